Background: an optimization exercise with open tools, aiming at small area, a short achievable clock period and few clock cycles per item. Do not read the settings as production practice. Where RTL was checked, it was by simulation tests only, not by an equivalence proof against the original. The runs stand in the order in which they began. Some may have run side by side, so a run need not build on the results above it, and the first need not be the original design. Some runs may be left out. An edit can pass the tests and still lose a function that they never use. No functional check of the RTL was part of runs 1 to 6 and 10 to 12. Power is estimated from default activity; no workload was simulated.

--- flow/config.mk ---
export PLATFORM = sky130hd
export DESIGN_NAME = segment_crossbar
export DESIGN_NICKNAME = segment_crossbar
export VERILOG_FILES = /design/flow/design.v
export SDC_FILE = /design/flow/constraint.sdc
export NUM_CORES = 4
export LEC_CHECK = 0
export CAP_MARGIN = 20
export CORE_MARGIN = 2
export CORE_UTILIZATION = 40
export SLEW_MARGIN = 20
--- flow/constraint.sdc ---
create_clock -name core_clock -period 7.5 [get_ports {clk}]
set_input_delay 1.5000 -clock core_clock [delete_from_list [all_inputs] [get_ports {clk}]]
set_output_delay 1.5000 -clock core_clock [all_outputs]
set_load 0.01 [all_outputs]
--- flow/design.v ---
`timescale 1ns/1ns
`default_nettype none
package xbar_pkg;
    typedef struct packed {
        logic [3-1:0]  first_pmt;
        logic [4-1:0] pmt_count;
        logic                     width_gear;
        logic [1:0]               depth_gear;
    } lmt_cfg_t;
    typedef enum logic {
        REQ_WRITE  = 1'b0,
        REQ_SEARCH = 1'b1
    } req_op_t;
    typedef struct packed {
        logic [32-1:0] data;
        logic [32-1:0] care;
    } wr_view_t;
    typedef struct packed {
        logic [32-1:0] key;
        logic [32-1:0] reserved;
    } srch_view_t;
    typedef union packed {
        wr_view_t   wr;
        srch_view_t srch;
    } req_payload_u;
    typedef struct packed {
        req_op_t                          op;
        logic [$clog2(2)-1:0]  lmt;
        logic [5-1:0]        addr;
        req_payload_u                     payload;
    } xbar_req_t;
    typedef struct packed {
        logic                      wr_en;
        logic                      srch_en;
        logic [3-1:0] addr;
        logic [16-1:0]  data;
        logic [16-1:0]  care;
    } lane_cmd_t;
    typedef struct packed {
        logic                             valid;
        logic [$clog2(2)-1:0]  lmt;
        logic [3-1:0]          first_pmt;
        logic                             width_gear;
        logic [1:0]                       depth_gear;
        logic [8-1:0]          member;
    } srch_tag_t;
    typedef struct packed {
        logic [$clog2(2)-1:0]  lmt;
        logic                             found;
        logic [5-1:0]        match_addr;
        logic [32-1:0]         matchlines;
    } xbar_resp_t;
endpackage
`default_nettype wire
`timescale 1ns/1ns
`default_nettype none
module tcam_block (
    input  logic                      clk,
    input  logic                      rst_n,
    input  logic                      advance,
    input  xbar_pkg::lane_cmd_t       cmd,
    output logic [8-1:0]  matchline
);
    logic [16-1:0] value_q [8];
    logic [16-1:0] care_q  [8];
    logic [8-1:0] valid_q;
    logic [8-1:0] hit;
    logic [8-1:0] ml_q;
    logic                     wr_take;
    assign wr_take = cmd.wr_en && advance;
    always_ff @(posedge clk or negedge rst_n) begin
        if (!rst_n) begin
            valid_q <= '0;
        end else if (wr_take) begin
            valid_q[cmd.addr] <= 1'b1;
        end
    end
    always_ff @(posedge clk) begin
        if (wr_take) begin
            value_q[cmd.addr] <= cmd.data;
            care_q[cmd.addr]  <= cmd.care;
        end
    end
    always_comb begin
        for (int e = 0; e < 8; e++) begin
            hit[e] = valid_q[e] && (((value_q[e] ^ cmd.data) & care_q[e]) == '0);
        end
    end
    always_ff @(posedge clk) begin
        if (advance) begin
            ml_q <= cmd.srch_en ? hit : '0;
        end
    end
    assign matchline = ml_q;
endmodule
`default_nettype wire
`timescale 1ns/1ns
`default_nettype none
module lane_decode (
    input  xbar_pkg::xbar_req_t                    req,
    input  logic                                   req_fire,
    input  logic [2*10-1:0] cfg,
    output logic [8*37-1:0] lanes,
    output xbar_pkg::srch_tag_t                    tag
);
    localparam int ID_W   = 3;
    localparam int SPAN_W = 3 + 2;
    xbar_pkg::lmt_cfg_t      sel;
    logic [SPAN_W-1:0]       span_end;
    logic [8-1:0] member;
    assign sel      = cfg[req.lmt*10 +: 10];
    assign span_end = {2'b00, sel.first_pmt} + {1'b0, sel.pmt_count};
    always_comb begin
        for (int b = 0; b < 8; b++) begin
            member[b] = (SPAN_W'(b) >= {2'b00, sel.first_pmt}) && (SPAN_W'(b) < span_end);
        end
    end
    for (genvar b = 0; b < 8; b++) begin : g_lane
        logic [ID_W-1:0]      rel;
        logic                 col;
        logic [2-1:0] row;
        xbar_pkg::lane_cmd_t  cmd;
        always_comb begin
            rel = ID_W'(b) - sel.first_pmt;
            col = sel.width_gear & rel[0];
            row = sel.width_gear ? rel[2:1] : rel[2-1:0];
            cmd = '0;
            if (req_fire && member[b]) begin
                if (req.op == xbar_pkg::REQ_WRITE) begin
                    cmd.wr_en = (row == req.addr[5-1:3]);
                    cmd.addr  = req.addr[3-1:0];
                    cmd.data  = req.payload.wr.data[col*16 +: 16];
                    cmd.care  = req.payload.wr.care[col*16 +: 16];
                end else begin
                    cmd.srch_en = 1'b1;
                    cmd.data    = req.payload.srch.key[col*16 +: 16];
                    cmd.care    = '1;
                end
            end
        end
        assign lanes[b*37 +: 37] = cmd;
    end
    always_comb begin
        tag            = '0;
        tag.valid      = req_fire && (req.op == xbar_pkg::REQ_SEARCH);
        tag.lmt        = req.lmt;
        tag.first_pmt  = sel.first_pmt;
        tag.width_gear = sel.width_gear;
        tag.depth_gear = sel.depth_gear;
        tag.member     = member;
    end
endmodule
`default_nettype wire
`timescale 1ns/1ns
`default_nettype none
module route_execute (
    input  logic                                   clk,
    input  logic                                   rst_n,
    input  logic                                   advance,
    input  logic [8*37-1:0] lanes_in,
    input  logic [16-1:0]             tag_in,
    output logic [8*37-1:0] lanes,
    output logic [16-1:0]             tag
);
    localparam int LANE_W = 37;
    localparam int TAG_W  = 16;
    logic [8-1:0] wr_en_q;
    logic [8-1:0] srch_en_q;
    logic                    tag_valid_q;
    logic [8-1:0] wr_en_in;
    logic [8-1:0] srch_en_in;
    for (genvar b = 0; b < 8; b++) begin : g_en
        assign wr_en_in[b]   = lanes_in[b*LANE_W + LANE_W - 1];
        assign srch_en_in[b] = lanes_in[b*LANE_W + LANE_W - 2];
    end
    always_ff @(posedge clk or negedge rst_n) begin
        if (!rst_n) begin
            wr_en_q     <= '0;
            srch_en_q   <= '0;
            tag_valid_q <= 1'b0;
        end else if (advance) begin
            wr_en_q     <= wr_en_in;
            srch_en_q   <= srch_en_in;
            tag_valid_q <= tag_in[TAG_W-1];
        end
    end
    logic [8*LANE_W-1:0] lane_q;
    logic [TAG_W-1:0]               tag_q;
    always_ff @(posedge clk) begin
        if (advance) begin
            lane_q <= lanes_in;
            tag_q  <= tag_in;
        end
    end
    for (genvar b = 0; b < 8; b++) begin : g_out
        assign lanes[b*LANE_W +: LANE_W] = {wr_en_q[b], srch_en_q[b], lane_q[b*LANE_W +: LANE_W-2]};
    end
    assign tag = {tag_valid_q, tag_q[TAG_W-2:0]};
endmodule
`default_nettype wire
`timescale 1ns/1ns
`default_nettype none
module match_result (
    input  logic                                       clk,
    input  logic                                       rst_n,
    input  logic [8*8-1:0]      matchlines,
    input  xbar_pkg::srch_tag_t                        tag_in,
    input  logic                                       resp_ready,
    output logic                                       advance,
    output xbar_pkg::xbar_resp_t                       resp,
    output logic                                       resp_valid
);
    localparam int ID_W   = 3;
    localparam int ADDR_W = 5;
    xbar_pkg::srch_tag_t                         tag_q;
    logic                                        tag_valid_q;
    logic [4-1:0][8-1:0]  row_ml;
    logic [32-1:0]                    lmt_ml;
    logic                                        found;
    logic [ADDR_W-1:0]                           first_hit;
    xbar_pkg::xbar_resp_t                        resp_q;
    logic                                        resp_valid_q;
    assign advance = !(resp_valid_q && !resp_ready);
    always_ff @(posedge clk or negedge rst_n) begin
        if (!rst_n) begin
            tag_valid_q <= 1'b0;
        end else if (advance) begin
            tag_valid_q <= tag_in.valid;
        end
    end
    always_ff @(posedge clk) begin
        if (advance) begin
            tag_q <= tag_in;
        end
    end
    always_comb begin
        logic [ID_W-1:0]      rel;
        logic [2-1:0] row;
        row_ml = '1;
        for (int b = 0; b < 8; b++) begin
            rel = ID_W'(b) - tag_q.first_pmt;
            row = tag_q.width_gear ? rel[2:1] : rel[2-1:0];
            if (tag_q.member[b]) begin
                row_ml[row] = row_ml[row] & matchlines[b*8 +: 8];
            end
        end
        for (int r = 0; r < 4; r++) begin
            lmt_ml[r*8 +: 8] =
                (r < (1 << tag_q.depth_gear)) ? row_ml[r] : '0;
        end
    end
    always_comb begin
        found     = |lmt_ml;
        first_hit = '0;
        for (int e = 32 - 1; e >= 0; e--) begin
            if (lmt_ml[e]) begin
                first_hit = ADDR_W'(e);
            end
        end
    end
    always_ff @(posedge clk or negedge rst_n) begin
        if (!rst_n) begin
            resp_valid_q <= 1'b0;
        end else if (advance) begin
            resp_valid_q <= tag_valid_q;
        end
    end
    always_ff @(posedge clk) begin
        if (advance) begin
            resp_q.lmt        <= tag_q.lmt;
            resp_q.found      <= found;
            resp_q.match_addr <= first_hit;
            resp_q.matchlines <= lmt_ml;
        end
    end
    assign resp       = resp_q;
    assign resp_valid = resp_valid_q;
endmodule
`default_nettype wire
`timescale 1ns/1ns
`default_nettype none
module segment_crossbar (
    input  logic                                   clk,
    input  logic                                   rst_n,
    input  logic [19:0]                            cfg,
    input  logic [70:0]                            req,
    input  logic                                   req_valid,
    output logic                                   req_ready,
    output logic [38:0]                            resp,
    output logic                                   resp_valid,
    input  logic                                   resp_ready
);
    xbar_pkg::xbar_req_t                        req_s;
    xbar_pkg::xbar_resp_t                       resp_s;
    logic                                       advance;
    logic                                       req_fire;
    localparam int LANE_W = 37;
    logic [8*LANE_W-1:0]             dec_lanes;
    xbar_pkg::srch_tag_t                        dec_tag;
    logic [8*LANE_W-1:0]             exe_lanes;
    xbar_pkg::srch_tag_t                        exe_tag;
    logic [8*8-1:0]      pmt_ml;
    assign req_s     = req;
    assign resp      = resp_s;
    assign req_ready = advance;
    assign req_fire  = req_valid && advance;
    lane_decode u_decode (
        .req      (req_s),
        .req_fire (req_fire),
        .cfg      (cfg),
        .lanes    (dec_lanes),
        .tag      (dec_tag)
    );
    route_execute u_execute (
        .clk      (clk),
        .rst_n    (rst_n),
        .advance  (advance),
        .lanes_in (dec_lanes),
        .tag_in   (dec_tag),
        .lanes    (exe_lanes),
        .tag      (exe_tag)
    );
    for (genvar b = 0; b < 8; b++) begin : g_pmt
        tcam_block u_pmt (
            .clk       (clk),
            .rst_n     (rst_n),
            .advance   (advance),
            .cmd       (exe_lanes[b*LANE_W +: LANE_W]),
            .matchline (pmt_ml[b*8 +: 8])
        );
    end
    match_result u_result (
        .clk        (clk),
        .rst_n      (rst_n),
        .matchlines (pmt_ml),
        .tag_in     (exe_tag),
        .resp_ready (resp_ready),
        .advance    (advance),
        .resp       (resp_s),
        .resp_valid (resp_valid)
    );
endmodule
`default_nettype wire
--- flow/run.sh ---
#!/bin/bash
# synth_recipe.tcl (not shown) runs the flow's synth.tcl, then flattens the netlist and writes it again
# the make line also repeats each setting of config.mk as NAME=value (left out here)
make -C /OpenROAD-flow-scripts/flow DESIGN_CONFIG=/design/flow/config.mk WORK_HOME=/design/flow/orfs CLKGATE_MAP_FILE= SYNTH_SCRIPT=/design/flow/synth_recipe.tcl finish
==> reports/metrics.json, run 1 <==
{
  "yosys": {
    "yosysSeqAreaShare_pct": 72.74,
    "ys_ff_latch": 2544,
    "synth_cells": 6773,
    "yosys.cell_types.count": 116,
    "postSynth.asyncResetShare_pct": 3.263,
    "synth.cell_area_sq_um": 104500,
    "synthesis.area_per_instance_sq_um": 15.42,
    "synthesis.yosys.warnings": 4,
    "ys_dominant_reg_cell": "sky130_fd_sc_hd__edfxtp_1",
    "number_of_enable_type_register_cells_in_the_synthesized_netlist": 2461
  },
  "power": {
    "netSwitchingPower_mw": 11.41,
    "p_leak_nw": 42.99,
    "seq_power_share_pct": 47.3,
    "total_power_mw": 38.64,
    "power_per_cell_area_nw_per_um2": 320.3,
    "worst_ir_drop_vdd_v": 0.0002248,
    "power_frac_clock_pct": 35.0,
    "share_comb_of_total_power_pct": 17.7,
    "switching_fraction_pct": 29.52,
    "cell_internal_pwr_mw": 27.24
  },
  "cts": {
    "cts-htree-levels": 5,
    "cts_root_buf": "sky130_fd_sc_hd__clkbuf_16",
    "tritoncts_num_sinks": 2544,
    "post_cts.repair.setup_buffers": 0,
    "clock_edge_transition_at_the_registers_on_the_reported_setup_and_hold_paths_ns": 0.07,
    "clkLatencyLatePin_ns": 0.94,
    "cts_buffers": 286,
    "post_cts_hold_fix_bufs": 0,
    "cts_tree": "done",
    "clk_path_buf_depth": 4,
    "post_cts.resized_instances": 0
  },
  "hold_path": {
    "worst_hold_path_type": "flop to flop"
  },
  "timing": {
    "slew_viol_final": 0,
    "max-slew-margin-rel_pct": 18.32,
    "finalCritPeriodShare_pct": 94.97,
    "setup_viol": 0,
    "maximum_operating_frequency_mhz": 140.4,
    "final-hold-violation-count": 0,
    "fin_setup_tns_ns": 0,
    "timing_worst_slew_pin_value_ns": 1.194,
    "setup_repair_after_global_routing_missed_its_margin": "false",
    "fin_clk_skew_ns": 0.06779,
    "period_needed_ns": 7.123
  },
  "worst_setup_path": {
    "path_cells": "inv_1 -> ha_1 -> xnor2_2 -> a21oi_1 -> ha_1 -> and2b_1 -> buf_4 -> o2111ai_1 -> nand4_1 -> nand4_1 -> o21ai_1 -> a31oi_2 -> o21ai_1 -> a21oi_1 -> a21oi_1 -> a211oi_1 -> o31ai_1 -> o21ai_1 -> nand2_1 -> a41o_1 -> a21oi_1 -> o31ai_1 -> a2111oi_1 -> a2111oi_2",
    "path_delay_family": "compound AO/OA/AOI/OAI gates",
    "critical_path_required_ns": 8.18,
    "worstPathArrival_ns": 7.80,
    "end_kind": "flop",
    "worstSetupStartpointType": "flop",
    "critical_path_buf_inv_count": 2,
    "worst_path_largest_cell_delay_ns": 0.62,
    "cp_common_cell": "sky130_fd_sc_hd__a21oi_1",
    "crit_slowest_cell": "sky130_fd_sc_hd__o21ai_1",
    "timing.setup.critical_path_class": "flop to flop",
    "critPathMaxFanout": 11
  },
  "final_layout": {
    "finalNetCount": 7324,
    "num-fill-cells": 22400,
    "drive_above_1_share_pct": 11.57,
    "post_layout_nonfiller_instances": 10760,
    "area.growth.synth_to_final_pct": 15.49
  },
  "detailed_routing": {
    "wl_per_cell_um": 28.24,
    "detailedRoute.firstIterationViolations": 6238,
    "first_drt_pass_iteration_count": 6,
    "routed_via_count": 60400,
    "detailed_route_drc_error_count": 0,
    "drtAntennaViolNets": 0,
    "detail_route.vias_per_cell": 5.611,
    "totalWireLength_mm": 304.0
  },
  "place": {
    "placed_instance_count": 10270,
    "gp_congestion": 1.031,
    "detailed_place_hpwl_mm": 214.2,
    "buffer_ports.inserted": 135
  },
  "global_route": {
    "met2_usage_pct": 35.40,
    "met3_usage_pct": 3.162,
    "first_global_vias": 58450,
    "grt_busiest_layer": "met2",
    "grt_start_max_net_pins": 59,
    "global_route.usage.total_pct": 22.62,
    "global_route.usage.met1_pct": 31.85,
    "first_pass_grt_wire_length_mm": 433.3,
    "overflow": 0,
    "antenna_violations_before_repair": 22
  },
  "die": {
    "die_h_um": 515.0,
    "die_x_um": 515.0,
    "initial_utilization_pct": 40.22,
    "fp-row-count": 187,
    "die_area_sq_um": 265200,
    "core-area_sq_um": 259700,
    "io-pin-count": 136
  },
  "status": {
    "status": "timing/DRC/antenna clean"
  },
  "run": {
    "max_cap_viol_count": 0
  }
}
==> synth_stat cells, types with 30 or more instances <==
cell type	number	area, sq um
sky130_fd_sc_hd__a2111oi_0	46	402.9
sky130_fd_sc_hd__a211oi_1	65	488.0
sky130_fd_sc_hd__a21o_1	60	450.4
sky130_fd_sc_hd__a21oi_1	115	575.6
sky130_fd_sc_hd__a221oi_1	60	525.5
sky130_fd_sc_hd__a222oi_1	65	650.6
sky130_fd_sc_hd__a22o_1	60	525.5
sky130_fd_sc_hd__a22oi_1	308	2312
sky130_fd_sc_hd__a31oi_1	73	456.7
sky130_fd_sc_hd__and2_1	40	250.2
sky130_fd_sc_hd__buf_1	40	150.1
sky130_fd_sc_hd__clkbuf_1	231	867.1
sky130_fd_sc_hd__dfrtp_1	83	2077
sky130_fd_sc_hd__edfxtp_1	2461	73900
sky130_fd_sc_hd__ha_1	71	888.4
sky130_fd_sc_hd__inv_1	64	240.2
sky130_fd_sc_hd__mux2i_1	44	440.4
sky130_fd_sc_hd__nand2_1	328	1231
sky130_fd_sc_hd__nand3_1	134	670.6
sky130_fd_sc_hd__nand4_1	114	713.2
sky130_fd_sc_hd__nor2_1	510	1914
sky130_fd_sc_hd__nor2b_1	41	256.5
sky130_fd_sc_hd__nor3_1	73	365.4
sky130_fd_sc_hd__nor4_1	30	187.7
sky130_fd_sc_hd__o211ai_1	33	247.7
sky130_fd_sc_hd__o21ai_0	97	485.5
sky130_fd_sc_hd__o22ai_1	32	200.2
sky130_fd_sc_hd__xor2_1	1034	9056
==> sequential cells by signal (all words and copies together), names as in the netlist <==
signal and count:
u_execute.lane_q 280, u_execute.tag_q 15, u_result.tag_q 15, g_pmt.u_pmt.care_q 1024, g_pmt.u_pmt.ml_q 64, u_result.resp_q 39
u_execute.wr_en_q 8, u_execute.srch_en_q 8, u_result.tag_valid_q 1, u_result.resp_valid_q 1, g_pmt.u_pmt.value_q 1024, g_pmt.u_pmt.valid_q 64
u_execute.tag_valid_q 1
==> logic make-up (layout without fill, tap and decap cells) <==
group | after synthesis | after routing | share of synthesized area [%]
DFF | 2544 | 2544 | 72.74
and+or+nand+nor | 1408 | 1408 | 6.298
AOI/OAI and AO/OA | 1274 | 1274 | 9.321
xor gates and xnor gates | 1051 | 1051 | 8.834
buffers and inverters | 369 | 953 | 1.391
adders and majority gates | 72 | 72 | 0.8696
muxes | 55 | 55 | 0.5510
other | 0 | 5 | 0
==> routing by layer <==
layer | vias to the layer above | wire [um]
met3 | 491 | 17450
li1 | 26870 | -
met5 | - | 49
met4 | 6 | 13160
met1 | 31040 | 133400
met2 | 1986 | 139900
==> metrics by stage <==
stage	instance area, sq um	utilization, %	hold slack, ns	setup WS [ns]
after floorplan	104500	-	0.4003	0.2463
after global placement	111500	42.93	0.4015	0.6848
after detailed placement	111500	42.94	0.4052	0.6646
after CTS	120500	46.40	0.3835	0.5726
after global routing	120600	46.45	0.3977	0.007287
final	120600	46.45	0.3837	0.3770
==> power groups by stage <==
stage / logic, mW / clock network [mW] / registers, mW
finish: 6.85 / 13.5 / 18.3
global route: 7.29 / 14.3 / 18.4
CTS: 6.76 / 13.8 / 18.3
detailed placement: 6.73 / 0 / 18.6
global placement: 6.75 / 0 / 18.6
floorplan: 4.18 / 0 / 17.6
==> final cells by class <==
cell class                      count  area [sq um]  share of cell area, %
Timing Repair Buffer              394          3381                  2.802
Tap cell                         3402          4257                  3.528
Clock buffer                      353          7597                  6.298
Clock inverter                    135          1391                  1.153
Multi-Input combinational cell   3860         27750                  23.00
Antenna cell                        5         12.51                0.01037
Sequential cell                  2544         75980                  62.98
Inverter                           71         274.0                 0.2271
==> placed cells by master, fill, tap and decap left out, drive strengths merged, types with 61 or more instances in the layout <==
cell,instances
a31oi,74
xor2,1035
a221oi,61
a211oi,68
nand3,134
nor2,510
dfrtp,83
inv,80
buf,261
a222oi,65
ha,71
o21ai,123
clkbuf,353
nor3,76
nand2,328
clkinv,87
a22oi,309
nand4,114
a21oi,119
edfxtp,2461
clkdlybuf4s50,133
==> worst paths after layout <==
path                                startpoint                        end  slack (ns)  cells after the start
hold / removal             u_execute.tag_q[13]         u_result.tag_q[13]        0.38                      0
setup / recovery            u_result.tag_q[12]        u_result.resp_q[32]        0.38                     24
hold reg to reg            u_execute.tag_q[13]         u_result.tag_q[13]        0.38                      0
max in group asynchronous                rst_n  g_pmt[3].u_pmt.valid_q[6]        5.66                      2
min in group asynchronous                rst_n       u_result.tag_valid_q        0.57                      1
setup reg to reg            u_result.tag_q[12]        u_result.resp_q[32]        0.38                     24
==> run 2: changes to the inputs <==
==> flow/design.v (replaced) <==
`timescale 1ns/1ns
`default_nettype none
package xbar_pkg;
    typedef struct packed {
        logic [3-1:0]  first_pmt;
        logic [4-1:0] pmt_count;
        logic                     width_gear;
        logic [1:0]               depth_gear;
    } lmt_cfg_t;
    typedef enum logic {
        REQ_WRITE  = 1'b0,
        REQ_SEARCH = 1'b1
    } req_op_t;
    typedef struct packed {
        logic [32-1:0] data;
        logic [32-1:0] care;
    } wr_view_t;
    typedef struct packed {
        logic [32-1:0] key;
        logic [32-1:0] reserved;
    } srch_view_t;
    typedef union packed {
        wr_view_t   wr;
        srch_view_t srch;
    } req_payload_u;
    typedef struct packed {
        req_op_t                          op;
        logic [$clog2(2)-1:0]  lmt;
        logic [5-1:0]        addr;
        req_payload_u                     payload;
    } xbar_req_t;
    typedef struct packed {
        logic                      wr_en;
        logic                      srch_en;
        logic [3-1:0] addr;
        logic [16-1:0]  data;
        logic [16-1:0]  care;
    } lane_cmd_t;
    typedef struct packed {
        logic                             valid;
        logic [$clog2(2)-1:0]  lmt;
        logic [3-1:0]          first_pmt;
        logic                             width_gear;
        logic [1:0]                       depth_gear;
        logic [8-1:0]          member;
    } srch_tag_t;
    typedef struct packed {
        logic [$clog2(2)-1:0]  lmt;
        logic                             found;
        logic [5-1:0]        match_addr;
        logic [32-1:0]         matchlines;
    } xbar_resp_t;
endpackage
`default_nettype wire
`timescale 1ns/1ns
`default_nettype none
module tcam_block (
    input  logic        clk,
    input  logic [7:0]  we,
    input  logic [15:0] wp,
    input  logic [15:0] wq,
    input  logic [15:0] kp,
    input  logic [15:0] kq,
    output logic [7:0]  hit
);
    for (genvar e = 0; e < 8; e++) begin : g_ent
        logic [15:0] n0_q, n1_q;
        always_ff @(posedge clk) begin
            if (we[e]) begin
                n0_q <= wp;
                n1_q <= wq;
            end
        end
        assign hit[e] = ~|(~((n0_q | kq) & (n1_q | kp)));
    end
endmodule
`default_nettype wire
`timescale 1ns/1ns
`default_nettype none
module match_result (
    input  logic [7:0][7:0] hit,
    input  logic [7:0]      s_used,
    input  logic [7:0]      s_tbl,
    input  logic [7:0][1:0] s_row,
    input  logic [3:0]      row_ok,
    input  logic            lmt,
    output logic [31:0]     ml
);
    always_comb begin
        for (int r = 0; r < 4; r++) begin
            for (int e = 0; e < 8; e++) begin
                logic m;
                m = row_ok[r];
                for (int s = 0; s < 8; s++) begin
                    if (s_used[s] && s_tbl[s] == lmt && s_row[s] == 2'(r))
                        m = m & hit[s][e];
                end
                ml[r*8+e] = m;
            end
        end
    end
endmodule
`default_nettype wire
`timescale 1ns/1ns
`default_nettype none
module segment_crossbar (
    input  logic        clk,
    input  logic        rst_n,
    input  logic [19:0] cfg,
    input  logic [70:0] req,
    input  logic        req_valid,
    output logic        req_ready,
    output logic [38:0] resp,
    output logic        resp_valid,
    input  logic        resp_ready
);
    logic [3:0] cnt0, cnt1, cnt_f, cnt_g;
    logic       w0, w1, w_f, w_g;
    logic [1:0] d0, d1;
    logic       big1;
    assign cnt0 = cfg[6:3];
    assign w0   = cfg[2];
    assign d0   = cfg[1:0];
    assign cnt1 = cfg[16:13];
    assign w1   = cfg[12];
    assign d1   = cfg[11:10];
    assign big1  = cnt1 > cnt0;
    assign cnt_f = big1 ? cnt1 : cnt0;
    assign cnt_g = big1 ? cnt0 : cnt1;
    assign w_f   = big1 ? w1 : w0;
    assign w_g   = big1 ? w0 : w1;
    logic [7:0]      s_used;
    logic [7:0]      s_tbl;
    logic [7:0][1:0] s_row;
    logic [7:0]      s_hi;
    for (genvar j = 0; j < 8; j++) begin : g_pos
        localparam int S = (j % 2 == 0) ? j / 2 : 4 + j / 2;
        logic       in_f;
        logic [3:0] rel;
        logic       w;
        assign in_f     = 4'(j) < cnt_f;
        assign rel      = in_f ? 4'(j) : 4'(j) - cnt_f;
        assign w        = in_f ? w_f : w_g;
        assign s_used[S] = 5'(j) < ({1'b0, cnt_f} + {1'b0, cnt_g});
        assign s_tbl[S]  = in_f ? big1 : ~big1;
        assign s_row[S]  = w ? rel[2:1] : rel[1:0];
        assign s_hi[S]   = w & rel[0];
    end
    logic [1:0][3:0] row_ok;
    assign row_ok[0] = {d0[1], d0[1], d0[1] | d0[0], 1'b1};
    assign row_ok[1] = {d1[1], d1[1], d1[1] | d1[0], 1'b1};
    logic        rdy_q;
    logic        acc;
    logic        op;
    logic        lmt;
    logic [4:0]  addr;
    logic [31:0] data, care;
    logic [31:0] bus_p, bus_q;
    assign acc  = req_valid & rdy_q;
    assign op   = req[70];
    assign lmt  = req[69];
    assign addr = req[68:64];
    assign data = req[63:32];
    assign care = req[31:0];
    assign bus_p = data  | ({32{~op}} & ~care);
    assign bus_q = ~data | ({32{~op}} & ~care);
    logic [7:0][7:0] hit;
    for (genvar s = 0; s < 8; s++) begin : g_slot
        logic [15:0] kp, kq, wp, wq;
        logic        blk_we;
        if (s < 4) begin : g_lo
            assign kp = bus_p[15:0];
            assign kq = bus_q[15:0];
        end else begin : g_mx
            assign kp = s_hi[s] ? bus_p[31:16] : bus_p[15:0];
            assign kq = s_hi[s] ? bus_q[31:16] : bus_q[15:0];
        end
        assign wp = {kp[15:1], kp[0] & rst_n};
        assign wq = {kq[15:1], kq[0] & rst_n};
        assign blk_we = acc & ~op & s_used[s] & (s_tbl[s] == lmt) & (s_row[s] == addr[4:3]);
        logic [7:0] we;
        for (genvar e = 0; e < 8; e++) begin : g_we
            assign we[e] = ~rst_n | (blk_we & (addr[2:0] == 3'(e)));
        end
        tcam_block u_pmt (
            .clk (clk),
            .we  (we),
            .wp  (wp),
            .wq  (wq),
            .kp  (kp),
            .kq  (kq),
            .hit (hit[s])
        );
    end
    logic [31:0] ml;
    match_result u_result (
        .hit    (hit),
        .s_used (s_used),
        .s_tbl  (s_tbl),
        .s_row  (s_row),
        .row_ok (row_ok[lmt]),
        .lmt    (lmt),
        .ml     (ml)
    );
    logic        s1_v;
    logic        s1_lmt;
    logic [31:0] s1_ml;
    always_ff @(posedge clk or negedge rst_n) begin
        if (!rst_n) s1_v <= 1'b0;
        else if (rdy_q) s1_v <= acc & op;
    end
    always_ff @(posedge clk) begin
        if (rdy_q) begin
            s1_lmt <= lmt;
            s1_ml  <= ml;
        end
    end
    logic        found;
    logic [4:0]  first_hit;
    logic [38:0] in_d;
    always_comb begin
        found     = |s1_ml;
        first_hit = '0;
        for (int e = 31; e >= 0; e--) begin
            if (s1_ml[e]) first_hit = 5'(e);
        end
    end
    assign in_d = {s1_lmt, found, first_hit, s1_ml};
    logic        out_v, sk_v;
    logic [38:0] out_d, sk_d;
    logic        load;
    logic        sk_v_n;
    assign load   = ~out_v | resp_ready;
    assign sk_v_n = sk_v ? ~resp_ready : (out_v & ~resp_ready & s1_v);
    always_ff @(posedge clk or negedge rst_n) begin
        if (!rst_n) begin
            out_v <= 1'b0;
            sk_v  <= 1'b0;
            rdy_q <= 1'b1;
        end else begin
            out_v <= load ? (sk_v | s1_v) : 1'b1;
            sk_v  <= sk_v_n;
            rdy_q <= ~sk_v_n;
        end
    end
    always_ff @(posedge clk) begin
        if (load) out_d <= sk_v ? sk_d : in_d;
        if (!sk_v) sk_d <= in_d;
    end
    assign req_ready  = rdy_q;
    assign resp       = out_d;
    assign resp_valid = out_v;
endmodule
`default_nettype wire
--- a/flow/config.mk
+++ b/flow/config.mk
@@ -11 +11,2 @@
 export SLEW_MARGIN = 20
+export SYNTH_HIERARCHICAL = 1
==> reports/metrics.json, run 2 <==
{
  "power": {
    "switching_fraction": {"value": 26.00, "unit": "%", "change": "was 29.52%"},
    "power_frac_clock": {"value": 34.6, "unit": "%", "change": "was 35.0%"},
    "p_leak": {"value": 31.67, "unit": "nW", "change": "was 42.99 nW"},
    "seq_power_share": {"value": 51.4, "unit": "%", "change": "was 47.3%"},
    "worst_ir_drop_vdd": {"value": 0.0002425, "unit": "V", "change": "was 0.0002248 V"},
    "power_per_cell_area": {"value": 303.6, "unit": "nW/um^2", "change": "was 320.3 nW/um^2"},
    "netSwitchingPower": {"value": 7.663, "unit": "mW", "change": "was 11.41 mW"},
    "share_comb_of_total_power": {"value": 14.1, "unit": "%", "change": "was 17.7%"},
    "cell_internal_pwr": {"value": 21.81, "unit": "mW", "change": "was 27.24 mW"}
  },
  "timing": {
    "layout_setup_ws": {"value": 1.149, "unit": "ns", "change": "was 0.3770 ns"},
    "period_needed": {"value": 6.351, "unit": "ns", "change": "was 7.123 ns"},
    "whs": {"value": 0.4670, "unit": "ns", "change": "was 0.3837 ns"},
    "max-slew-margin-rel": {"value": 16.63, "unit": "%", "change": "was 18.32%"},
    "maximum_operating_frequency": {"value": 157.5, "unit": "MHz", "change": "was 140.4 MHz"},
    "final-hold-violation-count": {"value": 0, "change": "unchanged"},
    "setup_viol": {"value": 0, "change": "unchanged"},
    "setup_repair_after_global_routing_missed_its_margin": {"value": "false", "change": "unchanged"},
    "fin_setup_tns": {"value": 0, "unit": "ns", "change": "unchanged"},
    "finalCritPeriodShare": {"value": 84.68, "unit": "%", "change": "was 94.97%"},
    "slew_viol_final": {"value": 0, "change": "unchanged"},
    "timing_worst_slew_pin_value": {"value": 1.248, "unit": "ns", "change": "was 1.194 ns"},
    "fin_clk_skew": {"value": 0.03668, "unit": "ns", "change": "was 0.06779 ns"}
  },
  "yosys": {
    "synthesis.area_per_instance": {"value": 15.32, "unit": "sq um", "change": "was 15.42 sq um"},
    "synthesis.yosys.warnings": {"value": 9, "change": "was 4"},
    "synth.cell_area": {"value": 83260, "unit": "sq um", "change": "was 104500 sq um"},
    "ys_ff_latch": {"value": 2163, "change": "was 2544"},
    "synthDominantAreaCellType": {"value": "sky130_fd_sc_hd__edfxtp_1", "change": "unchanged"},
    "synth_cells": {"value": 5433, "change": "was 6773"},
    "synth_top_cell_area_share": {"value": 76.46, "unit": "%", "change": "was 70.75%"},
    "synth.area.top_cells": {"value": "sky130_fd_sc_hd__edfxtp_1 76%, sky130_fd_sc_hd__o22ai_1 7.9%, sky130_fd_sc_hd__nor2_1 3.7%", "change": "was sky130_fd_sc_hd__edfxtp_1 71%, sky130_fd_sc_hd__xor2_1 8.7%, sky130_fd_sc_hd__a22oi_1 2.2%"},
    "yosysSeqAreaShare": {"value": 77.52, "unit": "%", "change": "was 72.74%"},
    "yosys.cell_types.count": {"value": 84, "change": "was 116"},
    "postSynth.asyncResetShare": {"value": 0.1849, "unit": "%", "change": "was 3.263%"},
    "yosys.cell_count.top_type": {"value": "sky130_fd_sc_hd__edfxtp_1", "change": "unchanged"},
    "ys_top_cells_by_count": {"value": "2120 x sky130_fd_sc_hd__edfxtp_1, 1048 x sky130_fd_sc_hd__o22ai_1, 823 x sky130_fd_sc_hd__nor2_1, 164 x sky130_fd_sc_hd__buf_4, 151 x sky130_fd_sc_hd__nand4_1", "change": "was 2461 x sky130_fd_sc_hd__edfxtp_1, 1034 x sky130_fd_sc_hd__xor2_1, 510 x sky130_fd_sc_hd__nor2_1, 328 x sky130_fd_sc_hd__nand2_1, 308 x sky130_fd_sc_hd__a22oi_1"},
    "ys_dominant_reg_cell": {"value": "sky130_fd_sc_hd__edfxtp_1", "change": "unchanged"},
    "number_of_enable_type_register_cells_in_the_synthesized_netlist": {"value": 2120, "change": "was 2461"}
  },
  "die": {
    "die_x": {"value": 460.2, "unit": "um", "change": "was 515.0 um"},
    "die_h": {"value": 460.2, "unit": "um", "change": "was 515.0 um"},
    "io-pin-count": {"value": 136, "change": "unchanged"},
    "fp-row-count": {"value": 167, "change": "was 187"},
    "core-area": {"value": 207100, "unit": "sq um", "change": "was 259700 sq um"},
    "die_area": {"value": 211800, "unit": "sq um", "change": "was 265200 sq um"},
    "initial_utilization": {"value": 40.21, "unit": "%", "change": "was 40.22%"}
  },
  "final_layout": {
    "finalNetCount": {"value": 5918, "change": "was 7324"},
    "commonest_non_fill_non_tap_cell_in_the_layout": {"value": "sky130_fd_sc_hd__edfxtp_1", "change": "unchanged"},
    "num-fill-cells": {"value": 17610, "change": "was 22400"},
    "area.growth.synth_to_final": {"value": 16.59, "unit": "%", "change": "was 15.49%"},
    "top_regs": {"value": "g_slot.u_pmt.g_ent.n0_q (1024), g_slot.u_pmt.g_ent.n1_q (1024)", "change": "was g_pmt.u_pmt.care_q (1024), g_pmt.u_pmt.value_q (1024), u_execute.lane_q (280)"},
    "post_layout_nonfiller_instances": {"value": 8783, "change": "was 10760"},
    "drive_above_1_share": {"value": 14.72, "unit": "%", "change": "was 11.57%"},
    "layout_common_cells": {"value": "2120 x sky130_fd_sc_hd__edfxtp_1, 1048 x sky130_fd_sc_hd__o22ai_1, 820 x sky130_fd_sc_hd__nor2_1, 345 x sky130_fd_sc_hd__buf_4, 208 x sky130_fd_sc_hd__clkbuf_16", "change": "was 2461 x sky130_fd_sc_hd__edfxtp_1, 1034 x sky130_fd_sc_hd__xor2_1, 482 x sky130_fd_sc_hd__nor2_1, 328 x sky130_fd_sc_hd__nand2_1, 308 x sky130_fd_sc_hd__a22oi_1"}
  },
  "detailed_routing": {
    "detailed_route_drc_error_count": {"value": 0, "change": "unchanged"},
    "first_drt_pass_iteration_count": {"value": 6, "change": "unchanged"},
    "detailedRoute.firstIterationViolations": {"value": 6154, "change": "was 6238"},
    "routed_via_count": {"value": 51880, "change": "was 60400"},
    "totalWireLength": {"value": 253.2, "unit": "mm", "change": "was 304.0 mm"},
    "detail_route.vias_per_cell": {"value": 5.907, "change": "was 5.611"},
    "wl_per_cell": {"value": 28.83, "unit": "um", "change": "was 28.24 um"},
    "drtAntennaViolNets": {"value": 0, "change": "unchanged"}
  },
  "place": {
    "preCtsSetupSlack": {"value": 0.3147, "unit": "ns", "change": "was 0.6646 ns"},
    "detailed_place_hpwl": {"value": 159.7, "unit": "mm", "change": "was 214.2 mm"},
    "buffer_ports.inserted": {"value": 129, "change": "was 135"},
    "gp_congestion": {"value": 0.9364, "change": "was 1.031"},
    "placed_instance_count": {"value": 8383, "change": "was 10270"}
  },
  "worst_setup_path": {
    "worst-r2r-cell-count": {"value": 7, "change": "was 24"},
    "reg2reg_setup_slack": {"value": 2.93, "unit": "ns", "change": "was 0.38 ns"},
    "crit-reg2reg-capture": {"value": "g_slot[4].u_pmt.g_ent[0].n1_q[6]", "change": "was u_result.resp_q[32]"},
    "r2r_start": {"value": "rdy_q", "change": "was u_result.tag_q[12]"},
    "timing.setup.critical_path_class": {"value": "input port to flop", "change": "was flop to flop"},
    "worst_setup_path_endpoint": {"value": "s1_ml[6]", "change": "was u_result.resp_q[32]"},
    "worstSetupStartpointType": {"value": "input port", "change": "was flop"},
    "end_kind": {"value": "flop", "change": "unchanged"},
    "critPathLaunch": {"value": "cfg[6]", "change": "was u_result.tag_q[12]"},
    "worstPathArrival": {"value": 7.08, "unit": "ns", "change": "was 7.80 ns"},
    "critPathMaxFanout": {"value": 62, "change": "was 11"},
    "critical_path_required": {"value": 8.23, "unit": "ns", "change": "was 8.18 ns"}
  },
  "cts": {
    "post_cts.resized_instances": {"value": 0, "change": "unchanged"},
    "cts_root_buf": {"value": "sky130_fd_sc_hd__clkbuf_16", "change": "unchanged"},
    "cts-htree-levels": {"value": 4, "change": "was 5"},
    "cts_tree": {"value": "done", "change": "unchanged"},
    "post_cts.repair.setup_buffers": {"value": 0, "change": "unchanged"},
    "clkLatencyLatePin": {"value": 0.86, "unit": "ns", "change": "was 0.94 ns"},
    "clock_edge_transition_at_the_registers_on_the_reported_setup_and_hold_paths": {"value": 0.06, "unit": "ns", "change": "was 0.07 ns"},
    "post_cts_hold_fix_bufs": {"value": 0, "change": "unchanged"},
    "tritoncts_num_sinks": {"value": 2163, "change": "was 2544"},
    "clk_path_buf_depth": {"value": 3, "change": "was 4"},
    "cts_buffers": {"value": 208, "change": "was 286"}
  },
  "global_route": {
    "antenna_violations_before_repair": {"value": 9, "change": "was 22"},
    "first_global_vias": {"value": 49520, "change": "was 58450"},
    "overflow": {"value": 0, "change": "unchanged"},
    "first_pass_grt_wire_length": {"value": 357.2, "unit": "mm", "change": "was 433.3 mm"},
    "grt_start_max_net_pins": {"value": 67, "change": "was 59"},
    "global_route.usage.total": {"value": 23.39, "unit": "%", "change": "was 22.62%"}
  },
  "run": {
    "max_cap_viol_count": {"value": 0, "change": "unchanged"}
  },
  "hold_path": {
    "worst_hold_path_type": {"value": "flop to flop", "change": "unchanged"}
  },
  "status": {
    "status": {"value": "timing/DRC/antenna clean", "change": "unchanged"}
  }
}
## run 2: metal layers
layer	part of all wire, %	global-route usage, %	vias to the layer above
met1	40	31.26	26470
met3	8.8	4.730	410
met5	0	0	-
met2	48	38.00	2487
li1	-	-	22510
met4	3.4	8.284	0
## run 2: cell type report
class	instances	area [sq um]	share of cell area, %
sequential	2163	64540	66.49
clock buffer	266	5453	5.617
inverter	64	280.3	0.2887
antenna	8	20.02	0.02062
tap	2788	3488	3.594
clock inverter	119	1156	1.191
multi-input combinational	2844	17090	17.60
timing repair buffer	531	5044	5.196
## run 2: power by group through the flow
stage | combinational [mW] | clock [mW] | sequential (mW)
final | 4.15 | 10.2 | 15.1
after global routing | 4.40 | 10.8 | 15.2
after CTS | 4.11 | 10.3 | 15.1
after detailed placement | 4.10 | 0 | 15.4
after global placement | 4.06 | 0 | 15.3
after floorplan | 2.23 | 0 | 15.3
## run 2: critical path, cell delays in order
cell	delay, ns
sky130_fd_sc_hd__clkdlybuf4s50_1	0.68
sky130_fd_sc_hd__inv_1	0.20
sky130_fd_sc_hd__ha_1	0.40
sky130_fd_sc_hd__o21a_2	0.19
sky130_fd_sc_hd__o31a_1	0.51
sky130_fd_sc_hd__o21ai_4	0.18
sky130_fd_sc_hd__buf_4	0.23
sky130_fd_sc_hd__a31o_2	0.27
sky130_fd_sc_hd__a22oi_2	0.25
sky130_fd_sc_hd__buf_12	0.28
sky130_fd_sc_hd__nor2_1	0.09
sky130_fd_sc_hd__a21oi_1	0.14
sky130_fd_sc_hd__buf_4	0.29
sky130_fd_sc_hd__o22ai_1	0.11
sky130_fd_sc_hd__nor2_1	0.15
sky130_fd_sc_hd__nand4_1	0.26
sky130_fd_sc_hd__nor2_1	0.20
sky130_fd_sc_hd__buf_4	0.19
sky130_fd_sc_hd__nor2_1	0.05
sky130_fd_sc_hd__nand3_1	0.11
sky130_fd_sc_hd__o2111ai_1	0.12
sky130_fd_sc_hd__nor3_1	0.37
sky130_fd_sc_hd__buf_4	0.18
## run 2: metrics by stage
| step | power (mW) | instance area, sq um | util (%) |
|---|---|---|---|
| global placement | 19.41 | 90230 | 43.58 |
| floorplan | 17.55 | 83350 | - |
| CTS | 29.58 | 96880 | 46.79 |
| global route | 30.42 | 97050 | 46.87 |
| finish | 29.47 | 97070 | 46.88 |
| detailed placement | 19.49 | 90270 | 43.60 |
## run 2: worst min path at each step
stage | start | endpoint | cells after the start
after CTS | sk_d[5] | sk_d[5] | 2
after global placement | sk_d[37] | sk_d[37] | 2
after detailed placement | sk_d[5] | sk_d[5] | 2
final | sk_d[5] | sk_d[5] | 2
after floorplan | sk_d[34] | sk_d[34] | 2
after global routing | sk_d[28] | sk_d[28] | 1
## run 2: cells by family (layout without fill, tap and decap cells)
family          count (synthesis)  after routing  synth area share [%]
other cells                     2             11              0.009020
xor+xnor                       30             30                0.3426
flops                        2163           2163                 77.52
buf+inv                       427            980                 2.965
compound gates               1453           1453                 11.13
mux                            58             58                0.7454
simple gates                 1289           1289                 7.107
fa+ha+maj                      11             11                0.1743
## run 2: Yosys stat by module (local to each module, per instance)
module | flops+latches | copies in the design
tcam_block | 256 | 8
match_result | 0 | 1
segment_crossbar | 115 | 1
==> run 3: changes to the inputs <==
--- a/flow/config.mk
+++ b/flow/config.mk
@@ -9,3 +9,3 @@
 export CORE_MARGIN = 2
-export CORE_UTILIZATION = 40
+export CORE_UTILIZATION = 65
 export SLEW_MARGIN = 20
==> reports/metrics.json, run 3 <==
{
  "cts": {
    "clock_edge_transition_at_the_registers_on_the_reported_setup_and_hold_paths": {"value": 0.06, "unit": "ns", "change": "about the same"},
    "clkLatencyLatePin": {"value": 0.83, "unit": "ns", "change": "was 0.86 ns"},
    "cts_tree": {"value": "done", "change": "unchanged"},
    "cts_root_buf": {"value": "sky130_fd_sc_hd__clkbuf_16", "change": "unchanged"},
    "cts_buffers": {"value": 200, "change": "was 208"},
    "clk_path_buf_depth": {"value": 3, "change": "unchanged"},
    "cts-htree-levels": {"value": 4, "change": "unchanged"},
    "post_cts_hold_fix_bufs": {"value": 0, "change": "unchanged"},
    "post_cts.resized_instances": {"value": 0, "change": "unchanged"},
    "tritoncts_num_sinks": {"value": 2163, "change": "unchanged"},
    "post_cts.repair.setup_buffers": {"value": 0, "change": "unchanged"}
  },
  "place": {
    "detailed_place_hpwl": {"value": 147.4, "unit": "mm", "change": "was 159.7 mm"},
    "gp_congestion": {"value": 0.9682, "change": "was 0.9364"},
    "placed_instance_count": {"value": 7239, "change": "was 8383"},
    "buffer_ports.inserted": {"value": 129, "change": "unchanged"},
    "preCtsSetupSlack": {"value": 0.5410, "unit": "ns", "change": "was 0.3147 ns"}
  },
  "die": {
    "die_area": {"value": 131000, "unit": "sq um", "change": "was 211800 sq um"},
    "die_x": {"value": 361.9, "unit": "um", "change": "was 460.2 um"},
    "die_h": {"value": 361.9, "unit": "um", "change": "was 460.2 um"},
    "fp-row-count": {"value": 131, "change": "was 167"},
    "io-pin-count": {"value": 136, "change": "unchanged"},
    "core-area": {"value": 127400, "unit": "sq um", "change": "was 207100 sq um"},
    "initial_utilization": {"value": 65.37, "unit": "%", "change": "was 40.21%"}
  },
  "global_route": {
    "grt_start_max_net_pins": {"value": 66, "change": "was 67"},
    "antenna_violations_before_repair": {"value": 21, "change": "was 9"},
    "first_pass_grt_wire_length": {"value": 341.3, "unit": "mm", "change": "was 357.2 mm"},
    "overflow": {"value": 0, "change": "unchanged"},
    "first_global_vias": {"value": 50030, "change": "was 49520"},
    "global_route.usage.total": {"value": 36.41, "unit": "%", "change": "was 23.39%"}
  },
  "hold_path": {
    "worst_hold_path.num_cells": {"value": 2, "change": "unchanged"},
    "worst_hold_path_type": {"value": "flop to flop", "change": "unchanged"},
    "hold_path_origin": {"value": "sk_d[13]", "change": "was sk_d[5]"}
  },
  "run": {
    "max_cap_viol_count": {"value": 0, "change": "unchanged"}
  },
  "power": {
    "p_leak": {"value": 31.42, "unit": "nW", "change": "was 31.67 nW"},
    "power_per_cell_area": {"value": 306.3, "unit": "nW/um^2", "change": "was 303.6 nW/um^2"},
    "worst_ir_drop_vdd": {"value": 0.0002596, "unit": "V", "change": "was 0.0002425 V"}
  },
  "worst_setup_path": {
    "path_cells": {"value": "clkdlybuf4s50_1 -> inv_1 -> ha_1 -> o21a_2 -> o31ai_4 -> a21oi_2 -> buf_4 -> nor3_1 -> o21a_1 -> or2_2 -> a21oi_1 -> buf_4 -> o22ai_1 -> nor2_1 -> nand4_1 -> nor2_1 -> buf_4 -> nor2_1 -> nand4_1 -> o221ai_1 -> nor3_1 -> buf_4", "change": "was clkdlybuf4s50_1 -> inv_1 -> ha_1 -> o21a_2 -> o31a_1 -> o21ai_4 -> buf_4 -> a31o_2 -> a22oi_2 -> buf_12 -> nor2_1 -> a21oi_1 -> buf_4 -> o22ai_1 -> nor2_1 -> nand4_1 -> nor2_1 -> buf_4 -> nor2_1 -> nand3_1 -> o2111ai_1 -> nor3_1 -> buf_4"},
    "critPathMaxFanout": {"value": 26, "change": "was 62"},
    "critical_path_required": {"value": 8.18, "unit": "ns", "change": "was 8.23 ns"},
    "worst_path_largest_cell_delay": {"value": 0.78, "unit": "ns", "change": "was 0.68 ns"},
    "r2r_start": {"value": "rdy_q", "change": "unchanged"},
    "path_delay_family": {"value": "buffers and inverters", "change": "unchanged"},
    "cp_common_cell": "sky130_fd_sc_hd__buf_4",
    "end_kind": {"value": "flop", "change": "unchanged"},
    "worst-path-stages": {"value": 22, "change": "was 23"},
    "worstPathArrival": {"value": 7.01, "unit": "ns", "change": "was 7.08 ns"},
    "worst_setup_path_endpoint": {"value": "s1_ml[20]", "change": "was s1_ml[6]"},
    "crit_slowest_cell": {"value": "sky130_fd_sc_hd__clkdlybuf4s50_1", "change": "unchanged"},
    "critical_path_buf_inv_count": {"value": 6, "change": "was 7"},
    "timing.setup.critical_path_class": {"value": "input port to flop", "change": "unchanged"},
    "reg2reg_setup_slack": {"value": 3.66, "unit": "ns", "change": "was 2.93 ns"},
    "worst-r2r-cell-count": {"value": 9, "change": "was 7"},
    "worstSetupStartpointType": {"value": "input port", "change": "unchanged"},
    "critPathLaunch": {"value": "cfg[6]", "change": "unchanged"},
    "crit-reg2reg-capture": {"value": "g_slot[4].u_pmt.g_ent[5].n0_q[8]", "change": "was g_slot[4].u_pmt.g_ent[0].n1_q[6]"}
  },
  "timing": {
    "fin_setup_tns": {"value": 0, "unit": "ns", "change": "unchanged"},
    "setup_viol": {"value": 0, "change": "unchanged"},
    "maximum_operating_frequency": {"value": 157.8, "unit": "MHz", "change": "was 157.5 MHz"},
    "period_needed": {"value": 6.336, "unit": "ns", "change": "was 6.351 ns"},
    "final-hold-violation-count": {"value": 0, "change": "unchanged"},
    "max-slew-margin-rel": {"value": 21.69, "unit": "%", "change": "was 16.63%"},
    "slew_viol_final": {"value": 0, "change": "unchanged"},
    "timing_worst_slew_pin_value": {"value": 1.174, "unit": "ns", "change": "was 1.248 ns"},
    "setup_repair_after_global_routing_missed_its_margin": {"value": "false", "change": "unchanged"},
    "fin_clk_skew": {"value": 0.02613, "unit": "ns", "change": "was 0.03668 ns"},
    "layout_setup_ws": {"value": 1.164, "unit": "ns", "change": "was 1.149 ns"},
    "finalCritPeriodShare": {"value": 84.48, "unit": "%", "change": "was 84.68%"}
  },
  "yosys": {
    "synthesis.yosys.warnings": {"value": 9, "change": "unchanged"},
    "synth_top_cell_area_share": {"value": 76.46, "unit": "%", "change": "unchanged"},
    "synth.cell_area": {"value": 83260, "unit": "sq um", "change": "unchanged"},
    "ys_top_cells_by_count": {"value": "2120 x sky130_fd_sc_hd__edfxtp_1, 1048 x sky130_fd_sc_hd__o22ai_1, 823 x sky130_fd_sc_hd__nor2_1, 164 x sky130_fd_sc_hd__buf_4, 151 x sky130_fd_sc_hd__nand4_1", "change": "unchanged"},
    "yosys.cell_count.top_type": {"value": "sky130_fd_sc_hd__edfxtp_1", "change": "unchanged"},
    "yosysSeqAreaShare": {"value": 77.52, "unit": "%", "change": "unchanged"},
    "yosys.cell_types.count": {"value": 84, "change": "unchanged"},
    "postSynth.asyncResetShare": {"value": 0.1849, "unit": "%", "change": "unchanged"},
    "synthesis.area_per_instance": {"value": 15.32, "unit": "sq um", "change": "unchanged"},
    "ys_dominant_reg_cell": {"value": "sky130_fd_sc_hd__edfxtp_1", "change": "unchanged"},
    "synth_cells": {"value": 5433, "change": "unchanged"},
    "ys_ff_latch": {"value": 2163, "change": "unchanged"},
    "synth.area.top_cells": {"value": "sky130_fd_sc_hd__edfxtp_1 76%, sky130_fd_sc_hd__o22ai_1 7.9%, sky130_fd_sc_hd__nor2_1 3.7%", "change": "unchanged"},
    "synthDominantAreaCellType": {"value": "sky130_fd_sc_hd__edfxtp_1", "change": "unchanged"},
    "number_of_enable_type_register_cells_in_the_synthesized_netlist": {"value": 2120, "change": "unchanged"}
  },
  "final_layout": {
    "sequential_cell_area": {"value": 64540, "unit": "sq um", "change": "unchanged"},
    "multi_input_comb_area": {"value": 17060, "unit": "sq um", "change": "was 17090 sq um"},
    "drive_above_1_share": {"value": 14.26, "unit": "%", "change": "was 14.72%"},
    "utilization": {"value": 74.75, "unit": "%", "change": "was 46.88%"},
    "finalNetCount": {"value": 5885, "change": "was 5918"},
    "commonest_non_fill_non_tap_cell_in_the_layout": {"value": "sky130_fd_sc_hd__edfxtp_1", "change": "unchanged"},
    "layout_common_cells": {"value": "2120 x sky130_fd_sc_hd__edfxtp_1, 1048 x sky130_fd_sc_hd__o22ai_1, 820 x sky130_fd_sc_hd__nor2_1, 320 x sky130_fd_sc_hd__buf_4, 204 x sky130_fd_sc_hd__clkbuf_16", "change": "was 2120 x sky130_fd_sc_hd__edfxtp_1, 1048 x sky130_fd_sc_hd__o22ai_1, 820 x sky130_fd_sc_hd__nor2_1, 345 x sky130_fd_sc_hd__buf_4, 208 x sky130_fd_sc_hd__clkbuf_16"},
    "post_layout_nonfiller_instances": {"value": 7614, "change": "was 8783"},
    "num-fill-cells": {"value": 7682, "change": "was 17610"},
    "top_regs": {"value": "g_slot.u_pmt.g_ent.n0_q (1024), g_slot.u_pmt.g_ent.n1_q (1024)", "change": "unchanged"},
    "area.growth.synth_to_final": {"value": 14.34, "unit": "%", "change": "was 16.59%"}
  },
  "detailed_routing": {
    "wl_per_cell": {"value": 31.45, "unit": "um", "change": "was 28.83 um"},
    "totalWireLength": {"value": 239.5, "unit": "mm", "change": "was 253.2 mm"},
    "routed_via_count": {"value": 52740, "change": "was 51880"},
    "detailed_route_drc_error_count": {"value": 0, "change": "unchanged"},
    "detail_route.vias_per_cell": {"value": 6.926, "change": "was 5.907"},
    "detailedRoute.firstIterationViolations": {"value": 7602, "change": "was 6154"},
    "drtAntennaViolNets": {"value": 0, "change": "unchanged"},
    "first_drt_pass_iteration_count": {"value": 6, "change": "unchanged"}
  },
  "status": {
    "status": {"value": "timing/DRC/antenna clean", "change": "unchanged"}
  }
}
==> run 3: per-module statistics from Yosys, one instance, submodules excluded <==
module            cells  cell area (sq um)  flip-flops and latches
tcam_block          504               9075                     256
match_result        315               2117                       0
segment_crossbar   1086               8541                     115
==> run 3: worst min path at each step <==
stage | to | slack [ns]
finish | sk_d[13] | 0.47
global route | sk_d[3] | 0.49
CTS | sk_d[3] | 0.47
detailed placement | sk_d[18] | 0.46
global placement | sk_d[37] | 0.44
floorplan | sk_d[34] | 0.42
==> run 3: per-layer routing <==
metal | track usage [%] | share of wire (%) | vias up | wire length, um
met5 | 0 | 0.045 | - | 108
met3 | 8.362 | 13 | 581 | 30750
met1 | 53.68 | 38 | 26260 | 91890
met2 | 53.02 | 44 | 3483 | 106200
met4 | 15.49 | 4.4 | 16 | 10510
li1 | - | - | 22400 | -
==> run 3: where the power goes <==
group	internal [mW]	leakage [nW]	total [mW]	switching (mW)
Sequential	14.8	20.6	15.1	0.388
Clock	5.54	3.12	9.89	4.35
Combinational	1.34	7.70	4.13	2.79
==> run 3: cell families after synthesis <==
kind of cell | after synthesis | share of synthesized area (%)
AND/OR/NAND/NOR | 1289 | 7.107
AO/OA/AOI/OAI | 1453 | 11.13
multiplexers | 58 | 0.7454
XOR/XNOR | 30 | 0.3426
other | 2 | 0.009020
adder cells (fa/ha/maj) | 11 | 0.1743
buffers and inverters | 427 | 2.965
flip-flops | 2163 | 77.52
==> run 3: metrics by stage <==
stage	instance area [sq um]	power (mW)	hold WS (ns)
after global routing	95190	29.95	0.4865
after detailed placement	88780	19.40	0.4551
final	95190	29.16	0.4705
after floorplan	83350	17.55	0.4225
after global placement	88780	19.28	0.4449
after CTS	95180	29.12	0.4724
==> run 3: worst min-delay path: stages (launching register included) <==
cell and delay (ns):
sky130_fd_sc_hd__dfxtp_1 0.31, sky130_fd_sc_hd__nand2_1 0.04, sky130_fd_sc_hd__o21ai_0 0.08
==> run 3: cell type report <==
type | instances | area share (%)
clock inverter | 121 | 1.157
timing repair buffer | 506 | 5.070
tap | 1662 | 2.185
antenna | 4 | 0.01052
sequential | 2163 | 67.80
inverter | 64 | 0.2918
clock buffer | 250 | 5.565
multi-input combinational | 2844 | 17.92
==> run 4: changes to the inputs <==
--- a/flow/design.v
+++ b/flow/design.v
@@ -131,6 +131,6 @@
     assign w_g   = big1 ? w0 : w1;
-    logic [7:0]      s_used;
-    logic [7:0]      s_tbl;
-    logic [7:0][1:0] s_row;
-    logic [7:0]      s_hi;
+    logic [7:0]      s_used_d, s_used;
+    logic [7:0]      s_tbl_d, s_tbl;
+    logic [7:0][1:0] s_row_d, s_row;
+    logic [7:0]      s_hi_d, s_hi;
     for (genvar j = 0; j < 8; j++) begin : g_pos
@@ -140,9 +140,15 @@
         logic       w;
-        assign in_f     = 4'(j) < cnt_f;
-        assign rel      = in_f ? 4'(j) : 4'(j) - cnt_f;
-        assign w        = in_f ? w_f : w_g;
-        assign s_used[S] = 5'(j) < ({1'b0, cnt_f} + {1'b0, cnt_g});
-        assign s_tbl[S]  = in_f ? big1 : ~big1;
-        assign s_row[S]  = w ? rel[2:1] : rel[1:0];
-        assign s_hi[S]   = w & rel[0];
+        assign in_f        = 4'(j) < cnt_f;
+        assign rel         = in_f ? 4'(j) : 4'(j) - cnt_f;
+        assign w           = in_f ? w_f : w_g;
+        assign s_used_d[S] = 5'(j) < ({1'b0, cnt_f} + {1'b0, cnt_g});
+        assign s_tbl_d[S]  = in_f ? big1 : ~big1;
+        assign s_row_d[S]  = w ? rel[2:1] : rel[1:0];
+        assign s_hi_d[S]   = w & rel[0];
+    end
+    always_ff @(posedge clk) begin
+        s_used <= s_used_d;
+        s_tbl  <= s_tbl_d;
+        s_row  <= s_row_d;
+        s_hi   <= s_hi_d;
     end
--- a/flow/config.mk
+++ b/flow/config.mk
@@ -9,3 +9,3 @@
 export CORE_MARGIN = 2
-export CORE_UTILIZATION = 65
+export CORE_UTILIZATION = 40
 export SLEW_MARGIN = 20
==> reports/metrics.json, run 4 <==
{
  "global_route": {
    "grt_busiest_layer": {"value": "met2", "change": "was met1"},
    "met2_usage": {"value": 36.33, "unit": "%", "change": "was 53.02%"},
    "antenna_violations_before_repair": {"value": 24, "change": "was 21"},
    "global_route.usage.total": {"value": 22.60, "unit": "%", "change": "was 36.41%"},
    "first_global_vias": {"value": 46990, "change": "was 50030"},
    "met3_usage": {"value": 4.553, "unit": "%", "change": "was 8.362%"},
    "global_route.usage.met1": {"value": 29.85, "unit": "%", "change": "was 53.68%"},
    "grt_start_max_net_pins": {"value": 66, "change": "unchanged"},
    "overflow": {"value": 0, "change": "unchanged"},
    "first_pass_grt_wire_length": {"value": 342.4, "unit": "mm", "change": "was 341.3 mm"}
  },
  "worst_setup_path": {
    "worst_path_largest_cell_delay": {"value": 0.75, "unit": "ns", "change": "was 0.78 ns"},
    "worstSetupStartpointType": {"value": "input port", "change": "unchanged"},
    "worstPathArrival": {"value": 5.92, "unit": "ns", "change": "was 7.01 ns"},
    "critPathLaunch": {"value": "req[70]", "change": "was cfg[6]"},
    "r2r_start": {"value": "s_hi[6]", "change": "was rdy_q"},
    "timing.setup.critical_path_class": {"value": "input port to flop", "change": "unchanged"},
    "path_cells": {"value": "buf_4 -> buf_4 -> o21ai_4 -> nor2_1 -> a21oi_2 -> o22ai_1 -> nor2_1 -> nand4_1 -> nor2_1 -> o31a_1 -> o221ai_1 -> nor4_1", "change": "was clkdlybuf4s50_1 -> inv_1 -> ha_1 -> o21a_2 -> o31ai_4 -> a21oi_2 -> buf_4 -> nor3_1 -> o21a_1 -> or2_2 -> a21oi_1 -> buf_4 -> o22ai_1 -> nor2_1 -> nand4_1 -> nor2_1 -> buf_4 -> nor2_1 -> nand4_1 -> o221ai_1 -> nor3_1 -> buf_4"},
    "critical_path_required": {"value": 8.05, "unit": "ns", "change": "was 8.18 ns"},
    "crit_slowest_cell": {"value": "sky130_fd_sc_hd__a21oi_2", "change": "was sky130_fd_sc_hd__clkdlybuf4s50_1"},
    "path_delay_family": {"value": "compound AO/OA/AOI/OAI gates", "change": "was buffers and inverters"},
    "critPathMaxFanout": {"value": 25, "change": "was 26"},
    "cp_common_cell": {"value": "sky130_fd_sc_hd__nor2_1", "change": "was sky130_fd_sc_hd__buf_4"},
    "critical_path_buf_inv_count": {"value": 2, "change": "was 6"},
    "end_kind": {"value": "flop", "change": "unchanged"}
  },
  "power": {
    "switching_fraction": {"value": 25.85, "unit": "%", "change": "was 25.80%"},
    "seq_power_share": {"value": 52.3, "unit": "%", "change": "was 51.9%"},
    "worst_ir_drop_vdd": {"value": 0.0002449, "unit": "V", "change": "was 0.0002596 V"},
    "p_leak": {"value": 30.63, "unit": "nW", "change": "was 31.42 nW"},
    "netSwitchingPower": {"value": 7.658, "unit": "mW", "change": "was 7.521 mW"},
    "share_comb_of_total_power": {"value": 13.2, "unit": "%", "change": "was 14.1%"},
    "total_power": {"value": 29.62, "unit": "mW", "change": "was 29.16 mW"},
    "power_frac_clock": {"value": 34.5, "unit": "%", "change": "was 33.9%"},
    "cell_internal_pwr": {"value": 21.97, "unit": "mW", "change": "was 21.64 mW"},
    "power_per_cell_area": {"value": 310.4, "unit": "nW/um^2", "change": "was 306.3 nW/um^2"}
  },
  "cts": {
    "post_cts.resized_instances": {"value": 0, "change": "unchanged"},
    "clk_path_buf_depth": {"value": 3, "change": "unchanged"},
    "post_cts_hold_fix_bufs": {"value": 0, "change": "unchanged"},
    "tritoncts_num_sinks": {"value": 2199, "change": "was 2163"},
    "cts_root_buf": {"value": "sky130_fd_sc_hd__clkbuf_16", "change": "unchanged"},
    "clkLatencyLatePin": {"value": 0.86, "unit": "ns", "change": "was 0.83 ns"},
    "cts_tree": {"value": "done", "change": "unchanged"},
    "cts-htree-levels": {"value": 4, "change": "unchanged"},
    "post_cts.repair.setup_buffers": {"value": 0, "change": "unchanged"},
    "clock_edge_transition_at_the_registers_on_the_reported_setup_and_hold_paths": {"value": 0.06, "unit": "ns", "change": "about the same"},
    "cts_buffers": {"value": 210, "change": "was 200"}
  },
  "yosys": {
    "synth_compound_area_share": {"value": 10.81, "unit": "%", "change": "was 11.13%"},
    "synth-xor-area-share": {"value": 0.4084, "unit": "%", "change": "was 0.3426%"},
    "ys_dominant_reg_cell": {"value": "sky130_fd_sc_hd__edfxtp_1", "change": "unchanged"},
    "yosysSeqAreaShare": {"value": 78.90, "unit": "%", "change": "was 77.52%"},
    "yosys.cell_types.count": {"value": 70, "change": "was 84"},
    "synth_mux_area_share": {"value": 0.6278, "unit": "%", "change": "was 0.7454%"},
    "yosys.cell_count.top_type": {"value": "sky130_fd_sc_hd__edfxtp_1", "change": "unchanged"},
    "synthesis.area_per_instance": {"value": 15.70, "unit": "sq um", "change": "was 15.32 sq um"},
    "synthSimpleGateAreaFrac": {"value": 6.438, "unit": "%", "change": "was 7.107%"},
    "ys_top_cells_by_count": {"value": "2120 x sky130_fd_sc_hd__edfxtp_1, 1048 x sky130_fd_sc_hd__o22ai_1, 806 x sky130_fd_sc_hd__nor2_1, 162 x sky130_fd_sc_hd__buf_4, 153 x sky130_fd_sc_hd__nand4_1", "change": "was 2120 x sky130_fd_sc_hd__edfxtp_1, 1048 x sky130_fd_sc_hd__o22ai_1, 823 x sky130_fd_sc_hd__nor2_1, 164 x sky130_fd_sc_hd__buf_4, 151 x sky130_fd_sc_hd__nand4_1"},
    "synth.area.top_cells": {"value": "sky130_fd_sc_hd__edfxtp_1 77%, sky130_fd_sc_hd__o22ai_1 7.9%, sky130_fd_sc_hd__nor2_1 3.7%", "change": "was sky130_fd_sc_hd__edfxtp_1 76%, sky130_fd_sc_hd__o22ai_1 7.9%, sky130_fd_sc_hd__nor2_1 3.7%"},
    "synth_fa_ha_area_share": {"value": 0.1755, "unit": "%", "change": "was 0.1743%"},
    "main_combinational_cell_family_by_area_after_synthesis": {"value": "compound AO/OA/AOI/OAI gates", "change": "unchanged"},
    "synth.cell_area": {"value": 82710, "unit": "sq um", "change": "was 83260 sq um"},
    "ys_ff_latch": {"value": 2199, "change": "was 2163"},
    "number_of_enable_type_register_cells_in_the_synthesized_netlist": {"value": 2120, "change": "unchanged"},
    "synthesis.yosys.warnings": {"value": 9, "change": "unchanged"},
    "synthDominantAreaCellType": {"value": "sky130_fd_sc_hd__edfxtp_1", "change": "unchanged"},
    "synth_top_cell_area_share": {"value": 76.96, "unit": "%", "change": "was 76.46%"},
    "postSynth.asyncResetShare": {"value": 0.1819, "unit": "%", "change": "was 0.1849%"},
    "synth_cells": {"value": 5270, "change": "was 5433"}
  },
  "place": {
    "dpl_cell_area": {"value": 88270, "unit": "sq um", "change": "was 88780 sq um"},
    "placed_instance_count": {"value": 7964, "change": "was 7239"},
    "detailed_place_hpwl": {"value": 146.0, "unit": "mm", "change": "was 147.4 mm"},
    "preCtsSetupSlack": {"value": 1.515, "unit": "ns", "change": "was 0.5410 ns"},
    "gp_congestion": {"value": 0.9479, "change": "was 0.9682"},
    "buffer_ports.inserted": {"value": 129, "change": "unchanged"}
  },
  "hold_path": {
    "hold_path_origin": {"value": "sk_d[24]", "change": "was sk_d[13]"},
    "worst_hold_path_type": {"value": "flop to flop", "change": "unchanged"}
  },
  "die": {
    "die_area": {"value": 210400, "unit": "sq um", "change": "was 131000 sq um"},
    "initial_utilization": {"value": 40.35, "unit": "%", "change": "was 65.37%"},
    "core-area": {"value": 205000, "unit": "sq um", "change": "was 127400 sq um"},
    "io-pin-count": {"value": 136, "change": "unchanged"},
    "die_h": {"value": 458.7, "unit": "um", "change": "was 361.9 um"},
    "die_x": {"value": 458.7, "unit": "um", "change": "was 361.9 um"},
    "fp-row-count": {"value": 166, "change": "was 131"}
  },
  "final_layout": {
    "finalNetCount": {"value": 5610, "change": "was 5885"},
    "drive_above_1_share": {"value": 12.61, "unit": "%", "change": "was 14.26%"},
    "layout_common_cells": {"value": "2120 x sky130_fd_sc_hd__edfxtp_1, 1048 x sky130_fd_sc_hd__o22ai_1, 806 x sky130_fd_sc_hd__nor2_1, 212 x sky130_fd_sc_hd__clkbuf_16, 198 x sky130_fd_sc_hd__buf_4", "change": "was 2120 x sky130_fd_sc_hd__edfxtp_1, 1048 x sky130_fd_sc_hd__o22ai_1, 820 x sky130_fd_sc_hd__nor2_1, 320 x sky130_fd_sc_hd__buf_4, 204 x sky130_fd_sc_hd__clkbuf_16"},
    "post_layout_nonfiller_instances": {"value": 8379, "change": "was 7614"},
    "top_regs": {"value": "g_slot.u_pmt.g_ent.n0_q (1024), g_slot.u_pmt.g_ent.n1_q (1024)", "change": "unchanged"},
    "commonest_non_fill_non_tap_cell_in_the_layout": {"value": "sky130_fd_sc_hd__edfxtp_1", "change": "unchanged"},
    "final_design_area_no_fill": {"value": 95420, "unit": "sq um", "change": "was 95190 sq um"},
    "area.growth.synth_to_final": {"value": 15.36, "unit": "%", "change": "was 14.34%"},
    "utilization": {"value": 46.55, "unit": "%", "change": "was 74.75%"}
  },
  "detailed_routing": {
    "first_drt_pass_iteration_count": {"value": 6, "change": "unchanged"},
    "drtAntennaViolNets": {"value": 0, "change": "unchanged"},
    "detailed_route_drc_error_count": {"value": 0, "change": "unchanged"},
    "detail_route.vias_per_cell": {"value": 5.951, "change": "was 6.926"},
    "detailedRoute.firstIterationViolations": {"value": 5539, "change": "was 7602"},
    "routed_via_count": {"value": 49860, "change": "was 52740"},
    "totalWireLength": {"value": 243.8, "unit": "mm", "change": "was 239.5 mm"},
    "wl_per_cell": {"value": 29.10, "unit": "um", "change": "was 31.45 um"}
  },
  "timing": {
    "setup_repair_after_global_routing_missed_its_margin": {"value": "false", "change": "unchanged"},
    "timing_worst_slew_pin_value": {"value": 1.159, "unit": "ns", "change": "was 1.174 ns"},
    "final-hold-violation-count": {"value": 0, "change": "unchanged"},
    "whs": {"value": 0.4714, "unit": "ns", "change": "was 0.4705 ns"},
    "max-slew-margin-rel": {"value": 22.54, "unit": "%", "change": "was 21.69%"},
    "layout_setup_ws": {"value": 2.131, "unit": "ns", "change": "was 1.164 ns"},
    "period_needed": {"value": 5.369, "unit": "ns", "change": "was 6.336 ns"},
    "fin_setup_tns": {"value": 0, "unit": "ns", "change": "unchanged"},
    "finalCritPeriodShare": {"value": 71.58, "unit": "%", "change": "was 84.48%"},
    "setup_viol": {"value": 0, "change": "unchanged"},
    "fin_clk_skew": {"value": 0.06573, "unit": "ns", "change": "was 0.02613 ns"},
    "slew_viol_final": {"value": 0, "change": "unchanged"},
    "maximum_operating_frequency": {"value": 186.3, "unit": "MHz", "change": "was 157.8 MHz"}
  },
  "status": {
    "status": {"value": "timing/DRC/antenna clean", "change": "unchanged"}
  },
  "run": {
    "max_cap_viol_count": {"value": 0, "change": "unchanged"}
  }
}
## run 4: layout make-up
cell class	count	area, sq um
tap	2688	3363
clock inverter	102	959.7
multi-input combinational	2706	16290
antenna	14	35.03
clock buffer	283	5702
inverter	19	71.32
timing repair buffer	368	3730
sequential	2199	65270
fill	17330	109600
## run 4: per-layer routing
| metal | wire (um) | up-vias |
|---|---|---|
| met5 | 48 | - |
| met4 | 9707 | 6 |
| met3 | 21240 | 466 |
| met2 | 116900 | 2427 |
| met1 | 95920 | 25340 |
| li1 | - | 21620 |
## run 4: final timing paths
path / slack [ns] / end / cells after the start
setup / recovery: 2.13 / s1_ml[30] / 12
hold / removal: 0.47 / sk_d[24] / 1
setup reg to reg: 3.10 / s1_ml[30] / 11
hold reg to reg: 0.47 / sk_d[24] / 1
max in group asynchronous: 5.71 / sk_v / 2
min in group asynchronous: 1.19 / out_v / 2
## run 4: power by group through the flow
stage | Clock, mW | Sequential [mW] | Combinational [mW]
floorplan | 0 | 15.6 | 2.19
global placement | 0 | 15.7 | 3.81
detailed placement | 0 | 15.8 | 3.83
CTS | 10.4 | 15.5 | 3.84
global route | 10.9 | 15.6 | 4.14
finish | 10.2 | 15.5 | 3.90
## run 4: per-module statistics from Yosys, one instance, submodules excluded
module | flops+latches | cell area (sq um) | cells inside | times used
segment_crossbar | 151 | 7998 | 923 | 1
tcam_block | 256 | 9075 | 504 | 8
match_result | 0 | 2117 | 315 | 1
## run 4: kinds of logic (layout without fill, tap and decap cells)
family          Yosys count  in the layout
other cells               2             16
xor+xnor                 36             36
buf+inv                 365            772
fa+ha+maj                11             11
flops                  2199           2199
mux                      45             45
simple gates           1184           1184
compound gates         1428           1428
==> run 5: changes to the inputs <==
--- a/flow/config.mk
+++ b/flow/config.mk
@@ -10,2 +10,3 @@
 export CORE_UTILIZATION = 40
+export SETUP_SLACK_MARGIN = 4.0
 export SLEW_MARGIN = 20
==> reports/metrics.json, run 5 <==
{
  "yosys": {
    "synthSimpleGateAreaFrac": {"value": 6.438, "unit": "%", "change": "unchanged"},
    "ys_ff_latch": {"value": 2199, "change": "unchanged"},
    "ys_top_cells_by_count": {"value": "2120 x sky130_fd_sc_hd__edfxtp_1, 1048 x sky130_fd_sc_hd__o22ai_1, 806 x sky130_fd_sc_hd__nor2_1, 162 x sky130_fd_sc_hd__buf_4, 153 x sky130_fd_sc_hd__nand4_1", "change": "unchanged"},
    "yosys.cell_types.count": {"value": 70, "change": "unchanged"},
    "postSynth.asyncResetShare": {"value": 0.1819, "unit": "%", "change": "unchanged"},
    "synth_compound_area_share": {"value": 10.81, "unit": "%", "change": "unchanged"},
    "synth_top_cell_area_share": {"value": 76.96, "unit": "%", "change": "unchanged"},
    "synthesis.area_per_instance": {"value": 15.70, "unit": "sq um", "change": "unchanged"},
    "synthDominantAreaCellType": {"value": "sky130_fd_sc_hd__edfxtp_1", "change": "unchanged"},
    "synth.area.top_cells": {"value": "sky130_fd_sc_hd__edfxtp_1 77%, sky130_fd_sc_hd__o22ai_1 7.9%, sky130_fd_sc_hd__nor2_1 3.7%", "change": "unchanged"},
    "synth_cells": {"value": 5270, "change": "unchanged"},
    "number_of_enable_type_register_cells_in_the_synthesized_netlist": {"value": 2120, "change": "unchanged"},
    "synth_fa_ha_area_share": {"value": 0.1755, "unit": "%", "change": "unchanged"},
    "ys_dominant_reg_cell": {"value": "sky130_fd_sc_hd__edfxtp_1", "change": "unchanged"},
    "synth-xor-area-share": {"value": 0.4084, "unit": "%", "change": "unchanged"},
    "main_combinational_cell_family_by_area_after_synthesis": {"value": "compound AO/OA/AOI/OAI gates", "change": "unchanged"},
    "synthesis.yosys.warnings": {"value": 9, "change": "unchanged"},
    "synth.cell_area": {"value": 82710, "unit": "sq um", "change": "unchanged"},
    "yosys.cell_count.top_type": {"value": "sky130_fd_sc_hd__edfxtp_1", "change": "unchanged"},
    "yosysSeqAreaShare": {"value": 78.90, "unit": "%", "change": "unchanged"},
    "synth_mux_area_share": {"value": 0.6278, "unit": "%", "change": "unchanged"}
  },
  "timing": {
    "finalCritPeriodShare": {"value": 49.80, "unit": "%", "change": "was 71.58%"},
    "setup_viol": {"value": 0, "change": "unchanged"},
    "layout_setup_ws": {"value": 3.765, "unit": "ns", "change": "was 2.131 ns"},
    "timing_worst_slew_pin_value": {"value": 1.699, "unit": "ns", "change": "was 1.159 ns"},
    "whs": {"value": 0.4687, "unit": "ns", "change": "was 0.4714 ns"},
    "slew_viol_final": {"value": 65, "change": "was 0"},
    "fin_clk_skew": {"value": 0.02824, "unit": "ns", "change": "was 0.06573 ns"},
    "fin_setup_tns": {"value": 0, "unit": "ns", "change": "unchanged"},
    "period_needed": {"value": 3.735, "unit": "ns", "change": "was 5.369 ns"},
    "maximum_operating_frequency": {"value": 267.7, "unit": "MHz", "change": "was 186.3 MHz"},
    "setup_repair_after_global_routing_missed_its_margin": {"value": "true", "change": "was false"},
    "max-slew-margin-rel": {"value": -13.28, "unit": "%", "change": "was 22.54%"},
    "final-hold-violation-count": {"value": 0, "change": "unchanged"}
  },
  "worst_setup_path": {
    "path_cells": {"value": "buf_16 -> buf_16 -> buf_12 -> o21bai_4 -> buf_6 -> nor2_4 -> a21oi_4 -> o22ai_1 -> nor2_1 -> nand4_1 -> nor2_4 -> buf_12 -> o31a_1 -> o221ai_1 -> nor4_2", "change": "was buf_4 -> buf_4 -> o21ai_4 -> nor2_1 -> a21oi_2 -> o22ai_1 -> nor2_1 -> nand4_1 -> nor2_1 -> o31a_1 -> o221ai_1 -> nor4_1"},
    "end_kind": {"value": "flop", "change": "unchanged"},
    "critical_path_buf_inv_count": {"value": 5, "change": "was 2"},
    "critPathMaxFanout": {"value": 7, "change": "was 25"},
    "path_delay_family": {"value": "simple AND/OR/NAND/NOR gates", "change": "was compound AO/OA/AOI/OAI gates"},
    "timing.setup.critical_path_class": {"value": "input port to flop", "change": "unchanged"},
    "worstSetupStartpointType": {"value": "input port", "change": "unchanged"},
    "worst_path_largest_cell_delay": {"value": 0.44, "unit": "ns", "change": "was 0.75 ns"},
    "crit_slowest_cell": {"value": "sky130_fd_sc_hd__nand4_1", "change": "was sky130_fd_sc_hd__a21oi_2"},
    "critical_path_required": {"value": 8.16, "unit": "ns", "change": "was 8.05 ns"},
    "worstPathArrival": {"value": 4.40, "unit": "ns", "change": "was 5.92 ns"}
  },
  "global_route": {
    "overflow": {"value": 0, "change": "unchanged"},
    "first_global_vias": {"value": 52690, "change": "was 46990"},
    "antenna_violations_before_repair": {"value": 19, "change": "was 24"},
    "grt_start_max_net_pins": {"value": 83, "change": "was 66"},
    "global_route.usage.total": {"value": 26.20, "unit": "%", "change": "was 22.60%"},
    "first_pass_grt_wire_length": {"value": 392.4, "unit": "mm", "change": "was 342.4 mm"}
  },
  "status": {
    "failed_checks": "max-slew violations",
    "status": {"value": "failed layout checks", "change": "was timing/DRC/antenna clean"}
  },
  "power": {
    "power_per_cell_area": {"value": 288.9, "unit": "nW/um^2", "change": "was 310.4 nW/um^2"},
    "p_leak": {"value": 36.63, "unit": "nW", "change": "was 30.63 nW"},
    "worst_ir_drop_vdd": {"value": 0.0002781, "unit": "V", "change": "was 0.0002449 V"}
  },
  "detailed_routing": {
    "detailedRoute.firstIterationViolations": {"value": 8215, "change": "was 5539"},
    "detailed_route_drc_error_count": {"value": 0, "change": "unchanged"},
    "drtAntennaViolNets": {"value": 0, "change": "unchanged"},
    "totalWireLength": {"value": 291.5, "unit": "mm", "change": "was 243.8 mm"},
    "detail_route.vias_per_cell": {"value": 6.172, "change": "was 5.951"},
    "first_drt_pass_iteration_count": {"value": 7, "change": "was 6"},
    "wl_per_cell": {"value": 31.80, "unit": "um", "change": "was 29.10 um"},
    "routed_via_count": {"value": 56570, "change": "was 49860"}
  },
  "place": {
    "placed_instance_count": {"value": 7877, "change": "was 7964"},
    "dpl_cell_area": {"value": 88380, "unit": "sq um", "change": "was 88270 sq um"},
    "gp_congestion": {"value": 0.8888, "change": "was 0.9479"},
    "preCtsSetupSlack": {"value": 1.535, "unit": "ns", "change": "was 1.515 ns"},
    "buffer_ports.inserted": {"value": 129, "change": "unchanged"},
    "detailed_place_hpwl": {"value": 139.8, "unit": "mm", "change": "was 146.0 mm"}
  },
  "final_layout": {
    "commonest_non_fill_non_tap_cell_in_the_layout": {"value": "sky130_fd_sc_hd__edfxtp_1", "change": "unchanged"},
    "final_design_area_no_fill": {"value": 109000, "unit": "sq um", "change": "was 95420 sq um"},
    "top_regs": {"value": "g_slot.u_pmt.g_ent.n0_q (1024), g_slot.u_pmt.g_ent.n1_q (1024)", "change": "unchanged"},
    "finalNetCount": {"value": 6387, "change": "was 5610"},
    "post_layout_nonfiller_instances": {"value": 9166, "change": "was 8379"},
    "area.growth.synth_to_final": {"value": 31.82, "unit": "%", "change": "was 15.36%"},
    "drive_above_1_share": {"value": 28.39, "unit": "%", "change": "was 12.61%"},
    "layout_common_cells": {"value": "2120 x sky130_fd_sc_hd__edfxtp_1, 1027 x sky130_fd_sc_hd__o22ai_1, 674 x sky130_fd_sc_hd__nor2_1, 509 x sky130_fd_sc_hd__buf_4, 253 x sky130_fd_sc_hd__buf_12", "change": "was 2120 x sky130_fd_sc_hd__edfxtp_1, 1048 x sky130_fd_sc_hd__o22ai_1, 806 x sky130_fd_sc_hd__nor2_1, 212 x sky130_fd_sc_hd__clkbuf_16, 198 x sky130_fd_sc_hd__buf_4"}
  },
  "hold_path": {
    "worst_hold_path_type": {"value": "flop to flop", "change": "unchanged"}
  },
  "die": {
    "initial_utilization": {"value": 40.35, "unit": "%", "change": "unchanged"},
    "core-area": {"value": 205000, "unit": "sq um", "change": "unchanged"},
    "io-pin-count": {"value": 136, "change": "unchanged"},
    "die_area": {"value": 210400, "unit": "sq um", "change": "unchanged"},
    "die_h": {"value": 458.7, "unit": "um", "change": "unchanged"},
    "fp-row-count": {"value": 166, "change": "unchanged"},
    "die_x": {"value": 458.7, "unit": "um", "change": "unchanged"}
  },
  "run": {
    "max_cap_viol_count": {"value": 0, "change": "unchanged"}
  },
  "cts": {
    "cts_root_buf": {"value": "sky130_fd_sc_hd__clkbuf_16", "change": "unchanged"},
    "clkLatencyLatePin": {"value": 0.85, "unit": "ns", "change": "was 0.86 ns"},
    "clock_edge_transition_at_the_registers_on_the_reported_setup_and_hold_paths": {"value": 0.07, "unit": "ns", "change": "was 0.06 ns"},
    "clk_path_buf_depth": {"value": 3, "change": "unchanged"},
    "cts-htree-levels": {"value": 4, "change": "unchanged"},
    "cts_buffers": {"value": 215, "change": "was 210"},
    "cts_tree": {"value": "done", "change": "unchanged"},
    "tritoncts_num_sinks": {"value": 2199, "change": "unchanged"}
  }
}
[run 5: cell counts after synthesis]
No cell type changed its count.
[run 5: power by group]
| part | leakage, nW | internal, mW | switching, mW |
|---|---|---|---|
| Combinational | 12.5 | 2.26 | 3.43 |
| Clock | 3.23 | 5.76 | 4.56 |
| Sequential | 20.9 | 15.0 | 0.463 |
[run 5: cell families after synthesis]
family,after synthesis
adder cells (fa/ha/maj),11
AO/OA/AOI/OAI,1428
other,2
AND/OR/NAND/NOR,1184
buffers and inverters,365
XOR/XNOR,36
multiplexers,45
flip-flops,2199
[run 5: what timing repair did]
action,CTS,global route
pin swaps,208,270
hold buffers,0,0
setup buffers,528,238
cloned,71,29
endpoints found under the setup margin,2211,1629
resized for setup,509,263
[run 5: routing by layer]
metal  wire (um)  share of wire, %  vias up  GRT usage (%)
met1      103600                36    28640          32.92
met3       34030                12      833          6.549
met4       17140               5.9       12          12.92
met5          61             0.021        -              0
met2      136700                47     3759          42.33
li1            -                 -    23320              -
[run 5: worst paths after layout]
kind / slack [ns] / cells past startpoint / endpoint / from
min: 0.47 / 2 / sk_d[21] / sk_d[21]
max reg2reg: 3.85 / 11 / s1_ml[12] / s_hi[6]
max: 3.77 / 15 / s1_ml[30] / req[70]
min reg2reg: 0.47 / 2 / sk_d[21] / sk_d[21]
min in group asynchronous: 1.89 / 2 / s1_v / rst_n
max in group asynchronous: 4.51 / 2 / sk_v / rst_n
[run 5: area by class of cell]
class                   count  area [sq um]
well taps                2688          3363
clock inverters           111         855.8
fillers                 15780         95960
multi-input cells        2770         20380
clock buffers             286          5773
diodes                     17         42.54
repair buffers           1076         13270
inverters                  19         75.07
flip-flops and latches   2199         65280
[run 5: modules after synthesis, one instance, submodules excluded]
module            flops+latches  times used  cells
tcam_block                  256           8    504
segment_crossbar            151           1    923
match_result                  0           1    315
[run 5: worst register-to-register path, delay by kind of cell, from the launching register on]
kind                   cells  cell delay, ns
AO/OA/AOI/OAI              3            0.58
flip-flops                 1            0.64
AND/OR/NAND/NOR            6            1.55
buffers and inverters      2            0.67
[run 5: per-stage QoR]
step	total power, mW	util [%]
finish	31.51	53.19
global placement	19.45	43.08
CTS	30.92	50.96
floorplan	17.94	-
global route	32.36	53.18
detailed placement	19.54	43.11
==> run 6: changes to the inputs <==
--- a/flow/design.v
+++ b/flow/design.v
@@ -158,2 +158,9 @@
     logic        rdy_q;
+    logic        live_q;
+    logic        clr;
+    always_ff @(posedge clk or negedge rst_n) begin
+        if (!rst_n) live_q <= 1'b0;
+        else        live_q <= 1'b1;
+    end
+    assign clr = ~live_q;
     logic        acc;
@@ -183,4 +190,4 @@
         end
-        assign wp = {kp[15:1], kp[0] & rst_n};
-        assign wq = {kq[15:1], kq[0] & rst_n};
+        assign wp = {kp[15:1], kp[0] & live_q};
+        assign wq = {kq[15:1], kq[0] & live_q};
         assign blk_we = acc & ~op & s_used[s] & (s_tbl[s] == lmt) & (s_row[s] == addr[4:3]);
@@ -188,3 +195,3 @@
         for (genvar e = 0; e < 8; e++) begin : g_we
-            assign we[e] = ~rst_n | (blk_we & (addr[2:0] == 3'(e)));
+            assign we[e] = clr | (blk_we & (addr[2:0] == 3'(e)));
         end
@@ -244,3 +251,3 @@
             sk_v  <= 1'b0;
-            rdy_q <= 1'b1;
+            rdy_q <= 1'b0;
         end else begin
==> reports/metrics.json, run 6 <==
{
  "status": {
    "status": {"value": "timing/DRC/antenna clean", "change": "was failed layout checks"}
  },
  "worst_setup_path": {
    "worstPathArrival": {"value": 4.32, "unit": "ns", "change": "was 4.40 ns"},
    "r2r_start": {"value": "s_hi[7]", "change": "was s_hi[6]"},
    "end_kind": {"value": "flop", "change": "unchanged"},
    "critPathMaxFanout": {"value": 6, "change": "was 7"},
    "worstSetupStartpointType": {"value": "input port", "change": "unchanged"},
    "worst-r2r-cell-count": {"value": 11, "change": "unchanged"},
    "critical_path_required": {"value": 8.15, "unit": "ns", "change": "was 8.16 ns"},
    "crit-reg2reg-capture": {"value": "s1_ml[13]", "change": "was s1_ml[12]"},
    "reg2reg_setup_slack": {"value": 4.03, "unit": "ns", "change": "was 3.85 ns"},
    "timing.setup.critical_path_class": {"value": "input port to flop", "change": "unchanged"}
  },
  "cts": {
    "cts-htree-levels": {"value": 4, "change": "unchanged"},
    "clk_path_buf_depth": {"value": 3, "change": "unchanged"},
    "clock_edge_transition_at_the_registers_on_the_reported_setup_and_hold_paths": {"value": 0.07, "unit": "ns", "change": "about the same"},
    "clkLatencyLatePin": {"value": 0.86, "unit": "ns", "change": "was 0.85 ns"},
    "post_cts_hold_fix_bufs": {"value": 0, "change": "unchanged"},
    "tritoncts_num_sinks": {"value": 2200, "change": "was 2199"},
    "cts_tree": {"value": "done", "change": "unchanged"},
    "cts_root_buf": {"value": "sky130_fd_sc_hd__clkbuf_16", "change": "unchanged"},
    "cts_buffers": {"value": 206, "change": "was 215"}
  },
  "timing": {
    "fin_setup_tns": {"value": 0, "unit": "ns", "change": "unchanged"},
    "setup_viol": {"value": 0, "change": "unchanged"},
    "maximum_operating_frequency": {"value": 272.4, "unit": "MHz", "change": "was 267.7 MHz"},
    "period_needed": {"value": 3.671, "unit": "ns", "change": "was 3.735 ns"},
    "final-hold-violation-count": {"value": 0, "change": "unchanged"},
    "slew_viol_final": {"value": 0, "change": "was 65"},
    "finalCritPeriodShare": {"value": 48.94, "unit": "%", "change": "was 49.80%"},
    "setup_repair_after_global_routing_missed_its_margin": {"value": "true", "change": "unchanged"},
    "timing_worst_slew_pin_value": {"value": 1.143, "unit": "ns", "change": "was 1.699 ns"},
    "fin_clk_skew": {"value": 0.04128, "unit": "ns", "change": "was 0.02824 ns"},
    "max-slew-margin-rel": {"value": 23.78, "unit": "%", "change": "was -13.28%"}
  },
  "hold_path": {
    "hold_path_origin": {"value": "sk_d[38]", "change": "was sk_d[21]"},
    "worst_hold_path_type": {"value": "flop to flop", "change": "unchanged"},
    "worst_hold_path.num_cells": {"value": 1, "change": "was 2"},
    "worst_hold_path.endpoint": {"value": "sk_d[38]", "change": "was sk_d[21]"}
  },
  "place": {
    "buffer_ports.inserted": {"value": 129, "change": "unchanged"},
    "detailed_place_hpwl": {"value": 136.0, "unit": "mm", "change": "was 139.8 mm"},
    "gp_congestion": {"value": 0.9083, "change": "was 0.8888"}
  },
  "detailed_routing": {
    "first_drt_pass_iteration_count": {"value": 6, "change": "was 7"},
    "totalWireLength": {"value": 303.2, "unit": "mm", "change": "was 291.5 mm"},
    "routed_via_count": {"value": 57100, "change": "was 56570"},
    "drtAntennaViolNets": {"value": 0, "change": "unchanged"},
    "detailed_route_drc_error_count": {"value": 0, "change": "unchanged"},
    "detailedRoute.firstIterationViolations": {"value": 8877, "change": "was 8215"},
    "wl_per_cell": {"value": 33.66, "unit": "um", "change": "was 31.80 um"},
    "detail_route.vias_per_cell": {"value": 6.338, "change": "was 6.172"}
  },
  "power": {
    "share_comb_of_total_power": {"value": 18.0, "unit": "%", "change": "was 18.1%"},
    "p_leak": {"value": 35.35, "unit": "nW", "change": "was 36.63 nW"},
    "worst_ir_drop_vdd": {"value": 0.0002378, "unit": "V", "change": "was 0.0002781 V"},
    "switching_fraction": {"value": 27.47, "unit": "%", "change": "was 26.85%"},
    "total_power": {"value": 30.96, "unit": "mW", "change": "was 31.51 mW"},
    "cell_internal_pwr": {"value": 22.45, "unit": "mW", "change": "was 23.04 mW"},
    "power_per_cell_area": {"value": 291.1, "unit": "nW/um^2", "change": "was 288.9 nW/um^2"},
    "netSwitchingPower": {"value": 8.504, "unit": "mW", "change": "was 8.460 mW"},
    "power_frac_clock": {"value": 32.1, "unit": "%", "change": "was 32.8%"},
    "seq_power_share": {"value": 49.9, "unit": "%", "change": "was 49.2%"}
  },
  "yosys": {
    "synth.area.top_cells": {"value": "sky130_fd_sc_hd__edfxtp_1 77%, sky130_fd_sc_hd__o22ai_1 7.9%, sky130_fd_sc_hd__nor2_1 3.7%", "change": "unchanged"},
    "yosysSeqAreaShare": {"value": 78.91, "unit": "%", "change": "was 78.90%"},
    "postSynth.asyncResetShare": {"value": 0.2273, "unit": "%", "change": "was 0.1819%"},
    "yosys.cell_count.top_type": {"value": "sky130_fd_sc_hd__edfxtp_1", "change": "unchanged"},
    "synthesis.area_per_instance": {"value": 15.70, "unit": "sq um", "change": "about the same"},
    "synth.cell_area": {"value": 82740, "unit": "sq um", "change": "was 82710 sq um"},
    "ys_ff_latch": {"value": 2200, "change": "was 2199"},
    "yosys.cell_types.count": {"value": 69, "change": "was 70"},
    "synth_top_cell_area_share": {"value": 76.94, "unit": "%", "change": "was 76.96%"},
    "number_of_enable_type_register_cells_in_the_synthesized_netlist": {"value": 2120, "change": "unchanged"},
    "synth_cells": {"value": 5271, "change": "was 5270"},
    "synthDominantAreaCellType": {"value": "sky130_fd_sc_hd__edfxtp_1", "change": "unchanged"},
    "synthesis.yosys.warnings": {"value": 9, "change": "unchanged"},
    "ys_dominant_reg_cell": {"value": "sky130_fd_sc_hd__edfxtp_1", "change": "unchanged"},
    "ys_top_cells_by_count": {"value": "2120 x sky130_fd_sc_hd__edfxtp_1, 1048 x sky130_fd_sc_hd__o22ai_1, 806 x sky130_fd_sc_hd__nor2_1, 162 x sky130_fd_sc_hd__buf_4, 153 x sky130_fd_sc_hd__nand4_1", "change": "unchanged"}
  },
  "global_route": {
    "global_route.usage.total": {"value": 27.11, "unit": "%", "change": "was 26.20%"},
    "first_global_vias": {"value": 52520, "change": "was 52690"},
    "first_pass_grt_wire_length": {"value": 402.7, "unit": "mm", "change": "was 392.4 mm"},
    "antenna_violations_before_repair": {"value": 21, "change": "was 19"},
    "grt_start_max_net_pins": {"value": 84, "change": "was 83"},
    "overflow": {"value": 0, "change": "unchanged"}
  },
  "die": {
    "io-pin-count": {"value": 136, "change": "unchanged"},
    "die_area": {"value": 210500, "unit": "sq um", "change": "was 210400 sq um"},
    "core-area": {"value": 205200, "unit": "sq um", "change": "was 205000 sq um"},
    "initial_utilization": {"value": 40.32, "unit": "%", "change": "was 40.35%"},
    "fp-row-count": {"value": 166, "change": "unchanged"},
    "die_x": {"value": 458.8, "unit": "um", "change": "was 458.7 um"},
    "die_h": {"value": 458.8, "unit": "um", "change": "was 458.7 um"}
  },
  "final_layout": {
    "utilization": {"value": 51.83, "unit": "%", "change": "was 53.19%"},
    "area.growth.synth_to_final": {"value": 28.55, "unit": "%", "change": "was 31.82%"},
    "layout_common_cells": {"value": "2120 x sky130_fd_sc_hd__edfxtp_1, 1041 x sky130_fd_sc_hd__o22ai_1, 708 x sky130_fd_sc_hd__nor2_1, 477 x sky130_fd_sc_hd__buf_4, 220 x sky130_fd_sc_hd__clkbuf_16", "change": "was 2120 x sky130_fd_sc_hd__edfxtp_1, 1027 x sky130_fd_sc_hd__o22ai_1, 674 x sky130_fd_sc_hd__nor2_1, 509 x sky130_fd_sc_hd__buf_4, 253 x sky130_fd_sc_hd__buf_12"},
    "top_regs": {"value": "g_slot.u_pmt.g_ent.n0_q (1024), g_slot.u_pmt.g_ent.n1_q (1024)", "change": "unchanged"},
    "finalNetCount": {"value": 6262, "change": "was 6387"},
    "commonest_non_fill_non_tap_cell_in_the_layout": {"value": "sky130_fd_sc_hd__edfxtp_1", "change": "unchanged"},
    "drive_above_1_share": {"value": 26.57, "unit": "%", "change": "was 28.39%"}
  },
  "run": {
    "max_cap_viol_count": {"value": 0, "change": "unchanged"}
  }
}
==> run 6: worst max-delay path: stages <==
cell,delay (ns)
sky130_fd_sc_hd__buf_16,0.12
sky130_fd_sc_hd__buf_4,0.17
sky130_fd_sc_hd__o21bai_4,0.30
sky130_fd_sc_hd__buf_16,0.15
sky130_fd_sc_hd__nor2_1,0.07
sky130_fd_sc_hd__a21oi_4,0.26
sky130_fd_sc_hd__o22ai_1,0.16
sky130_fd_sc_hd__nor2_1,0.22
sky130_fd_sc_hd__nand4_1,0.34
sky130_fd_sc_hd__nor2_4,0.34
sky130_fd_sc_hd__buf_12,0.15
sky130_fd_sc_hd__o221ai_1,0.17
sky130_fd_sc_hd__nor3_4,0.34
==> run 6: cell families after synthesis <==
family	synth area share (%)
compound gates	10.81
xor+xnor	0.4083
fa+ha+maj	0.1754
buf+inv	2.630
flops	78.91
mux	0.6276
other cells	0.009077
simple gates	6.436
==> run 6: stage by stage <==
stage	worst slack (ns)	hold WS [ns]	std cells	cell area, sq um
2_1_floorplan	3.729	0.4307	5272	84610
3_3_place_gp	1.638	0.4557	7896	88560
3_5_place_dp	1.599	0.4604	7896	88570
4_1_cts	3.955	0.4755	8835	103800
5_1_grt	3.832	0.4849	9003	106400
6_report	3.829	0.4713	9008	106400
==> run 6: power groups by stage <==
stage | sequential (mW) | combinational [mW] | clock [mW]
2_1_floorplan | 15.5 | 2.32 | 0
3_3_place_gp | 15.7 | 3.76 | 0
3_5_place_dp | 15.7 | 3.79 | 0
4_1_cts | 15.5 | 5.02 | 9.94
5_1_grt | 15.6 | 5.72 | 10.4
6_report | 15.5 | 5.56 | 9.93
==> run 6: final cells by class <==
cell class	instances	area (sq um)
fillers	16290	98840
clock inverters	100	733.2
repair buffers	952	11510
inverters	19	75.07
well taps	2688	3363
clock buffers	264	5495
flip-flops and latches	2200	65310
diodes	8	20.02
multi-input cells	2777	19860
==> run 6: how the worst max path moves through the flow <==
stage                     startpoint   endpoint  slack, ns  cells past startpoint
after floorplan              req[70]  s1_ml[24]       3.73                     13
after global placement       req[70]  s1_ml[28]       1.64                     12
after detailed placement     req[70]  s1_ml[28]       1.60                     12
after CTS                    req[28]  s1_ml[13]       3.96                     15
after global routing         req[70]  s1_ml[14]       3.83                     13
final                        req[70]  s1_ml[14]       3.83                     13
==> run 6: repair_timing <==
item,4_1_cts,5_1_grt
pin swaps,199,165
gates resized for setup,485,178
endpoints found under the setup margin,2145,662
cloned,113,18
setup buffers,462,144
==> run 6: Yosys stat by module (local to each module, per instance) <==
module            cell area, sq um  times used
segment_crossbar              8023           1
match_result                  2117           1
tcam_block                    9075           8
==> run 6: metal layers <==
| metal | up-vias | GRT usage (%) | share of wire, % | routed length, um |
|---|---|---|---|---|
| met1 | 28750 | 35.93 | 35 | 107300 |
| met2 | 4377 | 40.71 | 44 | 133100 |
| li1 | 23070 | - | - | - |
| met5 | - | 0 | 0.12 | 353 |
| met4 | 14 | 12.49 | 6.0 | 18240 |
| met3 | 883 | 8.584 | 15 | 44270 |
==> run 7: changes to the inputs <==
--- a/flow/design.v
+++ b/flow/design.v
@@ -59,2 +59,3 @@
     input  logic [7:0]  we,
+    input  logic [7:0]  wen,
     input  logic [15:0] wp,
@@ -68,6 +69,4 @@
         always_ff @(posedge clk) begin
-            if (we[e]) begin
-                n0_q <= wp;
-                n1_q <= wq;
-            end
+            n0_q <= ({16{we[e]}} & wp) | ({16{wen[e]}} & n0_q);
+            n1_q <= ({16{we[e]}} & wq) | ({16{wen[e]}} & n1_q);
         end
@@ -193,5 +192,6 @@
         assign blk_we = acc & ~op & s_used[s] & (s_tbl[s] == lmt) & (s_row[s] == addr[4:3]);
-        logic [7:0] we;
+        logic [7:0] we, wen;
         for (genvar e = 0; e < 8; e++) begin : g_we
-            assign we[e] = clr | (blk_we & (addr[2:0] == 3'(e)));
+            assign we[e]  = clr | (blk_we & (addr[2:0] == 3'(e)));
+            assign wen[e] = live_q & ~(blk_we & (addr[2:0] == 3'(e)));
         end
@@ -200,2 +200,3 @@
             .we  (we),
+            .wen (wen),
             .wp  (wp),
@@ -207,5 +208,18 @@
     end
-    logic [31:0] ml;
+    logic            s1_v;
+    logic            s1_lmt;
+    logic [7:0][7:0] s1_hit;
+    always_ff @(posedge clk or negedge rst_n) begin
+        if (!rst_n) s1_v <= 1'b0;
+        else if (rdy_q) s1_v <= acc & op;
+    end
+    always_ff @(posedge clk) begin
+        if (rdy_q) begin
+            s1_lmt <= lmt;
+            s1_hit <= hit;
+        end
+    end
+    logic [31:0] s1_ml;
     match_result u_result (
-        .hit    (hit),
+        .hit    (s1_hit),
         .s_used (s_used),
@@ -213,19 +227,6 @@
         .s_row  (s_row),
-        .row_ok (row_ok[lmt]),
-        .lmt    (lmt),
-        .ml     (ml)
+        .row_ok (row_ok[s1_lmt]),
+        .lmt    (s1_lmt),
+        .ml     (s1_ml)
     );
-    logic        s1_v;
-    logic        s1_lmt;
-    logic [31:0] s1_ml;
-    always_ff @(posedge clk or negedge rst_n) begin
-        if (!rst_n) s1_v <= 1'b0;
-        else if (rdy_q) s1_v <= acc & op;
-    end
-    always_ff @(posedge clk) begin
-        if (rdy_q) begin
-            s1_lmt <= lmt;
-            s1_ml  <= ml;
-        end
-    end
     logic        found;
--- a/flow/config.mk
+++ b/flow/config.mk
@@ -10,3 +10,4 @@
 export CORE_UTILIZATION = 40
-export SETUP_SLACK_MARGIN = 4.0
+export CTS_BUF_LIST = sky130_fd_sc_hd__clkbuf_4 sky130_fd_sc_hd__clkbuf_8
+export SETUP_SLACK_MARGIN = 4.5
 export SLEW_MARGIN = 20
==> reports/metrics.json, run 7 <==
{
  "timing": {
    "whs": {"value": 0.4620, "unit": "ns", "change": "was 0.4713 ns"},
    "setup_repair_after_global_routing_missed_its_margin": {"value": "true", "change": "unchanged"},
    "slew_viol_final": {"value": 0, "change": "unchanged"},
    "final-hold-violation-count": {"value": 0, "change": "unchanged"},
    "fin_setup_tns": {"value": 0, "unit": "ns", "change": "unchanged"},
    "maximum_operating_frequency": {"value": 295.8, "unit": "MHz", "change": "was 272.4 MHz"},
    "period_needed": {"value": 3.381, "unit": "ns", "change": "was 3.671 ns"},
    "fin_clk_skew": {"value": 0.1535, "unit": "ns", "change": "was 0.04128 ns"},
    "setup_viol": {"value": 0, "change": "unchanged"},
    "timing_worst_slew_pin_value": {"value": 1.077, "unit": "ns", "change": "was 1.143 ns"},
    "max-slew-margin-rel": {"value": 27.97, "unit": "%", "change": "was 23.78%"},
    "finalCritPeriodShare": {"value": 45.08, "unit": "%", "change": "was 48.94%"}
  },
  "power": {
    "power_per_cell_area": {"value": 325.3, "unit": "nW/um^2", "change": "was 291.1 nW/um^2"},
    "worst_ir_drop_vdd": {"value": 0.0002136, "unit": "V", "change": "was 0.0002378 V"},
    "total_power": {"value": 32.98, "unit": "mW", "change": "was 30.96 mW"},
    "p_leak": {"value": 40.86, "unit": "nW", "change": "was 35.35 nW"}
  },
  "cts": {
    "clkLatencyLatePin": {"value": 1.17, "unit": "ns", "change": "was 0.86 ns"},
    "clk_path_buf_depth": {"value": 4, "change": "was 3"},
    "cts_tree": {"value": "done", "change": "unchanged"},
    "tritoncts_num_sinks": {"value": 2232, "change": "was 2200"},
    "clock_edge_transition_at_the_registers_on_the_reported_setup_and_hold_paths": {"value": 0.07, "unit": "ns", "change": "about the same"},
    "cts-htree-levels": {"value": 5, "change": "was 4"},
    "cts_root_buf": {"value": "sky130_fd_sc_hd__clkbuf_8", "change": "was sky130_fd_sc_hd__clkbuf_16"},
    "cts_buffers": {"value": 371, "change": "was 206"}
  },
  "yosys": {
    "synth.area.top_cells": {"value": "sky130_fd_sc_hd__dfxtp_1 50%, sky130_fd_sc_hd__a22o_1 21%, sky130_fd_sc_hd__o22ai_1 7.8%", "change": "was sky130_fd_sc_hd__edfxtp_1 77%, sky130_fd_sc_hd__o22ai_1 7.9%, sky130_fd_sc_hd__nor2_1 3.7%"},
    "yosys.cell_types.count": {"value": 82, "change": "was 69"},
    "synthesis.yosys.warnings": {"value": 9, "change": "unchanged"},
    "number_of_enable_type_register_cells_in_the_synthesized_netlist": {"value": 104, "change": "was 2120"},
    "postSynth.asyncResetShare": {"value": 0.2240, "unit": "%", "change": "was 0.2273%"},
    "synth.cell_area": {"value": 84750, "unit": "sq um", "change": "was 82740 sq um"},
    "synth_cells": {"value": 8100, "change": "was 5271"},
    "synth_top_cell_area_share": {"value": 50.15, "unit": "%", "change": "was 76.94%"},
    "ys_ff_latch": {"value": 2232, "change": "was 2200"},
    "ys_top_cells_by_count": {"value": "2123 x sky130_fd_sc_hd__dfxtp_1, 2049 x sky130_fd_sc_hd__a22o_1, 1050 x sky130_fd_sc_hd__o22ai_1, 813 x sky130_fd_sc_hd__nor2_1, 449 x sky130_fd_sc_hd__buf_2", "change": "was 2120 x sky130_fd_sc_hd__edfxtp_1, 1048 x sky130_fd_sc_hd__o22ai_1, 806 x sky130_fd_sc_hd__nor2_1, 162 x sky130_fd_sc_hd__buf_4, 153 x sky130_fd_sc_hd__nand4_1"},
    "yosysSeqAreaShare": {"value": 53.98, "unit": "%", "change": "was 78.91%"},
    "synthDominantAreaCellType": {"value": "sky130_fd_sc_hd__dfxtp_1", "change": "was sky130_fd_sc_hd__edfxtp_1"},
    "ys_dominant_reg_cell": {"value": "sky130_fd_sc_hd__dfxtp_1", "change": "was sky130_fd_sc_hd__edfxtp_1"},
    "yosys.cell_count.top_type": {"value": "sky130_fd_sc_hd__dfxtp_1", "change": "was sky130_fd_sc_hd__edfxtp_1"},
    "synthesis.area_per_instance": {"value": 10.46, "unit": "sq um", "change": "was 15.70 sq um"}
  },
  "worst_setup_path": {
    "critPathMaxFanout": {"value": 1, "change": "was 6"},
    "worstSetupStartpointType": {"value": "flop", "change": "was input port"},
    "r2r_start": {"value": "s_row[2]", "change": "was s_hi[7]"},
    "crit_slowest_cell": {"value": "sky130_fd_sc_hd__edfxtp_1", "change": "was sky130_fd_sc_hd__nand4_1"},
    "worst-r2r-cell-count": {"value": 11, "change": "unchanged"},
    "timing.setup.critical_path_class": {"value": "flop to output pin", "change": "was input port to flop"},
    "critical_path_required": {"value": 6.00, "unit": "ns", "change": "was 8.15 ns"},
    "path_cells": {"value": "buf_2", "change": "was buf_16 -> buf_4 -> o21bai_4 -> buf_16 -> nor2_1 -> a21oi_4 -> o22ai_1 -> nor2_1 -> nand4_1 -> nor2_4 -> buf_12 -> o221ai_1 -> nor3_4"},
    "end_kind": {"value": "output pin", "change": "was flop"},
    "critical_path_buf_inv_count": {"value": 1, "change": "was 4"},
    "path_delay_family": {"value": "flip-flops", "change": "was simple AND/OR/NAND/NOR gates"},
    "reg2reg_setup_slack": {"value": 4.24, "unit": "ns", "change": "was 4.03 ns"},
    "worstPathArrival": {"value": 1.88, "unit": "ns", "change": "was 4.32 ns"},
    "crit-reg2reg-capture": {"value": "out_d[34]", "change": "was s1_ml[13]"},
    "worst_path_largest_cell_delay": {"value": 0.52, "unit": "ns", "change": "was 0.34 ns"}
  },
  "detailed_routing": {
    "first_drt_pass_iteration_count": {"value": 6, "change": "unchanged"},
    "totalWireLength": {"value": 349.9, "unit": "mm", "change": "was 303.2 mm"},
    "detail_route.vias_per_cell": {"value": 6.597, "change": "was 6.338"},
    "detailedRoute.firstIterationViolations": {"value": 9372, "change": "was 8877"},
    "drtAntennaViolNets": {"value": 0, "change": "unchanged"},
    "routed_via_count": {"value": 74410, "change": "was 57100"},
    "wl_per_cell": {"value": 31.02, "unit": "um", "change": "was 33.66 um"},
    "detailed_route_drc_error_count": {"value": 0, "change": "unchanged"}
  },
  "global_route": {
    "overflow": {"value": 0, "change": "unchanged"},
    "first_pass_grt_wire_length": {"value": 492.4, "unit": "mm", "change": "was 402.7 mm"},
    "first_global_vias": {"value": 69480, "change": "was 52520"},
    "grt_start_max_net_pins": {"value": 65, "change": "was 84"},
    "global_route.usage.total": {"value": 30.55, "unit": "%", "change": "was 27.11%"},
    "antenna_violations_before_repair": {"value": 41, "change": "was 21"}
  },
  "hold_path": {
    "worst_hold_path_type": {"value": "flop to flop", "change": "unchanged"},
    "worst_hold_path.endpoint": {"value": "out_v", "change": "was sk_d[38]"},
    "hold_path_origin": {"value": "s1_v", "change": "was sk_d[38]"},
    "worst_hold_path.num_cells": {"value": 2, "change": "was 1"}
  },
  "die": {
    "die_h": {"value": 464.3, "unit": "um", "change": "was 458.8 um"},
    "io-pin-count": {"value": 136, "change": "unchanged"},
    "initial_utilization": {"value": 40.36, "unit": "%", "change": "was 40.32%"},
    "die_area": {"value": 215600, "unit": "sq um", "change": "was 210500 sq um"},
    "die_x": {"value": 464.3, "unit": "um", "change": "was 458.8 um"},
    "core-area": {"value": 210000, "unit": "sq um", "change": "was 205200 sq um"},
    "fp-row-count": {"value": 168, "change": "was 166"}
  },
  "place": {
    "dpl_cell_area": {"value": 87960, "unit": "sq um", "change": "was 88570 sq um"},
    "detailed_place_hpwl": {"value": 172.1, "unit": "mm", "change": "was 136.0 mm"},
    "placed_instance_count": {"value": 10270, "change": "was 7896"},
    "gp_congestion": {"value": 0.9215, "change": "was 0.9083"},
    "buffer_ports.inserted": {"value": 129, "change": "unchanged"}
  },
  "final_layout": {
    "finalNetCount": {"value": 8297, "change": "was 6262"},
    "drive_above_1_share": {"value": 20.43, "unit": "%", "change": "was 26.57%"},
    "layout_common_cells": {"value": "2118 x sky130_fd_sc_hd__dfxtp_1, 2049 x sky130_fd_sc_hd__a22o_1, 1043 x sky130_fd_sc_hd__o22ai_1, 760 x sky130_fd_sc_hd__nor2_1, 467 x sky130_fd_sc_hd__clkbuf_8", "change": "was 2120 x sky130_fd_sc_hd__edfxtp_1, 1041 x sky130_fd_sc_hd__o22ai_1, 708 x sky130_fd_sc_hd__nor2_1, 477 x sky130_fd_sc_hd__buf_4, 220 x sky130_fd_sc_hd__clkbuf_16"},
    "num-fill-cells": {"value": 18680, "change": "was 16290"},
    "post_layout_nonfiller_instances": {"value": 11280, "change": "was 9008"},
    "final_design_area_no_fill": {"value": 101400, "unit": "sq um", "change": "was 106400 sq um"},
    "commonest_non_fill_non_tap_cell_in_the_layout": {"value": "sky130_fd_sc_hd__dfxtp_1", "change": "was sky130_fd_sc_hd__edfxtp_1"},
    "top_regs": {"value": "g_slot.u_pmt.g_ent.n0_q (1024), g_slot.u_pmt.g_ent.n1_q (1024), s1_hit (64)", "change": "was g_slot.u_pmt.g_ent.n0_q (1024), g_slot.u_pmt.g_ent.n1_q (1024)"},
    "area.growth.synth_to_final": {"value": 19.62, "unit": "%", "change": "was 28.55%"}
  },
  "run": {
    "max_cap_viol_count": {"value": 0, "change": "unchanged"}
  },
  "status": {
    "status": {"value": "timing/DRC/antenna clean", "change": "unchanged"}
  }
}
## run 7: cell count changes after synthesis, sizes merged, moves of 9 or more
cell	delta
inv	+64
buf	+594
a22o	+2048
dfxtp	+2048
edfxtp	-2016
a21oi	+9
clkbuf	+49
## run 7: stage by stage
step / utilization (%) / setup slack [ns]
after floorplan: - / 3.700
after global placement: 41.86 / 2.387
after detailed placement: 41.89 / 2.348
after CTS: 47.56 / 4.029
after global routing: 48.27 / 4.092
final: 48.28 / 4.119
## run 7: area by class of cell
cell class / instances / area (sq um) / area share [%]
Sequential cell: 2232 / 45770 / 45.15
Multi-Input combinational cell: 4835 / 36790 / 36.29
Clock buffer: 574 / 7231 / 7.133
Timing Repair Buffer: 662 / 6984 / 6.889
Tap cell: 2805 / 3510 / 3.462
Clock inverter: 68 / 625.6 / 0.6171
Inverter: 84 / 397.9 / 0.3925
Timing Repair inverter: 5 / 37.54 / 0.03703
Antenna cell: 14 / 35.03 / 0.03456
## run 7: cell families after synthesis
group	count (synthesis)	share of synthesized area, %
XOR/XNOR	35	0.3883
other	2	0.008862
flip-flops	2232	53.98
adder cells (fa/ha/maj)	11	0.1713
AND/OR/NAND/NOR	1193	6.369
multiplexers	45	0.5802
AO/OA/AOI/OAI	3509	32.06
buffers and inverters	1073	6.439
## run 7: Yosys stat by module, one instance, submodules excluded
| module | flops+latches | cells inside | cell area (sq um) |
|---|---|---|---|
| segment_crossbar | 184 | 1065 | 9580 |
| tcam_block | 256 | 840 | 9131 |
| match_result | 0 | 315 | 2117 |
## run 7: where the power goes
group	switching (mW)	total [mW]	internal (mW)
clock network	5.00	11.5	6.46
registers	1.06	14.7	13.7
logic	3.95	6.78	2.82
total	10.0	33.0	23.0
## run 7: how the worst max path moves through the flow
stage               from       end  slack (ns)  cells after the start
3_3_place_gp      cfg[4]  s_row[6]        2.39                     13
5_1_grt        out_d[11]  resp[11]        4.09                      1
4_1_cts        out_d[15]  resp[15]        4.03                      1
2_1_floorplan     cfg[4]  s_row[6]        3.70                     14
6_report       out_d[11]  resp[11]        4.12                      1
3_5_place_dp      cfg[4]  s_row[6]        2.35                     13
## run 7: routing by layer
metal	wire length [um]	GRT usage (%)
met1	135200	39.11
met2	150500	45.43
met3	38700	8.151
met4	25270	19.54
met5	200	0.2228
## run 7: what timing repair did
item / 4_1_cts / 5_1_grt
cloned: 71 / 10
hold buffers: 0 / 0
setup endpoints to repair: 2244 / 848
pin swaps: 97 / 53
gates resized for setup: 416 / 209
setup buffers: 216 / 59
endpoints found under the hold margin: 0 / 0
Testbench counts for the RTL of run 7, summed over its fixed seeds: cycles 32,416, requests 32,392.
==> run 8: changes to the inputs <==
--- a/flow/design.v
+++ b/flow/design.v
@@ -208,5 +208,15 @@
     end
-    logic            s1_v;
-    logic            s1_lmt;
-    logic [7:0][7:0] s1_hit;
+    logic [31:0] ml;
+    match_result u_result (
+        .hit    (hit),
+        .s_used (s_used),
+        .s_tbl  (s_tbl),
+        .s_row  (s_row),
+        .row_ok (row_ok[lmt]),
+        .lmt    (lmt),
+        .ml     (ml)
+    );
+    logic        s1_v;
+    logic        s1_lmt;
+    logic [31:0] s1_ml;
     always_ff @(posedge clk or negedge rst_n) begin
@@ -218,15 +228,5 @@
             s1_lmt <= lmt;
-            s1_hit <= hit;
-        end
-    end
-    logic [31:0] s1_ml;
-    match_result u_result (
-        .hit    (s1_hit),
-        .s_used (s_used),
-        .s_tbl  (s_tbl),
-        .s_row  (s_row),
-        .row_ok (row_ok[s1_lmt]),
-        .lmt    (s1_lmt),
-        .ml     (s1_ml)
-    );
+            s1_ml  <= ml;
+        end
+    end
     logic        found;
--- a/flow/config.mk
+++ b/flow/config.mk
@@ -10,4 +10,3 @@
 export CORE_UTILIZATION = 40
-export CTS_BUF_LIST = sky130_fd_sc_hd__clkbuf_4 sky130_fd_sc_hd__clkbuf_8
-export SETUP_SLACK_MARGIN = 4.5
+export SETUP_SLACK_MARGIN = 4.0
 export SLEW_MARGIN = 20
==> reports/metrics.json, run 8 <==
{
  "detailed_routing": {
    "wl_per_cell": {"value": 28.97, "unit": "um", "change": "was 31.02 um"},
    "routed_via_count": {"value": 73340, "change": "was 74410"},
    "topRoutingLayerUsed": {"value": "met5", "change": "unchanged"},
    "detail_route.vias_per_cell": {"value": 6.435, "change": "was 6.597"},
    "drtAntennaViolNets": {"value": 0, "change": "unchanged"},
    "met3_wirelength": {"value": 32.20, "unit": "mm", "change": "was 38.70 mm"},
    "totalWireLength": {"value": 330.2, "unit": "mm", "change": "was 349.9 mm"},
    "first_drt_pass_iteration_count": {"value": 8, "change": "was 6"},
    "m1WireLength": {"value": 130.7, "unit": "mm", "change": "was 135.2 mm"},
    "met2_wirelength": {"value": 145.6, "unit": "mm", "change": "was 150.5 mm"},
    "detailedRoute.firstIterationViolations": {"value": 8013, "change": "was 9372"},
    "detailed_route_drc_error_count": {"value": 0, "change": "unchanged"}
  },
  "power": {
    "power_per_cell_area": {"value": 318.1, "unit": "nW/um^2", "change": "was 325.3 nW/um^2"},
    "seq_power_share": {"value": 44.3, "unit": "%", "change": "was 44.7%"},
    "cell_internal_pwr": {"value": 23.10, "unit": "mW", "change": "was 22.95 mW"},
    "power_frac_clock": {"value": 34.8, "unit": "%", "change": "was 34.7%"},
    "switching_fraction": {"value": 29.51, "unit": "%", "change": "was 30.39%"},
    "share_comb_of_total_power": {"value": 20.9, "unit": "%", "change": "was 20.6%"},
    "total_power": {"value": 32.78, "unit": "mW", "change": "was 32.98 mW"},
    "worst_ir_drop_vdd": {"value": 0.0002512, "unit": "V", "change": "was 0.0002136 V"},
    "p_leak": {"value": 41.45, "unit": "nW", "change": "was 40.86 nW"},
    "netSwitchingPower": {"value": 9.674, "unit": "mW", "change": "was 10.02 mW"}
  },
  "yosys": {
    "synthesis.area_per_instance": {"value": 10.39, "unit": "sq um", "change": "was 10.46 sq um"},
    "ys_dominant_reg_cell": {"value": "sky130_fd_sc_hd__dfxtp_1", "change": "unchanged"},
    "postSynth.asyncResetShare": {"value": 0.2273, "unit": "%", "change": "was 0.2240%"},
    "synth_top_cell_area_share": {"value": 50.72, "unit": "%", "change": "was 50.15%"},
    "yosys.cell_types.count": {"value": 82, "change": "unchanged"},
    "synth.cell_area": {"value": 83790, "unit": "sq um", "change": "was 84750 sq um"},
    "synthesis.yosys.warnings": {"value": 9, "change": "unchanged"},
    "ys_ff_latch": {"value": 2200, "change": "was 2232"},
    "yosysSeqAreaShare": {"value": 53.45, "unit": "%", "change": "was 53.98%"},
    "ys_top_cells_by_count": {"value": "2123 x sky130_fd_sc_hd__dfxtp_1, 2049 x sky130_fd_sc_hd__a22o_1, 1050 x sky130_fd_sc_hd__o22ai_1, 813 x sky130_fd_sc_hd__nor2_1, 450 x sky130_fd_sc_hd__buf_2", "change": "was 2123 x sky130_fd_sc_hd__dfxtp_1, 2049 x sky130_fd_sc_hd__a22o_1, 1050 x sky130_fd_sc_hd__o22ai_1, 813 x sky130_fd_sc_hd__nor2_1, 449 x sky130_fd_sc_hd__buf_2"},
    "number_of_enable_type_register_cells_in_the_synthesized_netlist": {"value": 72, "change": "was 104"},
    "synth_cells": {"value": 8068, "change": "was 8100"},
    "yosys.cell_count.top_type": {"value": "sky130_fd_sc_hd__dfxtp_1", "change": "unchanged"},
    "synthDominantAreaCellType": {"value": "sky130_fd_sc_hd__dfxtp_1", "change": "unchanged"},
    "synth.area.top_cells": {"value": "sky130_fd_sc_hd__dfxtp_1 51%, sky130_fd_sc_hd__a22o_1 21%, sky130_fd_sc_hd__o22ai_1 7.8%", "change": "was sky130_fd_sc_hd__dfxtp_1 50%, sky130_fd_sc_hd__a22o_1 21%, sky130_fd_sc_hd__o22ai_1 7.8%"}
  },
  "worst_setup_path": {
    "worstSetupStartpointType": {"value": "input port", "change": "was flop"},
    "critPathMaxFanout": {"value": 9, "change": "was 1"},
    "worstPathArrival": {"value": 4.37, "unit": "ns", "change": "was 1.88 ns"},
    "critical_path_required": {"value": 8.14, "unit": "ns", "change": "was 6.00 ns"},
    "critPathLaunch": {"value": "req[33]", "change": "was out_d[11]"},
    "r2r_start": {"value": "s_hi[5]", "change": "was s_row[2]"},
    "end_kind": {"value": "flop", "change": "was output pin"},
    "timing.setup.critical_path_class": {"value": "input port to flop", "change": "was flop to output pin"}
  },
  "timing": {
    "layout_setup_ws": {"value": 3.767, "unit": "ns", "change": "was 4.119 ns"},
    "fin_setup_tns": {"value": 0, "unit": "ns", "change": "unchanged"},
    "setup_viol": {"value": 0, "change": "unchanged"},
    "fin_clk_skew": {"value": 0.05663, "unit": "ns", "change": "was 0.1535 ns"},
    "slew_viol_final": {"value": 0, "change": "unchanged"},
    "timing_worst_slew_pin_value": {"value": 1.249, "unit": "ns", "change": "was 1.077 ns"},
    "max-slew-margin-rel": {"value": 16.76, "unit": "%", "change": "was 27.97%"},
    "maximum_operating_frequency": {"value": 267.9, "unit": "MHz", "change": "was 295.8 MHz"},
    "finalCritPeriodShare": {"value": 49.77, "unit": "%", "change": "was 45.08%"},
    "period_needed": {"value": 3.733, "unit": "ns", "change": "was 3.381 ns"},
    "setup_repair_after_global_routing_missed_its_margin": {"value": "true", "change": "unchanged"},
    "whs": {"value": 0.4681, "unit": "ns", "change": "was 0.4620 ns"},
    "final-hold-violation-count": {"value": 0, "change": "unchanged"}
  },
  "cts": {
    "post_cts_hold_fix_bufs": {"value": 0, "change": "unchanged"},
    "clkLatencyLatePin": {"value": 0.89, "unit": "ns", "change": "was 1.17 ns"},
    "clock_edge_transition_at_the_registers_on_the_reported_setup_and_hold_paths": {"value": 0.06, "unit": "ns", "change": "was 0.07 ns"},
    "clk_path_buf_depth": {"value": 3, "change": "was 4"},
    "cts_root_buf": {"value": "sky130_fd_sc_hd__clkbuf_16", "change": "was sky130_fd_sc_hd__clkbuf_8"},
    "tritoncts_num_sinks": {"value": 2200, "change": "was 2232"},
    "cts_buffers": {"value": 218, "change": "was 371"},
    "cts-htree-levels": {"value": 4, "change": "was 5"},
    "cts_tree": {"value": "done", "change": "unchanged"}
  },
  "final_layout": {
    "post_layout_nonfiller_instances": {"value": 11400, "change": "was 11280"},
    "top_regs": {"value": "g_slot.u_pmt.g_ent.n0_q (1024), g_slot.u_pmt.g_ent.n1_q (1024)", "change": "was g_slot.u_pmt.g_ent.n0_q (1024), g_slot.u_pmt.g_ent.n1_q (1024), s1_hit (64)"},
    "final_design_area_no_fill": {"value": 103100, "unit": "sq um", "change": "was 101400 sq um"},
    "commonest_non_fill_non_tap_cell_in_the_layout": {"value": "sky130_fd_sc_hd__dfxtp_1", "change": "unchanged"},
    "finalNetCount": {"value": 8495, "change": "was 8297"},
    "area.growth.synth_to_final": {"value": 23.00, "unit": "%", "change": "was 19.62%"},
    "utilization": {"value": 49.32, "unit": "%", "change": "was 48.28%"},
    "layout_common_cells": {"value": "2119 x sky130_fd_sc_hd__dfxtp_1, 2049 x sky130_fd_sc_hd__a22o_1, 1044 x sky130_fd_sc_hd__o22ai_1, 726 x sky130_fd_sc_hd__nor2_1, 620 x sky130_fd_sc_hd__buf_4", "change": "was 2118 x sky130_fd_sc_hd__dfxtp_1, 2049 x sky130_fd_sc_hd__a22o_1, 1043 x sky130_fd_sc_hd__o22ai_1, 760 x sky130_fd_sc_hd__nor2_1, 467 x sky130_fd_sc_hd__clkbuf_8"},
    "drive_above_1_share": {"value": 21.16, "unit": "%", "change": "was 20.43%"}
  },
  "global_route": {
    "overflow": {"value": 0, "change": "unchanged"},
    "antenna_violations_before_repair": {"value": 24, "change": "was 41"},
    "first_pass_grt_wire_length": {"value": 467.7, "unit": "mm", "change": "was 492.4 mm"},
    "first_global_vias": {"value": 68610, "change": "was 69480"},
    "global_route.usage.total": {"value": 29.11, "unit": "%", "change": "was 30.55%"},
    "grt_start_max_net_pins": {"value": 65, "change": "unchanged"}
  },
  "run": {
    "max_cap_viol_count": {"value": 0, "change": "unchanged"}
  },
  "die": {
    "initial_utilization": {"value": 40.10, "unit": "%", "change": "was 40.36%"},
    "die_area": {"value": 213100, "unit": "sq um", "change": "was 215600 sq um"},
    "die_x": {"value": 461.7, "unit": "um", "change": "was 464.3 um"},
    "io-pin-count": {"value": 136, "change": "unchanged"},
    "core-area": {"value": 208900, "unit": "sq um", "change": "was 210000 sq um"},
    "die_h": {"value": 461.7, "unit": "um", "change": "was 464.3 um"},
    "fp-row-count": {"value": 168, "change": "unchanged"}
  },
  "hold_path": {
    "hold_path_origin": {"value": "g_slot[5].u_pmt.g_ent[7].n1_q[2]", "change": "was s1_v"},
    "worst_hold_path_type": {"value": "flop to flop", "change": "unchanged"}
  },
  "place": {
    "gp_congestion": {"value": 0.9616, "change": "was 0.9215"},
    "buffer_ports.inserted": {"value": 129, "change": "unchanged"},
    "detailed_place_hpwl": {"value": 173.3, "unit": "mm", "change": "was 172.1 mm"},
    "placed_instance_count": {"value": 10310, "change": "was 10270"},
    "preCtsSetupSlack": {"value": 1.693, "unit": "ns", "change": "was 2.348 ns"},
    "dpl_cell_area": {"value": 86810, "unit": "sq um", "change": "was 87960 sq um"}
  },
  "status": {
    "status": {"value": "timing/DRC/antenna clean", "change": "unchanged"}
  }
}
[run 8: cell count changes in the layout (fill, tap and decap cells not counted), sizes merged, moves of 3 or more]
cell and change:
bufbuf -17, buf +349, o21ai -36, clkinvlp +104
dlymetal6s2s +3, inv -44, clkdlybuf4s15 +9, clkbuf -248
diode +6, clkdlybuf4s50 +7, bufinv +9, edfxtp -32
dlygate4sd2 +9
[run 8: final cells by class]
type                    instances  area, sq um
repair buffers               1032        10390
fillers                     18660       105900
well taps                    2805         3510
inverters                      84        535.5
multi-input cells            4797        35880
flip-flops and latches       2200        44800
clock buffers                 317         6357
clock inverters                86         1126
repair inverters               56        420.4
diodes                         20        50.05
[run 8: layer usage]
metal | track usage, % | vias to the layer above
met5 | 0 | -
met4 | 18.28 | 8
met3 | 6.164 | 950
met2 | 44.30 | 4209
met1 | 37.57 | 36410
li1 | - | 31770
[run 8: per-module statistics from Yosys, one instance, submodules excluded]
module            flip-flops and latches  cells  cell area (sq um)
segment_crossbar                     152   1033               8621
match_result                           0    315               2117
tcam_block                           256    840               9131
[run 8: final timing paths]
path,to,cells past startpoint,slack [ns]
worst max-delay path,s1_ml[26],14,3.77
worst min-delay path,g_slot[5].u_pmt.g_ent[7].n1_q[2],1,0.47
worst max register to register,s1_ml[26],11,4.10
worst min register to register,g_slot[5].u_pmt.g_ent[7].n1_q[2],1,0.47
max in group asynchronous,live_q,1,6.34
min in group asynchronous,sk_v,1,0.90
[run 8: power by group through the flow]
stage               combinational, mW  clock [mW]  sequential [mW]
floorplan                        3.91           0             14.4
finish                           6.86        11.4             14.5
global placement                 5.52           0             14.6
detailed placement               5.59           0             14.7
CTS                              6.33        11.5             14.5
global route                     7.18        11.9             14.7
[run 8: cell families after synthesis]
| group | after synthesis | synth area share, % |
|---|---|---|
| xor+xnor | 35 | 0.3927 |
| mux | 45 | 0.5869 |
| flops | 2200 | 53.45 |
| compound gates | 3509 | 32.43 |
| buf+inv | 1073 | 6.514 |
| fa+ha+maj | 11 | 0.1732 |
| other cells | 2 | 0.008963 |
| simple gates | 1193 | 6.442 |
[run 8: critical path, cell delays in order]
cell and delay, ns:
sky130_fd_sc_hd__clkdlybuf4s15_2 0.34, sky130_fd_sc_hd__o21bai_4 0.20, sky130_fd_sc_hd__buf_12 0.15, sky130_fd_sc_hd__nor2_1 0.06
sky130_fd_sc_hd__a21oi_2 0.16, sky130_fd_sc_hd__buf_6 0.14, sky130_fd_sc_hd__buf_4 0.19, sky130_fd_sc_hd__o22ai_1 0.10
sky130_fd_sc_hd__nor2_1 0.11, sky130_fd_sc_hd__nand4_1 0.37, sky130_fd_sc_hd__nor2_4 0.38, sky130_fd_sc_hd__o31a_1 0.18
sky130_fd_sc_hd__o221ai_1 0.11, sky130_fd_sc_hd__nor4_2 0.34
[run 8: repair_timing]
item,in CTS,in global routing
setup buffers,404,169
setup endpoints to repair,2015,1806
cloned,76,17
resized for setup,506,266
pin swaps,92,110
endpoints found under the hold margin,0,0
Testbench counts for the RTL of run 8, summed over its fixed seeds: cycles 32,416, requests 32,392.
==> run 9: changes to the inputs <==
--- a/flow/design.v
+++ b/flow/design.v
@@ -208,5 +208,18 @@
     end
-    logic [31:0] ml;
+    logic            s1_v;
+    logic            s1_lmt;
+    logic [7:0][7:0] s1_hit;
+    always_ff @(posedge clk or negedge rst_n) begin
+        if (!rst_n) s1_v <= 1'b0;
+        else if (rdy_q) s1_v <= acc & op;
+    end
+    always_ff @(posedge clk) begin
+        if (rdy_q) begin
+            s1_lmt <= lmt;
+            s1_hit <= hit;
+        end
+    end
+    logic [31:0] s1_ml;
     match_result u_result (
-        .hit    (hit),
+        .hit    (s1_hit),
         .s_used (s_used),
@@ -214,19 +227,6 @@
         .s_row  (s_row),
-        .row_ok (row_ok[lmt]),
-        .lmt    (lmt),
-        .ml     (ml)
+        .row_ok (row_ok[s1_lmt]),
+        .lmt    (s1_lmt),
+        .ml     (s1_ml)
     );
-    logic        s1_v;
-    logic        s1_lmt;
-    logic [31:0] s1_ml;
-    always_ff @(posedge clk or negedge rst_n) begin
-        if (!rst_n) s1_v <= 1'b0;
-        else if (rdy_q) s1_v <= acc & op;
-    end
-    always_ff @(posedge clk) begin
-        if (rdy_q) begin
-            s1_lmt <= lmt;
-            s1_ml  <= ml;
-        end
-    end
     logic        found;
--- a/flow/config.mk
+++ b/flow/config.mk
@@ -10,3 +10,3 @@
 export CORE_UTILIZATION = 40
-export SETUP_SLACK_MARGIN = 4.0
+export SETUP_SLACK_MARGIN = 4.5
 export SLEW_MARGIN = 20
==> reports/metrics.json, run 9 <==
{
  "final_layout": {
    "drive_above_1_share": {"value": 18.40, "unit": "%", "change": "was 21.16%"},
    "top_regs": {"value": "g_slot.u_pmt.g_ent.n0_q (1024), g_slot.u_pmt.g_ent.n1_q (1024), s1_hit (64)", "change": "was g_slot.u_pmt.g_ent.n0_q (1024), g_slot.u_pmt.g_ent.n1_q (1024)"},
    "commonest_non_fill_non_tap_cell_in_the_layout": {"value": "sky130_fd_sc_hd__dfxtp_1", "change": "unchanged"},
    "finalNetCount": {"value": 8237, "change": "was 8495"},
    "area.growth.synth_to_final": {"value": 20.67, "unit": "%", "change": "was 23.00%"},
    "num-fill-cells": {"value": 18460, "change": "was 18660"},
    "layout_common_cells": {"value": "2119 x sky130_fd_sc_hd__dfxtp_1, 2049 x sky130_fd_sc_hd__a22o_1, 1047 x sky130_fd_sc_hd__o22ai_1, 746 x sky130_fd_sc_hd__nor2_1, 398 x sky130_fd_sc_hd__buf_4", "change": "was 2119 x sky130_fd_sc_hd__dfxtp_1, 2049 x sky130_fd_sc_hd__a22o_1, 1044 x sky130_fd_sc_hd__o22ai_1, 726 x sky130_fd_sc_hd__nor2_1, 620 x sky130_fd_sc_hd__buf_4"},
    "post_layout_nonfiller_instances": {"value": 11130, "change": "was 11400"}
  },
  "cts": {
    "cts_root_buf": {"value": "sky130_fd_sc_hd__clkbuf_16", "change": "unchanged"},
    "tritoncts_num_sinks": {"value": 2232, "change": "was 2200"},
    "post_cts_hold_fix_bufs": {"value": 0, "change": "unchanged"},
    "clock_edge_transition_at_the_registers_on_the_reported_setup_and_hold_paths": {"value": 0.06, "unit": "ns", "change": "about the same"},
    "cts-htree-levels": {"value": 4, "change": "unchanged"},
    "clkLatencyLatePin": {"value": 0.90, "unit": "ns", "change": "was 0.89 ns"},
    "cts_tree": {"value": "done", "change": "unchanged"},
    "cts_buffers": {"value": 216, "change": "was 218"},
    "clk_path_buf_depth": {"value": 3, "change": "unchanged"}
  },
  "place": {
    "gp_congestion": {"value": 0.9215, "change": "was 0.9616"},
    "buffer_ports.inserted": {"value": 129, "change": "unchanged"},
    "detailed_place_hpwl": {"value": 172.1, "unit": "mm", "change": "was 173.3 mm"},
    "placed_instance_count": {"value": 10270, "change": "was 10310"}
  },
  "detailed_routing": {
    "detail_route.vias_per_cell": {"value": 6.669, "change": "was 6.435"},
    "drtAntennaViolNets": {"value": 0, "change": "unchanged"},
    "routed_via_count": {"value": 74230, "change": "was 73340"},
    "wl_per_cell": {"value": 31.70, "unit": "um", "change": "was 28.97 um"},
    "detailedRoute.firstIterationViolations": {"value": 9558, "change": "was 8013"},
    "totalWireLength": {"value": 352.8, "unit": "mm", "change": "was 330.2 mm"},
    "first_drt_pass_iteration_count": {"value": 6, "change": "was 8"},
    "detailed_route_drc_error_count": {"value": 0, "change": "unchanged"}
  },
  "yosys": {
    "ys_ff_latch": {"value": 2232, "change": "was 2200"},
    "synth.area.top_cells": {"value": "sky130_fd_sc_hd__dfxtp_1 50%, sky130_fd_sc_hd__a22o_1 21%, sky130_fd_sc_hd__o22ai_1 7.8%", "change": "was sky130_fd_sc_hd__dfxtp_1 51%, sky130_fd_sc_hd__a22o_1 21%, sky130_fd_sc_hd__o22ai_1 7.8%"},
    "yosysSeqAreaShare": {"value": 53.98, "unit": "%", "change": "was 53.45%"},
    "synthDominantAreaCellType": {"value": "sky130_fd_sc_hd__dfxtp_1", "change": "unchanged"},
    "synth_cells": {"value": 8100, "change": "was 8068"},
    "synthesis.yosys.warnings": {"value": 9, "change": "unchanged"},
    "main_combinational_cell_family_by_area_after_synthesis": {"value": "compound AO/OA/AOI/OAI gates", "change": "unchanged"},
    "yosys.cell_count.top_type": {"value": "sky130_fd_sc_hd__dfxtp_1", "change": "unchanged"},
    "number_of_enable_type_register_cells_in_the_synthesized_netlist": {"value": 104, "change": "was 72"},
    "ys_dominant_reg_cell": {"value": "sky130_fd_sc_hd__dfxtp_1", "change": "unchanged"},
    "synth_fa_ha_area_share": {"value": 0.1713, "unit": "%", "change": "was 0.1732%"},
    "synth_mux_area_share": {"value": 0.5802, "unit": "%", "change": "was 0.5869%"},
    "synthSimpleGateAreaFrac": {"value": 6.369, "unit": "%", "change": "was 6.442%"},
    "synth.cell_area": {"value": 84750, "unit": "sq um", "change": "was 83790 sq um"},
    "synth_top_cell_area_share": {"value": 50.15, "unit": "%", "change": "was 50.72%"},
    "synth_compound_area_share": {"value": 32.06, "unit": "%", "change": "was 32.43%"},
    "postSynth.asyncResetShare": {"value": 0.2240, "unit": "%", "change": "was 0.2273%"},
    "ys_top_cells_by_count": {"value": "2123 x sky130_fd_sc_hd__dfxtp_1, 2049 x sky130_fd_sc_hd__a22o_1, 1050 x sky130_fd_sc_hd__o22ai_1, 813 x sky130_fd_sc_hd__nor2_1, 449 x sky130_fd_sc_hd__buf_2", "change": "was 2123 x sky130_fd_sc_hd__dfxtp_1, 2049 x sky130_fd_sc_hd__a22o_1, 1050 x sky130_fd_sc_hd__o22ai_1, 813 x sky130_fd_sc_hd__nor2_1, 450 x sky130_fd_sc_hd__buf_2"},
    "synth-xor-area-share": {"value": 0.3883, "unit": "%", "change": "was 0.3927%"},
    "yosys.cell_types.count": {"value": 82, "change": "unchanged"},
    "synthesis.area_per_instance": {"value": 10.46, "unit": "sq um", "change": "was 10.39 sq um"}
  },
  "global_route": {
    "first_pass_grt_wire_length": {"value": 494.3, "unit": "mm", "change": "was 467.7 mm"},
    "antenna_violations_before_repair": {"value": 27, "change": "was 24"},
    "global_route.usage.total": {"value": 30.74, "unit": "%", "change": "was 29.11%"},
    "first_global_vias": {"value": 68500, "change": "was 68610"},
    "grt_start_max_net_pins": {"value": 65, "change": "unchanged"},
    "overflow": {"value": 0, "change": "unchanged"}
  },
  "timing": {
    "maximum_operating_frequency": {"value": 316.7, "unit": "MHz", "change": "was 267.9 MHz"},
    "setup_repair_after_global_routing_missed_its_margin": {"value": "true", "change": "unchanged"},
    "slew_viol_final": {"value": 0, "change": "unchanged"},
    "final-hold-violation-count": {"value": 0, "change": "unchanged"},
    "whs": {"value": 0.4601, "unit": "ns", "change": "was 0.4681 ns"},
    "timing_worst_slew_pin_value": {"value": 1.117, "unit": "ns", "change": "was 1.249 ns"},
    "finalCritPeriodShare": {"value": 42.10, "unit": "%", "change": "was 49.77%"},
    "max-slew-margin-rel": {"value": 25.52, "unit": "%", "change": "was 16.76%"},
    "fin_clk_skew": {"value": 0.04488, "unit": "ns", "change": "was 0.05663 ns"},
    "period_needed": {"value": 3.158, "unit": "ns", "change": "was 3.733 ns"},
    "setup_viol": {"value": 0, "change": "unchanged"},
    "fin_setup_tns": {"value": 0, "unit": "ns", "change": "unchanged"}
  },
  "worst_setup_path": {
    "worstPathArrival": {"value": 3.78, "unit": "ns", "change": "was 4.37 ns"},
    "cp_common_cell": {"value": "sky130_fd_sc_hd__nor2_1", "change": "unchanged"},
    "critical_path_required": {"value": 8.13, "unit": "ns", "change": "was 8.14 ns"},
    "path_cells": {"value": "clkdlybuf4s50_1 -> nor2_1 -> a21oi_1 -> buf_4 -> o221ai_1 -> nor3_1 -> nor2_1 -> nand3_1 -> nor2_2 -> a22o_1", "change": "was clkdlybuf4s15_2 -> o21bai_4 -> buf_12 -> nor2_1 -> a21oi_2 -> buf_6 -> buf_4 -> o22ai_1 -> nor2_1 -> nand4_1 -> nor2_4 -> o31a_1 -> o221ai_1 -> nor4_2"},
    "worst_path_largest_cell_delay": {"value": 0.60, "unit": "ns", "change": "was 0.38 ns"},
    "critPathMaxFanout": {"value": 8, "change": "was 9"},
    "worstSetupStartpointType": {"value": "input port", "change": "unchanged"},
    "timing.setup.critical_path_class": {"value": "input port to flop", "change": "unchanged"},
    "end_kind": {"value": "flop", "change": "unchanged"},
    "crit_slowest_cell": {"value": "sky130_fd_sc_hd__nor3_1", "change": "was sky130_fd_sc_hd__nor2_4"}
  },
  "die": {
    "die_h": {"value": 464.3, "unit": "um", "change": "was 461.7 um"},
    "die_x": {"value": 464.3, "unit": "um", "change": "was 461.7 um"},
    "io-pin-count": {"value": 136, "change": "unchanged"},
    "die_area": {"value": 215600, "unit": "sq um", "change": "was 213100 sq um"},
    "fp-row-count": {"value": 168, "change": "unchanged"},
    "core-area": {"value": 210000, "unit": "sq um", "change": "was 208900 sq um"},
    "initial_utilization": {"value": 40.36, "unit": "%", "change": "was 40.10%"}
  },
  "power": {
    "p_leak": {"value": 41.09, "unit": "nW", "change": "was 41.45 nW"},
    "total_power": {"value": 32.95, "unit": "mW", "change": "was 32.78 mW"},
    "worst_ir_drop_vdd": {"value": 0.0002633, "unit": "V", "change": "was 0.0002512 V"},
    "power_per_cell_area": {"value": 322.2, "unit": "nW/um^2", "change": "was 318.1 nW/um^2"}
  },
  "hold_path": {
    "worst_hold_path_type": {"value": "flop to flop", "change": "unchanged"}
  },
  "run": {
    "max_cap_viol_count": {"value": 0, "change": "unchanged"}
  },
  "status": {
    "status": {"value": "timing/DRC/antenna clean", "change": "unchanged"}
  }
}
[run 9: final timing paths]
path / startpoint / to / slack [ns] / cells after the start
hold reg to reg: sk_d[37] / sk_d[37] / 0.46 / 2
setup / recovery: cfg[10] / out_d[36] / 4.34 / 10
setup reg to reg: s1_lmt / out_d[34] / 4.36 / 13
hold / removal: sk_d[37] / sk_d[37] / 0.46 / 2
max in group asynchronous: rst_n / rdy_q / 6.38 / 1
min in group asynchronous: rst_n / live_q / 0.87 / 1
[run 9: area by class of cell]
cell class              instances  area, sq um  share of cell area, %
clock inverters                83         1096                  1.072
clock buffers                 315         6301                  6.161
multi-input cells            4834        36680                  35.87
inverters                      84        422.9                 0.4135
well taps                    2805         3510                  3.432
repair inverters                5        37.54                0.03670
repair buffers                758         8418                  8.231
flip-flops and latches       2232        45770                  44.75
diodes                         15        37.54                0.03670
[run 9: critical path: cells and delay by family]
family | cells | cell delay, ns
buffers and inverters | 2 | 0.70
and+or+nand+nor | 5 | 1.05
AOI/OAI and AO/OA | 3 | 0.52
[run 9: repair_timing]
action | in CTS | in global routing
resized for setup | 552 | 203
cloned | 83 | 12
pin swaps | 113 | 49
hold endpoints to repair | 0 | 0
setup buffers | 267 | 90
endpoints found under the setup margin | 2259 | 1332
[run 9: metal layers]
layer,routed length (um),global-route usage [%],up-vias
met5,228,0.2005,-
met4,26630,19.88,20
met3,38250,7.601,1252
li1,-,-,31410
met2,151200,45.64,4684
met1,136500,39.70,36870
[run 9: stage by stage]
stage          utilization, %  worst slack [ns]  instance area, sq um
2_1_floorplan               -             3.700                 86720
3_3_place_gp            41.86             2.387                 87890
3_5_place_dp            41.89             2.348                 87960
4_1_cts                 47.91             4.307                100600
5_1_grt                 48.70             4.256                102300
6_report                48.70             4.342                102300
[run 9: modules after synthesis, one instance, submodules excluded]
module | copies in the design | flip-flops and latches | cells | area, sq um
tcam_block | 8 | 256 | 840 | 9131
segment_crossbar | 1 | 184 | 1065 | 9580
match_result | 1 | 0 | 315 | 2117
[run 9: power by group]
group / switching, mW / internal [mW] / leakage [nW] / total (mW)
sequential: 1.05 / 13.7 / 19.1 / 14.7
combinational: 3.98 / 2.88 / 18.3 / 6.85
clock: 4.86 / 6.52 / 3.64 / 11.4
total: 9.89 / 23.1 / 41.1 / 33.0
[run 9: logic make-up after synthesis]
group / after synthesis
AOI/OAI and AO/OA: 3509
xor gates and xnor gates: 35
adders and majority gates: 11
buffers and inverters: 1073
DFF: 2232
muxes: 45
other: 2
and+or+nand+nor: 1193
Testbench counts for the RTL of run 9, summed over its fixed seeds: cycles 32,416, requests 32,392.
==> run 10: changes to the inputs <==
--- a/flow/design.v
+++ b/flow/design.v
@@ -154,4 +154,6 @@
     logic [1:0][3:0] row_ok;
-    assign row_ok[0] = {d0[1], d0[1], d0[1] | d0[0], 1'b1};
-    assign row_ok[1] = {d1[1], d1[1], d1[1] | d1[0], 1'b1};
+    always_ff @(posedge clk) begin
+        row_ok[0] <= {d0[1], d0[1], d0[1] | d0[0], 1'b1};
+        row_ok[1] <= {d1[1], d1[1], d1[1] | d1[0], 1'b1};
+    end
     logic        rdy_q;
==> reports/metrics.json, run 10 <==
{
  "worst_setup_path": {
    "worst_setup_path_endpoint": {"value": "out_d[32]", "change": "was out_d[36]"},
    "critPathMaxFanout": {"value": 8, "change": "unchanged"},
    "path_cells": {"value": "buf_6 -> buf_16 -> xnor2_4 -> buf_6 -> nand4_4 -> o221ai_2 -> nor4_2 -> buf_4 -> buf_4 -> a21oi_2 -> o31ai_1 -> a31oi_1 -> o21ai_1 -> a221o_1", "change": "was clkdlybuf4s50_1 -> nor2_1 -> a21oi_1 -> buf_4 -> o221ai_1 -> nor3_1 -> nor2_1 -> nand3_1 -> nor2_2 -> a22o_1"},
    "crit-reg2reg-capture": {"value": "out_d[32]", "change": "was out_d[34]"},
    "worstSetupStartpointType": {"value": "flop", "change": "was input port"},
    "worst_path_largest_cell_delay": {"value": 0.44, "unit": "ns", "change": "was 0.60 ns"},
    "crit_slowest_cell": {"value": "sky130_fd_sc_hd__edfxtp_1", "change": "was sky130_fd_sc_hd__nor3_1"},
    "end_kind": {"value": "flop", "change": "unchanged"},
    "critical_path_required": {"value": 8.11, "unit": "ns", "change": "was 8.13 ns"},
    "r2r_start": {"value": "s1_lmt", "change": "unchanged"},
    "timing.setup.critical_path_class": {"value": "flop to flop", "change": "was input port to flop"},
    "worst-r2r-cell-count": {"value": 14, "change": "was 13"},
    "critPathLaunch": {"value": "s1_lmt", "change": "was cfg[10]"},
    "worstPathArrival": {"value": 3.89, "unit": "ns", "change": "was 3.78 ns"},
    "reg2reg_setup_slack": {"value": 4.22, "unit": "ns", "change": "was 4.36 ns"}
  },
  "detailed_routing": {
    "detailed_route_drc_error_count": {"value": 0, "change": "unchanged"},
    "routed_via_count": {"value": 73600, "change": "was 74230"},
    "detail_route.vias_per_cell": {"value": 6.539, "change": "was 6.669"},
    "wl_per_cell": {"value": 29.95, "unit": "um", "change": "was 31.70 um"},
    "drtAntennaViolNets": {"value": 0, "change": "unchanged"},
    "detailedRoute.firstIterationViolations": {"value": 8869, "change": "was 9558"},
    "first_drt_pass_iteration_count": {"value": 6, "change": "unchanged"},
    "totalWireLength": {"value": 337.1, "unit": "mm", "change": "was 352.8 mm"}
  },
  "final_layout": {
    "commonest_non_fill_non_tap_cell_in_the_layout": {"value": "sky130_fd_sc_hd__dfxtp_1", "change": "unchanged"},
    "multi_input_comb_area": {"value": 36760, "unit": "sq um", "change": "was 36680 sq um"},
    "num-fill-cells": {"value": 18340, "change": "was 18460"},
    "drive_above_1_share": {"value": 20.45, "unit": "%", "change": "was 18.40%"},
    "layout_common_cells": {"value": "2123 x sky130_fd_sc_hd__dfxtp_1, 2050 x sky130_fd_sc_hd__a22o_1, 1041 x sky130_fd_sc_hd__o22ai_1, 743 x sky130_fd_sc_hd__nor2_1, 479 x sky130_fd_sc_hd__buf_4", "change": "was 2119 x sky130_fd_sc_hd__dfxtp_1, 2049 x sky130_fd_sc_hd__a22o_1, 1047 x sky130_fd_sc_hd__o22ai_1, 746 x sky130_fd_sc_hd__nor2_1, 398 x sky130_fd_sc_hd__buf_4"},
    "finalNetCount": {"value": 8360, "change": "was 8237"},
    "area.growth.synth_to_final": {"value": 22.77, "unit": "%", "change": "was 20.67%"},
    "post_layout_nonfiller_instances": {"value": 11260, "change": "was 11130"},
    "top_regs": {"value": "g_slot.u_pmt.g_ent.n0_q (1024), g_slot.u_pmt.g_ent.n1_q (1024), s1_hit (64)", "change": "unchanged"},
    "sequential_cell_area": {"value": 45850, "unit": "sq um", "change": "was 45770 sq um"}
  },
  "cts": {
    "cts_tree": {"value": "done", "change": "unchanged"},
    "clock_edge_transition_at_the_registers_on_the_reported_setup_and_hold_paths": {"value": 0.06, "unit": "ns", "change": "about the same"},
    "clk_path_buf_depth": {"value": 3, "change": "unchanged"},
    "clkLatencyLatePin": {"value": 0.89, "unit": "ns", "change": "was 0.90 ns"},
    "cts-htree-levels": {"value": 4, "change": "unchanged"},
    "cts_root_buf": {"value": "sky130_fd_sc_hd__clkbuf_16", "change": "unchanged"},
    "tritoncts_num_sinks": {"value": 2236, "change": "was 2232"},
    "cts_buffers": {"value": 221, "change": "was 216"}
  },
  "die": {
    "die_h": {"value": 463.9, "unit": "um", "change": "was 464.3 um"},
    "io-pin-count": {"value": 136, "change": "unchanged"},
    "die_x": {"value": 463.9, "unit": "um", "change": "was 464.3 um"},
    "die_area": {"value": 215200, "unit": "sq um", "change": "was 215600 sq um"},
    "fp-row-count": {"value": 168, "change": "unchanged"},
    "initial_utilization": {"value": 40.28, "unit": "%", "change": "was 40.36%"},
    "core-area": {"value": 210000, "unit": "sq um", "change": "unchanged"}
  },
  "timing": {
    "whs": {"value": 0.4699, "unit": "ns", "change": "was 0.4601 ns"},
    "final-hold-violation-count": {"value": 0, "change": "unchanged"},
    "setup_repair_after_global_routing_missed_its_margin": {"value": "true", "change": "unchanged"},
    "maximum_operating_frequency": {"value": 304.6, "unit": "MHz", "change": "was 316.7 MHz"},
    "finalCritPeriodShare": {"value": 43.77, "unit": "%", "change": "was 42.10%"},
    "setup_viol": {"value": 0, "change": "unchanged"},
    "fin_clk_skew": {"value": 0.03584, "unit": "ns", "change": "was 0.04488 ns"},
    "max-slew-margin-rel": {"value": 26.09, "unit": "%", "change": "was 25.52%"},
    "slew_viol_final": {"value": 0, "change": "unchanged"},
    "period_needed": {"value": 3.283, "unit": "ns", "change": "was 3.158 ns"},
    "layout_setup_ws": {"value": 4.217, "unit": "ns", "change": "was 4.342 ns"},
    "fin_setup_tns": {"value": 0, "unit": "ns", "change": "unchanged"},
    "timing_worst_slew_pin_value": {"value": 1.109, "unit": "ns", "change": "was 1.117 ns"}
  },
  "yosys": {
    "number_of_enable_type_register_cells_in_the_synthesized_netlist": {"value": 104, "change": "unchanged"},
    "yosysSeqAreaShare": {"value": 54.18, "unit": "%", "change": "was 53.98%"},
    "synthesis.area_per_instance": {"value": 10.46, "unit": "sq um", "change": "about the same"},
    "synth.cell_area": {"value": 84590, "unit": "sq um", "change": "was 84750 sq um"},
    "ys_top_cells_by_count": {"value": "2127 x sky130_fd_sc_hd__dfxtp_1, 2050 x sky130_fd_sc_hd__a22o_1, 1050 x sky130_fd_sc_hd__o22ai_1, 809 x sky130_fd_sc_hd__nor2_1, 446 x sky130_fd_sc_hd__buf_2", "change": "was 2123 x sky130_fd_sc_hd__dfxtp_1, 2049 x sky130_fd_sc_hd__a22o_1, 1050 x sky130_fd_sc_hd__o22ai_1, 813 x sky130_fd_sc_hd__nor2_1, 449 x sky130_fd_sc_hd__buf_2"},
    "ys_dominant_reg_cell": {"value": "sky130_fd_sc_hd__dfxtp_1", "change": "unchanged"},
    "synth_top_cell_area_share": {"value": 50.34, "unit": "%", "change": "was 50.15%"},
    "yosys.cell_count.top_type": {"value": "sky130_fd_sc_hd__dfxtp_1", "change": "unchanged"},
    "synthDominantAreaCellType": {"value": "sky130_fd_sc_hd__dfxtp_1", "change": "unchanged"},
    "yosys.cell_types.count": {"value": 69, "change": "was 82"},
    "postSynth.asyncResetShare": {"value": 0.2236, "unit": "%", "change": "was 0.2240%"},
    "ys_ff_latch": {"value": 2236, "change": "was 2232"},
    "synth.area.top_cells": {"value": "sky130_fd_sc_hd__dfxtp_1 50%, sky130_fd_sc_hd__a22o_1 21%, sky130_fd_sc_hd__o22ai_1 7.8%", "change": "unchanged"},
    "synthesis.yosys.warnings": {"value": 9, "change": "unchanged"},
    "synth_cells": {"value": 8086, "change": "was 8100"}
  },
  "power": {
    "total_power": {"value": 33.55, "unit": "mW", "change": "was 32.95 mW"},
    "p_leak": {"value": 41.58, "unit": "nW", "change": "was 41.09 nW"},
    "worst_ir_drop_vdd": {"value": 0.0002358, "unit": "V", "change": "was 0.0002633 V"},
    "power_per_cell_area": {"value": 323.0, "unit": "nW/um^2", "change": "was 322.2 nW/um^2"}
  },
  "run": {
    "max_cap_viol_count": {"value": 0, "change": "unchanged"}
  },
  "global_route": {
    "first_global_vias": {"value": 68260, "change": "was 68500"},
    "overflow": {"value": 0, "change": "unchanged"},
    "grt_start_max_net_pins": {"value": 65, "change": "unchanged"},
    "antenna_violations_before_repair": {"value": 22, "change": "was 27"},
    "first_pass_grt_wire_length": {"value": 473.5, "unit": "mm", "change": "was 494.3 mm"},
    "global_route.usage.total": {"value": 28.97, "unit": "%", "change": "was 30.74%"}
  },
  "place": {
    "gp_congestion": {"value": 0.9429, "change": "was 0.9215"},
    "detailed_place_hpwl": {"value": 173.9, "unit": "mm", "change": "was 172.1 mm"},
    "placed_instance_count": {"value": 10250, "change": "was 10270"},
    "buffer_ports.inserted": {"value": 129, "change": "unchanged"},
    "preCtsSetupSlack": {"value": 2.146, "unit": "ns", "change": "was 2.348 ns"}
  },
  "hold_path": {
    "worst_hold_path_type": {"value": "flop to flop", "change": "unchanged"}
  },
  "status": {
    "status": {"value": "timing/DRC/antenna clean", "change": "unchanged"}
  }
}
==> run 10: cell count changes in the layout (fill, tap and decap cells not counted), moves of 10 or more <==
cell / delta
sky130_fd_sc_hd__buf_12: +37
sky130_fd_sc_hd__o21ai_4: -14
sky130_fd_sc_hd__o221ai_1: -14
sky130_fd_sc_hd__bufbuf_16: -25
sky130_fd_sc_hd__buf_6: +12
sky130_fd_sc_hd__inv_4: -11
sky130_fd_sc_hd__buf_4: +81
sky130_fd_sc_hd__clkinvlp_4: +36
sky130_fd_sc_hd__nor3_4: +11
sky130_fd_sc_hd__nor3_1: -10
sky130_fd_sc_hd__clkbuf_16: +14
==> run 10: layout make-up <==
class | instances | area share (%)
Sequential cell | 2236 | 44.15
Clock buffer | 313 | 6.147
Timing Repair Buffer | 883 | 9.006
Multi-Input combinational cell | 4802 | 35.40
Clock inverter | 96 | 1.258
Tap cell | 2805 | 3.379
Antenna cell | 10 | 0.02410
Timing Repair inverter | 24 | 0.1711
Inverter | 86 | 0.4663
==> run 10: modules after synthesis, one instance, submodules excluded <==
module,times used,cells inside,flops+latches,cell area (sq um)
match_result,1,315,0,2117
segment_crossbar,1,1051,188,9424
tcam_block,8,840,256,9131
==> run 10: critical path: cells and delay by family (launching register included) <==
kind                   cells  cell delay [ns]
AO/OA/AOI/OAI              6             1.21
XOR/XNOR                   1             0.24
AND/OR/NAND/NOR            2             0.30
buffers and inverters      5             0.81
flip-flops                 1             0.44
==> run 10: what timing repair did <==
action | 4_1_cts | 5_1_grt
resized for setup | 684 | 292
pin swaps | 124 | 64
gates cloned | 68 | 31
endpoints found under the setup margin | 2262 | 1685
hold buffers | 0 | 0
setup buffers | 351 | 134
==> run 10: worst min path at each step <==
stage / startpoint / endpoint / slack (ns) / cells past startpoint
floorplan: sk_d[13] / sk_d[13] / 0.43 / 2
global placement: g_slot[3].u_pmt.g_ent[7].n1_q[0] / g_slot[3].u_pmt.g_ent[7].n1_q[0] / 0.45 / 1
detailed placement: g_slot[4].u_pmt.g_ent[7].n0_q[3] / g_slot[4].u_pmt.g_ent[7].n0_q[3] / 0.45 / 1
CTS: g_slot[4].u_pmt.g_ent[7].n0_q[0] / g_slot[4].u_pmt.g_ent[7].n0_q[0] / 0.47 / 1
global route: g_slot[7].u_pmt.g_ent[7].n0_q[3] / g_slot[7].u_pmt.g_ent[7].n0_q[3] / 0.48 / 1
finish: g_slot[2].u_pmt.g_ent[7].n0_q[12] / g_slot[2].u_pmt.g_ent[7].n0_q[12] / 0.47 / 1
==> run 10: where the power goes <==
group	switching (mW)	internal (mW)	total, mW
Sequential	1.08	13.7	14.8
Combinational	4.02	3.06	7.08
Clock	4.94	6.76	11.7
Total	10.0	23.5	33.5
==> run 10: routing by layer <==
layer  part of all wire [%]  global-route usage (%)  up-vias
met2                     43                   43.21     4263
met1                     40                   38.80    36830
met5                  0.022                       0        -
met3                     10                   6.296      909
met4                    6.3                   16.12       12
li1                       -                       -    31580
==> run 10: cells by family after synthesis <==
group | after synthesis | synth area share (%)
other | 2 | 0.008878
flip-flops | 2236 | 54.18
AO/OA/AOI/OAI | 3487 | 31.85
AND/OR/NAND/NOR | 1194 | 6.366
multiplexers | 43 | 0.5754
XOR/XNOR | 35 | 0.3890
adder cells (fa/ha/maj) | 11 | 0.1716
buffers and inverters | 1078 | 6.459
==> run 10: metrics by stage <==
stage	cell area (sq um)	util (%)
after global placement	87450	41.65
after CTS	101100	48.12
after global routing	103800	49.45
after floorplan	86290	-
after detailed placement	87450	41.65
final	103900	49.46
==> run 11: changes to the inputs <==
--- a/flow/config.mk
+++ b/flow/config.mk
@@ -9,3 +9,3 @@
 export CORE_MARGIN = 2
-export CORE_UTILIZATION = 40
+export CORE_UTILIZATION = 60
 export SETUP_SLACK_MARGIN = 4.5
==> reports/metrics.json, run 11 <==
{
  "die": {
    "die_area": {"value": 144000, "unit": "sq um", "change": "was 215200 sq um"},
    "die_h": {"value": 379.5, "unit": "um", "change": "was 463.9 um"},
    "initial_utilization": {"value": 60.55, "unit": "%", "change": "was 40.28%"},
    "die_x": {"value": 379.5, "unit": "um", "change": "was 463.9 um"},
    "core-area": {"value": 139700, "unit": "sq um", "change": "was 210000 sq um"},
    "io-pin-count": {"value": 136, "change": "unchanged"},
    "fp-row-count": {"value": 137, "change": "was 168"}
  },
  "timing": {
    "setup_repair_after_global_routing_missed_its_margin": {"value": "true", "change": "unchanged"},
    "final-hold-violation-count": {"value": 0, "change": "unchanged"},
    "slew_viol_final": {"value": 0, "change": "unchanged"},
    "period_needed": {"value": 3.236, "unit": "ns", "change": "was 3.283 ns"},
    "maximum_operating_frequency": {"value": 309.0, "unit": "MHz", "change": "was 304.6 MHz"},
    "fin_setup_tns": {"value": 0, "unit": "ns", "change": "unchanged"},
    "fin_clk_skew": {"value": 0.04011, "unit": "ns", "change": "was 0.03584 ns"},
    "setup_viol": {"value": 0, "change": "unchanged"},
    "max-slew-margin-rel": {"value": 36.61, "unit": "%", "change": "was 26.09%"},
    "finalCritPeriodShare": {"value": 43.15, "unit": "%", "change": "was 43.77%"},
    "timing_worst_slew_pin_value": {"value": 0.9508, "unit": "ns", "change": "was 1.109 ns"}
  },
  "power": {
    "seq_power_share": {"value": 44.9, "unit": "%", "change": "was 44.0%"},
    "total_power": {"value": 32.78, "unit": "mW", "change": "was 33.55 mW"},
    "share_comb_of_total_power": {"value": 21.4, "unit": "%", "change": "was 21.1%"},
    "worst_ir_drop_vdd": {"value": 0.0002620, "unit": "V", "change": "was 0.0002358 V"},
    "p_leak": {"value": 41.52, "unit": "nW", "change": "was 41.58 nW"},
    "netSwitchingPower": {"value": 9.757, "unit": "mW", "change": "was 10.03 mW"},
    "power_per_cell_area": {"value": 319.6, "unit": "nW/um^2", "change": "was 323.0 nW/um^2"},
    "cell_internal_pwr": {"value": 23.02, "unit": "mW", "change": "was 23.51 mW"},
    "switching_fraction": {"value": 29.77, "unit": "%", "change": "was 29.91%"},
    "power_frac_clock": {"value": 33.7, "unit": "%", "change": "was 34.9%"}
  },
  "worst_setup_path": {
    "worst_path_largest_cell_delay": {"value": 0.45, "unit": "ns", "change": "was 0.44 ns"},
    "worstPathArrival": {"value": 3.81, "unit": "ns", "change": "was 3.89 ns"},
    "r2r_start": {"value": "s1_lmt", "change": "unchanged"},
    "timing.setup.critical_path_class": {"value": "flop to flop", "change": "unchanged"},
    "end_kind": {"value": "flop", "change": "unchanged"},
    "worstSetupStartpointType": {"value": "flop", "change": "unchanged"},
    "critPathMaxFanout": {"value": 5, "change": "was 8"},
    "critical_path_required": {"value": 8.07, "unit": "ns", "change": "was 8.11 ns"},
    "path_cells": {"value": "buf_6 -> buf_12 -> xnor2_2 -> buf_4 -> nand4_1 -> buf_6 -> o221ai_2 -> nor4_4 -> buf_4 -> inv_1 -> a21oi_2 -> o31ai_1 -> a31oi_1 -> o21ai_1 -> a221o_1", "change": "was buf_6 -> buf_16 -> xnor2_4 -> buf_6 -> nand4_4 -> o221ai_2 -> nor4_2 -> buf_4 -> buf_4 -> a21oi_2 -> o31ai_1 -> a31oi_1 -> o21ai_1 -> a221o_1"},
    "reg2reg_setup_slack": {"value": 4.26, "unit": "ns", "change": "was 4.22 ns"},
    "worst-r2r-cell-count": {"value": 15, "change": "was 14"},
    "crit-reg2reg-capture": {"value": "out_d[32]", "change": "unchanged"},
    "crit_slowest_cell": {"value": "sky130_fd_sc_hd__nor4_4", "change": "was sky130_fd_sc_hd__edfxtp_1"}
  },
  "global_route": {
    "met3_usage": {"value": 10.72, "unit": "%", "change": "was 6.296%"},
    "first_global_vias": {"value": 68560, "change": "was 68260"},
    "antenna_violations_before_repair": {"value": 16, "change": "was 22"},
    "grt_start_max_net_pins": {"value": 99, "change": "was 65"},
    "overflow": {"value": 0, "change": "unchanged"},
    "global_route.usage.total": {"value": 41.63, "unit": "%", "change": "was 28.97%"},
    "met2_usage": {"value": 59.33, "unit": "%", "change": "was 43.21%"},
    "first_pass_grt_wire_length": {"value": 453.5, "unit": "mm", "change": "was 473.5 mm"},
    "grt_busiest_layer": {"value": "met2", "change": "unchanged"},
    "global_route.usage.met1": {"value": 57.93, "unit": "%", "change": "was 38.80%"}
  },
  "detailed_routing": {
    "totalWireLength": {"value": 319.2, "unit": "mm", "change": "was 337.1 mm"},
    "drtAntennaViolNets": {"value": 0, "change": "unchanged"},
    "first_drt_pass_iteration_count": {"value": 6, "change": "unchanged"},
    "detailedRoute.firstIterationViolations": {"value": 9595, "change": "was 8869"},
    "detail_route.vias_per_cell": {"value": 7.195, "change": "was 6.539"},
    "wl_per_cell": {"value": 30.79, "unit": "um", "change": "was 29.95 um"},
    "routed_via_count": {"value": 74590, "change": "was 73600"},
    "detailed_route_drc_error_count": {"value": 0, "change": "unchanged"}
  },
  "yosys": {
    "synth_fa_ha_area_share": {"value": 0.1716, "unit": "%", "change": "unchanged"},
    "synth.cell_area": {"value": 84590, "unit": "sq um", "change": "unchanged"},
    "synthesis.area_per_instance": {"value": 10.46, "unit": "sq um", "change": "unchanged"},
    "synth_top_cell_area_share": {"value": 50.34, "unit": "%", "change": "unchanged"},
    "main_combinational_cell_family_by_area_after_synthesis": {"value": "compound AO/OA/AOI/OAI gates", "change": "unchanged"},
    "yosys.cell_types.count": {"value": 69, "change": "unchanged"},
    "postSynth.asyncResetShare": {"value": 0.2236, "unit": "%", "change": "unchanged"},
    "yosysSeqAreaShare": {"value": 54.18, "unit": "%", "change": "unchanged"},
    "synth_compound_area_share": {"value": 31.85, "unit": "%", "change": "unchanged"},
    "number_of_enable_type_register_cells_in_the_synthesized_netlist": {"value": 104, "change": "unchanged"},
    "ys_top_cells_by_count": {"value": "2127 x sky130_fd_sc_hd__dfxtp_1, 2050 x sky130_fd_sc_hd__a22o_1, 1050 x sky130_fd_sc_hd__o22ai_1, 809 x sky130_fd_sc_hd__nor2_1, 446 x sky130_fd_sc_hd__buf_2", "change": "unchanged"},
    "ys_dominant_reg_cell": {"value": "sky130_fd_sc_hd__dfxtp_1", "change": "unchanged"},
    "ys_ff_latch": {"value": 2236, "change": "unchanged"},
    "synth_mux_area_share": {"value": 0.5754, "unit": "%", "change": "unchanged"},
    "synth_cells": {"value": 8086, "change": "unchanged"},
    "synthesis.yosys.warnings": {"value": 9, "change": "unchanged"},
    "synthDominantAreaCellType": {"value": "sky130_fd_sc_hd__dfxtp_1", "change": "unchanged"},
    "synth.area.top_cells": {"value": "sky130_fd_sc_hd__dfxtp_1 50%, sky130_fd_sc_hd__a22o_1 21%, sky130_fd_sc_hd__o22ai_1 7.8%", "change": "unchanged"},
    "synth-xor-area-share": {"value": 0.3890, "unit": "%", "change": "unchanged"},
    "yosys.cell_count.top_type": {"value": "sky130_fd_sc_hd__dfxtp_1", "change": "unchanged"},
    "synthSimpleGateAreaFrac": {"value": 6.366, "unit": "%", "change": "unchanged"}
  },
  "cts": {
    "tritoncts_num_sinks": {"value": 2236, "change": "unchanged"},
    "cts_root_buf": {"value": "sky130_fd_sc_hd__clkbuf_16", "change": "unchanged"},
    "clk_path_buf_depth": {"value": 3, "change": "unchanged"},
    "cts_buffers": {"value": 213, "change": "was 221"},
    "clkLatencyLatePin": {"value": 0.85, "unit": "ns", "change": "was 0.89 ns"},
    "cts-htree-levels": {"value": 4, "change": "unchanged"},
    "clock_edge_transition_at_the_registers_on_the_reported_setup_and_hold_paths": {"value": 0.06, "unit": "ns", "change": "about the same"},
    "cts_tree": {"value": "done", "change": "unchanged"}
  },
  "place": {
    "buffer_ports.inserted": {"value": 129, "change": "unchanged"},
    "gp_congestion": {"value": 0.9928, "change": "was 0.9429"},
    "dpl_cell_area": {"value": 86330, "unit": "sq um", "change": "was 87450 sq um"},
    "placed_instance_count": {"value": 9339, "change": "was 10250"},
    "detailed_place_hpwl": {"value": 163.7, "unit": "mm", "change": "was 173.9 mm"}
  },
  "final_layout": {
    "num-fill-cells": {"value": 9511, "change": "was 18340"},
    "post_layout_nonfiller_instances": {"value": 10370, "change": "was 11260"},
    "area.growth.synth_to_final": {"value": 21.24, "unit": "%", "change": "was 22.77%"},
    "utilization": {"value": 73.41, "unit": "%", "change": "was 49.46%"},
    "drive_above_1_share": {"value": 20.50, "unit": "%", "change": "was 20.45%"},
    "layout_common_cells": {"value": "2123 x sky130_fd_sc_hd__dfxtp_1, 2050 x sky130_fd_sc_hd__a22o_1, 1034 x sky130_fd_sc_hd__o22ai_1, 734 x sky130_fd_sc_hd__nor2_1, 504 x sky130_fd_sc_hd__buf_4", "change": "was 2123 x sky130_fd_sc_hd__dfxtp_1, 2050 x sky130_fd_sc_hd__a22o_1, 1041 x sky130_fd_sc_hd__o22ai_1, 743 x sky130_fd_sc_hd__nor2_1, 479 x sky130_fd_sc_hd__buf_4"},
    "final_design_area_no_fill": {"value": 102600, "unit": "sq um", "change": "was 103900 sq um"},
    "finalNetCount": {"value": 8398, "change": "was 8360"},
    "commonest_non_fill_non_tap_cell_in_the_layout": {"value": "sky130_fd_sc_hd__dfxtp_1", "change": "unchanged"},
    "top_regs": {"value": "g_slot.u_pmt.g_ent.n0_q (1024), g_slot.u_pmt.g_ent.n1_q (1024), s1_hit (64)", "change": "unchanged"}
  },
  "hold_path": {
    "worst_hold_path_type": {"value": "flop to flop", "change": "unchanged"},
    "hold_path_origin": {"value": "sk_d[26]", "change": "was g_slot[2].u_pmt.g_ent[7].n0_q[12]"},
    "worst_hold_path.num_cells": {"value": 2, "change": "was 1"},
    "worst_hold_path.endpoint": {"value": "sk_d[26]", "change": "was g_slot[2].u_pmt.g_ent[7].n0_q[12]"}
  },
  "status": {
    "status": {"value": "timing/DRC/antenna clean", "change": "unchanged"}
  },
  "run": {
    "max_cap_viol_count": {"value": 0, "change": "unchanged"}
  }
}
-- run 11: critical path: cells and delay by family (launching register included) --
| kind | cells | cell delay [ns] |
|---|---|---|
| AOI/OAI and AO/OA | 6 | 0.98 |
| xor gates and xnor gates | 1 | 0.12 |
| buffers and inverters | 6 | 0.88 |
| DFF | 1 | 0.40 |
| and+or+nand+nor | 2 | 0.58 |
-- run 11: how the worst max path moves through the flow --
stage,end,slack (ns),startpoint,cells past startpoint
global route,out_d[32],4.13,s1_lmt,15
floorplan,s_row[7],3.59,cfg[5],14
global placement,g_slot[3].u_pmt.g_ent[5].n1_q[15],2.19,req_valid,7
detailed placement,g_slot[3].u_pmt.g_ent[3].n0_q[11],2.10,req_valid,7
CTS,out_d[33],4.16,s1_lmt,15
finish,out_d[32],4.26,s1_lmt,15
-- run 11: kinds of logic (layout without fill, tap and decap cells) --
kind of cell	after synthesis	after routing
AO/OA/AOI/OAI	3487	3516
XOR/XNOR	35	35
adder cells (fa/ha/maj)	11	11
buffers and inverters	1078	1440
flip-flops	2236	2236
multiplexers	43	43
other	2	15
AND/OR/NAND/NOR	1194	1195
-- run 11: layer usage --
| layer | wire length, um | vias up | share of wire, % |
|---|---|---|---|
| li1 | - | 31680 | - |
| met1 | 125600 | 36720 | 39 |
| met2 | 133200 | 5155 | 42 |
| met3 | 41150 | 1017 | 13 |
| met4 | 19100 | 18 | 6.0 |
| met5 | 150 | - | 0.047 |
-- run 11: final cells by class --
class                   count  area (sq um)  share of cell area, %
flip-flops and latches   2236         45850                  44.70
repair buffers            929          9802                  9.557
diodes                     12         30.03                0.02928
inverters                  86         474.2                 0.4624
clock buffers             328          6339                  6.180
well taps                1876          2347                  2.289
clock inverters            74         868.3                 0.8466
multi-input cells        4803         36680                  35.77
repair inverters           23         172.7                 0.1684
-- run 11: power by group through the flow --
| stage | registers (mW) | clock network, mW | logic [mW] |
|---|---|---|---|
| CTS | 14.7 | 11.0 | 6.29 |
| global placement | 14.8 | 0 | 5.46 |
| detailed placement | 14.9 | 0 | 5.55 |
| floorplan | 14.6 | 0 | 4.04 |
| global route | 14.9 | 11.5 | 7.33 |
| finish | 14.7 | 11.0 | 7.01 |
-- run 11: Yosys stat by module, one instance, submodules excluded --
module,flops+latches,area [sq um]
tcam_block,256,9131
segment_crossbar,188,9424
match_result,0,2117
-- run 11: what timing repair did --
action | 4_1_cts | 5_1_grt
cloned | 69 | 28
hold buffers | 0 | 0
resized for setup | 565 | 346
pin swaps | 114 | 96
setup endpoints to repair | 2263 | 1494
setup buffers | 368 | 148
-- run 11: through the flow --
stage / setup slack [ns] / hold WS (ns)
5_1_grt: 4.125 / 0.4801
2_1_floorplan: 3.595 / 0.4307
3_3_place_gp: 2.189 / 0.4446
3_5_place_dp: 2.103 / 0.4530
4_1_cts: 4.163 / 0.4675
6_report: 4.264 / 0.4663
==> run 12: changes to the inputs <==
==> flow/flow/run.sh (new file) <==
#!/bin/bash
# The standard layout, with buf_4 as the port buffer instead of the
# default pick (a slow delay buffer). Each tool writes its own log under
# orfs/logs; make's own output goes to make.log here.
set -euo pipefail
export BUFFER_PORTS_ARGS="-buffer_cell sky130_fd_sc_hd__buf_4"
bash standard.sh > make.log 2>&1
==> flow/standard.sh (new file) <==
#!/bin/bash
# synth_recipe.tcl (not shown) runs the flow's synth.tcl, then flattens the netlist and writes it again
# the make line also repeats each setting of config.mk as NAME=value (left out here)
make -C /OpenROAD-flow-scripts/flow DESIGN_CONFIG=/design/flow/config.mk WORK_HOME=/design/flow/orfs CLKGATE_MAP_FILE= SYNTH_SCRIPT=/design/flow/synth_recipe.tcl "${@:-finish}"
--- a/flow/config.mk
+++ b/flow/config.mk
@@ -9,3 +9,3 @@
 export CORE_MARGIN = 2
-export CORE_UTILIZATION = 60
+export CORE_UTILIZATION = 40
 export SETUP_SLACK_MARGIN = 4.5
removed: flow/run.sh
==> reports/metrics.json, run 12 <==
{
  "status": {
    "status": {"value": "timing/DRC/antenna clean", "change": "unchanged"}
  },
  "die": {
    "die_h": {"value": 463.9, "unit": "um", "change": "was 379.5 um"},
    "fp-row-count": {"value": 168, "change": "was 137"},
    "die_x": {"value": 463.9, "unit": "um", "change": "was 379.5 um"},
    "core-area": {"value": 210000, "unit": "sq um", "change": "was 139700 sq um"},
    "initial_utilization": {"value": 40.28, "unit": "%", "change": "was 60.55%"},
    "die_area": {"value": 215200, "unit": "sq um", "change": "was 144000 sq um"},
    "io-pin-count": {"value": 136, "change": "unchanged"}
  },
  "detailed_routing": {
    "routed_via_count": {"value": 72470, "change": "was 74590"},
    "detailed_route_drc_error_count": {"value": 0, "change": "unchanged"},
    "wl_per_cell": {"value": 29.73, "unit": "um", "change": "was 30.79 um"},
    "first_drt_pass_iteration_count": {"value": 6, "change": "unchanged"},
    "detail_route.vias_per_cell": {"value": 6.539, "change": "was 7.195"},
    "drtAntennaViolNets": {"value": 0, "change": "unchanged"},
    "detailedRoute.firstIterationViolations": {"value": 9042, "change": "was 9595"},
    "totalWireLength": {"value": 329.5, "unit": "mm", "change": "was 319.2 mm"}
  },
  "cts": {
    "cts_tree": {"value": "done", "change": "unchanged"},
    "cts-htree-levels": {"value": 4, "change": "unchanged"},
    "tritoncts_num_sinks": {"value": 2236, "change": "unchanged"},
    "cts_buffers": {"value": 222, "change": "was 213"},
    "post_cts_hold_fix_bufs": {"value": 0, "change": "unchanged"},
    "cts_root_buf": {"value": "sky130_fd_sc_hd__clkbuf_16", "change": "unchanged"},
    "clock_edge_transition_at_the_registers_on_the_reported_setup_and_hold_paths": {"value": 0.06, "unit": "ns", "change": "about the same"},
    "clkLatencyLatePin": {"value": 0.91, "unit": "ns", "change": "was 0.85 ns"},
    "clk_path_buf_depth": {"value": 3, "change": "unchanged"}
  },
  "timing": {
    "fin_clk_skew": {"value": 0.05805, "unit": "ns", "change": "was 0.04011 ns"},
    "setup_repair_after_global_routing_missed_its_margin": {"value": "true", "change": "unchanged"},
    "maximum_operating_frequency": {"value": 304.0, "unit": "MHz", "change": "was 309.0 MHz"},
    "fin_setup_tns": {"value": 0, "unit": "ns", "change": "unchanged"},
    "timing_worst_slew_pin_value": {"value": 1.104, "unit": "ns", "change": "was 0.9508 ns"},
    "final-hold-violation-count": {"value": 0, "change": "unchanged"},
    "finalCritPeriodShare": {"value": 43.86, "unit": "%", "change": "was 43.15%"},
    "layout_setup_ws": {"value": 4.211, "unit": "ns", "change": "was 4.264 ns"},
    "setup_viol": {"value": 0, "change": "unchanged"},
    "slew_viol_final": {"value": 0, "change": "unchanged"},
    "period_needed": {"value": 3.289, "unit": "ns", "change": "was 3.236 ns"},
    "max-slew-margin-rel": {"value": 26.41, "unit": "%", "change": "was 36.61%"}
  },
  "final_layout": {
    "top_regs": {"value": "g_slot.u_pmt.g_ent.n0_q (1024), g_slot.u_pmt.g_ent.n1_q (1024), s1_hit (64)", "change": "unchanged"},
    "layout_common_cells": {"value": "2121 x sky130_fd_sc_hd__dfxtp_1, 2050 x sky130_fd_sc_hd__a22o_1, 1041 x sky130_fd_sc_hd__o22ai_1, 759 x sky130_fd_sc_hd__nor2_1, 512 x sky130_fd_sc_hd__buf_4", "change": "was 2123 x sky130_fd_sc_hd__dfxtp_1, 2050 x sky130_fd_sc_hd__a22o_1, 1034 x sky130_fd_sc_hd__o22ai_1, 734 x sky130_fd_sc_hd__nor2_1, 504 x sky130_fd_sc_hd__buf_4"},
    "commonest_non_fill_non_tap_cell_in_the_layout": {"value": "sky130_fd_sc_hd__dfxtp_1", "change": "unchanged"},
    "area.growth.synth_to_final": {"value": 19.19, "unit": "%", "change": "was 21.24%"},
    "drive_above_1_share": {"value": 19.09, "unit": "%", "change": "was 20.50%"},
    "num-fill-cells": {"value": 18730, "change": "was 9511"},
    "finalNetCount": {"value": 8181, "change": "was 8398"}
  },
  "worst_setup_path": {
    "worst-r2r-cell-count": {"value": 14, "change": "was 15"},
    "critical_path_required": {"value": 8.24, "unit": "ns", "change": "was 8.07 ns"},
    "critPathMaxFanout": {"value": 7, "change": "was 5"},
    "end_kind": {"value": "flop", "change": "unchanged"},
    "timing.setup.critical_path_class": {"value": "flop to flop", "change": "unchanged"},
    "worst_path_largest_cell_delay": {"value": 0.52, "unit": "ns", "change": "was 0.45 ns"},
    "worstSetupStartpointType": {"value": "flop", "change": "unchanged"},
    "path_cells": {"value": "buf_6 -> buf_16 -> xnor2_1 -> nand4_1 -> buf_6 -> o22ai_4 -> nor4_4 -> nor2_4 -> o31ai_4 -> a211oi_2 -> o311ai_1 -> a311oi_1 -> o31ai_2 -> buf_4", "change": "was buf_6 -> buf_12 -> xnor2_2 -> buf_4 -> nand4_1 -> buf_6 -> o221ai_2 -> nor4_4 -> buf_4 -> inv_1 -> a21oi_2 -> o31ai_1 -> a31oi_1 -> o21ai_1 -> a221o_1"},
    "crit_slowest_cell": {"value": "sky130_fd_sc_hd__nor4_4", "change": "unchanged"},
    "worstPathArrival": {"value": 4.03, "unit": "ns", "change": "was 3.81 ns"},
    "reg2reg_setup_slack": {"value": 4.21, "unit": "ns", "change": "was 4.26 ns"},
    "cp_common_cell": "sky130_fd_sc_hd__buf_6"
  },
  "global_route": {
    "first_pass_grt_wire_length": {"value": 466.1, "unit": "mm", "change": "was 453.5 mm"},
    "global_route.usage.total": {"value": 28.53, "unit": "%", "change": "was 41.63%"},
    "antenna_violations_before_repair": {"value": 24, "change": "was 16"},
    "grt_start_max_net_pins": {"value": 69, "change": "was 99"},
    "overflow": {"value": 0, "change": "unchanged"},
    "first_global_vias": {"value": 67300, "change": "was 68560"}
  },
  "place": {
    "gp_congestion": {"value": 0.9426, "change": "was 0.9928"},
    "detailed_place_hpwl": {"value": 177.6, "unit": "mm", "change": "was 163.7 mm"},
    "buffer_ports.inserted": {"value": 129, "change": "unchanged"},
    "preCtsSetupSlack": {"value": 2.288, "unit": "ns", "change": "was 2.103 ns"}
  },
  "power": {
    "total_power": {"value": 33.08, "unit": "mW", "change": "was 32.78 mW"},
    "worst_ir_drop_vdd": {"value": 0.0002908, "unit": "V", "change": "was 0.0002620 V"},
    "p_leak": {"value": 40.19, "unit": "nW", "change": "was 41.52 nW"},
    "power_per_cell_area": {"value": 328.1, "unit": "nW/um^2", "change": "was 319.6 nW/um^2"}
  },
  "yosys": {
    "number_of_enable_type_register_cells_in_the_synthesized_netlist": {"value": 104, "change": "unchanged"},
    "synth_mux_area_share": {"value": 0.5754, "unit": "%", "change": "unchanged"},
    "yosys.cell_count.top_type": {"value": "sky130_fd_sc_hd__dfxtp_1", "change": "unchanged"},
    "synth_fa_ha_area_share": {"value": 0.1716, "unit": "%", "change": "unchanged"},
    "yosys.cell_types.count": {"value": 69, "change": "unchanged"},
    "yosysSeqAreaShare": {"value": 54.18, "unit": "%", "change": "unchanged"},
    "ys_top_cells_by_count": {"value": "2127 x sky130_fd_sc_hd__dfxtp_1, 2050 x sky130_fd_sc_hd__a22o_1, 1050 x sky130_fd_sc_hd__o22ai_1, 809 x sky130_fd_sc_hd__nor2_1, 446 x sky130_fd_sc_hd__buf_2", "change": "unchanged"},
    "synth.area.top_cells": {"value": "sky130_fd_sc_hd__dfxtp_1 50%, sky130_fd_sc_hd__a22o_1 21%, sky130_fd_sc_hd__o22ai_1 7.8%", "change": "unchanged"},
    "synthesis.yosys.warnings": {"value": 9, "change": "unchanged"},
    "synth.cell_area": {"value": 84590, "unit": "sq um", "change": "unchanged"},
    "postSynth.asyncResetShare": {"value": 0.2236, "unit": "%", "change": "unchanged"},
    "synthDominantAreaCellType": {"value": "sky130_fd_sc_hd__dfxtp_1", "change": "unchanged"},
    "synth-xor-area-share": {"value": 0.3890, "unit": "%", "change": "unchanged"},
    "synth_top_cell_area_share": {"value": 50.34, "unit": "%", "change": "unchanged"},
    "synthSimpleGateAreaFrac": {"value": 6.366, "unit": "%", "change": "unchanged"},
    "synth_cells": {"value": 8086, "change": "unchanged"},
    "synthesis.area_per_instance": {"value": 10.46, "unit": "sq um", "change": "unchanged"},
    "main_combinational_cell_family_by_area_after_synthesis": {"value": "compound AO/OA/AOI/OAI gates", "change": "unchanged"},
    "ys_dominant_reg_cell": {"value": "sky130_fd_sc_hd__dfxtp_1", "change": "unchanged"},
    "ys_ff_latch": {"value": 2236, "change": "unchanged"},
    "synth_compound_area_share": {"value": 31.85, "unit": "%", "change": "unchanged"}
  },
  "hold_path": {
    "worst_hold_path_type": {"value": "input port to async pin", "change": "was flop to flop"}
  },
  "run": {
    "max_cap_viol_count": {"value": 0, "change": "unchanged"}
  }
}
==> run 12: cell count changes in the layout (fill, tap and decap cells not counted), moves of 20 or more <==
cell	delta
sky130_fd_sc_hd__clkdlybuf4s15_1	-28
sky130_fd_sc_hd__nor2_1	+25
sky130_fd_sc_hd__buf_12	-42
sky130_fd_sc_hd__nor2_2	-28
sky130_fd_sc_hd__a21oi_4	-20
sky130_fd_sc_hd__buf_2	-23
sky130_fd_sc_hd__clkdlybuf4s50_1	-52
sky130_fd_sc_hd__a21oi_1	+37
sky130_fd_sc_hd__buf_6	-25
==> run 12: power by group <==
part           total [mW]  internal [mW]  switching, mW  leakage [nW]
Combinational        6.71           2.83           3.88          17.3
Sequential           14.7           13.7           1.05          19.2
Clock                11.6           6.67           4.96          3.75
==> run 12: cells by family (layout without fill, tap and decap cells) <==
logic type	Yosys count	in the layout
other	2	12
buffers and inverters	1078	1231
AND/OR/NAND/NOR	1194	1194
XOR/XNOR	35	35
multiplexers	43	43
AO/OA/AOI/OAI	3487	3515
flip-flops	2236	2236
adder cells (fa/ha/maj)	11	11
==> run 12: per-stage QoR <==
stage	util [%]	cell area (sq um)	hold slack (ns)	instances
final	48.01	100800	0.4531	11080
after global routing	48.01	100800	0.4268	11080
after floorplan	-	86290	0.4307	8087
after global placement	41.56	87270	0.4519	10280
after detailed placement	41.57	87300	0.4530	10280
after CTS	47.42	99580	0.4094	10990
==> run 12: path summary, 6_finish.rpt <==
check | end | from
max | out_d[33] | s1_lmt
min | live_q | rst_n
max reg2reg | out_d[33] | s1_lmt
min reg2reg | g_slot[3].u_pmt.g_ent[7].n1_q[6] | g_slot[3].u_pmt.g_ent[7].n1_q[6]
max in group asynchronous | rdy_q | rst_n
min in group core_clock | g_slot[3].u_pmt.g_ent[7].n1_q[6] | g_slot[3].u_pmt.g_ent[7].n1_q[6]
==> run 12: cell type report <==
| class | instances | area [sq um] | share of cell area, % |
|---|---|---|---|
| clock buffer | 328 | 6538 | 6.484 |
| antenna | 9 | 22.52 | 0.02234 |
| clock inverter | 89 | 1111 | 1.102 |
| timing repair inverter | 22 | 165.2 | 0.1638 |
| sequential | 2236 | 45850 | 45.47 |
| inverter | 86 | 435.4 | 0.4319 |
| tap | 2805 | 3510 | 3.481 |
| timing repair buffer | 706 | 6945 | 6.889 |
| multi-input combinational | 4801 | 36250 | 35.96 |
==> run 12: repair_timing <==
item / CTS / global route
resized for setup: 377 / 118
cloned: 60 / 14
setup endpoints to repair: 2202 / 1195
pin swaps: 104 / 48
setup buffers: 237 / 68
==> run 12: critical path: cells and delay by family (launching register included) <==
kind / cells / cell delay (ns)
AOI/OAI and AO/OA: 6 / 1.11
buffers and inverters: 4 / 0.68
DFF: 1 / 0.45
and+or+nand+nor: 3 / 0.76
xor gates and xnor gates: 1 / 0.14
==> run 12: metal layers <==
metal	track usage, %	wire [um]	vias up
met5	0	145	-
met4	14.84	19430	22
met3	6.657	33770	850
met2	42.25	141500	4248
met1	38.58	134700	36150
li1	-	-	31190
==> run 12: modules after synthesis, one instance, submodules excluded <==
| module | cells inside | flip-flops and latches | cell area (sq um) |
|---|---|---|---|
| match_result | 315 | 0 | 2117 |
| segment_crossbar | 1051 | 188 | 9424 |
| tcam_block | 840 | 256 | 9131 |
==> run 13: changes to the inputs <==
--- a/flow/design.v
+++ b/flow/design.v
@@ -154,6 +154,4 @@
     logic [1:0][3:0] row_ok;
-    always_ff @(posedge clk) begin
-        row_ok[0] <= {d0[1], d0[1], d0[1] | d0[0], 1'b1};
-        row_ok[1] <= {d1[1], d1[1], d1[1] | d1[0], 1'b1};
-    end
+    assign row_ok[0] = {d0[1], d0[1], d0[1] | d0[0], 1'b1};
+    assign row_ok[1] = {d1[1], d1[1], d1[1] | d1[0], 1'b1};
     logic        rdy_q;
==> flow/run.sh (new file) <==
#!/bin/bash
# synth_recipe.tcl (not shown) runs the flow's synth.tcl, then flattens the netlist and writes it again
# the make line also repeats each setting of config.mk as NAME=value (left out here)
make -C /OpenROAD-flow-scripts/flow DESIGN_CONFIG=/design/flow/config.mk WORK_HOME=/design/flow/orfs CLKGATE_MAP_FILE= SYNTH_SCRIPT=/design/flow/synth_recipe.tcl finish
--- a/flow/config.mk
+++ b/flow/config.mk
@@ -10,2 +10,4 @@
 export CORE_UTILIZATION = 40
+export CTS_CLUSTER_DIAMETER = 140
+export CTS_CLUSTER_SIZE = 24
 export SETUP_SLACK_MARGIN = 4.5
removed: flow/flow/run.sh
removed: flow/standard.sh
==> reports/metrics.json, run 13 <==
{
  "die": {
    "io-pin-count": {"value": 136, "change": "unchanged"},
    "die_area": {"value": 215600, "unit": "sq um", "change": "was 215200 sq um"},
    "initial_utilization": {"value": 40.36, "unit": "%", "change": "was 40.28%"},
    "die_x": {"value": 464.3, "unit": "um", "change": "was 463.9 um"},
    "fp-row-count": {"value": 168, "change": "unchanged"},
    "die_h": {"value": 464.3, "unit": "um", "change": "was 463.9 um"},
    "core-area": {"value": 210000, "unit": "sq um", "change": "unchanged"}
  },
  "final_layout": {
    "area.growth.synth_to_final": {"value": 16.72, "unit": "%", "change": "was 19.19%"},
    "post_layout_nonfiller_instances": {"value": 10930, "change": "was 11080"},
    "layout_common_cells": {"value": "2118 x sky130_fd_sc_hd__dfxtp_1, 2049 x sky130_fd_sc_hd__a22o_1, 1048 x sky130_fd_sc_hd__o22ai_1, 739 x sky130_fd_sc_hd__nor2_1, 425 x sky130_fd_sc_hd__buf_4", "change": "was 2121 x sky130_fd_sc_hd__dfxtp_1, 2050 x sky130_fd_sc_hd__a22o_1, 1041 x sky130_fd_sc_hd__o22ai_1, 759 x sky130_fd_sc_hd__nor2_1, 512 x sky130_fd_sc_hd__buf_4"},
    "finalNetCount": {"value": 8194, "change": "was 8181"},
    "top_regs": {"value": "g_slot.u_pmt.g_ent.n0_q (1024), g_slot.u_pmt.g_ent.n1_q (1024), s1_hit (64)", "change": "unchanged"},
    "commonest_non_fill_non_tap_cell_in_the_layout": {"value": "sky130_fd_sc_hd__dfxtp_1", "change": "unchanged"},
    "drive_above_1_share": {"value": 16.93, "unit": "%", "change": "was 19.09%"}
  },
  "timing": {
    "max-slew-margin-rel": {"value": 33.38, "unit": "%", "change": "was 26.41%"},
    "maximum_operating_frequency": {"value": 311.6, "unit": "MHz", "change": "was 304.0 MHz"},
    "fin_clk_skew": {"value": 0.05479, "unit": "ns", "change": "was 0.05805 ns"},
    "slew_viol_final": {"value": 0, "change": "unchanged"},
    "timing_worst_slew_pin_value": {"value": 0.9993, "unit": "ns", "change": "was 1.104 ns"},
    "whs": {"value": 0.4687, "unit": "ns", "change": "was 0.4531 ns"},
    "final-hold-violation-count": {"value": 0, "change": "unchanged"},
    "setup_viol": {"value": 0, "change": "unchanged"},
    "setup_repair_after_global_routing_missed_its_margin": {"value": "true", "change": "unchanged"},
    "period_needed": {"value": 3.209, "unit": "ns", "change": "was 3.289 ns"},
    "fin_setup_tns": {"value": 0, "unit": "ns", "change": "unchanged"},
    "finalCritPeriodShare": {"value": 42.79, "unit": "%", "change": "was 43.86%"}
  },
  "global_route": {
    "met2_usage": {"value": 45.41, "unit": "%", "change": "was 42.25%"},
    "global_route.usage.met1": {"value": 39.83, "unit": "%", "change": "was 38.58%"},
    "met3_usage": {"value": 7.063, "unit": "%", "change": "was 6.657%"},
    "first_global_vias": {"value": 67790, "change": "was 67300"},
    "first_pass_grt_wire_length": {"value": 493.0, "unit": "mm", "change": "was 466.1 mm"},
    "antenna_violations_before_repair": {"value": 27, "change": "was 24"},
    "grt_start_max_net_pins": {"value": 65, "change": "was 69"},
    "global_route.usage.total": {"value": 30.64, "unit": "%", "change": "was 28.53%"},
    "overflow": {"value": 0, "change": "unchanged"},
    "grt_busiest_layer": {"value": "met2", "change": "unchanged"}
  },
  "worst_setup_path": {
    "path_cells": {"value": "buf_6 -> buf_16 -> buf_12 -> mux2_4 -> o31a_1 -> o221ai_4 -> nor4_4 -> buf_4 -> buf_4 -> nor2_2 -> o21a_1 -> o311ai_2 -> a311o_1 -> nand3_1", "change": "was buf_6 -> buf_16 -> xnor2_1 -> nand4_1 -> buf_6 -> o22ai_4 -> nor4_4 -> nor2_4 -> o31ai_4 -> a211oi_2 -> o311ai_1 -> a311oi_1 -> o31ai_2 -> buf_4"},
    "crit_slowest_cell": {"value": "sky130_fd_sc_hd__edfxtp_1", "change": "was sky130_fd_sc_hd__nor4_4"},
    "worst_path_largest_cell_delay": {"value": 0.45, "unit": "ns", "change": "was 0.52 ns"},
    "timing.setup.critical_path_class": {"value": "flop to flop", "change": "unchanged"},
    "cp_common_cell": {"value": "sky130_fd_sc_hd__buf_4", "change": "was sky130_fd_sc_hd__buf_6"},
    "critPathMaxFanout": {"value": 8, "change": "was 7"},
    "end_kind": {"value": "flop", "change": "unchanged"},
    "critical_path_required": {"value": 8.04, "unit": "ns", "change": "was 8.24 ns"},
    "worstPathArrival": {"value": 3.75, "unit": "ns", "change": "was 4.03 ns"},
    "worstSetupStartpointType": {"value": "flop", "change": "unchanged"}
  },
  "yosys": {
    "ys_dominant_reg_cell": {"value": "sky130_fd_sc_hd__dfxtp_1", "change": "unchanged"},
    "synthSimpleGateAreaFrac": {"value": 6.369, "unit": "%", "change": "was 6.366%"},
    "number_of_enable_type_register_cells_in_the_synthesized_netlist": {"value": 104, "change": "unchanged"},
    "ys_top_cells_by_count": {"value": "2123 x sky130_fd_sc_hd__dfxtp_1, 2049 x sky130_fd_sc_hd__a22o_1, 1050 x sky130_fd_sc_hd__o22ai_1, 813 x sky130_fd_sc_hd__nor2_1, 449 x sky130_fd_sc_hd__buf_2", "change": "was 2127 x sky130_fd_sc_hd__dfxtp_1, 2050 x sky130_fd_sc_hd__a22o_1, 1050 x sky130_fd_sc_hd__o22ai_1, 809 x sky130_fd_sc_hd__nor2_1, 446 x sky130_fd_sc_hd__buf_2"},
    "main_combinational_cell_family_by_area_after_synthesis": {"value": "compound AO/OA/AOI/OAI gates", "change": "unchanged"},
    "synth_compound_area_share": {"value": 32.06, "unit": "%", "change": "was 31.85%"},
    "synth_mux_area_share": {"value": 0.5802, "unit": "%", "change": "was 0.5754%"},
    "synth_top_cell_area_share": {"value": 50.15, "unit": "%", "change": "was 50.34%"},
    "yosys.cell_types.count": {"value": 82, "change": "was 69"},
    "synthesis.yosys.warnings": {"value": 9, "change": "unchanged"},
    "synthesis.area_per_instance": {"value": 10.46, "unit": "sq um", "change": "about the same"},
    "synth-xor-area-share": {"value": 0.3883, "unit": "%", "change": "was 0.3890%"},
    "synth.area.top_cells": {"value": "sky130_fd_sc_hd__dfxtp_1 50%, sky130_fd_sc_hd__a22o_1 21%, sky130_fd_sc_hd__o22ai_1 7.8%", "change": "unchanged"},
    "postSynth.asyncResetShare": {"value": 0.2240, "unit": "%", "change": "was 0.2236%"},
    "synth_cells": {"value": 8100, "change": "was 8086"},
    "synthDominantAreaCellType": {"value": "sky130_fd_sc_hd__dfxtp_1", "change": "unchanged"},
    "yosysSeqAreaShare": {"value": 53.98, "unit": "%", "change": "was 54.18%"},
    "yosys.cell_count.top_type": {"value": "sky130_fd_sc_hd__dfxtp_1", "change": "unchanged"},
    "synth_fa_ha_area_share": {"value": 0.1713, "unit": "%", "change": "was 0.1716%"},
    "ys_ff_latch": {"value": 2232, "change": "was 2236"},
    "synth.cell_area": {"value": 84750, "unit": "sq um", "change": "was 84590 sq um"}
  },
  "place": {
    "placed_instance_count": {"value": 10270, "change": "was 10280"},
    "detailed_place_hpwl": {"value": 172.1, "unit": "mm", "change": "was 177.6 mm"},
    "buffer_ports.inserted": {"value": 129, "change": "unchanged"},
    "gp_congestion": {"value": 0.9215, "change": "was 0.9426"}
  },
  "detailed_routing": {
    "first_drt_pass_iteration_count": {"value": 7, "change": "was 6"},
    "detailed_route_drc_error_count": {"value": 0, "change": "unchanged"},
    "routed_via_count": {"value": 73860, "change": "was 72470"},
    "detailedRoute.firstIterationViolations": {"value": 9809, "change": "was 9042"},
    "drtAntennaViolNets": {"value": 0, "change": "unchanged"},
    "wl_per_cell": {"value": 32.44, "unit": "um", "change": "was 29.73 um"},
    "detail_route.vias_per_cell": {"value": 6.758, "change": "was 6.539"},
    "totalWireLength": {"value": 354.6, "unit": "mm", "change": "was 329.5 mm"}
  },
  "cts": {
    "cts-htree-levels": {"value": 3, "change": "was 4"},
    "cts_root_buf": {"value": "sky130_fd_sc_hd__clkbuf_16", "change": "unchanged"},
    "clock_edge_transition_at_the_registers_on_the_reported_setup_and_hold_paths": {"value": 0.10, "unit": "ns", "change": "was 0.06 ns"},
    "tritoncts_num_sinks": {"value": 2232, "change": "was 2236"},
    "cts_tree": {"value": "done", "change": "unchanged"},
    "clk_path_buf_depth": {"value": 3, "change": "unchanged"},
    "cts_buffers": {"value": 103, "change": "was 222"},
    "post_cts_hold_fix_bufs": {"value": 0, "change": "unchanged"},
    "clkLatencyLatePin": {"value": 0.83, "unit": "ns", "change": "was 0.91 ns"}
  },
  "hold_path": {
    "worst_hold_path_type": {"value": "flop to flop", "change": "was input port to async pin"}
  },
  "power": {
    "worst_ir_drop_vdd": {"value": 0.0002348, "unit": "V", "change": "was 0.0002908 V"},
    "power_per_cell_area": {"value": 285.8, "unit": "nW/um^2", "change": "was 328.1 nW/um^2"},
    "p_leak": {"value": 39.41, "unit": "nW", "change": "was 40.19 nW"}
  },
  "status": {
    "status": {"value": "timing/DRC/antenna clean", "change": "unchanged"}
  },
  "run": {
    "max_cap_viol_count": {"value": 0, "change": "unchanged"}
  }
}
==> run 13: changes by cell type after synthesis, moves of 4 or more <==
cell                       change
sky130_fd_sc_hd__nor2_1        +4
sky130_fd_sc_hd__dfxtp_1       -4
sky130_fd_sc_hd__o211ai_1      +4
sky130_fd_sc_hd__nor3_1        +4
sky130_fd_sc_hd__buf_1         -5
sky130_fd_sc_hd__nand3_1       -7
sky130_fd_sc_hd__mux2i_1       +6
==> run 13: layer usage <==
metal / up-vias / routed length, um
li1: 31170 / -
met1: 36760 / 137100
met2: 4747 / 151500
met3: 1174 / 39020
met4: 14 / 26860
met5: - / 138
==> run 13: cell type report <==
cell class,instances,area [sq um]
Fill cell,18750,111100
Sequential cell,2232,45770
Multi-Input combinational cell,4833,36890
Timing Repair Buffer,829,9430
Tap cell,2805,3510
Clock buffer,122,2691
Inverter,84,426.7
Clock inverter,9,136.4
Timing Repair inverter,5,37.54
Antenna cell,11,27.53
==> run 13: power breakdown <==
part	internal, mW	switching (mW)
combinational	3.01	4.05
sequential	13.6	1.06
clock	2.60	3.90
total	19.3	9.01
==> run 13: cells by family after synthesis <==
group | count (synthesis)
AOI/OAI and AO/OA | 3509
xor gates and xnor gates | 35
adders and majority gates | 11
buffers and inverters | 1073
DFF | 2232
muxes | 45
other | 2
and+or+nand+nor | 1193
==> run 13: final timing paths <==
kind	endpoint	slack [ns]	start	depth (start not counted)
hold / removal	sk_d[37]	0.47	sk_d[37]	2
setup reg to reg	out_d[32]	4.29	s1_lmt	14
max in group asynchronous	rdy_q	6.31	rst_n	1
min in group asynchronous	live_q	0.94	rst_n	1
setup / recovery	out_d[32]	4.29	s1_lmt	14
hold reg to reg	sk_d[37]	0.47	sk_d[37]	2
==> run 13: what timing repair did <==
item / CTS / global route
pin swaps: 132 / 69
gates cloned: 87 / 18
setup buffers: 333 / 83
resized for setup: 625 / 193
setup endpoints to repair: 2261 / 1697
==> run 13: through the flow <==
| step | power, mW | setup slack, ns | cell area [sq um] | util, % |
|---|---|---|---|---|
| floorplan | 18.69 | 3.700 | 86720 | - |
| global placement | 20.52 | 2.387 | 87890 | 41.86 |
| detailed placement | 20.64 | 2.348 | 87960 | 41.89 |
| CTS | 27.79 | 4.359 | 97200 | 46.29 |
| global route | 29.15 | 4.219 | 98910 | 47.10 |
| finish | 28.27 | 4.291 | 98920 | 47.11 |
==> run 13: per-module statistics from Yosys (local to each module, per instance) <==
module,cells inside,flops+latches
segment_crossbar,1065,184
match_result,315,0
tcam_block,840,256
==> run 13: critical path, delay by kind of cell (launching register included) <==
family | cells | cell delay (ns)
AOI/OAI and AO/OA | 5 | 0.97
buffers and inverters | 5 | 0.74
DFF | 1 | 0.45
and+or+nand+nor | 3 | 0.39
muxes | 1 | 0.36
Testbench counts for the RTL of run 13, summed over its fixed seeds: cycles 32,416, requests 32,392.
==> run 14: changes to the inputs <==
--- a/flow/design.v
+++ b/flow/design.v
@@ -80,7 +80,4 @@
     input  logic [7:0][7:0] hit,
-    input  logic [7:0]      s_used,
-    input  logic [7:0]      s_tbl,
-    input  logic [7:0][1:0] s_row,
-    input  logic [3:0]      row_ok,
-    input  logic            lmt,
+    input  logic [3:0][7:0] sel,      
+    input  logic [3:0]      row_ok,   
     output logic [31:0]     ml
@@ -93,4 +90,3 @@
                 for (int s = 0; s < 8; s++) begin
-                    if (s_used[s] && s_tbl[s] == lmt && s_row[s] == 2'(r))
-                        m = m & hit[s][e];
+                    m = m & (hit[s][e] | ~sel[r][s]);
                 end
@@ -154,4 +150,6 @@
     logic [1:0][3:0] row_ok;
-    assign row_ok[0] = {d0[1], d0[1], d0[1] | d0[0], 1'b1};
-    assign row_ok[1] = {d1[1], d1[1], d1[1] | d1[0], 1'b1};
+    always_ff @(posedge clk) begin
+        row_ok[0] <= {d0[1], d0[1], d0[1] | d0[0], 1'b1};
+        row_ok[1] <= {d1[1], d1[1], d1[1] | d1[0], 1'b1};
+    end
     logic        rdy_q;
@@ -208,2 +206,10 @@
     end
+    logic [3:0][7:0] sel;
+    always_comb begin
+        for (int r = 0; r < 4; r++) begin
+            for (int s = 0; s < 8; s++) begin
+                sel[r][s] = s_used[s] & (s_tbl[s] == lmt) & (s_row[s] == 2'(r));
+            end
+        end
+    end
     logic            s1_v;
@@ -211,2 +217,4 @@
     logic [7:0][7:0] s1_hit;
+    logic [3:0][7:0] s1_sel;
+    logic [3:0]      s1_rok;
     always_ff @(posedge clk or negedge rst_n) begin
@@ -219,2 +227,4 @@
             s1_hit <= hit;
+            s1_sel <= sel;
+            s1_rok <= row_ok[lmt];
         end
@@ -224,7 +234,4 @@
         .hit    (s1_hit),
-        .s_used (s_used),
-        .s_tbl  (s_tbl),
-        .s_row  (s_row),
-        .row_ok (row_ok[s1_lmt]),
-        .lmt    (s1_lmt),
+        .sel    (s1_sel),
+        .row_ok (s1_rok),
         .ml     (s1_ml)
--- a/flow/config.mk
+++ b/flow/config.mk
@@ -10,4 +10,2 @@
 export CORE_UTILIZATION = 40
-export CTS_CLUSTER_DIAMETER = 140
-export CTS_CLUSTER_SIZE = 24
 export SETUP_SLACK_MARGIN = 4.5
==> reports/metrics.json, run 14 <==
{
  "status": {
    "status": {"value": "timing/DRC/antenna clean", "change": "unchanged"}
  },
  "detailed_routing": {
    "detail_route.vias_per_cell": {"value": 6.459, "change": "was 6.758"},
    "wl_per_cell": {"value": 29.45, "unit": "um", "change": "was 32.44 um"},
    "first_drt_pass_iteration_count": {"value": 6, "change": "was 7"},
    "routed_via_count": {"value": 72510, "change": "was 73860"},
    "detailedRoute.firstIterationViolations": {"value": 8496, "change": "was 9809"},
    "detailed_route_drc_error_count": {"value": 0, "change": "unchanged"},
    "totalWireLength": {"value": 330.7, "unit": "mm", "change": "was 354.6 mm"},
    "drtAntennaViolNets": {"value": 0, "change": "unchanged"}
  },
  "die": {
    "initial_utilization": {"value": 40.36, "unit": "%", "change": "about the same"},
    "fp-row-count": {"value": 169, "change": "was 168"},
    "die_area": {"value": 218100, "unit": "sq um", "change": "was 215600 sq um"},
    "core-area": {"value": 212500, "unit": "sq um", "change": "was 210000 sq um"},
    "io-pin-count": {"value": 136, "change": "unchanged"},
    "die_h": {"value": 467.0, "unit": "um", "change": "was 464.3 um"},
    "die_x": {"value": 467.0, "unit": "um", "change": "was 464.3 um"}
  },
  "yosys": {
    "ys_ff_latch": {"value": 2270, "change": "was 2232"},
    "ys_top_cells_by_count": {"value": "2127 x sky130_fd_sc_hd__dfxtp_1, 2050 x sky130_fd_sc_hd__a22o_1, 1060 x sky130_fd_sc_hd__o22ai_1, 779 x sky130_fd_sc_hd__nor2_1, 441 x sky130_fd_sc_hd__buf_2", "change": "was 2123 x sky130_fd_sc_hd__dfxtp_1, 2049 x sky130_fd_sc_hd__a22o_1, 1050 x sky130_fd_sc_hd__o22ai_1, 813 x sky130_fd_sc_hd__nor2_1, 449 x sky130_fd_sc_hd__buf_2"},
    "yosys.cell_count.top_type": {"value": "sky130_fd_sc_hd__dfxtp_1", "change": "unchanged"},
    "synth_top_cell_area_share": {"value": 49.65, "unit": "%", "change": "was 50.15%"},
    "synthesis.yosys.warnings": {"value": 9, "change": "unchanged"},
    "synthesis.area_per_instance": {"value": 10.59, "unit": "sq um", "change": "was 10.46 sq um"},
    "postSynth.asyncResetShare": {"value": 0.2203, "unit": "%", "change": "was 0.2240%"},
    "number_of_enable_type_register_cells_in_the_synthesized_netlist": {"value": 138, "change": "was 104"},
    "synth.cell_area": {"value": 85760, "unit": "sq um", "change": "was 84750 sq um"},
    "ys_dominant_reg_cell": {"value": "sky130_fd_sc_hd__dfxtp_1", "change": "unchanged"},
    "yosys.cell_types.count": {"value": 70, "change": "was 82"},
    "synth.area.top_cells": {"value": "sky130_fd_sc_hd__dfxtp_1 50%, sky130_fd_sc_hd__a22o_1 21%, sky130_fd_sc_hd__o22ai_1 7.7%", "change": "was sky130_fd_sc_hd__dfxtp_1 50%, sky130_fd_sc_hd__a22o_1 21%, sky130_fd_sc_hd__o22ai_1 7.8%"},
    "yosysSeqAreaShare": {"value": 54.63, "unit": "%", "change": "was 53.98%"},
    "synth_cells": {"value": 8102, "change": "was 8100"},
    "synthDominantAreaCellType": {"value": "sky130_fd_sc_hd__dfxtp_1", "change": "unchanged"}
  },
  "cts": {
    "post_cts_hold_fix_bufs": {"value": 0, "change": "unchanged"},
    "clock_edge_transition_at_the_registers_on_the_reported_setup_and_hold_paths": {"value": 0.06, "unit": "ns", "change": "was 0.10 ns"},
    "clk_path_buf_depth": {"value": 3, "change": "unchanged"},
    "cts_buffers": {"value": 226, "change": "was 103"},
    "clkLatencyLatePin": {"value": 0.92, "unit": "ns", "change": "was 0.83 ns"},
    "cts_root_buf": {"value": "sky130_fd_sc_hd__clkbuf_16", "change": "unchanged"},
    "cts_tree": {"value": "done", "change": "unchanged"},
    "tritoncts_num_sinks": {"value": 2270, "change": "was 2232"},
    "cts-htree-levels": {"value": 4, "change": "was 3"}
  },
  "worst_setup_path": {
    "worstSetupStartpointType": {"value": "input port", "change": "was flop"},
    "worst_path_largest_cell_delay": {"value": 0.32, "unit": "ns", "change": "was 0.45 ns"},
    "end_kind": {"value": "flop", "change": "unchanged"},
    "path_delay_family": {"value": "buffers and inverters", "change": "was compound AO/OA/AOI/OAI gates"},
    "path_cells": {"value": "buf_16 -> buf_16 -> buf_12 -> o21ai_4 -> buf_12 -> nor2_1 -> a21oi_2 -> buf_4 -> buf_6 -> o22ai_1 -> nor2_1 -> nand4_1 -> nor2_4", "change": "was buf_6 -> buf_16 -> buf_12 -> mux2_4 -> o31a_1 -> o221ai_4 -> nor4_4 -> buf_4 -> buf_4 -> nor2_2 -> o21a_1 -> o311ai_2 -> a311o_1 -> nand3_1"},
    "critPathMaxFanout": {"value": 8, "change": "unchanged"},
    "critical_path_buf_inv_count": {"value": 6, "change": "was 5"},
    "crit_slowest_cell": {"value": "sky130_fd_sc_hd__nand4_1", "change": "was sky130_fd_sc_hd__edfxtp_1"},
    "timing.setup.critical_path_class": {"value": "input port to flop", "change": "was flop to flop"},
    "critical_path_required": {"value": 8.22, "unit": "ns", "change": "was 8.04 ns"},
    "worstPathArrival": {"value": 3.83, "unit": "ns", "change": "was 3.75 ns"}
  },
  "final_layout": {
    "num-fill-cells": {"value": 18780, "change": "was 18750"},
    "finalNetCount": {"value": 8296, "change": "was 8194"},
    "commonest_non_fill_non_tap_cell_in_the_layout": {"value": "sky130_fd_sc_hd__dfxtp_1", "change": "unchanged"},
    "post_layout_nonfiller_instances": {"value": 11230, "change": "was 10930"},
    "final_design_area_no_fill": {"value": 102800, "unit": "sq um", "change": "was 98920 sq um"},
    "area.growth.synth_to_final": {"value": 19.90, "unit": "%", "change": "was 16.72%"},
    "sequential_cell_area": {"value": 46870, "unit": "sq um", "change": "was 45770 sq um"},
    "layout_common_cells": {"value": "2123 x sky130_fd_sc_hd__dfxtp_1, 2050 x sky130_fd_sc_hd__a22o_1, 1056 x sky130_fd_sc_hd__o22ai_1, 711 x sky130_fd_sc_hd__nor2_1, 391 x sky130_fd_sc_hd__buf_4", "change": "was 2118 x sky130_fd_sc_hd__dfxtp_1, 2049 x sky130_fd_sc_hd__a22o_1, 1048 x sky130_fd_sc_hd__o22ai_1, 739 x sky130_fd_sc_hd__nor2_1, 425 x sky130_fd_sc_hd__buf_4"},
    "multi_input_comb_area": {"value": 35730, "unit": "sq um", "change": "was 36890 sq um"},
    "drive_above_1_share": {"value": 18.24, "unit": "%", "change": "was 16.93%"},
    "top_regs": {"value": "g_slot.u_pmt.g_ent.n0_q (1024), g_slot.u_pmt.g_ent.n1_q (1024), s1_hit (64)", "change": "unchanged"}
  },
  "timing": {
    "fin_setup_tns": {"value": 0, "unit": "ns", "change": "unchanged"},
    "final-hold-violation-count": {"value": 0, "change": "unchanged"},
    "fin_clk_skew": {"value": 0.05567, "unit": "ns", "change": "was 0.05479 ns"},
    "finalCritPeriodShare": {"value": 41.48, "unit": "%", "change": "was 42.79%"},
    "timing_worst_slew_pin_value": {"value": 1.011, "unit": "ns", "change": "was 0.9993 ns"},
    "setup_repair_after_global_routing_missed_its_margin": {"value": "true", "change": "unchanged"},
    "slew_viol_final": {"value": 0, "change": "unchanged"},
    "maximum_operating_frequency": {"value": 321.4, "unit": "MHz", "change": "was 311.6 MHz"},
    "setup_viol": {"value": 0, "change": "unchanged"},
    "layout_setup_ws": {"value": 4.389, "unit": "ns", "change": "was 4.291 ns"},
    "max-slew-margin-rel": {"value": 32.60, "unit": "%", "change": "was 33.38%"},
    "period_needed": {"value": 3.111, "unit": "ns", "change": "was 3.209 ns"}
  },
  "hold_path": {
    "worst_hold_path_type": {"value": "flop to flop", "change": "unchanged"}
  },
  "place": {
    "dpl_cell_area": {"value": 88660, "unit": "sq um", "change": "was 87960 sq um"},
    "placed_instance_count": {"value": 10360, "change": "was 10270"},
    "preCtsSetupSlack": {"value": 1.783, "unit": "ns", "change": "was 2.348 ns"},
    "gp_congestion": {"value": 0.9456, "change": "was 0.9215"},
    "detailed_place_hpwl": {"value": 172.2, "unit": "mm", "change": "was 172.1 mm"},
    "buffer_ports.inserted": {"value": 129, "change": "unchanged"}
  },
  "global_route": {
    "global_route.usage.total": {"value": 28.56, "unit": "%", "change": "was 30.64%"},
    "first_pass_grt_wire_length": {"value": 468.9, "unit": "mm", "change": "was 493.0 mm"},
    "overflow": {"value": 0, "change": "unchanged"},
    "first_global_vias": {"value": 67560, "change": "was 67790"},
    "grt_start_max_net_pins": {"value": 65, "change": "unchanged"},
    "antenna_violations_before_repair": {"value": 29, "change": "was 27"}
  },
  "power": {
    "p_leak": {"value": 41.56, "unit": "nW", "change": "was 39.41 nW"},
    "worst_ir_drop_vdd": {"value": 0.0002318, "unit": "V", "change": "was 0.0002348 V"},
    "power_per_cell_area": {"value": 324.4, "unit": "nW/um^2", "change": "was 285.8 nW/um^2"}
  },
  "run": {
    "max_cap_viol_count": {"value": 0, "change": "unchanged"}
  }
}
==> run 14: cell count changes in the layout (fill, tap and decap cells not counted), moves of 34 or more <==
cell,change
sky130_fd_sc_hd__clkbuf_16,+116
sky130_fd_sc_hd__nand2b_1,+76
sky130_fd_sc_hd__clkbuf_8,+52
sky130_fd_sc_hd__clkinv_2,+49
sky130_fd_sc_hd__o221ai_1,-39
sky130_fd_sc_hd__buf_2,+34
sky130_fd_sc_hd__buf_4,-34
sky130_fd_sc_hd__edfxtp_1,+34
==> run 14: Yosys stat by module, one instance, submodules excluded <==
| module | copies in the design | area (sq um) | flops+latches | cells |
|---|---|---|---|---|
| match_result | 1 | 1921 | 0 | 276 |
| segment_crossbar | 1 | 10790 | 222 | 1106 |
| tcam_block | 8 | 9131 | 256 | 840 |
==> run 14: repair_timing <==
action / 4_1_cts / 5_1_grt
gates cloned: 69 / 17
resized for setup: 578 / 205
pin swaps: 88 / 46
setup buffers: 216 / 124
endpoints found under the setup margin: 2189 / 1050
==> run 14: report_power, final <==
part	leakage, nW	internal [mW]	switching (mW)
registers	19.6	13.9	0.988
clock network	3.86	6.84	5.04
logic	18.1	2.78	3.80
total	41.6	23.5	9.82
==> run 14: layout make-up <==
type / instances / share of cell area (%)
well taps: 2821 / 3.433
inverters: 108 / 0.4989
clock inverters: 109 / 1.286
clock buffers: 316 / 6.345
repair buffers: 779 / 8.057
repair inverters: 2 / 0.01460
diodes: 19 / 0.04624
multi-input cells: 4803 / 34.74
flip-flops and latches: 2270 / 45.58
==> run 14: cell families after synthesis <==
kind of cell               count (synthesis)  synth area share [%]
other                                      2              0.008757
buffers and inverters                   1069                 6.317
AOI/OAI and AO/OA                       3468                 31.30
and+or+nand+nor                         1210                 6.718
xor gates and xnor gates                  26                0.2655
muxes                                     46                0.5923
DFF                                     2270                 54.63
adders and majority gates                 11                0.1692
==> run 14: layer usage <==
metal  track usage (%)  up-vias  part of all wire, %
met1             37.57    35960                   40
met2             42.44     4232                   44
met5                 0        -                0.055
met4             17.24       24                  6.2
met3             6.708      963                   10
li1                  -    31340                    -
==> run 14: final timing paths <==
| check | start | to | slack [ns] | cells past startpoint |
|---|---|---|---|---|
| max | req[70] | s1_hit[33] | 4.39 | 13 |
| min | g_slot[2].u_pmt.g_ent[4].n1_q[6] | g_slot[2].u_pmt.g_ent[4].n1_q[6] | 0.47 | 1 |
| min reg2reg | g_slot[2].u_pmt.g_ent[4].n1_q[6] | g_slot[2].u_pmt.g_ent[4].n1_q[6] | 0.47 | 1 |
| min in group asynchronous | rst_n | s1_v | 0.84 | 1 |
| max reg2reg | s1_sel[29] | out_d[33] | 4.57 | 9 |
| max in group asynchronous | rst_n | rdy_q | 6.43 | 1 |
==> run 14: per-stage QoR <==
step	hold WS, ns	power [mW]	util, %
floorplan	0.4307	18.90	-
global placement	0.4521	20.57	41.71
detailed placement	0.4537	20.70	41.72
CTS	0.4725	32.92	47.41
global route	0.4818	34.42	48.38
finish	0.4719	33.35	48.39
Testbench counts for the RTL of run 14, summed over its fixed seeds: cycles 32,416, requests 32,392.
==> run 15: changes to the inputs <==
--- a/flow/config.mk
+++ b/flow/config.mk
@@ -10,2 +10,4 @@
 export CORE_UTILIZATION = 40
+export CTS_CLUSTER_DIAMETER = 140
+export CTS_CLUSTER_SIZE = 24
 export SETUP_SLACK_MARGIN = 4.5
==> reports/metrics.json, run 15 <==
{
  "place": {
    "buffer_ports.inserted": {"value": 129, "change": "unchanged"},
    "detailed_place_hpwl": {"value": 172.2, "unit": "mm", "change": "unchanged"},
    "preCtsSetupSlack": {"value": 1.783, "unit": "ns", "change": "unchanged"},
    "gp_congestion": {"value": 0.9456, "change": "unchanged"}
  },
  "die": {
    "initial_utilization": {"value": 40.36, "unit": "%", "change": "unchanged"},
    "die_x": {"value": 467.0, "unit": "um", "change": "unchanged"},
    "core-area": {"value": 212500, "unit": "sq um", "change": "unchanged"},
    "io-pin-count": {"value": 136, "change": "unchanged"},
    "fp-row-count": {"value": 169, "change": "unchanged"},
    "die_h": {"value": 467.0, "unit": "um", "change": "unchanged"},
    "die_area": {"value": 218100, "unit": "sq um", "change": "unchanged"}
  },
  "timing": {
    "maximum_operating_frequency": {"value": 315.4, "unit": "MHz", "change": "was 321.4 MHz"},
    "layout_setup_ws": {"value": 4.329, "unit": "ns", "change": "was 4.389 ns"},
    "final-hold-violation-count": {"value": 0, "change": "unchanged"},
    "setup_viol": {"value": 0, "change": "unchanged"},
    "timing_worst_slew_pin_value": {"value": 0.9989, "unit": "ns", "change": "was 1.011 ns"},
    "finalCritPeriodShare": {"value": 42.28, "unit": "%", "change": "was 41.48%"},
    "fin_clk_skew": {"value": 0.06835, "unit": "ns", "change": "was 0.05567 ns"},
    "period_needed": {"value": 3.171, "unit": "ns", "change": "was 3.111 ns"},
    "slew_viol_final": {"value": 0, "change": "unchanged"},
    "max-slew-margin-rel": {"value": 32.85, "unit": "%", "change": "was 32.60%"},
    "fin_setup_tns": {"value": 0, "unit": "ns", "change": "unchanged"},
    "setup_repair_after_global_routing_missed_its_margin": {"value": "true", "change": "unchanged"}
  },
  "yosys": {
    "postSynth.asyncResetShare": {"value": 0.2203, "unit": "%", "change": "unchanged"},
    "synth_top_cell_area_share": {"value": 49.65, "unit": "%", "change": "unchanged"},
    "yosysSeqAreaShare": {"value": 54.63, "unit": "%", "change": "unchanged"},
    "synthesis.yosys.warnings": {"value": 9, "change": "unchanged"},
    "synth_cells": {"value": 8102, "change": "unchanged"},
    "yosys.cell_count.top_type": {"value": "sky130_fd_sc_hd__dfxtp_1", "change": "unchanged"},
    "number_of_enable_type_register_cells_in_the_synthesized_netlist": {"value": 138, "change": "unchanged"},
    "ys_ff_latch": {"value": 2270, "change": "unchanged"},
    "synthesis.area_per_instance": {"value": 10.59, "unit": "sq um", "change": "unchanged"},
    "ys_dominant_reg_cell": {"value": "sky130_fd_sc_hd__dfxtp_1", "change": "unchanged"},
    "ys_top_cells_by_count": {"value": "2127 x sky130_fd_sc_hd__dfxtp_1, 2050 x sky130_fd_sc_hd__a22o_1, 1060 x sky130_fd_sc_hd__o22ai_1, 779 x sky130_fd_sc_hd__nor2_1, 441 x sky130_fd_sc_hd__buf_2", "change": "unchanged"},
    "yosys.cell_types.count": {"value": 70, "change": "unchanged"},
    "synthDominantAreaCellType": {"value": "sky130_fd_sc_hd__dfxtp_1", "change": "unchanged"},
    "synth.area.top_cells": {"value": "sky130_fd_sc_hd__dfxtp_1 50%, sky130_fd_sc_hd__a22o_1 21%, sky130_fd_sc_hd__o22ai_1 7.7%", "change": "unchanged"},
    "synth.cell_area": {"value": 85760, "unit": "sq um", "change": "unchanged"}
  },
  "status": {
    "status": {"value": "timing/DRC/antenna clean", "change": "unchanged"}
  },
  "cts": {
    "cts-htree-levels": {"value": 3, "change": "was 4"},
    "cts_root_buf": {"value": "sky130_fd_sc_hd__clkbuf_16", "change": "unchanged"},
    "cts_tree": {"value": "done", "change": "unchanged"},
    "cts_buffers": {"value": 104, "change": "was 226"},
    "clock_edge_transition_at_the_registers_on_the_reported_setup_and_hold_paths": {"value": 0.10, "unit": "ns", "change": "was 0.06 ns"},
    "clkLatencyLatePin": {"value": 0.82, "unit": "ns", "change": "was 0.92 ns"},
    "tritoncts_num_sinks": {"value": 2270, "change": "unchanged"},
    "clk_path_buf_depth": {"value": 3, "change": "unchanged"}
  },
  "hold_path": {
    "worst_hold_path_type": {"value": "flop to flop", "change": "unchanged"}
  },
  "worst_setup_path": {
    "critical_path_required": {"value": 8.08, "unit": "ns", "change": "was 8.22 ns"},
    "critPathMaxFanout": {"value": 7, "change": "was 8"},
    "end_kind": {"value": "flop", "change": "unchanged"},
    "crit_slowest_cell": {"value": "sky130_fd_sc_hd__nor2_2", "change": "was sky130_fd_sc_hd__nand4_1"},
    "timing.setup.critical_path_class": {"value": "input port to flop", "change": "unchanged"},
    "worstSetupStartpointType": {"value": "input port", "change": "unchanged"},
    "worstPathArrival": {"value": 3.75, "unit": "ns", "change": "was 3.83 ns"},
    "worst_path_largest_cell_delay": {"value": 0.77, "unit": "ns", "change": "was 0.32 ns"},
    "cp_common_cell": "sky130_fd_sc_hd__nor2_1",
    "path_cells": {"value": "clkdlybuf4s50_1 -> nor2_2 -> a21oi_2 -> buf_4 -> clkbuf_4 -> o22ai_1 -> nor2_1 -> nand4_1 -> nor2_1", "change": "was buf_16 -> buf_16 -> buf_12 -> o21ai_4 -> buf_12 -> nor2_1 -> a21oi_2 -> buf_4 -> buf_6 -> o22ai_1 -> nor2_1 -> nand4_1 -> nor2_4"}
  },
  "global_route": {
    "first_global_vias": {"value": 66500, "change": "was 67560"},
    "antenna_violations_before_repair": {"value": 33, "change": "was 29"},
    "first_pass_grt_wire_length": {"value": 468.8, "unit": "mm", "change": "was 468.9 mm"},
    "grt_start_max_net_pins": {"value": 65, "change": "unchanged"},
    "overflow": {"value": 0, "change": "unchanged"},
    "global_route.usage.total": {"value": 28.62, "unit": "%", "change": "was 28.56%"}
  },
  "run": {
    "max_cap_viol_count": {"value": 0, "change": "unchanged"}
  },
  "detailed_routing": {
    "detail_route.vias_per_cell": {"value": 6.596, "change": "was 6.459"},
    "detailed_route_drc_error_count": {"value": 0, "change": "unchanged"},
    "detailedRoute.firstIterationViolations": {"value": 8894, "change": "was 8496"},
    "totalWireLength": {"value": 338.7, "unit": "mm", "change": "was 330.7 mm"},
    "wl_per_cell": {"value": 30.55, "unit": "um", "change": "was 29.45 um"},
    "first_drt_pass_iteration_count": {"value": 6, "change": "unchanged"},
    "routed_via_count": {"value": 73120, "change": "was 72510"},
    "drtAntennaViolNets": {"value": 0, "change": "unchanged"}
  },
  "final_layout": {
    "top_regs": {"value": "g_slot.u_pmt.g_ent.n0_q (1024), g_slot.u_pmt.g_ent.n1_q (1024), s1_hit (64)", "change": "unchanged"},
    "commonest_non_fill_non_tap_cell_in_the_layout": {"value": "sky130_fd_sc_hd__dfxtp_1", "change": "unchanged"},
    "drive_above_1_share": {"value": 17.67, "unit": "%", "change": "was 18.24%"},
    "area.growth.synth_to_final": {"value": 16.58, "unit": "%", "change": "was 19.90%"},
    "finalNetCount": {"value": 8323, "change": "was 8296"},
    "layout_common_cells": {"value": "2123 x sky130_fd_sc_hd__dfxtp_1, 2050 x sky130_fd_sc_hd__a22o_1, 1043 x sky130_fd_sc_hd__o22ai_1, 680 x sky130_fd_sc_hd__nor2_1, 494 x sky130_fd_sc_hd__buf_4", "change": "was 2123 x sky130_fd_sc_hd__dfxtp_1, 2050 x sky130_fd_sc_hd__a22o_1, 1056 x sky130_fd_sc_hd__o22ai_1, 711 x sky130_fd_sc_hd__nor2_1, 391 x sky130_fd_sc_hd__buf_4"}
  },
  "power": {
    "power_per_cell_area": {"value": 284.1, "unit": "nW/um^2", "change": "was 324.4 nW/um^2"},
    "worst_ir_drop_vdd": {"value": 0.0002231, "unit": "V", "change": "was 0.0002318 V"},
    "p_leak": {"value": 40.03, "unit": "nW", "change": "was 41.56 nW"}
  }
}
-- run 15: cell types whose count changed in the layout (fill, tap and decap cells not counted), moves of 19 or more --
cell / previous run / this run
sky130_fd_sc_hd__a21oi_1: 112 / 82
sky130_fd_sc_hd__a21oi_2: 26 / 45
sky130_fd_sc_hd__buf_2: 62 / 36
sky130_fd_sc_hd__buf_4: 391 / 494
sky130_fd_sc_hd__bufinv_16: 22 / 0
sky130_fd_sc_hd__clkbuf_1: 38 / 18
sky130_fd_sc_hd__clkbuf_16: 234 / 121
sky130_fd_sc_hd__clkbuf_8: 53 / 0
sky130_fd_sc_hd__clkinv_2: 49 / 1
sky130_fd_sc_hd__dlygate4sd2_1: 10 / 38
sky130_fd_sc_hd__nor2_1: 711 / 680
-- run 15: Yosys stat by module, one instance, submodules excluded --
module            flops+latches  cells inside
match_result                  0           276
segment_crossbar            222          1106
tcam_block                  256           840
-- run 15: layout make-up --
class | count | area [sq um]
inverters | 108 | 551.8
fillers | 19050 | 112500
well taps | 2821 | 3530
clock buffers | 128 | 2820
clock inverters | 3 | 30.03
flip-flops and latches | 2270 | 46870
repair buffers | 928 | 9789
multi-input cells | 4802 | 36310
repair inverters | 3 | 23.77
diodes | 22 | 55.05
-- run 15: worst paths after layout --
kind	from	cells past startpoint	end	slack [ns]
setup / recovery	req[59]	9	s1_hit[55]	4.33
hold / removal	g_slot[5].u_pmt.g_ent[2].n1_q[1]	1	g_slot[5].u_pmt.g_ent[2].n1_q[1]	0.48
setup reg to reg	s1_sel[28]	10	out_d[33]	4.49
hold reg to reg	g_slot[5].u_pmt.g_ent[2].n1_q[1]	1	g_slot[5].u_pmt.g_ent[2].n1_q[1]	0.48
max in group asynchronous	rst_n	1	live_q	6.34
min in group asynchronous	rst_n	1	rdy_q	0.95
-- run 15: critical path, delay by kind of cell --
kind                   cells  cell delay (ns)
AND/OR/NAND/NOR            4             1.03
buffers and inverters      3             0.90
AO/OA/AOI/OAI              2             0.30
-- run 15: where the power goes --
| group | internal [mW] | leakage [nW] | switching [mW] | total [mW] |
|---|---|---|---|---|
| combinational | 2.98 | 19.1 | 3.98 | 6.96 |
| sequential | 13.9 | 19.6 | 0.995 | 14.9 |
| clock | 2.65 | 1.39 | 3.91 | 6.56 |
-- run 15: cell families after synthesis --
kind of cell | share of synthesized area [%]
buf+inv | 6.317
simple gates | 6.718
other cells | 0.008757
mux | 0.5923
fa+ha+maj | 0.1692
compound gates | 31.30
flops | 54.63
xor+xnor | 0.2655
-- run 15: through the flow --
step	total power, mW	hold WS [ns]	std cells	cell area [sq um]	util [%]
after global routing	29.36	0.4921	11070	99940	47.03
after detailed placement	20.70	0.4537	10360	88660	41.72
final	28.40	0.4787	11090	99980	47.05
after CTS	27.72	0.4813	10840	96850	45.57
after global placement	20.57	0.4521	10360	88640	41.71
after floorplan	18.90	0.4307	8110	87970	-
-- run 15: repair_timing --
action / CTS / global route
setup buffers: 279 / 177
pin swaps: 92 / 101
hold buffers: 0 / 0
gates resized for setup: 571 / 318
endpoints found under the setup margin: 2189 / 947
cloned: 77 / 42
-- run 15: layer usage --
metal	global-route usage, %	vias to the layer above	part of all wire, %
met3	6.699	924	11
met1	37.60	36540	40
met5	0	-	0.040
li1	-	31220	-
met4	16.52	22	6.4
met2	42.93	4405	43
==> run 16: changes to the inputs <==
--- a/flow/config.mk
+++ b/flow/config.mk
@@ -10,4 +10,4 @@
 export CORE_UTILIZATION = 40
-export CTS_CLUSTER_DIAMETER = 140
-export CTS_CLUSTER_SIZE = 24
+export CTS_CLUSTER_DIAMETER = 150
+export CTS_CLUSTER_SIZE = 30
 export SETUP_SLACK_MARGIN = 4.5
==> reports/metrics.json, run 16 <==
{
  "power": {
    "cell_internal_pwr": {"value": 19.04, "unit": "mW", "change": "was 19.52 mW"},
    "p_leak": {"value": 39.88, "unit": "nW", "change": "was 40.03 nW"},
    "netSwitchingPower": {"value": 8.727, "unit": "mW", "change": "was 8.882 mW"},
    "power_frac_clock": {"value": 21.3, "unit": "%", "change": "was 23.1%"},
    "seq_power_share": {"value": 53.6, "unit": "%", "change": "was 52.4%"},
    "total_power": {"value": 27.77, "unit": "mW", "change": "was 28.40 mW"},
    "share_comb_of_total_power": {"value": 25.1, "unit": "%", "change": "was 24.5%"},
    "worst_ir_drop_vdd": {"value": 0.0001850, "unit": "V", "change": "was 0.0002231 V"},
    "power_per_cell_area": {"value": 278.7, "unit": "nW/um^2", "change": "was 284.1 nW/um^2"},
    "switching_fraction": {"value": 31.43, "unit": "%", "change": "was 31.27%"}
  },
  "cts": {
    "clk_path_buf_depth": {"value": 3, "change": "unchanged"},
    "cts-htree-levels": {"value": 3, "change": "unchanged"},
    "post_cts_hold_fix_bufs": {"value": 0, "change": "unchanged"},
    "cts_buffers": {"value": 85, "change": "was 104"},
    "cts_tree": {"value": "done", "change": "unchanged"},
    "clock_edge_transition_at_the_registers_on_the_reported_setup_and_hold_paths": {"value": 0.12, "unit": "ns", "change": "was 0.10 ns"},
    "clkLatencyLatePin": {"value": 0.79, "unit": "ns", "change": "was 0.82 ns"},
    "tritoncts_num_sinks": {"value": 2270, "change": "unchanged"},
    "cts_root_buf": {"value": "sky130_fd_sc_hd__clkbuf_16", "change": "unchanged"}
  },
  "timing": {
    "maximum_operating_frequency": {"value": 308.4, "unit": "MHz", "change": "was 315.4 MHz"},
    "final-hold-violation-count": {"value": 0, "change": "unchanged"},
    "setup_repair_after_global_routing_missed_its_margin": {"value": "true", "change": "unchanged"},
    "timing_worst_slew_pin_value": {"value": 1.054, "unit": "ns", "change": "was 0.9989 ns"},
    "fin_setup_tns": {"value": 0, "unit": "ns", "change": "unchanged"},
    "fin_clk_skew": {"value": 0.05137, "unit": "ns", "change": "was 0.06835 ns"},
    "max-slew-margin-rel": {"value": 29.18, "unit": "%", "change": "was 32.85%"},
    "finalCritPeriodShare": {"value": 43.23, "unit": "%", "change": "was 42.28%"},
    "period_needed": {"value": 3.242, "unit": "ns", "change": "was 3.171 ns"},
    "slew_viol_final": {"value": 0, "change": "unchanged"},
    "setup_viol": {"value": 0, "change": "unchanged"}
  },
  "global_route": {
    "antenna_violations_before_repair": {"value": 33, "change": "unchanged"},
    "first_pass_grt_wire_length": {"value": 463.4, "unit": "mm", "change": "was 468.8 mm"},
    "global_route.usage.total": {"value": 28.21, "unit": "%", "change": "was 28.62%"},
    "overflow": {"value": 0, "change": "unchanged"},
    "first_global_vias": {"value": 66410, "change": "was 66500"},
    "grt_start_max_net_pins": {"value": 65, "change": "unchanged"}
  },
  "die": {
    "die_area": {"value": 218100, "unit": "sq um", "change": "unchanged"},
    "initial_utilization": {"value": 40.36, "unit": "%", "change": "unchanged"},
    "fp-row-count": {"value": 169, "change": "unchanged"},
    "io-pin-count": {"value": 136, "change": "unchanged"},
    "die_h": {"value": 467.0, "unit": "um", "change": "unchanged"},
    "die_x": {"value": 467.0, "unit": "um", "change": "unchanged"},
    "core-area": {"value": 212500, "unit": "sq um", "change": "unchanged"}
  },
  "yosys": {
    "ys_top_cells_by_count": {"value": "2127 x sky130_fd_sc_hd__dfxtp_1, 2050 x sky130_fd_sc_hd__a22o_1, 1060 x sky130_fd_sc_hd__o22ai_1, 779 x sky130_fd_sc_hd__nor2_1, 441 x sky130_fd_sc_hd__buf_2", "change": "unchanged"},
    "number_of_enable_type_register_cells_in_the_synthesized_netlist": {"value": 138, "change": "unchanged"},
    "synth.cell_area": {"value": 85760, "unit": "sq um", "change": "unchanged"},
    "synthesis.area_per_instance": {"value": 10.59, "unit": "sq um", "change": "unchanged"},
    "synthDominantAreaCellType": {"value": "sky130_fd_sc_hd__dfxtp_1", "change": "unchanged"},
    "synthesis.yosys.warnings": {"value": 9, "change": "unchanged"},
    "yosysSeqAreaShare": {"value": 54.63, "unit": "%", "change": "unchanged"},
    "yosys.cell_types.count": {"value": 70, "change": "unchanged"},
    "synth_top_cell_area_share": {"value": 49.65, "unit": "%", "change": "unchanged"},
    "ys_ff_latch": {"value": 2270, "change": "unchanged"},
    "yosys.cell_count.top_type": {"value": "sky130_fd_sc_hd__dfxtp_1", "change": "unchanged"},
    "synth_cells": {"value": 8102, "change": "unchanged"},
    "synth.area.top_cells": {"value": "sky130_fd_sc_hd__dfxtp_1 50%, sky130_fd_sc_hd__a22o_1 21%, sky130_fd_sc_hd__o22ai_1 7.7%", "change": "unchanged"},
    "ys_dominant_reg_cell": {"value": "sky130_fd_sc_hd__dfxtp_1", "change": "unchanged"},
    "postSynth.asyncResetShare": {"value": 0.2203, "unit": "%", "change": "unchanged"}
  },
  "hold_path": {
    "hold_path_origin": {"value": "g_slot[0].u_pmt.g_ent[7].n1_q[8]", "change": "was g_slot[5].u_pmt.g_ent[2].n1_q[1]"},
    "worst_hold_path_type": {"value": "flop to flop", "change": "unchanged"}
  },
  "worst_setup_path": {
    "timing.setup.critical_path_class": {"value": "input port to flop", "change": "unchanged"},
    "path_cells": {"value": "clkdlybuf4s50_1 -> nor2_1 -> nor2_2 -> a21oi_4 -> buf_12 -> clkbuf_4 -> o22ai_1 -> nor2_1 -> nand4_1 -> nor2_4", "change": "was clkdlybuf4s50_1 -> nor2_2 -> a21oi_2 -> buf_4 -> clkbuf_4 -> o22ai_1 -> nor2_1 -> nand4_1 -> nor2_1"},
    "end_kind": {"value": "flop", "change": "unchanged"},
    "crit_slowest_cell": {"value": "sky130_fd_sc_hd__nor2_2", "change": "unchanged"},
    "critical_path_required": {"value": 8.02, "unit": "ns", "change": "was 8.08 ns"},
    "cp_common_cell": {"value": "sky130_fd_sc_hd__nor2_1", "change": "unchanged"},
    "worst_path_largest_cell_delay": {"value": 0.67, "unit": "ns", "change": "was 0.77 ns"},
    "worstSetupStartpointType": {"value": "input port", "change": "unchanged"},
    "worstPathArrival": {"value": 3.76, "unit": "ns", "change": "was 3.75 ns"},
    "r2r_start": {"value": "s1_sel[27]", "change": "was s1_sel[28]"},
    "critPathMaxFanout": {"value": 7, "change": "unchanged"},
    "critPathLaunch": {"value": "req[19]", "change": "was req[59]"}
  },
  "place": {
    "gp_congestion": {"value": 0.9456, "change": "unchanged"},
    "dpl_cell_area": {"value": 88660, "unit": "sq um", "change": "unchanged"},
    "buffer_ports.inserted": {"value": 129, "change": "unchanged"},
    "detailed_place_hpwl": {"value": 172.2, "unit": "mm", "change": "unchanged"}
  },
  "detailed_routing": {
    "first_drt_pass_iteration_count": {"value": 6, "change": "unchanged"},
    "detail_route.vias_per_cell": {"value": 6.552, "change": "was 6.596"},
    "drtAntennaViolNets": {"value": 0, "change": "unchanged"},
    "totalWireLength": {"value": 336.9, "unit": "mm", "change": "was 338.7 mm"},
    "routed_via_count": {"value": 72580, "change": "was 73120"},
    "detailed_route_drc_error_count": {"value": 0, "change": "unchanged"},
    "detailedRoute.firstIterationViolations": {"value": 9235, "change": "was 8894"},
    "wl_per_cell": {"value": 30.41, "unit": "um", "change": "was 30.55 um"}
  },
  "final_layout": {
    "drive_above_1_share": {"value": 17.57, "unit": "%", "change": "was 17.67%"},
    "commonest_non_fill_non_tap_cell_in_the_layout": {"value": "sky130_fd_sc_hd__dfxtp_1", "change": "unchanged"},
    "area.growth.synth_to_final": {"value": 16.15, "unit": "%", "change": "was 16.58%"},
    "finalNetCount": {"value": 8323, "change": "unchanged"},
    "top_regs": {"value": "g_slot.u_pmt.g_ent.n0_q (1024), g_slot.u_pmt.g_ent.n1_q (1024), s1_hit (64)", "change": "unchanged"},
    "layout_common_cells": {"value": "2123 x sky130_fd_sc_hd__dfxtp_1, 2050 x sky130_fd_sc_hd__a22o_1, 1045 x sky130_fd_sc_hd__o22ai_1, 684 x sky130_fd_sc_hd__nor2_1, 498 x sky130_fd_sc_hd__buf_4", "change": "was 2123 x sky130_fd_sc_hd__dfxtp_1, 2050 x sky130_fd_sc_hd__a22o_1, 1043 x sky130_fd_sc_hd__o22ai_1, 680 x sky130_fd_sc_hd__nor2_1, 494 x sky130_fd_sc_hd__buf_4"},
    "utilization": {"value": 46.87, "unit": "%", "change": "was 47.05%"},
    "final_design_area_no_fill": {"value": 99610, "unit": "sq um", "change": "was 99980 sq um"}
  },
  "status": {
    "status": {"value": "timing/DRC/antenna clean", "change": "unchanged"}
  },
  "run": {
    "max_cap_viol_count": {"value": 0, "change": "unchanged"}
  }
}
run 16: cell counts after synthesis:
No cell type changed its count.
run 16: cell type report:
| class | count | area [sq um] |
|---|---|---|
| clock buffers | 105 | 2245 |
| repair buffers | 946 | 10120 |
| well taps | 2821 | 3530 |
| clock inverters | 2 | 20.02 |
| multi-input cells | 4802 | 36220 |
| flip-flops and latches | 2270 | 46870 |
| repair inverters | 4 | 30.03 |
| diodes | 19 | 47.55 |
| inverters | 108 | 538.0 |
| fillers | 19070 | 112900 |
run 16: layer usage:
layer  vias to the layer above  track usage (%)  wire, um
met5                         -                0        79
met2                      4264            42.32    147100
met3                       868            6.061     35470
li1                      31190                -         -
met4                        12            16.64     20270
met1                     36250            37.26    133900
run 16: path summary, 6_finish.rpt:
| kind | cells past startpoint | endpoint | slack (ns) |
|---|---|---|---|
| worst min-delay path | 1 | g_slot[0].u_pmt.g_ent[7].n1_q[8] | 0.48 |
| min in group asynchronous | 1 | rdy_q | 0.95 |
| worst min register to register | 1 | g_slot[0].u_pmt.g_ent[7].n1_q[8] | 0.48 |
| worst max-delay path | 10 | s1_hit[57] | 4.26 |
| worst max register to register | 8 | out_d[33] | 4.57 |
| max in group asynchronous | 1 | live_q | 6.34 |
run 16: Yosys stat by module (local to each module, per instance):
module / times used / flops+latches
segment_crossbar: 1 / 222
tcam_block: 8 / 256
match_result: 1 / 0
run 16: kinds of logic (layout without fill, tap and decap cells):
family / count (synthesis) / in the layout / share of synthesized area [%]
adder cells (fa/ha/maj): 11 / 11 / 0.1692
other: 2 / 29 / 0.008757
XOR/XNOR: 26 / 26 / 0.2655
buffers and inverters: 1069 / 1165 / 6.317
AND/OR/NAND/NOR: 1210 / 1210 / 6.718
multiplexers: 46 / 46 / 0.5923
flip-flops: 2270 / 2270 / 54.63
AO/OA/AOI/OAI: 3468 / 3499 / 31.30
run 16: power by group through the flow:
stage	Sequential [mW]	Clock, mW	Combinational, mW
finish	14.9	5.91	6.97
global placement	15.0	0	5.53
global route	15.1	6.37	7.27
detailed placement	15.1	0	5.62
CTS	14.8	5.98	6.22
floorplan	14.8	0	4.05
run 16: what timing repair did:
item                        CTS  global route
setup endpoints to repair  2189          1246
cloned                       73            48
pin swaps                    96            90
setup buffers               255           218
gates resized for setup     568           330
run 16: critical path: cells and delay by family:
family                 cells  cell delay (ns)
buffers and inverters      3             0.85
and+or+nand+nor            5             1.06
AOI/OAI and AO/OA          2             0.33
run 16: stage by stage:
stage | hold WS (ns) | std cells | worst slack, ns
6_report | 0.4829 | 11080 | 4.258
5_1_grt | 0.4967 | 11070 | 4.294
4_1_cts | 0.4860 | 10790 | 4.434
3_5_place_dp | 0.4537 | 10360 | 1.783
3_3_place_gp | 0.4521 | 10360 | 1.839
2_1_floorplan | 0.4307 | 8110 | 3.752
==> run 17: changes to the inputs <==
==> flow/flow/run.sh (new file) <==
#!/bin/bash
# The standard layout, with buf_4 as the port buffer instead of the
# default pick (a slow delay buffer). Each tool writes its own log under
# orfs/logs; make's own output goes to make.log here.
set -euo pipefail
export BUFFER_PORTS_ARGS="-buffer_cell sky130_fd_sc_hd__buf_4"
bash standard.sh > make.log 2>&1
==> flow/standard.sh (new file) <==
#!/bin/bash
# synth_recipe.tcl (not shown) runs the flow's synth.tcl, then flattens the netlist and writes it again
# the make line also repeats each setting of config.mk as NAME=value (left out here)
make -C /OpenROAD-flow-scripts/flow DESIGN_CONFIG=/design/flow/config.mk WORK_HOME=/design/flow/orfs CLKGATE_MAP_FILE= SYNTH_SCRIPT=/design/flow/synth_recipe.tcl "${@:-finish}"
--- a/flow/config.mk
+++ b/flow/config.mk
@@ -10,4 +10,4 @@
 export CORE_UTILIZATION = 40
-export CTS_CLUSTER_DIAMETER = 150
-export CTS_CLUSTER_SIZE = 30
+export CTS_CLUSTER_DIAMETER = 140
+export CTS_CLUSTER_SIZE = 24
 export SETUP_SLACK_MARGIN = 4.5
removed: flow/run.sh
==> reports/metrics.json, run 17 <==
{
  "timing": {
    "slew_viol_final": {"value": 0, "change": "unchanged"},
    "fin_setup_tns": {"value": 0, "unit": "ns", "change": "unchanged"},
    "whs": {"value": 0.4763, "unit": "ns", "change": "was 0.4829 ns"},
    "setup_repair_after_global_routing_missed_its_margin": {"value": "false", "change": "was true"},
    "maximum_operating_frequency": {"value": 331.0, "unit": "MHz", "change": "was 308.4 MHz"},
    "final-hold-violation-count": {"value": 0, "change": "unchanged"},
    "finalCritPeriodShare": {"value": 40.29, "unit": "%", "change": "was 43.23%"},
    "setup_viol": {"value": 0, "change": "unchanged"},
    "timing_worst_slew_pin_value": {"value": 1.122, "unit": "ns", "change": "was 1.054 ns"},
    "fin_clk_skew": {"value": 0.04285, "unit": "ns", "change": "was 0.05137 ns"},
    "max-slew-margin-rel": {"value": 24.56, "unit": "%", "change": "was 29.18%"},
    "period_needed": {"value": 3.022, "unit": "ns", "change": "was 3.242 ns"}
  },
  "worst_setup_path": {
    "timing.setup.critical_path_class": {"value": "input port to flop", "change": "unchanged"},
    "crit_slowest_cell": {"value": "sky130_fd_sc_hd__buf_4", "change": "was sky130_fd_sc_hd__nor2_2"},
    "reg2reg_setup_slack": {"value": 4.50, "unit": "ns", "change": "was 4.57 ns"},
    "critical_path_required": {"value": 8.24, "unit": "ns", "change": "was 8.02 ns"},
    "end_kind": {"value": "flop", "change": "unchanged"},
    "critPathMaxFanout": {"value": 25, "change": "was 7"},
    "path_delay_family": {"value": "buffers and inverters", "change": "was simple AND/OR/NAND/NOR gates"},
    "worst-r2r-cell-count": {"value": 8, "change": "unchanged"},
    "crit-reg2reg-capture": {"value": "out_d[33]", "change": "unchanged"},
    "worst_path_largest_cell_delay": {"value": 0.57, "unit": "ns", "change": "was 0.67 ns"},
    "critical_path_buf_inv_count": {"value": 3, "change": "unchanged"},
    "r2r_start": {"value": "s1_sel[20]", "change": "was s1_sel[27]"},
    "worstPathArrival": {"value": 3.76, "unit": "ns", "change": "about the same"},
    "path_cells": {"value": "buf_16 -> o21bai_4 -> buf_4 -> and2_2 -> buf_6 -> a22o_1", "change": "was clkdlybuf4s50_1 -> nor2_1 -> nor2_2 -> a21oi_4 -> buf_12 -> clkbuf_4 -> o22ai_1 -> nor2_1 -> nand4_1 -> nor2_4"},
    "worstSetupStartpointType": {"value": "input port", "change": "unchanged"}
  },
  "global_route": {
    "global_route.usage.total": {"value": 27.57, "unit": "%", "change": "was 28.21%"},
    "antenna_violations_before_repair": {"value": 20, "change": "was 33"},
    "first_global_vias": {"value": 65830, "change": "was 66410"},
    "grt_start_max_net_pins": {"value": 65, "change": "unchanged"},
    "overflow": {"value": 0, "change": "unchanged"},
    "first_pass_grt_wire_length": {"value": 454.3, "unit": "mm", "change": "was 463.4 mm"}
  },
  "hold_path": {
    "hold_path_origin": {"value": "sk_d[21]", "change": "was g_slot[0].u_pmt.g_ent[7].n1_q[8]"},
    "worst_hold_path.num_cells": {"value": 2, "change": "was 1"},
    "worst_hold_path.endpoint": {"value": "sk_d[21]", "change": "was g_slot[0].u_pmt.g_ent[7].n1_q[8]"},
    "worst_hold_path_type": {"value": "flop to flop", "change": "unchanged"}
  },
  "yosys": {
    "ys_ff_latch": {"value": 2270, "change": "unchanged"},
    "synthesis.yosys.warnings": {"value": 9, "change": "unchanged"},
    "synth-xor-area-share": {"value": 0.2655, "unit": "%", "change": "unchanged"},
    "main_combinational_cell_family_by_area_after_synthesis": {"value": "compound AO/OA/AOI/OAI gates", "change": "unchanged"},
    "synth_fa_ha_area_share": {"value": 0.1692, "unit": "%", "change": "unchanged"},
    "synth.area.top_cells": {"value": "sky130_fd_sc_hd__dfxtp_1 50%, sky130_fd_sc_hd__a22o_1 21%, sky130_fd_sc_hd__o22ai_1 7.7%", "change": "unchanged"},
    "yosysSeqAreaShare": {"value": 54.63, "unit": "%", "change": "unchanged"},
    "postSynth.asyncResetShare": {"value": 0.2203, "unit": "%", "change": "unchanged"},
    "synth_compound_area_share": {"value": 31.30, "unit": "%", "change": "unchanged"},
    "ys_top_cells_by_count": {"value": "2127 x sky130_fd_sc_hd__dfxtp_1, 2050 x sky130_fd_sc_hd__a22o_1, 1060 x sky130_fd_sc_hd__o22ai_1, 779 x sky130_fd_sc_hd__nor2_1, 441 x sky130_fd_sc_hd__buf_2", "change": "unchanged"},
    "synthDominantAreaCellType": {"value": "sky130_fd_sc_hd__dfxtp_1", "change": "unchanged"},
    "ys_dominant_reg_cell": {"value": "sky130_fd_sc_hd__dfxtp_1", "change": "unchanged"},
    "synthesis.area_per_instance": {"value": 10.59, "unit": "sq um", "change": "unchanged"},
    "yosys.cell_types.count": {"value": 70, "change": "unchanged"},
    "number_of_enable_type_register_cells_in_the_synthesized_netlist": {"value": 138, "change": "unchanged"},
    "synth.cell_area": {"value": 85760, "unit": "sq um", "change": "unchanged"},
    "synth_cells": {"value": 8102, "change": "unchanged"},
    "yosys.cell_count.top_type": {"value": "sky130_fd_sc_hd__dfxtp_1", "change": "unchanged"},
    "synthSimpleGateAreaFrac": {"value": 6.718, "unit": "%", "change": "unchanged"},
    "synth_mux_area_share": {"value": 0.5923, "unit": "%", "change": "unchanged"},
    "synth_top_cell_area_share": {"value": 49.65, "unit": "%", "change": "unchanged"}
  },
  "power": {
    "share_comb_of_total_power": {"value": 22.6, "unit": "%", "change": "was 25.1%"},
    "seq_power_share": {"value": 53.6, "unit": "%", "change": "about the same"},
    "switching_fraction": {"value": 30.87, "unit": "%", "change": "was 31.43%"},
    "netSwitchingPower": {"value": 8.588, "unit": "mW", "change": "was 8.727 mW"},
    "worst_ir_drop_vdd": {"value": 0.0001880, "unit": "V", "change": "was 0.0001850 V"},
    "power_per_cell_area": {"value": 290.3, "unit": "nW/um^2", "change": "was 278.7 nW/um^2"},
    "power_frac_clock": {"value": 23.8, "unit": "%", "change": "was 21.3%"},
    "cell_internal_pwr": {"value": 19.23, "unit": "mW", "change": "was 19.04 mW"},
    "p_leak": {"value": 38.13, "unit": "nW", "change": "was 39.88 nW"}
  },
  "place": {
    "detailed_place_hpwl": {"value": 171.7, "unit": "mm", "change": "was 172.2 mm"},
    "dpl_cell_area": {"value": 88280, "unit": "sq um", "change": "was 88660 sq um"},
    "gp_congestion": {"value": 0.9274, "change": "was 0.9456"},
    "buffer_ports.inserted": {"value": 129, "change": "unchanged"}
  },
  "die": {
    "die_h": {"value": 467.0, "unit": "um", "change": "unchanged"},
    "die_area": {"value": 218100, "unit": "sq um", "change": "unchanged"},
    "fp-row-count": {"value": 169, "change": "unchanged"},
    "core-area": {"value": 212500, "unit": "sq um", "change": "unchanged"},
    "initial_utilization": {"value": 40.36, "unit": "%", "change": "unchanged"},
    "io-pin-count": {"value": 136, "change": "unchanged"},
    "die_x": {"value": 467.0, "unit": "um", "change": "unchanged"}
  },
  "cts": {
    "clkLatencyLatePin": {"value": 0.80, "unit": "ns", "change": "was 0.79 ns"},
    "cts_buffers": {"value": 104, "change": "was 85"},
    "cts-htree-levels": {"value": 3, "change": "unchanged"},
    "clock_edge_transition_at_the_registers_on_the_reported_setup_and_hold_paths": {"value": 0.10, "unit": "ns", "change": "was 0.12 ns"},
    "tritoncts_num_sinks": {"value": 2270, "change": "unchanged"},
    "clk_path_buf_depth": {"value": 3, "change": "unchanged"},
    "post_cts_hold_fix_bufs": {"value": 0, "change": "unchanged"},
    "cts_root_buf": {"value": "sky130_fd_sc_hd__clkbuf_16", "change": "unchanged"},
    "cts_tree": {"value": "done", "change": "unchanged"}
  },
  "final_layout": {
    "layout_common_cells": {"value": "2123 x sky130_fd_sc_hd__dfxtp_1, 2050 x sky130_fd_sc_hd__a22o_1, 1060 x sky130_fd_sc_hd__o22ai_1, 758 x sky130_fd_sc_hd__nor2_1, 461 x sky130_fd_sc_hd__buf_4", "change": "was 2123 x sky130_fd_sc_hd__dfxtp_1, 2050 x sky130_fd_sc_hd__a22o_1, 1045 x sky130_fd_sc_hd__o22ai_1, 684 x sky130_fd_sc_hd__nor2_1, 498 x sky130_fd_sc_hd__buf_4"},
    "num-fill-cells": {"value": 19360, "change": "was 19070"},
    "area.growth.synth_to_final": {"value": 11.73, "unit": "%", "change": "was 16.15%"},
    "drive_above_1_share": {"value": 13.93, "unit": "%", "change": "was 17.57%"},
    "commonest_non_fill_non_tap_cell_in_the_layout": {"value": "sky130_fd_sc_hd__dfxtp_1", "change": "unchanged"},
    "finalNetCount": {"value": 8025, "change": "was 8323"},
    "final_design_area_no_fill": {"value": 95820, "unit": "sq um", "change": "was 99610 sq um"},
    "top_regs": {"value": "g_slot.u_pmt.g_ent.n0_q (1024), g_slot.u_pmt.g_ent.n1_q (1024), s1_hit (64)", "change": "unchanged"},
    "utilization": {"value": 45.09, "unit": "%", "change": "was 46.87%"}
  },
  "detailed_routing": {
    "routed_via_count": {"value": 70010, "change": "was 72580"},
    "first_drt_pass_iteration_count": {"value": 9, "change": "was 6"},
    "detailedRoute.firstIterationViolations": {"value": 8375, "change": "was 9235"},
    "detail_route.vias_per_cell": {"value": 6.483, "change": "was 6.552"},
    "drtAntennaViolNets": {"value": 0, "change": "unchanged"},
    "totalWireLength": {"value": 318.4, "unit": "mm", "change": "was 336.9 mm"},
    "detailed_route_drc_error_count": {"value": 0, "change": "unchanged"},
    "wl_per_cell": {"value": 29.49, "unit": "um", "change": "was 30.41 um"}
  },
  "status": {
    "status": {"value": "timing/DRC/antenna clean", "change": "unchanged"}
  },
  "run": {
    "max_cap_viol_count": {"value": 0, "change": "unchanged"}
  }
}
run 17: cell counts after synthesis:
Identical to the previous run, type by type.
run 17: cell type report:
class                   instances  area [sq um]  area share [%]
flip-flops and latches       2270         46870           48.91
well taps                    2821          3530           3.683
clock buffers                 154          2918           3.045
inverters                     108         524.3          0.5471
multi-input cells            4801         35380           36.93
repair inverters                2         15.01         0.01567
diodes                          8         20.02         0.02089
clock inverters                 2         27.53         0.02873
repair buffers                632          6540           6.825
run 17: worst reg2reg max path, delay by kind of cell, from the launching register on:
family	cells	cell delay [ns]
compound gates	4	1.05
simple gates	4	1.08
flops	1	0.57
run 17: per-stage QoR:
stage / power [mW] / setup slack (ns) / cells
global route: 28.82 / 4.498 / 10800
detailed placement: 20.71 / 2.579 / 10350
CTS: 27.54 / 4.399 / 10700
floorplan: 18.90 / 3.752 / 8110
finish: 27.82 / 4.478 / 10800
global placement: 20.58 / 2.590 / 10350
run 17: power groups by stage:
stage	Sequential (mW)	Clock [mW]	Combinational, mW
3_5_place_dp	15.1	0	5.58
4_1_cts	14.9	6.69	5.97
3_3_place_gp	15.1	0	5.49
5_1_grt	15.1	7.11	6.63
6_report	14.9	6.62	6.30
2_1_floorplan	14.8	0	4.05
run 17: worst max-delay path by stage:
stage / startpoint / endpoint / slack [ns] / cells past startpoint
after floorplan: cfg[15] / s_row[5] / 3.75 / 14
after global placement: req[70] / s1_hit[41] / 2.59 / 11
after detailed placement: req[70] / s1_hit[41] / 2.58 / 11
after CTS: req[69] / g_slot[4].u_pmt.g_ent[1].n0_q[0] / 4.40 / 7
after global routing: cfg[4] / s_row[5] / 4.50 / 14
final: req[70] / g_slot[1].u_pmt.g_ent[7].n0_q[0] / 4.48 / 6
run 17: Yosys stat by module (local to each module, per instance):
module / area [sq um] / flip-flops and latches / times used / cells
tcam_block: 9131 / 256 / 8 / 840
segment_crossbar: 10790 / 222 / 1 / 1106
match_result: 1921 / 0 / 1 / 276
run 17: layer usage:
layer | vias up | part of all wire, % | track usage (%)
met1 | 34890 | 40 | 36.07
met5 | - | 0.019 | 0
met3 | 794 | 9.5 | 6.096
met2 | 3693 | 44 | 41.82
li1 | 30620 | - | -
met4 | 10 | 6.0 | 15.90
run 17: logic make-up after synthesis:
family	Yosys count
flip-flops	2270
XOR/XNOR	26
adder cells (fa/ha/maj)	11
buffers and inverters	1069
multiplexers	46
other	2
AO/OA/AOI/OAI	3468
AND/OR/NAND/NOR	1210
run 17: timing repair:
item	CTS	global route
endpoints found under the setup margin	2021	851
gates resized for setup	214	122
setup buffers	136	79
gates cloned	52	15
pin swaps	69	25
==> run 18: changes to the inputs <==
==> flow/run.sh (new file) <==
#!/bin/bash
# synth_recipe.tcl (not shown) runs the flow's synth.tcl, then flattens the netlist and writes it again
# the make line also repeats each setting of config.mk as NAME=value (left out here)
make -C /OpenROAD-flow-scripts/flow DESIGN_CONFIG=/design/flow/config.mk WORK_HOME=/design/flow/orfs CLKGATE_MAP_FILE= SYNTH_SCRIPT=/design/flow/synth_recipe.tcl finish
--- a/flow/config.mk
+++ b/flow/config.mk
@@ -9,3 +9,3 @@
 export CORE_MARGIN = 2
-export CORE_UTILIZATION = 40
+export CORE_UTILIZATION = 55
 export CTS_CLUSTER_DIAMETER = 140
removed: flow/flow/run.sh
removed: flow/standard.sh
==> reports/metrics.json, run 18 <==
{
  "detailed_routing": {
    "drtAntennaViolNets": {"value": 0, "change": "unchanged"},
    "detailedRoute.firstIterationViolations": {"value": 9339, "change": "was 8375"},
    "wl_per_cell": {"value": 31.14, "unit": "um", "change": "was 29.49 um"},
    "routed_via_count": {"value": 71510, "change": "was 70010"},
    "detailed_route_drc_error_count": {"value": 0, "change": "unchanged"},
    "first_drt_pass_iteration_count": {"value": 6, "change": "was 9"},
    "detail_route.vias_per_cell": {"value": 6.995, "change": "was 6.483"},
    "totalWireLength": {"value": 318.4, "unit": "mm", "change": "about the same"}
  },
  "die": {
    "die_h": {"value": 398.9, "unit": "um", "change": "was 467.0 um"},
    "fp-row-count": {"value": 144, "change": "was 169"},
    "die_area": {"value": 159100, "unit": "sq um", "change": "was 218100 sq um"},
    "initial_utilization": {"value": 55.54, "unit": "%", "change": "was 40.36%"},
    "io-pin-count": {"value": 136, "change": "unchanged"},
    "die_x": {"value": 398.9, "unit": "um", "change": "was 467.0 um"},
    "core-area": {"value": 154400, "unit": "sq um", "change": "was 212500 sq um"}
  },
  "final_layout": {
    "top_regs": {"value": "g_slot.u_pmt.g_ent.n0_q (1024), g_slot.u_pmt.g_ent.n1_q (1024), s1_hit (64)", "change": "unchanged"},
    "commonest_non_fill_non_tap_cell_in_the_layout": {"value": "sky130_fd_sc_hd__dfxtp_1", "change": "unchanged"},
    "drive_above_1_share": {"value": 17.49, "unit": "%", "change": "was 13.93%"},
    "area.growth.synth_to_final": {"value": 15.23, "unit": "%", "change": "was 11.73%"},
    "utilization": {"value": 64.00, "unit": "%", "change": "was 45.09%"},
    "layout_common_cells": {"value": "2123 x sky130_fd_sc_hd__dfxtp_1, 2050 x sky130_fd_sc_hd__a22o_1, 1014 x sky130_fd_sc_hd__o22ai_1, 654 x sky130_fd_sc_hd__nor2_1, 407 x sky130_fd_sc_hd__buf_4", "change": "was 2123 x sky130_fd_sc_hd__dfxtp_1, 2050 x sky130_fd_sc_hd__a22o_1, 1060 x sky130_fd_sc_hd__o22ai_1, 758 x sky130_fd_sc_hd__nor2_1, 461 x sky130_fd_sc_hd__buf_4"},
    "finalNetCount": {"value": 8258, "change": "was 8025"},
    "num-fill-cells": {"value": 12080, "change": "was 19360"}
  },
  "cts": {
    "clock_edge_transition_at_the_registers_on_the_reported_setup_and_hold_paths": {"value": 0.10, "unit": "ns", "change": "about the same"},
    "cts-htree-levels": {"value": 3, "change": "unchanged"},
    "clkLatencyLatePin": {"value": 0.78, "unit": "ns", "change": "was 0.80 ns"},
    "clk_path_buf_depth": {"value": 3, "change": "unchanged"},
    "cts_tree": {"value": "done", "change": "unchanged"},
    "cts_buffers": {"value": 104, "change": "unchanged"},
    "post_cts_hold_fix_bufs": {"value": 0, "change": "unchanged"},
    "cts_root_buf": {"value": "sky130_fd_sc_hd__clkbuf_16", "change": "unchanged"},
    "tritoncts_num_sinks": {"value": 2270, "change": "unchanged"}
  },
  "power": {
    "p_leak": {"value": 39.69, "unit": "nW", "change": "was 38.13 nW"},
    "worst_ir_drop_vdd": {"value": 0.0002189, "unit": "V", "change": "was 0.0001880 V"},
    "total_power": {"value": 28.12, "unit": "mW", "change": "was 27.82 mW"},
    "power_per_cell_area": {"value": 284.5, "unit": "nW/um^2", "change": "was 290.3 nW/um^2"}
  },
  "worst_setup_path": {
    "end_kind": {"value": "flop", "change": "unchanged"},
    "reg2reg_setup_slack": {"value": 4.59, "unit": "ns", "change": "was 4.50 ns"},
    "timing.setup.critical_path_class": {"value": "input port to flop", "change": "unchanged"},
    "worstSetupStartpointType": {"value": "input port", "change": "unchanged"},
    "critical_path_required": {"value": 8.06, "unit": "ns", "change": "was 8.24 ns"},
    "critical_path_buf_inv_count": {"value": 7, "change": "was 3"},
    "path_cells": {"value": "buf_16 -> buf_12 -> buf_12 -> o21bai_4 -> buf_6 -> buf_12 -> nor2_4 -> a21oi_4 -> buf_6 -> buf_6 -> o22ai_2 -> nor2_1 -> nand4_1 -> nor2_4", "change": "was buf_16 -> o21bai_4 -> buf_4 -> and2_2 -> buf_6 -> a22o_1"},
    "critPathLaunch": {"value": "req[70]", "change": "unchanged"},
    "worstPathArrival": {"value": 3.79, "unit": "ns", "change": "was 3.76 ns"},
    "r2r_start": {"value": "s1_sel[29]", "change": "was s1_sel[20]"},
    "crit_slowest_cell": {"value": "sky130_fd_sc_hd__nor2_4", "change": "was sky130_fd_sc_hd__buf_4"},
    "critPathMaxFanout": {"value": 6, "change": "was 25"},
    "worst_path_largest_cell_delay": {"value": 0.32, "unit": "ns", "change": "was 0.57 ns"},
    "path_delay_family": {"value": "buffers and inverters", "change": "unchanged"}
  },
  "yosys": {
    "yosys.cell_types.count": {"value": 70, "change": "unchanged"},
    "yosysSeqAreaShare": {"value": 54.63, "unit": "%", "change": "unchanged"},
    "postSynth.asyncResetShare": {"value": 0.2203, "unit": "%", "change": "unchanged"},
    "synth.area.top_cells": {"value": "sky130_fd_sc_hd__dfxtp_1 50%, sky130_fd_sc_hd__a22o_1 21%, sky130_fd_sc_hd__o22ai_1 7.7%", "change": "unchanged"},
    "synthDominantAreaCellType": {"value": "sky130_fd_sc_hd__dfxtp_1", "change": "unchanged"},
    "synth_cells": {"value": 8102, "change": "unchanged"},
    "synth.cell_area": {"value": 85760, "unit": "sq um", "change": "unchanged"},
    "synthesis.yosys.warnings": {"value": 9, "change": "unchanged"},
    "ys_ff_latch": {"value": 2270, "change": "unchanged"},
    "number_of_enable_type_register_cells_in_the_synthesized_netlist": {"value": 138, "change": "unchanged"},
    "yosys.cell_count.top_type": {"value": "sky130_fd_sc_hd__dfxtp_1", "change": "unchanged"},
    "synthesis.area_per_instance": {"value": 10.59, "unit": "sq um", "change": "unchanged"},
    "synth_top_cell_area_share": {"value": 49.65, "unit": "%", "change": "unchanged"},
    "ys_dominant_reg_cell": {"value": "sky130_fd_sc_hd__dfxtp_1", "change": "unchanged"},
    "ys_top_cells_by_count": {"value": "2127 x sky130_fd_sc_hd__dfxtp_1, 2050 x sky130_fd_sc_hd__a22o_1, 1060 x sky130_fd_sc_hd__o22ai_1, 779 x sky130_fd_sc_hd__nor2_1, 441 x sky130_fd_sc_hd__buf_2", "change": "unchanged"}
  },
  "timing": {
    "fin_clk_skew": {"value": 0.03138, "unit": "ns", "change": "was 0.04285 ns"},
    "layout_setup_ws": {"value": 4.269, "unit": "ns", "change": "was 4.478 ns"},
    "fin_setup_tns": {"value": 0, "unit": "ns", "change": "unchanged"},
    "maximum_operating_frequency": {"value": 309.5, "unit": "MHz", "change": "was 331.0 MHz"},
    "max-slew-margin-rel": {"value": 8.658, "unit": "%", "change": "was 24.56%"},
    "setup_viol": {"value": 0, "change": "unchanged"},
    "finalCritPeriodShare": {"value": 43.08, "unit": "%", "change": "was 40.29%"},
    "final-hold-violation-count": {"value": 0, "change": "unchanged"},
    "timing_worst_slew_pin_value": {"value": 1.370, "unit": "ns", "change": "was 1.122 ns"},
    "whs": {"value": 0.4777, "unit": "ns", "change": "was 0.4763 ns"},
    "slew_viol_final": {"value": 0, "change": "unchanged"},
    "setup_repair_after_global_routing_missed_its_margin": {"value": "true", "change": "was false"},
    "period_needed": {"value": 3.231, "unit": "ns", "change": "was 3.022 ns"}
  },
  "run": {
    "max_cap_viol_count": {"value": 0, "change": "unchanged"}
  },
  "place": {
    "gp_congestion": {"value": 0.9616, "change": "was 0.9274"},
    "detailed_place_hpwl": {"value": 170.2, "unit": "mm", "change": "was 171.7 mm"},
    "buffer_ports.inserted": {"value": 129, "change": "unchanged"},
    "preCtsSetupSlack": {"value": 2.019, "unit": "ns", "change": "was 2.579 ns"}
  },
  "global_route": {
    "antenna_violations_before_repair": {"value": 21, "change": "was 20"},
    "first_global_vias": {"value": 65670, "change": "was 65830"},
    "first_pass_grt_wire_length": {"value": 448.4, "unit": "mm", "change": "was 454.3 mm"},
    "overflow": {"value": 0, "change": "unchanged"},
    "global_route.usage.total": {"value": 37.40, "unit": "%", "change": "was 27.57%"},
    "grt_start_max_net_pins": {"value": 104, "change": "was 65"}
  },
  "hold_path": {
    "worst_hold_path_type": {"value": "flop to flop", "change": "unchanged"},
    "hold_path_origin": {"value": "g_slot[0].u_pmt.g_ent[7].n0_q[10]", "change": "was sk_d[21]"}
  },
  "status": {
    "status": {"value": "timing/DRC/antenna clean", "change": "unchanged"}
  }
}
run 18: cell counts after synthesis:
No cell type changed its count.
run 18: layout make-up:
cell class | count | area (sq um) | share of cell area, %
clock inverters | 5 | 53.80 | 0.05444
multi-input cells | 4802 | 36560 | 36.99
diodes | 7 | 17.52 | 0.01773
repair inverters | 2 | 15.01 | 0.01519
well taps | 2044 | 2557 | 2.588
repair buffers | 864 | 9523 | 9.636
flip-flops and latches | 2270 | 46860 | 47.42
clock buffers | 120 | 2663 | 2.694
inverters | 108 | 576.8 | 0.5837
run 18: repair_timing:
item,4_1_cts,5_1_grt
cloned,64,23
pin swaps,144,165
setup buffers,286,142
endpoints found under the setup margin,2190,1547
gates resized for setup,712,333
run 18: power by group:
| group | switching (mW) | leakage (nW) | internal [mW] |
|---|---|---|---|
| Sequential | 1.02 | 19.6 | 13.9 |
| Combinational | 3.84 | 18.8 | 2.98 |
| Clock | 3.87 | 1.33 | 2.53 |
| Total | 8.72 | 39.7 | 19.4 |
run 18: path summary, 6_finish.rpt:
kind | endpoint | depth (start not counted)
setup / recovery | s1_hit[37] | 14
hold / removal | g_slot[0].u_pmt.g_ent[7].n0_q[10] | 1
setup reg to reg | out_d[33] | 11
hold reg to reg | g_slot[0].u_pmt.g_ent[7].n0_q[10] | 1
max in group asynchronous | rdy_q | 1
min in group asynchronous | live_q | 1
run 18: cells by family (layout without fill, tap and decap cells):
| kind of cell | Yosys count | count (layout) | synth area share (%) |
|---|---|---|---|
| DFF | 2270 | 2270 | 54.63 |
| and+or+nand+nor | 1210 | 1211 | 6.718 |
| muxes | 46 | 46 | 0.5923 |
| xor gates and xnor gates | 26 | 26 | 0.2655 |
| buffers and inverters | 1069 | 1099 | 6.317 |
| adders and majority gates | 11 | 11 | 0.1692 |
| other | 2 | 17 | 0.008757 |
| AOI/OAI and AO/OA | 3468 | 3498 | 31.30 |
run 18: per-module statistics from Yosys (local to each module, per instance):
| module | cells inside | flip-flops and latches | copies in the design | cell area (sq um) |
|---|---|---|---|---|
| segment_crossbar | 1106 | 222 | 1 | 10790 |
| match_result | 276 | 0 | 1 | 1921 |
| tcam_block | 840 | 256 | 8 | 9131 |
run 18: metrics by stage:
step | cell area, sq um | std cells
finish | 98820 | 10220
CTS | 96030 | 10050
global placement | 87640 | 9574
global route | 98810 | 10220
floorplan | 87970 | 8110
detailed placement | 87640 | 9574
run 18: routing by layer:
metal / routed length, um / global-route usage [%]
met3: 34710 / 7.751
met5: 151 / 0
met2: 133600 / 54.07
met4: 17850 / 18.71
met1: 132000 / 52.88

[separate check: timing with driven ports]
The results above use ideal ports. As a check the final layouts listed here were re-extracted and re-timed, cells and wires unchanged. Step 1 assumes that a clkbuf_16 drives the clock port and a buf_2 every other input. Step 2 adds t to the input delays and takes it off the output delays; t is the mean of the earliest and latest rising clock arrival at the registers after step 1. Input paths then give back, and output paths get back, about the clock's delay inside the block. a / b / c = ideal / step 1 / step 2; a / b = the first two.
| run | t, ns | setup slack, ns | clock arrival spread, ns | cell pins on the clock port's net |
|---|---|---|---|---|
| run 1 | 0.993 | 0.377 / 0.377 / 0.377 | 0.074 / 0.074 | 1 |
| run 2 | 0.926 | 1.149 / 1.206 / 0.280 | 0.050 / 0.049 | 1 |
| run 3 | 0.898 | 1.164 / 1.153 / 0.255 | 0.029 / 0.030 | 1 |
| run 4 | 0.933 | 2.131 / 2.206 / 1.273 | 0.072 / 0.072 | 1 |
| run 5 | 0.930 | 3.765 / 3.651 / 2.721 | 0.042 / 0.041 | 1 |
| run 6 | 0.939 | 3.829 / 3.797 / 2.859 | 0.053 / 0.053 | 1 |
| run 7 | 1.183 | 4.119 / 4.026 / 3.173 | 0.154 / 0.153 | 1 |
| run 8 | 0.962 | 3.767 / 3.756 / 2.794 | 0.062 / 0.062 | 1 |
| run 9 | 0.972 | 4.342 / 4.256 / 3.424 | 0.052 / 0.051 | 1 |
| run 10 | 0.976 | 4.217 / 4.217 / 3.417 | 0.045 / 0.045 | 1 |
| run 11 | 0.911 | 4.264 / 4.264 / 3.418 | 0.045 / 0.045 | 1 |
| run 12 | 0.967 | 4.211 / 4.211 / 3.339 | 0.063 / 0.064 | 1 |
| run 13 | 0.895 | 4.291 / 4.291 / 3.494 | 0.055 / 0.055 | 1 |
| run 14 | 0.966 | 4.389 / 4.361 / 3.395 | 0.060 / 0.061 | 1 |
| run 15 | 0.865 | 4.329 / 4.340 / 3.474 | 0.069 / 0.069 | 1 |
| run 16 | 0.853 | 4.258 / 4.261 / 3.409 | 0.052 / 0.051 | 1 |
| run 17 | 0.865 | 4.478 / 4.421 / 3.555 | 0.044 / 0.045 | 1 |
| run 18 | 0.839 | 4.269 / 4.224 / 3.385 | 0.034 / 0.034 | 1 |
The setup slack of run 5, which loses most, moves by -0.114 ns with the drivers and by -1.044 ns with both steps.
